Background: an optimization exercise with open tools, aiming at small area, a short achievable clock period and few clock cycles per item. Do not read the settings as production practice.
Function was checked by simulation only, so behaviour that the tests miss may differ from the original.
Runs are listed by start time; runs that overlapped did not see each other's results, and the first one shown may already differ from the original design.
Some runs may be left out. An edit can pass the tests and still lose a function that they never use.

==> flow/design.v <==
`timescale 1ns / 1ps
`default_nettype none
package rlbe_pkg;
   localparam int LITERAL_MAX_DEF = 128;
   localparam int REPEAT_MAX_DEF  = 129;
   localparam int CHUNK_BYTES_DEF = 8;
   localparam int BYTE_W      = 8;
   localparam int MAX_LANES   = 8;
   localparam int CHUNK_W     = BYTE_W * MAX_LANES;
   localparam int COUNT_W     = 4;
   localparam int RSP_TDATA_W = 72;
   typedef struct packed {
      logic              valid;
      logic [BYTE_W-1:0] data;
      logic              final_byte;
      logic              stream_end;
   } pack_byte_type;
endpackage
`default_nettype wire
`timescale 1ns / 1ps
`default_nettype none
module rlbe_packer #(
   parameter int CHUNK_BYTES = rlbe_pkg::CHUNK_BYTES_DEF
) (
   input  wire logic                           clock,
   input  wire logic                           reset,
   input  wire rlbe_pkg::pack_byte_type        byte_in,
   output logic                                byte_ready,
   output logic                                rsp_tvalid,
   input  wire logic                           rsp_tready,
   output logic [rlbe_pkg::RSP_TDATA_W-1:0]    rsp_tdata,
   output logic                                rsp_tlast,
   output logic                                rsp_tuser
);
   localparam int BYTE_W = rlbe_pkg::BYTE_W;
   localparam int MAX_LANES = rlbe_pkg::MAX_LANES;
   localparam int CHUNK_W = rlbe_pkg::CHUNK_W;
   localparam int COUNT_W = rlbe_pkg::COUNT_W;
   localparam int RSP_TDATA_W = rlbe_pkg::RSP_TDATA_W;
   logic [CHUNK_W-1:0] asm_data_ff, asm_data_in;
   logic [COUNT_W-1:0] asm_cnt_ff, asm_cnt_in;
   logic               out_valid_ff, out_valid_in;
   logic [CHUNK_W-1:0] out_data_ff, out_data_in;
   logic [COUNT_W-1:0] out_cnt_ff, out_cnt_in;
   logic               out_last_ff, out_last_in;
   logic               out_done_ff, out_done_in;
   logic [CHUNK_W-1:0] merged;
   logic               close_chunk;
   logic               out_free;
   logic               take;
   always_comb begin
      merged = asm_data_ff;
      for (int i = 0; i < MAX_LANES; i++) begin
         if (asm_cnt_ff == COUNT_W'(i)) begin
            merged[BYTE_W*i +: BYTE_W] = byte_in.data;
         end
      end
   end
   assign close_chunk = byte_in.final_byte || (asm_cnt_ff == COUNT_W'(CHUNK_BYTES - 1));
   assign out_free    = !out_valid_ff || rsp_tready;
   assign byte_ready  = !close_chunk || out_free;
   assign take        = byte_in.valid && byte_ready;
   always_comb begin
      asm_data_in  = asm_data_ff;
      asm_cnt_in   = asm_cnt_ff;
      out_valid_in = out_valid_ff && !rsp_tready;
      out_data_in  = out_data_ff;
      out_cnt_in   = out_cnt_ff;
      out_last_in  = out_last_ff;
      out_done_in  = out_done_ff;
      if (take) begin
         if (close_chunk) begin
            out_valid_in = 1'b1;
            out_data_in  = merged;
            out_cnt_in   = asm_cnt_ff + COUNT_W'(1);
            out_last_in  = byte_in.final_byte;
            out_done_in  = byte_in.final_byte && byte_in.stream_end;
            asm_data_in  = '0;
            asm_cnt_in   = '0;
         end else begin
            asm_data_in  = merged;
            asm_cnt_in   = asm_cnt_ff + COUNT_W'(1);
         end
      end
   end
   always_ff @(posedge clock) begin
      if (reset) begin
         asm_data_ff  <= '0;
         asm_cnt_ff   <= '0;
         out_valid_ff <= 1'b0;
      end else begin
         asm_data_ff  <= asm_data_in;
         asm_cnt_ff   <= asm_cnt_in;
         out_valid_ff <= out_valid_in;
      end
      out_data_ff <= out_data_in;
      out_cnt_ff  <= out_cnt_in;
      out_last_ff <= out_last_in;
      out_done_ff <= out_done_in;
   end
   assign rsp_tvalid = out_valid_ff;
   assign rsp_tdata  = {{(RSP_TDATA_W - CHUNK_W - COUNT_W){1'b0}}, out_cnt_ff, out_data_ff};
   assign rsp_tlast  = out_last_ff;
   assign rsp_tuser  = out_done_ff;
endmodule
`default_nettype wire
`timescale 1ns / 1ps
`default_nettype none
module run_length_byte_encoder #(
   parameter int LITERAL_MAX = rlbe_pkg::LITERAL_MAX_DEF,
   parameter int REPEAT_MAX  = rlbe_pkg::REPEAT_MAX_DEF,
   parameter int CHUNK_BYTES = rlbe_pkg::CHUNK_BYTES_DEF
) (
   input  wire logic                           clock,
   input  wire logic                           reset,
   input  wire logic                           req_tvalid,
   output logic                                req_tready,
   input  wire logic [7:0]                     req_tdata,
   input  wire logic                           req_tlast,
   output logic                                rsp_tvalid,
   input  wire logic                           rsp_tready,
   output logic [rlbe_pkg::RSP_TDATA_W-1:0]    rsp_tdata,
   output logic                                rsp_tlast,
   output logic                                rsp_tuser
);
   localparam int BYTE_W = rlbe_pkg::BYTE_W;
   localparam int AW = $clog2(LITERAL_MAX);
   localparam int RW = $clog2(REPEAT_MAX + 1);
   typedef enum logic [1:0] {ST_IDLE, ST_HEAD, ST_BODY, ST_TAIL} state_type;
   typedef struct packed {
      logic              valid;
      logic [BYTE_W-1:0] head;
      logic [AW-1:0]     nbody;
      logic              tail;
      logic [BYTE_W-1:0] tail_byte;
   } seg_type;
   function automatic logic [BYTE_W-1:0] lit_head(input logic [BYTE_W-1:0] n);
      logic [BYTE_W-1:0] m;
      m = n - BYTE_W'(1);
      lit_head = {m[BYTE_W-2:0], 1'b1};
   endfunction
   function automatic logic [BYTE_W-1:0] run_head(input logic [BYTE_W-1:0] r);
      logic [BYTE_W-1:0] m;
      m = r - BYTE_W'(2);
      run_head = {m[BYTE_W-2:0], 1'b0};
   endfunction
   state_type         state_ff, state_in;
   logic [AW-1:0]     idx_ff, idx_in;
   seg_type           cur_ff, cur_in;
   seg_type           nxt_ff, nxt_in;
   logic [AW-1:0]     lit_cnt_ff, lit_cnt_in;
   logic [RW-1:0]     rep_cnt_ff, rep_cnt_in;
   logic [BYTE_W-1:0] held_ff, held_in;
   logic              started_ff, started_in;
   logic [BYTE_W-1:0] store_mem [LITERAL_MAX];
   logic [BYTE_W-1:0] mem_rd_ff;
   logic              mem_we;
   logic              accept;
   logic              stream_end;
   logic [BYTE_W-1:0] t_byte;
   logic [BYTE_W-1:0] lit8;
   logic [BYTE_W-1:0] rep8;
   seg_type           seg_a, seg_b;
   logic              seg_last;
   logic              advance;
   logic              byte_ready;
   rlbe_pkg::pack_byte_type     pack_byte;
   assign req_tready = (state_ff == ST_IDLE);
   assign accept     = req_tvalid && req_tready;
   assign t_byte     = req_tdata;
   assign stream_end = req_tlast;
   assign lit8       = BYTE_W'(lit_cnt_ff);
   assign rep8       = BYTE_W'(rep_cnt_ff);
   always_comb begin
      seg_a      = '0;
      seg_b      = '0;
      mem_we     = 1'b0;
      lit_cnt_in = lit_cnt_ff;
      rep_cnt_in = rep_cnt_ff;
      held_in    = held_ff;
      started_in = started_ff;
      if (!started_ff) begin
         held_in    = t_byte;
         lit_cnt_in = '0;
         rep_cnt_in = '0;
         started_in = 1'b1;
         seg_b      = {1'b1, lit_head(BYTE_W'(1)), {AW{1'b0}}, 1'b1, t_byte};
      end else if (t_byte == held_ff) begin
         if (rep_cnt_ff == '0) begin
            if (lit_cnt_ff != '0) begin
               seg_a = {1'b1, lit_head(lit8), lit_cnt_ff, 1'b0, held_ff};
            end
            lit_cnt_in = '0;
            rep_cnt_in = RW'(2);
            seg_b      = {1'b1, run_head(BYTE_W'(2)), {AW{1'b0}}, 1'b1, held_ff};
         end else if (rep_cnt_ff < RW'(REPEAT_MAX)) begin
            rep_cnt_in = rep_cnt_ff + RW'(1);
            seg_b      = {1'b1, run_head(rep8 + BYTE_W'(1)), {AW{1'b0}}, 1'b1, held_ff};
         end else begin
            seg_a      = {1'b1, run_head(rep8), {AW{1'b0}}, 1'b1, held_ff};
            rep_cnt_in = '0;
            seg_b      = {1'b1, lit_head(BYTE_W'(1)), {AW{1'b0}}, 1'b1, held_ff};
         end
      end else begin
         held_in = t_byte;
         if (rep_cnt_ff != '0) begin
            seg_a      = {1'b1, run_head(rep8), {AW{1'b0}}, 1'b1, held_ff};
            lit_cnt_in = '0;
            rep_cnt_in = '0;
            seg_b      = {1'b1, lit_head(BYTE_W'(1)), {AW{1'b0}}, 1'b1, t_byte};
         end else if (lit_cnt_ff < AW'(LITERAL_MAX - 1)) begin
            mem_we     = accept;
            lit_cnt_in = lit_cnt_ff + AW'(1);
            seg_b      = {1'b1, lit_head(lit8 + BYTE_W'(2)), lit_cnt_ff + AW'(1), 1'b1,
                           t_byte};
         end else begin
            seg_a      = {1'b1, lit_head(lit8 + BYTE_W'(1)), lit_cnt_ff, 1'b1, held_ff};
            lit_cnt_in = '0;
            seg_b      = {1'b1, lit_head(BYTE_W'(1)), {AW{1'b0}}, 1'b1, t_byte};
         end
      end
      if (stream_end) begin
         lit_cnt_in = '0;
         rep_cnt_in = '0;
         held_in    = '0;
         started_in = 1'b0;
      end else begin
         seg_b = '0;
      end
      if (!seg_a.valid) begin
         seg_a = seg_b;
         seg_b = '0;
      end
   end
   always_comb begin
      case (state_ff)
         ST_HEAD: seg_last = (cur_ff.nbody == '0) && !cur_ff.tail;
         ST_BODY: seg_last = (idx_ff == cur_ff.nbody - AW'(1)) && !cur_ff.tail;
         ST_TAIL: seg_last = 1'b1;
         default: seg_last = 1'b0;
      endcase
   end
   always_comb begin
      pack_byte.valid      = (state_ff != ST_IDLE);
      pack_byte.final_byte = seg_last && !nxt_ff.valid;
      pack_byte.stream_end = !started_ff;
      case (state_ff)
         ST_HEAD: pack_byte.data = cur_ff.head;
         ST_BODY: pack_byte.data = mem_rd_ff;
         ST_TAIL: pack_byte.data = cur_ff.tail_byte;
         default: pack_byte.data = '0;
      endcase
   end
   assign advance = pack_byte.valid && byte_ready;
   always_comb begin
      state_in = state_ff;
      idx_in   = idx_ff;
      cur_in   = cur_ff;
      nxt_in   = nxt_ff;
      case (state_ff)
         ST_IDLE: begin
            if (accept && seg_a.valid) begin
               cur_in   = seg_a;
               nxt_in   = seg_b;
               state_in = ST_HEAD;
               idx_in   = '0;
            end
         end
         ST_HEAD, ST_BODY, ST_TAIL: begin
            if (advance) begin
               if (seg_last) begin
                  idx_in = '0;
                  if (nxt_ff.valid) begin
                     cur_in       = nxt_ff;
                     nxt_in.valid = 1'b0;
                     state_in     = ST_HEAD;
                  end else begin
                     state_in = ST_IDLE;
                  end
               end else if (state_ff == ST_HEAD) begin
                  if (cur_ff.nbody != '0) begin
                     state_in = ST_BODY;
                     idx_in   = '0;
                  end else begin
                     state_in = ST_TAIL;
                  end
               end else if (idx_ff == cur_ff.nbody - AW'(1)) begin
                  state_in = ST_TAIL;
               end else begin
                  idx_in = idx_ff + AW'(1);
               end
            end
         end
         default: state_in = ST_IDLE;
      endcase
   end
   always_ff @(posedge clock) begin
      if (reset) begin
         state_ff     <= ST_IDLE;
         cur_ff.valid <= 1'b0;
         nxt_ff.valid <= 1'b0;
         lit_cnt_ff   <= '0;
         rep_cnt_ff   <= '0;
         held_ff      <= '0;
         started_ff   <= 1'b0;
      end else begin
         state_ff     <= state_in;
         cur_ff.valid <= cur_in.valid;
         nxt_ff.valid <= nxt_in.valid;
         if (accept) begin
            lit_cnt_ff <= lit_cnt_in;
            rep_cnt_ff <= rep_cnt_in;
            held_ff    <= held_in;
            started_ff <= started_in;
         end
      end
      idx_ff           <= idx_in;
      cur_ff.head      <= cur_in.head;
      cur_ff.nbody     <= cur_in.nbody;
      cur_ff.tail      <= cur_in.tail;
      cur_ff.tail_byte <= cur_in.tail_byte;
      nxt_ff.head      <= nxt_in.head;
      nxt_ff.nbody     <= nxt_in.nbody;
      nxt_ff.tail      <= nxt_in.tail;
      nxt_ff.tail_byte <= nxt_in.tail_byte;
   end
   always_ff @(posedge clock) begin
      if (mem_we) begin
         store_mem[lit_cnt_ff] <= held_ff;
      end
      mem_rd_ff <= store_mem[idx_in];
   end
   rlbe_packer #(
      .CHUNK_BYTES (CHUNK_BYTES)
   ) u_packer (
      .clock      (clock),
      .reset      (reset),
      .byte_in    (pack_byte),
      .byte_ready (byte_ready),
      .rsp_tvalid (rsp_tvalid),
      .rsp_tready (rsp_tready),
      .rsp_tdata  (rsp_tdata),
      .rsp_tlast  (rsp_tlast),
      .rsp_tuser  (rsp_tuser)
   );
endmodule
`default_nettype wire
==> flow/run.sh <==
#!/bin/bash
# synth_recipe.tcl (not shown) runs the flow's synth.tcl, then flattens the netlist and writes it again
# the make line also repeats each setting of config.mk as NAME=value (left out here)
make -C /OpenROAD-flow-scripts/flow DESIGN_CONFIG=/design/flow/config.mk WORK_HOME=/design/flow/orfs CLKGATE_MAP_FILE= SYNTH_SCRIPT=/design/flow/synth_recipe.tcl finish
==> flow/config.mk <==
export PLATFORM = sky130hd
export DESIGN_NAME = run_length_byte_encoder
export DESIGN_NICKNAME = run_length_byte_encoder
export VERILOG_FILES = /design/flow/design.v
export SDC_FILE = /design/flow/constraint.sdc
export NUM_CORES = 4
export LEC_CHECK = 0
export CAP_MARGIN = 20
export CORE_MARGIN = 2
export CORE_UTILIZATION = 40
export PLACE_DENSITY = 0.6
export SLEW_MARGIN = 20
==> flow/constraint.sdc <==
create_clock -name core_clock -period 6.0 [get_ports {clock}]
set_input_delay 1.2000 -clock core_clock [delete_from_list [all_inputs] [get_ports {clock}]]
set_output_delay 1.2000 -clock core_clock [all_outputs]
set_load 0.01 [all_outputs]
==> results of run 1 <==
how the worst max path moves through the flow:
stage | from | to | slack (ns) | cells after the start
global placement | req_tdata[7] | mem_rd_ff[4]$_DFF_P_ | 0.27 | 17
floorplan | held_ff[3]$_SDFFE_PP0P_ | cur_ff[0]$_DFFE_PP_ | 0.62 | 8
CTS | cur_ff[9]$_DFFE_PP_ | mem_rd_ff[5]$_DFF_P_ | 0.53 | 17
finish | cur_ff[9]$_DFFE_PP_ | mem_rd_ff[5]$_DFF_P_ | 0.41 | 17
global route | cur_ff[9]$_DFFE_PP_ | mem_rd_ff[5]$_DFF_P_ | 0.09 | 17
detailed placement | req_tdata[5] | mem_rd_ff[4]$_DFF_P_ | 0.22 | 17
critical path: cells and delay by family, from the launching register on:
family | cells | cell delay, ns
adder cells (fa/ha/maj) | 1 | 0.23
flip-flops | 1 | 0.44
AND/OR/NAND/NOR | 7 | 1.71
AO/OA/AOI/OAI | 6 | 2.49
buffers and inverters | 3 | 0.60
layout make-up:
class / count / area, µm²
clock buffer: 182 / 3732
tap: 1650 / 2064
multi-input combinational: 2489 / 13230
inverter: 27 / 108.9
clock inverter: 60 / 604.3
timing repair buffer: 210 / 1972
antenna: 1 / 2.502
fill: 11270 / 67640
sequential: 1253 / 36550
registers in the layout (all words and copies together), names as in the netlist:
register,flops
u_packer.out_cnt_ff,4
u_packer.asm_data_ff,64
u_packer.out_last_ff,1
lit_cnt_ff,7
held_ff,8
mem_rd_ff,8
u_packer.asm_cnt_ff,4
started_ff,1
u_packer.out_valid_ff,1
state_ff,2
nxt_ff,25
store_mem,1024
u_packer.out_data_ff,64
rep_cnt_ff,8
idx_ff,7
u_packer.out_done_ff,1
cur_ff,24
cell usage after synthesis (32+ instances only):
cell type / instances
nand3_1: 244
nand4_1: 40
a21oi_1: 151
clkbuf_1: 149
edfxtp_1: 1142
buf_1: 43
a32oi_1: 48
mux2i_1: 98
a31oi_1: 46
a22oi_1: 84
o21ai_0: 134
and3_1: 37
nand2_1: 877
nor2_1: 313
dfxtp_1: 111
buf_2: 62
a211oi_1: 32
nor4_1: 39
layer usage:
layer  global-route usage  share of wire  vias up
met5                    0              0        -
met4              0.06982          0.029        0
met3              0.03551          0.072      222
met2               0.3236           0.47     1278
met1               0.2862           0.43    16410
li1                     -              -    15020
cells by family (layout without fill, tap and decap cells):
| family | count (synthesis) | after routing | share of synthesized area |
|---|---|---|---|
| AND/OR/NAND/NOR | 1635 | 1635 | 0.1379 |
| flip-flops | 1253 | 1253 | 0.7181 |
| AO/OA/AOI/OAI | 667 | 667 | 0.08742 |
| buffers and inverters | 296 | 479 | 0.02485 |
| multiplexers | 101 | 101 | 0.01995 |
| XOR/XNOR | 41 | 41 | 0.007062 |
| adder cells (fa/ha/maj) | 19 | 19 | 0.004675 |
| other | 1 | 27 | 0.00007374 |
layout by cell type (no fill, tap or decap), types with 48 or more instances in the layout:
cell and n:
mux2i_1 98, buf_4 112, nand3_1 244, nor2_1 311, a32oi_1 48, nand2_1 876, clkdlybuf4s50_1 83, dfxtp_1 103
edfxtp_1 1142, a21oi_1 150, clkbuf_16 141, o21ai_0 134, a22oi_1 84
metrics by stage:
stage	instances	utilization	cell area (µm²)	worst slack, ns	hold slack [ns]
3_5_place_dp	5629	0.4283	53920	0.2183	0.4741
3_3_place_gp	5629	0.4283	53920	0.2695	0.4661
6_report	5872	0.4628	58260	0.4075	0.4780
4_1_cts	5871	0.4627	58260	0.5287	0.4820
5_1_grt	5871	0.4627	58260	0.09193	0.5057
2_1_floorplan	4038	-	50950	0.6249	0.4577
==> metrics.csv, run 1 <==
stage,metric,value,unit
outcome,status,finished clean,
cts,path_clk_slew,0.06,ns
grt,grt_usage,0.2048,
logic_synthesis,synth-edff-count,1142,
grt,antenna_found_initial,1,
cts,cts_resized,0,
cts,cts_inserted_buffers,134,
floorplanning,core-area,125900,µm²
critical_path,critical_path.slowest_cell,o21a_1,
sta,slew_headroom,0.2470,
cts,post_cts_buffers,0,
hold_path,min_from,u_packer.asm_data_ff[63]$_SDFFE_PP0N_,
sta,rsz0062_at_grt,no,
cts,cts_tree,built,
hold_path,hold_path_end,u_packer.asm_data_ff[63]$_SDFFE_PP0N_,
critical_path,arrival,6.21,ns
drt,vias_per_cell,5.608,
cts,clock_tree.buffer_depth,3,
drt,drc,0,
place,dp_hpwl,83.35,mm
grt,grt_pass1_wl,202.5,mm
cells_and_area,fin_nets,4147,
floorplanning,die_area,130000,µm²
grt,grt_start_max_net_pins,166,
place,gp_congestion,0.8841,
sta,fmax,0.1788,GHz
drt,drt-initial-drc-count,3570,
sta,period_share,0.9321,
logic_synthesis,synthArstFlopShare,0,
critical_path,crit_path_start_kind,flip-flop,
critical_path,max_stage_delay,0.70,ns
critical_path,crit_path_cell_trace,inv_1 > ha_1 > nor3b_1 > nand3_1 > nor4b_2 > a211o_1 > a21oi_1 > a32o_1 > o21a_1 > buf_4 > and3_1 > buf_4 > nand3_1 > o2111ai_1 > o21ai_0 > nand3_1 > nor2_1,
critical_path,crit_type,flip-flop to flip-flop,
critical_path,crit_required,6.62,ns
critical_path,crit-reg2reg-launch,cur_ff[9]$_DFFE_PP_,
cts,clockRootBuffer,clkbuf_16,
drt,dr.pass1.iters,8,
floorplanning,floorplan.initialDensity,0.4039,
critical_path,r2r_cells,17,
sta,hold_violations,0,
critical_path,crit_path_end_kind,flip-flop,
logic_synthesis,synth.yosys.seq_area_share,0.7181,
floorplanning,die-width,360.6,µm
sta,setup_viol,0,
cts,cts_sinks,1253,
place,portBuffers,84,
critical_path,r2r_slack,0.41,ns
critical_path,worstReg2RegEnd,mem_rd_ff[5]$_DFF_P_,
drt,postRouteAntennaNets,0,
cells_and_area,syn2layout_area_growth,14.57,%
hold_path,hold_class,flip-flop to flip-flop,
logic_synthesis,synth_area_leaders,"edfxtp_1 (67%), nand2_1 (6.5%), dfxtp_1 (4.4%), nand3_1 (2.4%), nor2_1 (2.3%)",
critical_path,critPathMaxFanout,15,
logic_synthesis,synth.distinct_cells,83,
cts,postCtsHoldBufs,0,
logic_synthesis,avgSynthCellArea,12.67,µm²
logic_synthesis,synth_top_area_cell,edfxtp_1,
logic_synthesis,ys.flop_type,edfxtp_1,
logic_synthesis,syn_area,50850,µm²
hold_path,hold_depth,1,
grt,overflow,0,
sta,tns,0,ns
grt,grt_pass1_vias,31340,
floorplanning,die_h,360.6,µm
drt,vias,32930,
logic_synthesis,synth_top_area_share,0.6744,
sta,tightest_slew,1.129,ns
critical_path,cp_common_cell,nand3_1,
cts,h-tree-depth,4,
run,maxCapViolCount,0,
logic_synthesis,synth-seq-cells,1253,
cts,clk_latency,0.74,ns
sta,maxSlewViolCount,0,
drt,drt-total-wl,135.8,mm
cells_and_area,drive_above_1_share,0.08552,
sta,fin_crit,5.593,ns
logic_synthesis,yosysWarnings,2,
floorplanning,rows,130,
sta,skew,0.02980,ns
logic_synthesis,postSynthCellCount,4013,
drt,wl_per_cell,23.12,µm
floorplanning,io_pins,89,
Testbench counts, summed over its fixed seeds: cycles 35,050, items 21,130.
Power of run 1 is not shown: the default activity estimate is doubtful for this run.
==> run 2, diff against run 1 <==
==> flow/design.v (replaced) <==
`timescale 1ns / 1ps
`default_nettype none
package rlbe_pkg;
   localparam int LITERAL_MAX_DEF = 128;
   localparam int REPEAT_MAX_DEF  = 129;
   localparam int CHUNK_BYTES_DEF = 8;
   localparam int BYTE_W      = 8;
   localparam int MAX_LANES   = 8;
   localparam int CHUNK_W     = BYTE_W * MAX_LANES;
   localparam int COUNT_W     = 4;
   localparam int RSP_TDATA_W = 72;
   typedef struct packed {
      logic              valid;
      logic [BYTE_W-1:0] data;
      logic              final_byte;
      logic              stream_end;
   } pack_byte_type;
endpackage
`default_nettype wire
`timescale 1ns / 1ps
`default_nettype none
module rlbe_packer (
   input  wire logic                           clock,
   input  wire logic                           reset,
   input  wire logic                           d_v,
   input  wire logic [7:0]                     d_hdr,
   input  wire logic [6:0]                     d_nb,
   input  wire logic [1:0]                     d_nt,
   input  wire logic [7:0]                     d_t0,
   input  wire logic [7:0]                     d_t1,
   input  wire logic [7:0]                     d_t2,
   input  wire logic                           d_user,
   input  wire logic [4:0]                     k,
   input  wire logic [63:0]                    row,
   output logic                                load,
   output logic                                d_last,
   output logic                                d_free,
   output logic                                rsp_tvalid,
   input  wire logic                           rsp_tready,
   output logic [rlbe_pkg::RSP_TDATA_W-1:0]    rsp_tdata,
   output logic                                rsp_tlast,
   output logic                                rsp_tuser
);
   logic        o_v, o_last, o_user;
   logic [63:0] o_data;
   logic [3:0]  o_cnt;
   logic [7:0]  nlast;
   logic [63:0] chunk;
   logic [3:0]  cnt;
   assign nlast  = {1'b0, d_nb} + {6'd0, d_nt};
   assign d_last = (k == nlast[7:3]);
   assign cnt    = d_last ? ({1'b0, nlast[2:0]} + 4'd1) : 4'd8;
   assign load   = d_v && (!o_v || rsp_tready);
   assign d_free = !d_v || (d_last && !o_v);
   always_comb begin
      for (int j = 0; j < 8; j++) begin
         logic [7:0] p;
         logic [7:0] t;
         p = {k, 3'(j)};
         t = p - {1'b0, d_nb} - 8'd1;
         if (p == 8'd0)
            chunk[8*j +: 8] = d_hdr;
         else if (p <= {1'b0, d_nb})
            chunk[8*j +: 8] = row[8*j +: 8];
         else if (t == 8'd0 && d_nt != 2'd0)
            chunk[8*j +: 8] = d_t0;
         else if (t == 8'd1 && d_nt >= 2'd2)
            chunk[8*j +: 8] = d_t1;
         else if (t == 8'd2 && d_nt == 2'd3)
            chunk[8*j +: 8] = d_t2;
         else
            chunk[8*j +: 8] = 8'h00;
      end
   end
   always_ff @(posedge clock) begin
      if (reset) begin
         o_v <= 1'b0;
      end else begin
         o_v <= load || (o_v && !rsp_tready);
      end
      if (load) begin
         o_data <= chunk;
         o_cnt  <= cnt;
         o_last <= d_last;
         o_user <= d_last && d_user;
      end
   end
   assign rsp_tvalid = o_v;
   assign rsp_tdata  = {4'd0, o_cnt, o_data};
   assign rsp_tlast  = o_last;
   assign rsp_tuser  = o_user;
endmodule
`default_nettype wire
`timescale 1ns / 1ps
`default_nettype none
module run_length_byte_encoder #(
   parameter int LITERAL_MAX = rlbe_pkg::LITERAL_MAX_DEF,
   parameter int REPEAT_MAX  = rlbe_pkg::REPEAT_MAX_DEF,
   parameter int CHUNK_BYTES = rlbe_pkg::CHUNK_BYTES_DEF
) (
   input  wire logic                           clock,
   input  wire logic                           reset,
   input  wire logic                           req_tvalid,
   output logic                                req_tready,
   input  wire logic [7:0]                     req_tdata,
   input  wire logic                           req_tlast,
   output logic                                rsp_tvalid,
   input  wire logic                           rsp_tready,
   output logic [rlbe_pkg::RSP_TDATA_W-1:0]    rsp_tdata,
   output logic                                rsp_tlast,
   output logic                                rsp_tuser
);
   logic       h_v, s_v, rdy;
   logic [7:0] h_d, s_d;
   logic       h_l, s_l;
   logic       go;
   logic       accept;
   assign req_tready = rdy;
   assign accept     = req_tvalid && rdy;
   always_ff @(posedge clock) begin
      if (reset) begin
         h_v <= 1'b0;
         s_v <= 1'b0;
         rdy <= 1'b1;
      end else begin
         if (s_v) begin
            h_v <= 1'b1;
            s_v <= !go;
            rdy <= go;
         end else begin
            h_v <= accept || (h_v && !go);
            s_v <= accept && h_v && !go;
            rdy <= !(accept && h_v && !go);
         end
      end
      if (s_v ? go : (!h_v || go)) begin
         h_d <= s_v ? s_d : req_tdata;
         h_l <= s_v ? s_l : req_tlast;
      end
      if (!s_v) begin
         s_d <= req_tdata;
         s_l <= req_tlast;
      end
   end
   logic       open_ff, ract_ff;
   logic [7:0] held_ff;
   logic [6:0] lcnt_ff, rm_ff;
   logic       n_open, n_ract;
   logic [7:0] n_held;
   logic [6:0] n_lcnt, n_rm;
   logic [6:0] lcnt_p1, lcnt_m1, rm_p1;
   logic       eq;
   logic       emit, swr;
   logic [7:0] c_hdr, c_t0, c_t1, c_t2;
   logic [6:0] c_nb;
   logic [1:0] c_nt;
   logic       d_v, d_free, d_busy_row;
   logic [7:0] d_hdr, d_t0, d_t1, d_t2;
   logic [6:0] d_nb;
   logic [1:0] d_nt;
   logic       d_user, d_body;
   logic       w_en;
   logic [6:0] w_addr;
   logic [7:0] w_data;
   assign eq      = (h_d == held_ff);
   assign lcnt_p1 = lcnt_ff + 7'd1;
   assign lcnt_m1 = lcnt_ff - 7'd1;
   assign rm_p1   = rm_ff + 7'd1;
   always_comb begin
      emit   = 1'b0;
      swr    = 1'b0;
      n_open = 1'b1;
      n_held = h_d;
      n_lcnt = lcnt_ff;
      n_ract = ract_ff;
      n_rm   = rm_ff;
      c_hdr  = 8'h01;
      c_nb   = 7'd0;
      c_nt   = 2'd1;
      c_t0   = held_ff;
      c_t1   = 8'h01;
      c_t2   = h_d;
      if (!open_ff) begin
         n_lcnt = 7'd0;
         n_ract = 1'b0;
         c_t0   = h_d;
      end else if (eq) begin
         if (!ract_ff) begin
            n_lcnt = 7'd0;
            n_ract = 1'b1;
            n_rm   = 7'd0;
            if (lcnt_ff != 7'd0) begin
               emit  = 1'b1;
               c_hdr = {lcnt_m1, 1'b1};
               c_nb  = lcnt_ff;
               c_nt  = h_l ? 2'd2 : 2'd0;
               c_t0  = 8'h00;
               c_t1  = held_ff;
            end else begin
               c_hdr = 8'h00;
            end
         end else if (rm_ff != 7'd127) begin
            n_rm  = rm_p1;
            c_hdr = {rm_p1, 1'b0};
         end else begin
            emit   = 1'b1;
            n_ract = 1'b0;
            c_hdr  = 8'hFE;
            c_nt   = h_l ? 2'd3 : 2'd1;
         end
      end else begin
         if (ract_ff) begin
            emit   = 1'b1;
            n_ract = 1'b0;
            n_lcnt = 7'd0;
            c_hdr  = {rm_ff, 1'b0};
            c_nt   = h_l ? 2'd3 : 2'd1;
         end else if (lcnt_ff != 7'd127) begin
            swr    = !h_l;
            n_lcnt = lcnt_p1;
            c_hdr  = {lcnt_p1, 1'b1};
            c_nb   = lcnt_ff;
            c_nt   = 2'd2;
            c_t1   = h_d;
         end else begin
            emit   = 1'b1;
            n_lcnt = 7'd0;
            c_hdr  = 8'hFF;
            c_nb   = 7'd127;
            c_nt   = h_l ? 2'd3 : 2'd1;
         end
      end
      if (h_l) begin
         emit   = 1'b1;
         n_open = 1'b0;
         n_lcnt = 7'd0;
         n_ract = 1'b0;
      end
   end
   logic [4:0] k_ff;
   assign d_busy_row = d_v && d_body && ({1'b0, lcnt_p1[6:3]} >= k_ff);
   assign go = h_v && !(emit && !d_free) && !(swr && d_busy_row);
   always_ff @(posedge clock) begin
      if (reset) begin
         open_ff <= 1'b0;
         ract_ff <= 1'b0;
         lcnt_ff <= 7'd0;
         w_en    <= 1'b0;
      end else begin
         if (go) begin
            open_ff <= n_open;
            ract_ff <= n_ract;
            lcnt_ff <= n_lcnt;
         end
         w_en <= go && swr;
      end
      if (go) begin
         held_ff <= n_held;
         rm_ff   <= n_rm;
      end
      w_addr <= lcnt_p1;
      w_data <= held_ff;
   end
   logic [63:0] rows [16];
   logic [7:0]  slot [128];
   always_comb slot[0] = 8'h00;
   for (genvar s = 1; s < 128; s++) begin : g_slot
      always_ff @(posedge clock) begin
         if (w_en && (w_addr == 7'(s))) slot[s] <= w_data;
      end
   end
   for (genvar r = 0; r < 16; r++) begin : g_row
      for (genvar j = 0; j < 8; j++) begin : g_lane
         assign rows[r][8*j +: 8] = slot[8*r + j];
      end
   end
   logic load, d_last;
   always_ff @(posedge clock) begin
      if (reset) begin
         d_v <= 1'b0;
      end else begin
         if (go && emit) d_v <= 1'b1;
         else if (load && d_last) d_v <= 1'b0;
      end
      if (go && emit) begin
         d_hdr  <= c_hdr;
         d_nb   <= c_nb;
         d_nt   <= c_nt;
         d_t0   <= c_t0;
         d_t1   <= c_t1;
         d_t2   <= c_t2;
         d_user <= h_l;
         d_body <= (c_nb != 7'd0);
         k_ff   <= 5'd0;
      end else if (load) begin
         k_ff   <= k_ff + 5'd1;
      end
   end
   rlbe_packer u_packer (
      .clock      (clock),
      .reset      (reset),
      .d_v        (d_v),
      .d_hdr      (d_hdr),
      .d_nb       (d_nb),
      .d_nt       (d_nt),
      .d_t0       (d_t0),
      .d_t1       (d_t1),
      .d_t2       (d_t2),
      .d_user     (d_user),
      .k          (k_ff),
      .row        (rows[k_ff[3:0]]),
      .load       (load),
      .d_last     (d_last),
      .d_free     (d_free),
      .rsp_tvalid (rsp_tvalid),
      .rsp_tready (rsp_tready),
      .rsp_tdata  (rsp_tdata),
      .rsp_tlast  (rsp_tlast),
      .rsp_tuser  (rsp_tuser)
   );
endmodule
`default_nettype wire
==> run 2 against run 1 <==
Against the previous run: clock skew is 0.0015 ns higher; hold slack worse by 0.0029 ns; critical path depth is 8 lower; first-iteration DRC count is 21% higher; setup slack better by 1.2 ns; routed wire length is 10% higher; maximum frequency is 26% higher; largest cell class unchanged; critical endpoint is now u_packer.o_data[23]$_DFFE_PP_.
==> metrics.csv, run 2 <==
stage,metric,value,unit,change
floorplanning,rows,125,,-3.8%
cells_and_area,n_fill_cell,10040,,-11%
drt,dr.pass1.iters,6,,-2
hold_path,hold_class,flip-flop to flip-flop,,
critical_path,critPathMaxFanout,14,,-1
cells_and_area,final_util,0.4576,,-0.005187
critical_path,crit_path_cell_trace,ha_1 > fa_1 > a21oi_1 > o21bai_2 > nor3_1 > a2111oi_0 > nor4b_2 > a22o_1 > a22o_1,,
cts,post_cts_buffers,0,,unchanged
critical_path,critical_path.slowest_cell,a2111oi_0,,
place,portBuffers,84,,unchanged
logic_synthesis,synth-seq-cells,1197,,-4.5%
logic_synthesis,synthArstFlopShare,0,,unchanged
critical_path,crit_required,6.57,ns,-0.05 ns
cells_and_area,fin_nets,3130,,-25%
cts,h-tree-depth,3,,-1
logic_synthesis,synth-edff-count,1153,,+0.96%
cts,clockRootBuffer,clkbuf_16,,
sta,hold_violations,0,,unchanged
outcome,status,finished clean,,
cts,path_clk_slew,0.06,ns,about the same
drt,postRouteAntennaNets,0,,unchanged
floorplanning,core-area,116000,µm²,-7.8%
critical_path,crit_path_end_kind,flip-flop,,
critical_path,max_stage_delay,0.74,ns,+0.04 ns
grt,overflow,0,,unchanged
cells_and_area,syn2layout_area_growth,13.60,%,
logic_synthesis,synth.distinct_cells,85,,+2.4%
grt,grt_start_max_net_pins,98,,-41%
logic_synthesis,synthTopCellsByCount,"edfxtp_1 (1153), a22oi_1 (300), nor2_1 (239)",,
cells_and_area,regArea,35530,µm²,-2.8%
floorplanning,die_area,119600,µm²,-8.0%
cts,cts_resized,0,,unchanged
critical_path,crit_type,flip-flop to flip-flop,,
cells_and_area,largest_register,slot,,
drt,vias,29290,,-11%
sta,fmax,0.2256,GHz,+26%
sta,skew,0.03133,ns,+0.001523 ns
cells_and_area,antenna_cells,0,,-1
grt,antenna_found_initial,2,,+1
logic_synthesis,synth.yosys.seq_area_share,0.7595,,+0.04145
run,maxCapViolCount,0,,unchanged
sta,tns,0,ns,unchanged
sta,tightest_slew,1.271,ns,+0.1415 ns
sta,rsz0062_at_grt,no,,
cells_and_area,mostFrequentLayoutCells,"edfxtp_1 (1153), a22oi_1 (300), nor2_1 (233), nand2_1 (136), clkbuf_16 (115)",,
critical_path,cp_common_cell,a22o_1,,
logic_synthesis,synth_top_area_share,0.7407,,+0.06631
sta,maxSlewViolCount,0,,unchanged
logic_synthesis,synth_area_leaders,"edfxtp_1 (74%), a22oi_1 (4.8%), nor2_1 (1.9%), dfxtp_1 (1.9%), a22o_1 (1.8%)",,
logic_synthesis,ys.flop_type,edfxtp_1,,
cts,postCtsHoldBufs,0,,unchanged
place,place_inst,4495,,-20%
grt,grt_pass1_wl,209.6,mm,+3.5%
logic_synthesis,syn_area,46740,µm²,-8.1%
grt,grt_usage,0.2436,,+0.03884
cells_and_area,multi_input_area,10460,µm²,-21%
cts,cts_tree,built,,
logic_synthesis,yosysMostFrequentCell,edfxtp_1,,
cts,clock_tree.buffer_depth,3,,unchanged
logic_synthesis,avgSynthCellArea,15.58,µm²,+23%
sta,setup_viol,0,,unchanged
cells_and_area,drive_above_1_share,0.09296,,+0.007440
drt,drt-total-wl,149.5,mm,+10%
cells_and_area,final_common_cell,edfxtp_1,,
cells_and_area,layoutNonFillerInstCount,4708,,-20%
place,gp_congestion,0.9569,,+8.2%
floorplanning,floorplan.initialDensity,0.4028,,-0.001112
drt,wl_per_cell,31.76,µm,+37%
cells_and_area,largest_reg_flops,1016,,-0.78%
cts,clk_latency,0.73,ns,about the same
floorplanning,die_h,345.9,µm,-4.1%
logic_synthesis,yosysWarnings,6,,+4
drt,vias_per_cell,6.222,,+11%
floorplanning,io_pins,89,,unchanged
sta,slew_headroom,0.1462,,-0.1008
sta,fin_crit,4.432,ns,-1.161 ns
grt,grt_pass1_vias,27150,,-13%
critical_path,arrival,5.00,ns,-1.21 ns
drt,drt-initial-drc-count,4303,,+21%
cts,cts_inserted_buffers,115,,-14%
logic_synthesis,postSynthCellCount,3001,,-25%
drt,drc,0,,unchanged
cells_and_area,reg_top3,"slot (1016), u_packer.o_data (64)",,
place,dp_hpwl,93.40,mm,+12%
cts,cts_sinks,1197,,-4.5%
floorplanning,die-width,345.9,µm,-4.1%
logic_synthesis,synth_top_area_cell,edfxtp_1,,
sta,period_share,0.7386,,-0.1935
critical_path,crit_path_start_kind,flip-flop,,
[run 2: cell types whose count changed in the layout (fill, tap and decap cells not counted), sizes merged, moves of 48 or more]
cell    before  now
a22oi       84  300
buf        127   76
nand3      245   78
a221oi       9   71
nand2      877  136
o21ai      141   64
a21oi      151  102
a22o         3   97
nor2       313  240
a32oi       49    1
mux2i       98    9
dfxtp      111   44
[run 2: kinds of logic after synthesis]
family / after synthesis / share of synthesized area
AO/OA/AOI/OAI: 829 / 0.1323
XOR/XNOR: 51 / 0.009556
buffers and inverters: 221 / 0.01919
AND/OR/NAND/NOR: 658 / 0.06793
flip-flops: 1197 / 0.7595
adder cells (fa/ha/maj): 26 / 0.007281
other: 1 / 0.00008022
multiplexers: 18 / 0.004095
[run 2: cell type report]
class	count	share of cell area
multi-input combinational	1586	0.1970
clock buffer	147	0.05646
timing repair buffer	160	0.02771
clock inverter	63	0.01157
inverter	31	0.002191
sequential	1197	0.6692
tap	1524	0.03591
[run 2: critical path, delay by kind of cell (launching register included)]
kind	cells	cell delay, ns
simple gates	2	0.78
flops	1	0.54
fa+ha+maj	2	1.10
compound gates	5	1.87
[run 2: worst paths after layout]
path / startpoint / to / slack [ns] / cells after the start
worst max register to register: k_ff[0]$_SDFFE_PP0P_ / u_packer.o_data[23]$_DFFE_PP_ / 1.57 / 9
worst min register to register: s_d[2]$_DFF_P_ / s_d[2]$_DFF_P_ / 0.48 / 1
worst max-delay path: k_ff[0]$_SDFFE_PP0P_ / u_packer.o_data[23]$_DFFE_PP_ / 1.57 / 9
worst min-delay path: s_d[2]$_DFF_P_ / s_d[2]$_DFF_P_ / 0.48 / 1
[run 2: through the flow]
stage | hold WS (ns) | setup WS [ns] | instance area, µm²
2_1_floorplan | 0.4111 | 1.616 | 46760
3_3_place_gp | 0.4559 | 1.734 | 49430
3_5_place_dp | 0.4630 | 1.709 | 49450
4_1_cts | 0.4776 | 1.702 | 53060
5_1_grt | 0.4980 | 1.327 | 53100
6_report | 0.4751 | 1.568 | 53100
[run 2: layer usage]
layer | part of all wire | global-route usage
met5 | 0.000060 | 0
met4 | 0.040 | 0.09215
met1 | 0.41 | 0.3457
met2 | 0.45 | 0.3736
met3 | 0.093 | 0.04513
Testbench counts for the RTL of run 2, summed over its fixed seeds: cycles 21,712, items 21,130.
Power of run 2 is not shown: the default activity estimate is doubtful for this run.
==> run 3, diff against run 2 <==
--- a/flow/design.v
+++ b/flow/design.v
@@ -31,6 +31,7 @@
    input  wire logic [7:0]                     d_t2,
    input  wire logic                           d_user,
    input  wire logic [4:0]                     k,
+   input  wire logic [4:0]                     klast,
    input  wire logic [63:0]                    row,
    output logic                                load,
    output logic                                d_last,
@@ -44,12 +45,12 @@
    logic        o_v, o_last, o_user;
    logic [63:0] o_data;
    logic [3:0]  o_cnt;
-   logic [7:0]  nlast;
+   logic [2:0]  nlast;
    logic [63:0] chunk;
    logic [3:0]  cnt;
-   assign nlast  = {1'b0, d_nb} + {6'd0, d_nt};
-   assign d_last = (k == nlast[7:3]);
-   assign cnt    = d_last ? ({1'b0, nlast[2:0]} + 4'd1) : 4'd8;
+   assign nlast  = d_nb[2:0] + {1'b0, d_nt};
+   assign d_last = (k == klast);
+   assign cnt    = d_last ? ({1'b0, nlast} + 4'd1) : 4'd8;
    assign load   = d_v && (!o_v || rsp_tready);
    assign d_free = !d_v || (d_last && !o_v);
    always_comb begin
@@ -154,11 +155,14 @@
    logic [7:0] c_hdr, c_t0, c_t1, c_t2;
    logic [6:0] c_nb;
    logic [1:0] c_nt;
+   logic [4:0] c_klast;
+   logic [4:0] wrow_ff, n_wrow, lcnt_p2_row;
    logic       d_v, d_free, d_busy_row;
    logic [7:0] d_hdr, d_t0, d_t1, d_t2;
    logic [6:0] d_nb;
    logic [1:0] d_nt;
    logic       d_user, d_body;
+   logic [4:0] d_klast;
    logic       w_en;
    logic [6:0] w_addr;
    logic [7:0] w_data;
@@ -166,6 +170,7 @@
    assign lcnt_p1 = lcnt_ff + 7'd1;
    assign lcnt_m1 = lcnt_ff - 7'd1;
    assign rm_p1   = rm_ff + 7'd1;
+   assign lcnt_p2_row = {1'b0, lcnt_ff[6:3]} + {4'd0, (lcnt_ff[2:1] == 2'b11)};
    always_comb begin
       emit   = 1'b0;
       swr    = 1'b0;
@@ -174,6 +179,8 @@
       n_lcnt = lcnt_ff;
       n_ract = ract_ff;
       n_rm   = rm_ff;
+      n_wrow = wrow_ff;
+      c_klast = 5'd0;
       c_hdr  = 8'h01;
       c_nb   = 7'd0;
       c_nt   = 2'd1;
@@ -182,11 +189,13 @@
       c_t2   = h_d;
       if (!open_ff) begin
          n_lcnt = 7'd0;
+         n_wrow = 5'd0;
          n_ract = 1'b0;
          c_t0   = h_d;
       end else if (eq) begin
          if (!ract_ff) begin
             n_lcnt = 7'd0;
+            n_wrow = 5'd0;
             n_ract = 1'b1;
             n_rm   = 7'd0;
             if (lcnt_ff != 7'd0) begin
@@ -194,6 +203,7 @@
                c_hdr = {lcnt_m1, 1'b1};
                c_nb  = lcnt_ff;
                c_nt  = h_l ? 2'd2 : 2'd0;
+               c_klast = h_l ? lcnt_p2_row : {1'b0, lcnt_ff[6:3]};
                c_t0  = 8'h00;
                c_t1  = held_ff;
             end else begin
@@ -213,11 +223,14 @@
             emit   = 1'b1;
             n_ract = 1'b0;
             n_lcnt = 7'd0;
+            n_wrow = 5'd0;
             c_hdr  = {rm_ff, 1'b0};
             c_nt   = h_l ? 2'd3 : 2'd1;
          end else if (lcnt_ff != 7'd127) begin
             swr    = !h_l;
             n_lcnt = lcnt_p1;
+            n_wrow = lcnt_p2_row;
+            c_klast = lcnt_p2_row;
             c_hdr  = {lcnt_p1, 1'b1};
             c_nb   = lcnt_ff;
             c_nt   = 2'd2;
@@ -225,6 +238,8 @@
          end else begin
             emit   = 1'b1;
             n_lcnt = 7'd0;
+            n_wrow = 5'd0;
+            c_klast = 5'd16;
             c_hdr  = 8'hFF;
             c_nb   = 7'd127;
             c_nt   = h_l ? 2'd3 : 2'd1;
@@ -234,23 +249,26 @@
          emit   = 1'b1;
          n_open = 1'b0;
          n_lcnt = 7'd0;
+         n_wrow = 5'd0;
          n_ract = 1'b0;
       end
    end
    logic [4:0] k_ff;
-   assign d_busy_row = d_v && d_body && ({1'b0, lcnt_p1[6:3]} >= k_ff);
+   assign d_busy_row = d_v && d_body && (wrow_ff >= k_ff);
    assign go = h_v && !(emit && !d_free) && !(swr && d_busy_row);
    always_ff @(posedge clock) begin
       if (reset) begin
          open_ff <= 1'b0;
          ract_ff <= 1'b0;
          lcnt_ff <= 7'd0;
+         wrow_ff <= 5'd0;
          w_en    <= 1'b0;
       end else begin
          if (go) begin
             open_ff <= n_open;
             ract_ff <= n_ract;
             lcnt_ff <= n_lcnt;
+            wrow_ff <= n_wrow;
          end
          w_en <= go && swr;
       end
@@ -282,7 +300,8 @@
          if (go && emit) d_v <= 1'b1;
          else if (load && d_last) d_v <= 1'b0;
       end
-      if (go && emit) begin
+      if (d_free) begin
+         d_klast <= c_klast;
          d_hdr  <= c_hdr;
          d_nb   <= c_nb;
          d_nt   <= c_nt;
@@ -291,6 +310,8 @@
          d_t2   <= c_t2;
          d_user <= h_l;
          d_body <= (c_nb != 7'd0);
+      end
+      if (d_free) begin
          k_ff   <= 5'd0;
       end else if (load) begin
          k_ff   <= k_ff + 5'd1;
@@ -308,6 +329,7 @@
       .d_t2       (d_t2),
       .d_user     (d_user),
       .k          (k_ff),
+      .klast      (d_klast),
       .row        (rows[k_ff[3:0]]),
       .load       (load),
       .d_last     (d_last),
--- a/flow/config.mk
+++ b/flow/config.mk
@@ -9,4 +9,5 @@
 export CORE_MARGIN = 2
 export CORE_UTILIZATION = 40
 export PLACE_DENSITY = 0.6
+export SETUP_SLACK_MARGIN = 3.5
 export SLEW_MARGIN = 20
==> run 3 against run 2 <==
Against the previous run: still clean; sequential share of layout area decreased by 6.7 points; non-clock buffer count grew 244; global-route usage increased by 2.5 points; area after synthesis is 1.0% higher; sequential cell count is 10 higher; hold slack worse by 0.0024 ns; via count is 9.7% higher; register-to-register slack better by 1.7 ns; synthesized cell count increased by 1.3%; cell count grew 6.4%; utilization grew 4.8 points; setup slack gained 1.7 ns; highest routed layer unchanged.
==> metrics.csv, run 3 <==
stage,metric,value,unit,change
outcome,status,finished clean,,
sta,slew_headroom,0.1249,,-0.02137
critical_path,worstReg2RegEnd,u_packer.o_data[4]$_DFFE_PP_,,
cells_and_area,layoutNonFillerInstCount,5010,,+6.4%
logic_synthesis,postSynthCellCount,3039,,+1.3%
cells_and_area,n_fill_cell,9468,,-5.7%
cells_and_area,largest_reg_flops,1016,,unchanged
hold_path,hold_path_end,wrow_ff[0]$_SDFFE_PP0P_,,
run,maxCapViolCount,0,,unchanged
logic_synthesis,synth_area_leaders,"edfxtp_1 (74%), a22oi_1 (4.2%), dfxtp_1 (2.1%), a22o_1 (2.0%), nor2_1 (1.8%)",,
cts,clk_latency,0.73,ns,about the same
sta,period_share,0.4597,,-0.2789
place,gp_congestion,0.9629,,+0.63%
place,place_inst,4522,,+0.60%
cells_and_area,mostFrequentLayoutCells,"edfxtp_1 (1158), a22oi_1 (247), buf_4 (178), clkbuf_16 (126), a22o_1 (108)",,
floorplanning,die_h,347.6,µm,+0.49%
cts,clockRootBuffer,clkbuf_16,,
logic_synthesis,synth-edff-count,1158,,+0.43%
drt,drt-total-wl,169.3,mm,+13%
cts,cts_inserted_buffers,118,,+2.6%
sta,fmax,0.3625,GHz,+61%
critical_path,critPathMaxFanout,33,,+19
grt,grt_usage,0.2689,,+0.02526
critical_path,crit_required,6.43,ns,-0.14 ns
grt,grt_pass1_wl,231.9,mm,+11%
grt,overflow,0,,unchanged
critical_path,r2r_slack,3.24,ns,+1.67 ns
cells_and_area,fin_nets,3418,,+9.2%
logic_synthesis,synth-seq-cells,1207,,+0.84%
logic_synthesis,avgSynthCellArea,15.54,µm²,-0.26%
sta,rsz0062_at_grt,yes,,
sta,maxSlewViolCount,0,,unchanged
cts,postCtsHoldBufs,0,,unchanged
logic_synthesis,synthArstFlopShare,0,,unchanged
sta,tightest_slew,1.313,ns,+0.04183 ns
logic_synthesis,ys.flop_type,edfxtp_1,,
logic_synthesis,synth_top_area_cell,edfxtp_1,,
drt,drc,0,,unchanged
sta,fin_crit,2.758,ns,-1.673 ns
critical_path,crit_path_end_kind,flip-flop,,
hold_path,hold_depth,2,,+1
cts,path_clk_slew,0.06,ns,about the same
drt,vias,32130,,+9.7%
hold_path,min_from,wrow_ff[0]$_SDFFE_PP0P_,,
floorplanning,die-width,347.6,µm,+0.49%
critical_path,crit_path_start_kind,flip-flop,,
critical_path,crit-reg2reg-launch,k_ff[0]$_SDFFE_PP0P_,,
floorplanning,floorplan.initialDensity,0.4014,,-0.001371
floorplanning,io_pins,89,,unchanged
critical_path,r2r_cells,9,,unchanged
critical_path,arrival,3.19,ns,-1.81 ns
sta,hold_violations,0,,unchanged
cells_and_area,multi_input_area,13460,µm²,+29%
critical_path,crit_type,flip-flop to flip-flop,,
cells_and_area,drive_above_1_share,0.3074,,+0.2145
cells_and_area,largest_register,slot,,
logic_synthesis,synth.distinct_cells,85,,unchanged
logic_synthesis,synthTopCellsByCount,"edfxtp_1 (1158), a22oi_1 (263), nor2_1 (223)",,
cts,h-tree-depth,3,,unchanged
place,dp_hpwl,93.48,mm,about the same
hold_path,hold_class,flip-flop to flip-flop,,
cells_and_area,final_common_cell,edfxtp_1,,
cells_and_area,regArea,35810,µm²,+0.78%
drt,wl_per_cell,33.79,µm,+6.4%
cts,cts_sinks,1207,,+0.84%
floorplanning,rows,126,,+0.80%
logic_synthesis,synth_top_area_share,0.7365,,-0.004142
grt,grt_start_max_net_pins,93,,-5.1%
logic_synthesis,yosysWarnings,6,,unchanged
sta,tns,0,ns,unchanged
sta,skew,0.03973,ns,+0.008409 ns
place,portBuffers,84,,unchanged
cts,clock_tree.buffer_depth,3,,unchanged
drt,vias_per_cell,6.414,,+3.1%
drt,dr.pass1.iters,7,,+1
floorplanning,die_area,120800,µm²,+0.99%
cells_and_area,antenna_cells,0,,unchanged
logic_synthesis,syn_area,47210,µm²,+1.0%
logic_synthesis,synth.yosys.seq_area_share,0.7573,,-0.002208
floorplanning,core-area,117600,µm²,+1.3%
logic_synthesis,yosysMostFrequentCell,edfxtp_1,,
drt,postRouteAntennaNets,0,,unchanged
cells_and_area,syn2layout_area_growth,26.00,%,
sta,setup_viol,0,,unchanged
grt,grt_pass1_vias,30120,,+11%
drt,drt-initial-drc-count,5271,,+22%
cells_and_area,reg_top3,"slot (1016), u_packer.o_data (64)",,
cts,cts_tree,built,,
grt,antenna_found_initial,5,,+3
-- run 3: cell types whose count changed after synthesis, sizes merged, moves of 19 or more --
cell,before,now
a21oi,102,140
o22ai,23,44
a22oi,300,263
clkbuf,122,141
a221oi,71,93
o21ai,64,84
nand2,136,116
-- run 3: worst max path at each step --
stage / startpoint / to
2_1_floorplan: d_klast[3]$_SDFFCE_PN0P_ / rm_ff[0]$_SDFFCE_PN0P_
3_3_place_gp: k_ff[3]$_SDFFE_PP0P_ / u_packer.o_data[3]$_DFFE_PP_
3_5_place_dp: k_ff[3]$_SDFFE_PP0P_ / u_packer.o_data[48]$_DFFE_PP_
4_1_cts: w_addr[5]$_DFF_P_ / slot[121][2]$_DFFE_PP_
5_1_grt: k_ff[0]$_SDFFE_PP0P_ / u_packer.o_data[3]$_DFFE_PP_
6_report: k_ff[0]$_SDFFE_PP0P_ / u_packer.o_data[4]$_DFFE_PP_
-- run 3: layout make-up --
cell class	instances	area share
timing repair buffer	404	0.07582
clock inverter	56	0.006773
multi-input combinational	1609	0.2263
inverter	38	0.003113
clock buffer	160	0.05368
sequential	1207	0.6020
tap	1536	0.03231
-- run 3: critical path: stages, from the launching register on --
cell	delay, ns
dfxtp_4	0.41
inv_2	0.09
ha_4	0.22
and3b_4	0.26
buf_12	0.19
a22o_1	0.27
a221oi_2	0.21
nand4_1	0.26
a222oi_1	0.40
nand2_1	0.12
-- run 3: metrics by stage --
step	area, µm²	hold slack (ns)	worst slack [ns]	util
2_1_floorplan	47480	0.4122	3.197	-
3_3_place_gp	49890	0.4517	2.030	0.4242
3_5_place_dp	49900	0.4565	1.916	0.4243
4_1_cts	57570	0.4701	3.180	0.4895
5_1_grt	59490	0.4863	3.208	0.5058
6_report	59490	0.4727	3.242	0.5058
-- run 3: logic make-up (layout without fill, tap and decap cells) --
logic type	count (synthesis)	count (layout)	share of synthesized area
AOI/OAI and AO/OA	879	883	0.1370
xor gates and xnor gates	53	53	0.009832
adders and majority gates	27	27	0.007474
buffers and inverters	235	658	0.01996
DFF	1207	1207	0.7573
muxes	20	20	0.004532
other	1	4	0.00007943
and+or+nand+nor	617	622	0.06382
-- run 3: timing repair --
item | CTS | global route
resized for setup | 805 | 254
setup endpoints to repair | 1104 | 805
cloned | 29 | 6
pin swaps | 163 | 128
setup buffers | 176 | 61
-- run 3: per-layer routing --
metal,global-route usage,part of all wire
met1,0.3676,0.38
met5,0,0.000077
met2,0.4124,0.45
met3,0.06257,0.12
met4,0.1156,0.045
Testbench counts for the RTL of run 3, summed over its fixed seeds: cycles 21,712, items 21,130.
Power of run 3 is not shown: the default activity estimate is doubtful for this run.
==> run 4, diff against run 3 <==
==> flow/design.v (replaced) <==
`timescale 1ns / 1ps
`default_nettype none
package rlbe_pkg;
   localparam int LITERAL_MAX_DEF = 128;
   localparam int REPEAT_MAX_DEF  = 129;
   localparam int CHUNK_BYTES_DEF = 8;
   localparam int BYTE_W      = 8;
   localparam int MAX_LANES   = 8;
   localparam int CHUNK_W     = BYTE_W * MAX_LANES;
   localparam int COUNT_W     = 4;
   localparam int RSP_TDATA_W = 72;
   typedef struct packed {
      logic              valid;
      logic [BYTE_W-1:0] data;
      logic              final_byte;
      logic              stream_end;
   } pack_byte_type;
endpackage
`default_nettype wire
`timescale 1ns / 1ps
`default_nettype none
module rlbe_packer (
   input  wire logic                           clock,
   input  wire logic                           reset,
   input  wire logic                           emit,
   input  wire logic [7:0]                     c_hdr,
   input  wire logic [7:0]                     c_ta,
   input  wire logic [7:0]                     c_tb,
   input  wire logic                           c_t0z,
   input  wire logic                           c_t1b,
   input  wire logic [1:0]                     c_nt,
   input  wire logic                           c_body,
   input  wire logic [4:0]                     c_klast,
   input  wire logic [4:0]                     c_trow,
   input  wire logic [2:0]                     c_tlane,
   input  wire logic [3:0]                     c_lcnt,
   input  wire logic                           c_user,
   input  wire logic [1023:0]                  rows,
   output logic                                d_v,
   output logic                                d_free,
   output logic                                d_body,
   output logic [15:0]                         rsel,
   output logic                                rsp_tvalid,
   input  wire logic                           rsp_tready,
   output logic [rlbe_pkg::RSP_TDATA_W-1:0]    rsp_tdata,
   output logic                                rsp_tlast,
   output logic                                rsp_tuser
);
   logic [7:0]  d_hdr, d_ta, d_tb, d_t0, d_t1, d_t2;
   logic        d_t0z, d_t1b;
   logic [1:0]  d_nt;
   logic [2:0]  d_tlane;
   logic [3:0]  d_lcnt;
   logic        d_user, d_first;
   logic [4:0]  rem;
   logic [5:0]  tcnt;
   logic        o_v, o_last, o_user;
   logic [63:0] o_data;
   logic [3:0]  o_cnt;
   logic        load, d_last, at_t, at_t1, pre_t;
   logic [63:0] row, chunk;
   assign d_last = (rem == 5'd0);
   assign load   = d_v && (!o_v || rsp_tready);
   assign d_free = !d_v || (d_last && !o_v);
   assign at_t   = (tcnt == 6'd0);
   assign at_t1  = (tcnt == 6'h3F);
   assign pre_t  = !tcnt[5] && !at_t;
   always_comb begin
      row = '0;
      for (int r = 0; r < 16; r++)
         row = row | ({64{rsel[r]}} & rows[64*r +: 64]);
   end
   assign d_t0 = d_t0z ? 8'h00 : d_ta;
   assign d_t1 = d_t1b ? d_tb : 8'h01;
   assign d_t2 = d_tb;
   always_comb begin
      for (int j = 0; j < 8; j++) begin
         logic body, s0, s1, s2;
         body = pre_t || (at_t && (3'(j) < d_tlane));
         s0   = at_t && (d_tlane == 3'(j)) && (d_nt != 2'd0);
         s1   = (at_t && (d_tlane == 3'(j - 1)) && (j >= 1) && (d_nt >= 2'd2)) ||
                (at_t1 && (j == 0) && (d_tlane == 3'd7) && (d_nt >= 2'd2));
         s2   = at_t && (d_tlane == 3'(j - 2)) && (j >= 2) && (d_nt == 2'd3);
         if (j == 0 && d_first)
            chunk[8*j +: 8] = d_hdr;
         else
            chunk[8*j +: 8] = ({8{body}} & row[8*j +: 8]) | ({8{s0}} & d_t0) |
                              ({8{s1}} & d_t1) | ({8{s2}} & d_t2);
      end
   end
   always_ff @(posedge clock) begin
      if (reset) begin
         d_v <= 1'b0;
         o_v <= 1'b0;
      end else begin
         if (emit) d_v <= 1'b1;
         else if (load && d_last) d_v <= 1'b0;
         o_v <= load || (o_v && !rsp_tready);
      end
      if (d_free) begin
         d_hdr   <= c_hdr;
         d_ta    <= c_ta;
         d_tb    <= c_tb;
         d_t0z   <= c_t0z;
         d_t1b   <= c_t1b;
         d_nt    <= c_nt;
         d_body  <= c_body;
         d_tlane <= c_tlane;
         d_lcnt  <= c_lcnt;
         d_user  <= c_user;
         d_first <= 1'b1;
         rem     <= c_klast;
         tcnt    <= {1'b0, c_trow};
         rsel    <= 16'd1;
      end else if (load) begin
         d_first <= 1'b0;
         rem     <= rem - 5'd1;
         tcnt    <= tcnt - 6'd1;
         rsel    <= {rsel[14:0], 1'b0};
      end
      if (load) begin
         o_data <= chunk;
         o_cnt  <= d_last ? d_lcnt : 4'd8;
         o_last <= d_last;
         o_user <= d_last && d_user;
      end
   end
   assign rsp_tvalid = o_v;
   assign rsp_tdata  = {4'd0, o_cnt, o_data};
   assign rsp_tlast  = o_last;
   assign rsp_tuser  = o_user;
endmodule
`default_nettype wire
`timescale 1ns / 1ps
`default_nettype none
module run_length_byte_encoder #(
   parameter int LITERAL_MAX = rlbe_pkg::LITERAL_MAX_DEF,
   parameter int REPEAT_MAX  = rlbe_pkg::REPEAT_MAX_DEF,
   parameter int CHUNK_BYTES = rlbe_pkg::CHUNK_BYTES_DEF
) (
   input  wire logic                           clock,
   input  wire logic                           reset,
   input  wire logic                           req_tvalid,
   output logic                                req_tready,
   input  wire logic [7:0]                     req_tdata,
   input  wire logic                           req_tlast,
   output logic                                rsp_tvalid,
   input  wire logic                           rsp_tready,
   output logic [rlbe_pkg::RSP_TDATA_W-1:0]    rsp_tdata,
   output logic                                rsp_tlast,
   output logic                                rsp_tuser
);
   logic       h_v, s_v, rdy;
   logic [7:0] h_d, s_d;
   logic       h_l, s_l, h_eq, s_eq;
   logic       in_eq;
   logic       go;
   logic       accept;
   logic       h_take;
   assign req_tready = rdy;
   assign accept     = req_tvalid && rdy;
   assign in_eq      = (req_tdata == h_d);
   assign h_take     = s_v ? go : (accept && (!h_v || go));
   always_ff @(posedge clock) begin
      if (reset) begin
         h_v <= 1'b0;
         s_v <= 1'b0;
         rdy <= 1'b1;
      end else begin
         if (s_v) begin
            h_v <= 1'b1;
            s_v <= !go;
            rdy <= go;
         end else begin
            h_v <= accept || (h_v && !go);
            s_v <= accept && h_v && !go;
            rdy <= !(accept && h_v && !go);
         end
      end
      if (h_take) begin
         h_d  <= s_v ? s_d  : req_tdata;
         h_l  <= s_v ? s_l  : req_tlast;
         h_eq <= s_v ? s_eq : in_eq;
      end
      if (!s_v) begin
         s_d  <= req_tdata;
         s_l  <= req_tlast;
         s_eq <= in_eq;
      end
   end
   logic       open_ff, ract_ff;
   logic [7:0] held_ff;
   logic [6:0] lcnt_ff, rm_ff;
   logic [4:0] wrow_ff;
   logic       lz_ff, lmax_ff, rmax_ff;
   logic       n_open, n_ract;
   logic [6:0] n_lcnt, n_rm;
   logic [4:0] n_wrow;
   logic [6:0] lcnt_p1, lcnt_m1, rm_p1;
   logic [4:0] lcnt_p2_row;
   logic       emit, swr;
   logic [7:0] c_hdr;
   logic       c_t0z, c_t1b;
   logic [6:0] c_nb;
   logic [1:0] c_nt;
   logic [4:0] c_klast, c_trow;
   logic [2:0] c_tlane;
   logic [3:0] c_lcnt;
   logic       d_v, d_free, d_busy_row, d_body;
   logic [15:0] w_row;
   logic [7:0]  w_lane;
   logic [7:0]  w_data;
   assign lcnt_p1 = lcnt_ff + 7'd1;
   assign lcnt_m1 = lcnt_ff - 7'd1;
   assign rm_p1   = rm_ff + 7'd1;
   assign lcnt_p2_row = {1'b0, lcnt_ff[6:3]} + {4'd0, (lcnt_ff[2:1] == 2'b11)};
   always_comb begin
      emit    = 1'b0;
      swr     = 1'b0;
      n_open  = 1'b1;
      n_lcnt  = lcnt_ff;
      n_ract  = ract_ff;
      n_rm    = rm_ff;
      n_wrow  = wrow_ff;
      c_hdr   = 8'h01;
      c_nb    = 7'd0;
      c_nt    = 2'd1;
      c_t0z   = 1'b0;
      c_t1b   = 1'b0;
      c_klast = 5'd0;
      if (!open_ff) begin
         n_lcnt = 7'd0;
         n_wrow = 5'd0;
         n_ract = 1'b0;
      end else if (h_eq) begin
         if (!ract_ff) begin
            n_lcnt = 7'd0;
            n_wrow = 5'd0;
            n_ract = 1'b1;
            n_rm   = 7'd0;
            if (!lz_ff) begin
               emit    = 1'b1;
               c_hdr   = {lcnt_m1, 1'b1};
               c_nb    = lcnt_ff;
               c_nt    = h_l ? 2'd2 : 2'd0;
               c_t0z   = 1'b1;
               c_t1b   = 1'b1;
               c_klast = h_l ? lcnt_p2_row : {1'b0, lcnt_ff[6:3]};
            end else begin
               c_hdr = 8'h00;
            end
         end else if (!rmax_ff) begin
            n_rm  = rm_p1;
            c_hdr = {rm_p1, 1'b0};
         end else begin
            emit   = 1'b1;
            n_ract = 1'b0;
            c_hdr  = 8'hFE;
            c_nt   = h_l ? 2'd3 : 2'd1;
         end
      end else begin
         if (ract_ff) begin
            emit   = 1'b1;
            n_ract = 1'b0;
            n_lcnt = 7'd0;
            n_wrow = 5'd0;
            c_hdr  = {rm_ff, 1'b0};
            c_nt   = h_l ? 2'd3 : 2'd1;
         end else if (!lmax_ff) begin
            swr     = !h_l;
            n_lcnt  = lcnt_p1;
            n_wrow  = lcnt_p2_row;
            c_hdr   = {lcnt_p1, 1'b1};
            c_nb    = lcnt_ff;
            c_nt    = 2'd2;
            c_t1b   = 1'b1;
            c_klast = lcnt_p2_row;
         end else begin
            emit    = 1'b1;
            n_lcnt  = 7'd0;
            n_wrow  = 5'd0;
            c_hdr   = 8'hFF;
            c_nb    = 7'd127;
            c_nt    = h_l ? 2'd3 : 2'd1;
            c_klast = 5'd16;
         end
      end
      if (h_l) begin
         emit   = 1'b1;
         n_open = 1'b0;
         n_lcnt = 7'd0;
         n_wrow = 5'd0;
         n_ract = 1'b0;
      end
   end
   always_comb begin
      if (c_nb == 7'd0) begin
         c_trow  = 5'd0;
         c_tlane = 3'd1;
      end else if (c_nb == 7'd127) begin
         c_trow  = 5'd16;
         c_tlane = 3'd0;
      end else begin
         c_trow  = wrow_ff;
         c_tlane = lcnt_p1[2:0];
      end
      c_lcnt = {1'b0, c_nb[2:0] + {1'b0, c_nt}} + 4'd1;
   end
   logic [15:0] rsel;
   always_comb begin
      d_busy_row = 1'b0;
      for (int r = 0; r < 16; r++)
         if (5'(r) <= wrow_ff) d_busy_row = d_busy_row | rsel[r];
      d_busy_row = d_busy_row && d_v && d_body;
   end
   assign go = h_v && !(emit && !d_free) && !(swr && d_busy_row);
   always_ff @(posedge clock) begin
      if (reset) begin
         open_ff <= 1'b0;
         ract_ff <= 1'b0;
         lcnt_ff <= 7'd0;
         wrow_ff <= 5'd0;
         lz_ff   <= 1'b1;
         lmax_ff <= 1'b0;
         w_lane  <= 8'd0;
      end else begin
         if (go) begin
            open_ff <= n_open;
            ract_ff <= n_ract;
            lcnt_ff <= n_lcnt;
            wrow_ff <= n_wrow;
            lz_ff   <= (n_lcnt == 7'd0);
            lmax_ff <= (n_lcnt == 7'd127);
         end
         for (int j = 0; j < 8; j++) w_lane[j] <= go && swr && (lcnt_p1[2:0] == 3'(j));
      end
      if (go) begin
         held_ff <= h_d;
         rm_ff   <= n_rm;
         rmax_ff <= (n_rm == 7'd127);
      end
      for (int r = 0; r < 16; r++) w_row[r] <= (lcnt_p1[6:3] == 4'(r));
      w_data <= held_ff;
   end
   logic [1023:0] rows;
   logic [7:0]  slot [128];
   always_comb slot[0] = 8'h00;
   for (genvar s = 1; s < 128; s++) begin : g_slot
      always_ff @(posedge clock) begin
         if (w_row[s / 8] && w_lane[s % 8]) slot[s] <= w_data;
      end
   end
   for (genvar r = 0; r < 16; r++) begin : g_row
      for (genvar j = 0; j < 8; j++) begin : g_lane
         assign rows[64*r + 8*j +: 8] = slot[8*r + j];
      end
   end
   rlbe_packer u_packer (
      .clock      (clock),
      .reset      (reset),
      .emit       (go && emit),
      .c_hdr      (c_hdr),
      .c_ta       (open_ff ? held_ff : h_d),
      .c_tb       (h_d),
      .c_t0z      (c_t0z),
      .c_t1b      (c_t1b),
      .c_nt       (c_nt),
      .c_body     (c_nb != 7'd0),
      .c_klast    (c_klast),
      .c_trow     (c_trow),
      .c_tlane    (c_tlane),
      .c_lcnt     (c_lcnt),
      .c_user     (h_l),
      .rows       (rows),
      .d_v        (d_v),
      .d_free     (d_free),
      .d_body     (d_body),
      .rsel       (rsel),
      .rsp_tvalid (rsp_tvalid),
      .rsp_tready (rsp_tready),
      .rsp_tdata  (rsp_tdata),
      .rsp_tlast  (rsp_tlast),
      .rsp_tuser  (rsp_tuser)
   );
endmodule
`default_nettype wire
--- a/flow/config.mk
+++ b/flow/config.mk
@@ -9,5 +9,5 @@
 export CORE_MARGIN = 2
 export CORE_UTILIZATION = 40
 export PLACE_DENSITY = 0.6
-export SETUP_SLACK_MARGIN = 3.5
+export SETUP_SLACK_MARGIN = 3.3
 export SLEW_MARGIN = 20
==> run 4 against run 3 <==
Against the previous run: still clean on timing, DRC and antenna; utilization is 4.5 points lower; final area is 9.7% lower; area after synthesis is 0.30% lower; first-iteration DRC count shrank 26%; setup slack lost 0.0091 ns; register-to-register slack barely moved; largest cell class unchanged; clock-buffer cell count down 10; routed wire length fell by 16%; die area decreased by 0.30%.
==> metrics.csv, run 4 <==
stage,metric,value,unit,change
sta,tns,0,ns,unchanged
place,dp_hpwl,85.61,mm,-8.4%
grt,grt_usage,0.2304,,-0.03846
drt,drt-initial-drc-count,3890,,-26%
logic_synthesis,synth_area_leaders,"edfxtp_1 (74%), dfxtp_1 (3.4%), a22o_1 (3.2%), a221oi_1 (3.1%), a22oi_1 (2.7%)",,
floorplanning,die_h,347.0,µm,-0.15%
cells_and_area,syn2layout_area_growth,14.07,%,
logic_synthesis,synth.yosys.seq_area_share,0.7734,,+0.01610
place,portBuffers,84,,unchanged
drt,dr.pass1.iters,7,,unchanged
cts,cts_tree,built,,
hold_path,hold_class,flip-flop to flip-flop,,
logic_synthesis,syn_area,47070,µm²,-0.30%
grt,overflow,0,,unchanged
cts,h-tree-depth,3,,unchanged
sta,fin_crit,2.768,ns,+0.009140 ns
outcome,status,finished clean,,
floorplanning,rows,125,,-0.79%
floorplanning,floorplan.initialDensity,0.4040,,+0.002541
drt,vias,28520,,-11%
sta,skew,0.03828,ns,-0.001458 ns
drt,vias_per_cell,6.242,,-2.7%
cells_and_area,largest_reg_flops,1016,,unchanged
floorplanning,core-area,116500,µm²,-0.93%
logic_synthesis,yosysMostFrequentCell,edfxtp_1,,
cts,clockRootBuffer,clkbuf_16,,
drt,drt-total-wl,141.7,mm,-16%
cts,cts_sinks,1239,,+2.7%
critical_path,crit_type,flip-flop to flip-flop,,
critical_path,critPathMaxFanout,41,,+24%
critical_path,crit_path_end_kind,flip-flop,,
logic_synthesis,postSynthCellCount,2866,,-5.7%
critical_path,crit_required,6.51,ns,+0.08 ns
cts,cts_inserted_buffers,121,,+2.5%
cells_and_area,fin_nets,2968,,-13%
cells_and_area,drive_above_1_share,0.1079,,-0.1996
critical_path,max_stage_delay,0.79,ns,+0.38 ns
sta,period_share,0.4613,,+0.001523
critical_path,crit_path_cell_trace,buf_4 > a22o_1 > a221oi_1 > and3_1 > a31oi_1 > a21oi_1 > o21ai_1,,
logic_synthesis,synth_top_area_share,0.7394,,+0.002850
logic_synthesis,synthTopCellsByCount,"edfxtp_1 (1159), a22o_1 (171), a22oi_1 (171)",,
floorplanning,io_pins,89,,unchanged
logic_synthesis,avgSynthCellArea,16.42,µm²,+5.7%
sta,rsz0062_at_grt,yes,,
sta,hold_violations,0,,unchanged
sta,maxSlewViolCount,0,,unchanged
logic_synthesis,ys.flop_type,edfxtp_1,,
grt,grt_pass1_vias,27780,,-7.8%
sta,slew_headroom,0.3136,,+0.1888
cts,path_clk_slew,0.06,ns,about the same
floorplanning,die-width,347.0,µm,-0.15%
cts,clock_tree.buffer_depth,3,,unchanged
floorplanning,die_area,120400,µm²,-0.30%
run,maxCapViolCount,0,,unchanged
logic_synthesis,synth-edff-count,1159,,+0.086%
logic_synthesis,yosysWarnings,3,,-3
drt,wl_per_cell,31.01,µm,-8.2%
logic_synthesis,synth_top_area_cell,edfxtp_1,,
grt,antenna_found_initial,9,,+4
logic_synthesis,synth.distinct_cells,73,,-14%
cells_and_area,reg_top3,"slot (1016), u_packer.o_data (64)",,
critical_path,arrival,3.28,ns,+0.09 ns
logic_synthesis,synth-seq-cells,1239,,+2.7%
cts,clk_latency,0.72,ns,about the same
drt,postRouteAntennaNets,0,,unchanged
sta,setup_viol,0,,unchanged
cells_and_area,mostFrequentLayoutCells,"edfxtp_1 (1159), a22o_1 (171), a22oi_1 (171), a221oi_1 (162), and2_1 (136)",,
logic_synthesis,synthArstFlopShare,0,,unchanged
cells_and_area,final_common_cell,edfxtp_1,,
drt,drc,0,,unchanged
sta,tightest_slew,1.028,ns,-0.2846 ns
grt,grt_start_max_net_pins,107,,+15%
sta,fmax,0.3613,GHz,-0.33%
critical_path,critical_path.slowest_cell,dfxtp_4,,
critical_path,crit_path_start_kind,flip-flop,,
cells_and_area,largest_register,slot,,
grt,grt_pass1_wl,201.9,mm,-13%
place,gp_congestion,0.8919,,-7.4%
==> run 4: critical path, delay by kind of cell (launching register included) <==
kind            cells  cell delay, ns
compound gates      5            0.94
flops               1            0.79
simple gates        1            0.18
buf+inv             1            0.57
==> run 4: worst paths after layout <==
check                                  from                       endpoint  slack (ns)  cells after the start
max          u_packer.rsel[13]$_SDFFE_PN0P_  u_packer.o_data[59]$_DFFE_PP_        3.23                      7
min                    held_ff[4]$_DFFE_PP_              w_data[4]$_DFF_P_        0.36                      0
max reg2reg  u_packer.rsel[13]$_SDFFE_PN0P_  u_packer.o_data[59]$_DFFE_PP_        3.23                      7
min reg2reg            held_ff[4]$_DFFE_PP_              w_data[4]$_DFF_P_        0.36                      0
==> run 4: final cells by class <==
class	instances	area [µm²]
clock inverters	75	695.7
fillers	9793	62830
flip-flops and latches	1239	36480
multi-input cells	1421	10020
well taps	1524	1907
repair buffers	135	1251
diodes	4	10.01
inverters	20	86.33
clock buffers	150	3229
repair inverters	1	7.507
==> run 4: layer usage <==
metal	GRT usage	wire [µm]
met5	0	0
met1	0.3129	55120
met4	0.08802	5695
met3	0.04334	14480
met2	0.3685	66400
==> run 4: cells by family (layout without fill, tap and decap cells) <==
kind of cell	Yosys count	after routing	synth area share
adder cells (fa/ha/maj)	16	16	0.004413
AO/OA/AOI/OAI	857	857	0.1355
multiplexers	27	27	0.006433
flip-flops	1239	1239	0.7734
other	1	8	0.00007967
XOR/XNOR	35	35	0.006512
AND/OR/NAND/NOR	482	482	0.05630
buffers and inverters	209	381	0.01738
==> run 4: through the flow <==
step / area [µm²] / setup slack, ns / hold WS (ns) / util / cells
2_1_floorplan: 47100 / 3.330 / 0.3424 / - / 2869
3_3_place_gp: 49460 / 1.921 / 0.3494 / 0.4245 / 4325
3_5_place_dp: 49460 / 1.861 / 0.3586 / 0.4245 / 4325
4_1_cts: 53550 / 3.301 / 0.3648 / 0.4596 / 4562
5_1_grt: 53680 / 3.205 / 0.3761 / 0.4607 / 4565
6_report: 53690 / 3.232 / 0.3583 / 0.4608 / 4569
==> run 4: timing repair <==
action | in CTS | in global routing
endpoints found under the setup margin | 253 | 75
gates cloned | 1 | 0
gates resized for setup | 113 | 37
hold endpoints to repair | 0 | 0
pin swaps | 2 | 2
hold buffers | 0 | 0
setup buffers | 11 | 3
Testbench counts for the RTL of run 4, summed over its fixed seeds: cycles 21,712, items 21,130.
Power of run 4 is not shown: the default activity estimate is doubtful for this run.
==> run 5, diff against run 4 <==
--- a/flow/design.v
+++ b/flow/design.v
@@ -61,7 +61,7 @@
    logic [63:0] row, chunk;
    assign d_last = (rem == 5'd0);
    assign load   = d_v && (!o_v || rsp_tready);
-   assign d_free = !d_v || (d_last && !o_v);
+   assign d_free = !d_v || (d_last && (!o_v || rsp_tready));
    assign at_t   = (tcnt == 6'd0);
    assign at_t1  = (tcnt == 6'h3F);
    assign pre_t  = !tcnt[5] && !at_t;
--- a/flow/config.mk
+++ b/flow/config.mk
@@ -7,7 +7,9 @@
 export LEC_CHECK = 0
 export CAP_MARGIN = 20
 export CORE_MARGIN = 2
-export CORE_UTILIZATION = 40
-export PLACE_DENSITY = 0.6
-export SETUP_SLACK_MARGIN = 3.3
+export CORE_UTILIZATION = 65
+export CTS_CLUSTER_DIAMETER = 60
+export CTS_CLUSTER_SIZE = 25
+export PLACE_DENSITY = 0.75
+export SETUP_SLACK_MARGIN = 3.6
 export SLEW_MARGIN = 20
==> run 5 against run 4 <==
Against the previous run: setup slack better by 0.16 ns; utilization grew 27 points; hold slack improved by 0.015 ns; global-route usage rose by 13 points; first-iteration DRC count is 37% higher; final area decreased by 2.3%.
==> metrics.csv, run 5 <==
stage,metric,value,unit,change
sta,hold_violations,0,,unchanged
drt,drt-initial-drc-count,5341,,+37%
critical_path,r2r_cells,9,,+2
sta,tightest_slew,1.149,ns,+0.1208 ns
cells_and_area,layoutNonFillerInstCount,3977,,-13%
critical_path,crit_path_start_kind,flip-flop,,
cells_and_area,largest_reg_flops,1016,,unchanged
floorplanning,die-width,273.1,µm,-21%
cells_and_area,n_fill_cell,4325,,-56%
drt,vias,29320,,+2.8%
logic_synthesis,synth-edff-count,1159,,unchanged
floorplanning,die_h,273.1,µm,-21%
floorplanning,core-area,71610,µm²,-39%
floorplanning,io_pins,89,,unchanged
place,gp_congestion,0.9480,,+6.3%
grt,grt_pass1_vias,27730,,-0.19%
sta,maxSlewViolCount,0,,unchanged
hold_path,hold_class,flip-flop to flip-flop,,
critical_path,crit-reg2reg-launch,u_packer.tcnt[1]$_DFFE_PP_,,
logic_synthesis,yosysMostFrequentCell,edfxtp_1,,
cts,clock_tree.buffer_depth,3,,unchanged
logic_synthesis,synth_top_area_cell,edfxtp_1,,
cells_and_area,stdcell_area,52460,µm²,-2.3%
logic_synthesis,synth-seq-cells,1239,,unchanged
drt,drt-total-wl,135.8,mm,-4.1%
cts,cts_tree,built,,
cts,clk_latency,0.66,ns,-0.06 ns
floorplanning,floorplan.initialDensity,0.6573,,+0.2534
drt,drc,0,,unchanged
critical_path,cpLargestDelayFamily,flip-flops,,
cts,cts_sinks,1239,,unchanged
logic_synthesis,synth.distinct_cells,84,,+15%
cts,path_clk_slew,0.10,ns,+0.04 ns
logic_synthesis,synth_top_area_share,0.7394,,about the same
grt,antenna_found_initial,5,,-4
floorplanning,die_area,74590,µm²,-38%
sta,rsz0062_at_grt,yes,,
logic_synthesis,synthTopCellsByCount,"edfxtp_1 (1159), a22oi_1 (229), a22o_1 (151)",,
sta,period_share,0.4351,,-0.02620
critical_path,arrival,1.41,ns,-1.87 ns
critical_path,timing.critical_path.buf_inv,1,,unchanged
sta,setup_viol,0,,unchanged
logic_synthesis,ys.flop_type,edfxtp_1,,
cells_and_area,final_common_cell,edfxtp_1,,
cells_and_area,regArea,36510,µm²,about the same
logic_synthesis,synth.yosys.seq_area_share,0.7734,,about the same
critical_path,path_depth,1,,-6
sta,fin_crit,2.610,ns,-0.1572 ns
floorplanning,rows,98,,-22%
critical_path,critical_path.slowest_cell,edfxtp_1,,
grt,grt_start_max_net_pins,119,,+11%
critical_path,crit_required,4.80,ns,-1.71 ns
cells_and_area,syn2layout_area_growth,11.45,%,
outcome,status,finished clean,,
grt,grt_pass1_wl,192.6,mm,-4.6%
cells_and_area,largest_register,slot,,
critical_path,r2r_slack,3.43,ns,+0.20 ns
cells_and_area,multi_input_area,10590,µm²,+5.6%
logic_synthesis,yosysWarnings,3,,unchanged
critical_path,max_stage_delay,0.54,ns,-0.25 ns
cells_and_area,mostFrequentLayoutCells,"edfxtp_1 (1159), a22oi_1 (226), a22o_1 (151), and2_1 (136), a221oi_1 (135)",,
critical_path,worstReg2RegEnd,u_packer.o_data[1]$_DFFE_PP_,,
logic_synthesis,avgSynthCellArea,16.34,µm²,-0.48%
drt,vias_per_cell,7.373,,+18%
logic_synthesis,synthArstFlopShare,0,,unchanged
critical_path,crit_path_cell_trace,buf_2,,
critical_path,crit_type,flip-flop to output pin,,
place,dp_hpwl,80.28,mm,-6.2%
critical_path,startpoint,u_packer.o_data[23]$_DFFE_PP_,,
drt,wl_per_cell,34.15,µm,+10%
place,place_inst,3778,,-13%
cells_and_area,fin_nets,2999,,+1.0%
logic_synthesis,syn_area,47070,µm²,about the same
logic_synthesis,synth_area_leaders,"edfxtp_1 (74%), a22oi_1 (3.7%), dfxtp_1 (3.4%), a22o_1 (2.8%), a221oi_1 (2.7%)",,
logic_synthesis,postSynthCellCount,2880,,+0.49%
place,portBuffers,84,,unchanged
sta,skew,0.03296,ns,-0.005318 ns
cts,clockRootBuffer,clkbuf_16,,
critical_path,critPathMaxFanout,1,,-98%
sta,whs,0.3732,ns,+0.01493 ns
sta,fmax,0.3831,GHz,+6.0%
place,dpl_cell_area,48770,µm²,-1.4%
cts,h-tree-depth,3,,unchanged
run,maxCapViolCount,0,,unchanged
cells_and_area,drive_above_1_share,0.1530,,+0.04512
drt,dr.pass1.iters,7,,unchanged
cells_and_area,reg_top3,"slot (1016), u_packer.o_data (64)",,
grt,grt_usage,0.3606,,+0.1302
sta,tns,0,ns,unchanged
critical_path,cp-endpoint,rsp_tdata[23],,
drt,postRouteAntennaNets,0,,unchanged
sta,slew_headroom,0.2328,,-0.08087
cts,cts_inserted_buffers,70,,-42%
critical_path,crit_path_end_kind,output pin,,
grt,overflow,0,,unchanged
run 5: cell type report:
cell class                 instances  share of cell area
timing repair buffer             187             0.03100
clock inverter                    41            0.008538
timing repair inverter             1           0.0001669
sequential                      1239              0.6959
multi-input combinational       1427              0.2018
inverter                          44            0.003744
tap                              950             0.02266
clock buffer                      81             0.03580
antenna                            7           0.0003339
run 5: timing repair:
item | in CTS | in global routing
pin swaps | 23 | 25
cloned | 3 | 0
hold buffers | 0 | 0
setup buffers | 45 | 22
gates resized for setup | 457 | 89
endpoints found under the setup margin | 342 | 191
run 5: layer usage:
| metal | part of all wire | GRT usage |
|---|---|---|
| met2 | 0.45 | 0.5388 |
| met1 | 0.36 | 0.5169 |
| met3 | 0.15 | 0.09630 |
| met5 | 0.000066 | 0.007702 |
| met4 | 0.043 | 0.1343 |
run 5: worst min-delay path by stage:
stage | from | end | depth (start not counted)
final | held_ff[5]$_DFFE_PP_ | w_data[5]$_DFF_P_ | 0
after global routing | held_ff[5]$_DFFE_PP_ | w_data[5]$_DFF_P_ | 0
after CTS | held_ff[5]$_DFFE_PP_ | w_data[5]$_DFF_P_ | 0
after detailed placement | held_ff[5]$_DFFE_PP_ | w_data[5]$_DFF_P_ | 0
after global placement | held_ff[4]$_DFFE_PP_ | w_data[4]$_DFF_P_ | 0
after floorplan | held_ff[0]$_DFFE_PP_ | w_data[0]$_DFF_P_ | 0
run 5: per-stage QoR:
stage / setup WS [ns] / utilization
2_1_floorplan: 3.522 / -
3_3_place_gp: 2.070 / 0.6810
3_5_place_dp: 1.932 / 0.6810
4_1_cts: 3.413 / 0.7241
5_1_grt: 3.365 / 0.7324
6_report: 3.390 / 0.7326
run 5: cell families after synthesis:
| logic type | count (synthesis) | share of synthesized area |
|---|---|---|
| adders and majority gates | 16 | 0.004412 |
| xor gates and xnor gates | 32 | 0.005954 |
| DFF | 1239 | 0.7734 |
| AOI/OAI and AO/OA | 797 | 0.1295 |
| and+or+nand+nor | 555 | 0.06316 |
| muxes | 23 | 0.005396 |
| other | 1 | 0.00007967 |
| buffers and inverters | 217 | 0.01810 |
Testbench counts for the RTL of run 5, summed over its fixed seeds: cycles 21,609, items 21,130.
Power of run 5 is not shown: the default activity estimate is doubtful for this run.
==> run 6, diff against run 5 <==
--- a/flow/design.v
+++ b/flow/design.v
@@ -33,7 +33,6 @@
    input  wire logic [4:0]                     c_klast,
    input  wire logic [4:0]                     c_trow,
    input  wire logic [2:0]                     c_tlane,
-   input  wire logic [3:0]                     c_lcnt,
    input  wire logic                           c_user,
    input  wire logic [1023:0]                  rows,
    output logic                                d_v,
@@ -51,6 +50,7 @@
    logic [1:0]  d_nt;
    logic [2:0]  d_tlane;
    logic [3:0]  d_lcnt;
+   logic [2:0]  lcnt_m1;
    logic        d_user, d_first;
    logic [4:0]  rem;
    logic [5:0]  tcnt;
@@ -60,6 +60,8 @@
    logic        load, d_last, at_t, at_t1, pre_t;
    logic [63:0] row, chunk;
    assign d_last = (rem == 5'd0);
+   assign lcnt_m1 = d_tlane + {1'b0, d_nt} - 3'd1;
+   assign d_lcnt  = {1'b0, lcnt_m1} + 4'd1;
    assign load   = d_v && (!o_v || rsp_tready);
    assign d_free = !d_v || (d_last && (!o_v || rsp_tready));
    assign at_t   = (tcnt == 6'd0);
@@ -106,7 +108,6 @@
          d_nt    <= c_nt;
          d_body  <= c_body;
          d_tlane <= c_tlane;
-         d_lcnt  <= c_lcnt;
          d_user  <= c_user;
          d_first <= 1'b1;
          rem     <= c_klast;
@@ -205,7 +206,6 @@
    logic [1:0] c_nt;
    logic [4:0] c_klast, c_trow;
    logic [2:0] c_tlane;
-   logic [3:0] c_lcnt;
    logic       d_v, d_free, d_busy_row, d_body;
    logic [15:0] w_row;
    logic [7:0]  w_lane;
@@ -304,7 +304,6 @@
          c_trow  = wrow_ff;
          c_tlane = lcnt_p1[2:0];
       end
-      c_lcnt = {1'b0, c_nb[2:0] + {1'b0, c_nt}} + 4'd1;
    end
    logic [15:0] rsel;
    always_comb begin
@@ -369,7 +368,6 @@
       .c_klast    (c_klast),
       .c_trow     (c_trow),
       .c_tlane    (c_tlane),
-      .c_lcnt     (c_lcnt),
       .c_user     (h_l),
       .rows       (rows),
       .d_v        (d_v),
--- a/flow/config.mk
+++ b/flow/config.mk
@@ -13,3 +13,4 @@
 export PLACE_DENSITY = 0.75
 export SETUP_SLACK_MARGIN = 3.6
 export SLEW_MARGIN = 20
+export TNS_END_PERCENT = 5
==> run 6 against run 5 <==
Against the previous run: utilization down 0.92 points; register-to-register slack got worse by 0.03 ns; maximum frequency up 0.22%; final area shrank 1.3%; critical path depth increased by 5; setup slack gained 0.0057 ns; synthesized cell count shrank 1.2%; sequential share of layout area increased by 0.59 points; die area up 0.15%; cell count down 1.9%.
==> metrics.csv, run 6 <==
stage,metric,value,unit,change
floorplanning,core-area,71610,µm²,unchanged
drt,dr.pass1.iters,6,,-1
drt,vias,28840,,-1.7%
logic_synthesis,synth-seq-cells,1235,,-0.32%
drt,drc,0,,unchanged
sta,hold_violations,0,,unchanged
outcome,status,finished clean,,
drt,wl_per_cell,35.17,µm,+3.0%
critical_path,arrival,2.98,ns,+1.57 ns
logic_synthesis,avgSynthCellArea,16.57,µm²,+1.4%
cells_and_area,largest_reg_flops,1016,,unchanged
floorplanning,floorplan.initialDensity,0.6584,,+0.001031
sta,fin_ws,3.395,ns,+0.005730 ns
floorplanning,rows,98,,unchanged
sta,tns,0,ns,unchanged
sta,slew_headroom,0.2474,,+0.01463
critical_path,crit_required,6.38,ns,+1.58 ns
cts,cts_inserted_buffers,68,,-2.9%
logic_synthesis,synthTopCellsByCount,"edfxtp_1 (1155), a22oi_1 (178), a22o_1 (168)",,
cts,h-tree-depth,3,,unchanged
sta,setup_viol,0,,unchanged
sta,maxSlewViolCount,0,,unchanged
critical_path,critical_path.slowest_cell,dfxtp_2,,
sta,rsz0062_at_grt,yes,,
cts,cts_sinks,1235,,-0.32%
critical_path,timing.critical_path.buf_inv,1,,unchanged
floorplanning,io_pins,89,,unchanged
critical_path,max_stage_delay,0.47,ns,-0.07 ns
drt,drt-initial-drc-count,4890,,-8.4%
logic_synthesis,synth_top_area_cell,edfxtp_1,,
logic_synthesis,synth-edff-count,1155,,-0.35%
drt,postRouteAntennaNets,0,,unchanged
cells_and_area,final_common_cell,edfxtp_1,,
grt,grt_start_max_net_pins,106,,-11%
logic_synthesis,yosysWarnings,3,,unchanged
cts,path_clk_slew,0.09,ns,about the same
sta,fmax,0.3839,GHz,+0.22%
drt,vias_per_cell,7.392,,+0.27%
sta,fin_crit,2.605,ns,-0.005730 ns
sta,period_share,0.4341,,-0.0009550
cells_and_area,fin_nets,2929,,-2.3%
sta,tightest_slew,1.129,ns,-0.02006 ns
cts,clk_latency,0.64,ns,-0.02 ns
critical_path,critPathMaxFanout,56,,+55
critical_path,crit_type,flip-flop to flip-flop,,
critical_path,crit_path_start_kind,flip-flop,,
hold_path,hold_class,flip-flop to flip-flop,,
grt,grt_pass1_vias,27200,,-1.9%
place,gp_congestion,0.9531,,+0.54%
cells_and_area,mostFrequentLayoutCells,"edfxtp_1 (1155), a22oi_1 (177), a22o_1 (168), a221oi_1 (161), and2_1 (135)",,
cells_and_area,syn2layout_area_growth,9.886,%,
logic_synthesis,postSynthCellCount,2846,,-1.2%
logic_synthesis,synthArstFlopShare,0,,unchanged
cts,clock_tree.buffer_depth,3,,unchanged
sta,skew,0.02272,ns,-0.01024 ns
grt,overflow,0,,unchanged
cts,clockRootBuffer,clkbuf_16,,
floorplanning,die_h,273.3,µm,about the same
place,dp_hpwl,80.28,mm,about the same
grt,grt_pass1_wl,192.9,mm,+0.15%
floorplanning,die_area,74700,µm²,+0.15%
logic_synthesis,synth_area_leaders,"edfxtp_1 (74%), dfxtp_1 (3.4%), a22o_1 (3.1%), a221oi_1 (3.0%), a22oi_1 (2.8%)",,
grt,antenna_found_initial,8,,+3
logic_synthesis,yosysMostFrequentCell,edfxtp_1,,
critical_path,cpLargestDelayFamily,compound AO/OA/AOI/OAI gates,,
logic_synthesis,syn_area,47150,µm²,+0.16%
critical_path,crit_path_end_kind,flip-flop,,
place,dpl_worst_slack,1.918,ns,-0.01440 ns
cells_and_area,largest_register,slot,,
logic_synthesis,ys.flop_type,edfxtp_1,,
drt,drt-total-wl,137.2,mm,+1.0%
run,maxCapViolCount,0,,unchanged
place,portBuffers,84,,unchanged
logic_synthesis,synth_top_area_share,0.7357,,-0.003705
grt,grt_usage,0.3672,,+0.006524
floorplanning,die-width,273.3,µm,about the same
cts,cts_tree,built,,
cells_and_area,drive_above_1_share,0.1149,,-0.03809
critical_path,crit_path_cell_trace,buf_12 > a22o_1 > a221oi_1 > and3_1 > a31oi_1 > a221o_1,,
logic_synthesis,synth.distinct_cells,90,,+7.1%
logic_synthesis,synth.yosys.seq_area_share,0.7696,,-0.003759
cells_and_area,reg_top3,"slot (1016), u_packer.o_data (64)",,
## run 6: changes by cell type in the layout (fill, tap and decap cells not counted), moves of 29 or more
| cell | change |
|---|---|
| a22oi_1 | -49 |
| a31oi_1 | +29 |
| buf_2 | -67 |
| a221o_1 | +36 |
| o21ai_0 | -36 |
| dlygate4sd2_1 | +37 |
| and3_1 | +36 |
| nand4_1 | -63 |
## run 6: path summary, 6_finish.rpt
kind / start / to / slack (ns) / cells after the start
setup / recovery: u_packer.rsel[14]$_SDFFE_PN0P_ / u_packer.o_data[21]$_DFFE_PP_ / 3.40 / 6
hold / removal: held_ff[6]$_DFFE_PP_ / w_data[6]$_DFF_P_ / 0.39 / 0
setup reg to reg: u_packer.rsel[14]$_SDFFE_PN0P_ / u_packer.o_data[21]$_DFFE_PP_ / 3.40 / 6
hold reg to reg: held_ff[6]$_DFFE_PP_ / w_data[6]$_DFF_P_ / 0.39 / 0
## run 6: timing repair
action                                  CTS  global route
hold buffers                              0             0
pin swaps                                 6            11
gates cloned                              2             0
endpoints found under the setup margin  321           266
hold endpoints to repair                  0             0
resized for setup                       159            83
setup buffers                            13            24
## run 6: layer usage
layer / wire length [µm] / part of all wire / up-vias / GRT usage
met5: 35 / 0.00026 / - / 0
met4: 6468 / 0.047 / 2 / 0.1589
met3: 18710 / 0.14 / 326 / 0.07868
met2: 63030 / 0.46 / 2337 / 0.5593
met1: 48950 / 0.36 / 14450 / 0.5210
li1: - / - / 11730 / -
## run 6: cell families after synthesis
kind of cell | count (synthesis) | synth area share
AOI/OAI and AO/OA | 770 | 0.1312
DFF | 1235 | 0.7696
and+or+nand+nor | 554 | 0.06415
muxes | 27 | 0.006343
other | 1 | 0.00007954
xor gates and xnor gates | 37 | 0.007033
buffers and inverters | 204 | 0.01685
adders and majority gates | 18 | 0.004750
## run 6: metrics by stage
| step | std cells | hold slack [ns] | area, µm² | util |
|---|---|---|---|---|
| after detailed placement | 3740 | 0.3604 | 48890 | 0.6827 |
| after floorplan | 2849 | 0.3424 | 47200 | - |
| final | 3901 | 0.3864 | 51810 | 0.7235 |
| after CTS | 3868 | 0.3826 | 51480 | 0.7189 |
| after global routing | 3895 | 0.3868 | 51790 | 0.7232 |
| after global placement | 3740 | 0.3468 | 48880 | 0.6826 |
## run 6: cell type report
class	count	area, µm²
clock inverter	35	414.1
tap	950	1189
inverter	29	131.4
sequential	1235	36360
multi-input combinational	1410	10450
timing repair inverter	1	8.758
timing repair buffer	154	1421
clock buffer	78	1813
fill	4382	19800
antenna	9	22.52
Testbench counts for the RTL of run 6, summed over its fixed seeds: cycles 21,609, items 21,130.
Power of run 6 is not shown: the default activity estimate is doubtful for this run.
==> run 7, diff against run 6 <==
--- a/flow/design.v
+++ b/flow/design.v
@@ -59,14 +59,15 @@
    logic [3:0]  o_cnt;
    logic        load, d_last, at_t, at_t1, pre_t;
    logic [63:0] row, chunk;
-   assign d_last = (rem == 5'd0);
+   logic        last_ff, at_t_ff, at_t1_ff, pre_t_ff;
+   assign d_last = last_ff;
    assign lcnt_m1 = d_tlane + {1'b0, d_nt} - 3'd1;
    assign d_lcnt  = {1'b0, lcnt_m1} + 4'd1;
    assign load   = d_v && (!o_v || rsp_tready);
    assign d_free = !d_v || (d_last && (!o_v || rsp_tready));
-   assign at_t   = (tcnt == 6'd0);
-   assign at_t1  = (tcnt == 6'h3F);
-   assign pre_t  = !tcnt[5] && !at_t;
+   assign at_t   = at_t_ff;
+   assign at_t1  = at_t1_ff;
+   assign pre_t  = pre_t_ff;
    always_comb begin
       row = '0;
       for (int r = 0; r < 16; r++)
@@ -112,11 +113,19 @@
          d_first <= 1'b1;
          rem     <= c_klast;
          tcnt    <= {1'b0, c_trow};
+         last_ff  <= (c_klast == 5'd0);
+         at_t_ff  <= (c_trow == 5'd0);
+         at_t1_ff <= 1'b0;
+         pre_t_ff <= (c_trow != 5'd0);
          rsel    <= 16'd1;
       end else if (load) begin
          d_first <= 1'b0;
          rem     <= rem - 5'd1;
          tcnt    <= tcnt - 6'd1;
+         last_ff  <= (rem == 5'd1);
+         at_t_ff  <= (tcnt == 6'd1);
+         at_t1_ff <= at_t_ff;
+         pre_t_ff <= pre_t_ff && (tcnt != 6'd1);
          rsel    <= {rsel[14:0], 1'b0};
       end
       if (load) begin
--- a/flow/config.mk
+++ b/flow/config.mk
@@ -8,8 +8,8 @@
 export CAP_MARGIN = 20
 export CORE_MARGIN = 2
 export CORE_UTILIZATION = 65
-export CTS_CLUSTER_DIAMETER = 60
-export CTS_CLUSTER_SIZE = 25
+export CTS_CLUSTER_DIAMETER = 80
+export CTS_CLUSTER_SIZE = 28
 export PLACE_DENSITY = 0.75
 export SETUP_SLACK_MARGIN = 3.6
 export SLEW_MARGIN = 20
==> run 7 against run 6 <==
Against the previous run: routed wire length fell by 2.9%; area after synthesis barely moved; highest routed layer unchanged; clock skew rose by 0.0031 ns; still clean on timing, DRC and antenna; maximum frequency fell by 1.1%; sequential share of layout area rose by 1.6 points; via count rose by 0.64%; first-iteration DRC count rose by 13%; synthesized cell count rose by 2.7%.
==> metrics.csv, run 7 <==
stage,metric,value,unit,change
cts,cts_sinks,1239,,+0.32%
floorplanning,die_h,273.3,µm,about the same
logic_synthesis,synth_top_area_cell,edfxtp_1,,
critical_path,cpLargestDelayFamily,compound AO/OA/AOI/OAI gates,,
logic_synthesis,postSynthCellCount,2922,,+2.7%
drt,drc,0,,unchanged
grt,grt_pass1_wl,188.3,mm,-2.4%
critical_path,r2r_cells,4,,-2
logic_synthesis,avgSynthCellArea,16.13,µm²,-2.6%
cts,clk_latency,0.66,ns,+0.02 ns
critical_path,r2r_slack,3.37,ns,-0.03 ns
cells_and_area,largest_register,slot,,
floorplanning,rows,98,,unchanged
place,dpl_cell_area,48840,µm²,-0.11%
grt,overflow,0,,unchanged
sta,maxSlewViolCount,0,,unchanged
run,maxCapViolCount,0,,unchanged
logic_synthesis,ys.flop_type,edfxtp_1,,
floorplanning,die-width,273.3,µm,about the same
logic_synthesis,synth.yosys.seq_area_share,0.7722,,+0.002520
grt,grt_start_max_net_pins,105,,-0.94%
drt,vias_per_cell,7.396,,about the same
sta,hold_violations,0,,unchanged
cts,cts_inserted_buffers,51,,-25%
logic_synthesis,synth-edff-count,1158,,+0.26%
cts,clockRootBuffer,clkbuf_16,,
drt,dr.pass1.iters,9,,+3
critical_path,crit_required,6.32,ns,-0.06 ns
sta,tns,0,ns,unchanged
grt,antenna_found_initial,11,,+3
critical_path,arrival,2.96,ns,-0.02 ns
logic_synthesis,synth_area_leaders,"edfxtp_1 (74%), a22oi_1 (4.3%), dfxtp_1 (3.4%), a221oi_1 (2.3%), a22o_1 (2.2%)",,
logic_synthesis,syn_area,47130,µm²,about the same
place,gp_congestion,0.9300,,-2.4%
cts,clock_tree.buffer_depth,3,,unchanged
floorplanning,die_area,74680,µm²,about the same
critical_path,worstReg2RegEnd,u_packer.o_data[40]$_DFFE_PP_,,
grt,grt_usage,0.3516,,-0.01557
critical_path,path_depth,4,,-2
critical_path,startpoint,u_packer.pre_t_ff$_DFFE_PP_,,
sta,tightest_slew,1.192,ns,+0.06352 ns
critical_path,cp-endpoint,u_packer.o_data[40]$_DFFE_PP_,,
critical_path,crit_path_cell_trace,a21o_1 > o21ai_1 > o21bai_2 > o2111ai_1,,
logic_synthesis,synth-seq-cells,1239,,+0.32%
cells_and_area,final_common_cell,edfxtp_1,,
place,dp_hpwl,79.32,mm,-1.2%
drt,wl_per_cell,33.96,µm,-3.4%
critical_path,critical_path.slowest_cell,edfxtp_1,,
sta,period_share,0.4387,,+0.004637
hold_path,hold_class,flip-flop to flip-flop,,
drt,vias,29020,,+0.64%
cells_and_area,drive_above_1_share,0.08539,,-0.02949
cells_and_area,mostFrequentLayoutCells,"edfxtp_1 (1158), a22oi_1 (269), and2_1 (137), a221oi_1 (120), a22o_1 (120)",,
logic_synthesis,yosysMostFrequentCell,edfxtp_1,,
outcome,status,finished clean,,
sta,fin_crit,2.632,ns,+0.02782 ns
critical_path,critPathMaxFanout,14,,-75%
floorplanning,floorplan.initialDensity,0.6582,,about the same
cts,cts_tree,built,,
cells_and_area,fin_nets,2969,,+1.4%
cells_and_area,syn2layout_area_growth,7.889,%,
critical_path,crit_type,flip-flop to flip-flop,,
critical_path,max_stage_delay,0.70,ns,+0.23 ns
cts,path_clk_slew,0.10,ns,about the same
drt,drt-total-wl,133.3,mm,-2.9%
floorplanning,core-area,71610,µm²,unchanged
sta,setup_viol,0,,unchanged
cells_and_area,largest_reg_flops,1016,,unchanged
cts,h-tree-depth,2,,-1
logic_synthesis,synth.distinct_cells,75,,-17%
critical_path,crit_path_end_kind,flip-flop,,
floorplanning,io_pins,89,,unchanged
drt,postRouteAntennaNets,0,,unchanged
place,portBuffers,84,,unchanged
critical_path,timing.critical_path.buf_inv,0,,-1
cells_and_area,reg_top3,"slot (1016), u_packer.o_data (64)",,
logic_synthesis,synth_top_area_share,0.7378,,+0.002087
cells_and_area,stdcell_area,50850,µm²,-1.8%
logic_synthesis,yosysWarnings,3,,unchanged
hold_path,hold_depth,0,,unchanged
sta,fmax,0.3799,GHz,-1.1%
logic_synthesis,synthTopCellsByCount,"edfxtp_1 (1158), a22oi_1 (269), and2_1 (137)",,
drt,drt-initial-drc-count,5532,,+13%
critical_path,crit_path_start_kind,flip-flop,,
sta,slew_headroom,0.1989,,-0.04846
logic_synthesis,synthArstFlopShare,0,,unchanged
sta,skew,0.02584,ns,+0.003122 ns
sta,rsz0062_at_grt,yes,,
grt,grt_pass1_vias,27270,,+0.25%
critical_path,crit-reg2reg-launch,u_packer.pre_t_ff$_DFFE_PP_,,
[run 7: cell types whose count changed in the layout (fill, tap and decap cells not counted), moves of 40 or more]
| cell | before | now |
|---|---|---|
| a221oi_1 | 161 | 120 |
| a22o_1 | 168 | 120 |
| a22oi_1 | 177 | 269 |
| and3_1 | 48 | 8 |
| nand4_1 | 2 | 54 |
[run 7: cells by family after synthesis]
| logic type | share of synthesized area |
|---|---|
| compound gates | 0.1250 |
| xor+xnor | 0.006318 |
| other cells | 0.00007956 |
| mux | 0.004937 |
| flops | 0.7722 |
| buf+inv | 0.01869 |
| simple gates | 0.06806 |
| fa+ha+maj | 0.004778 |
[run 7: per-stage QoR]
step | hold slack (ns) | util | setup slack [ns] | std cells
finish | 0.3801 | 0.7101 | 3.368 | 3924
global route | 0.3840 | 0.7094 | 3.428 | 3904
CTS | 0.3750 | 0.7047 | 3.475 | 3882
detailed placement | 0.3524 | 0.6820 | 1.931 | 3806
global placement | 0.3500 | 0.6820 | 1.967 | 3806
floorplan | 0.3424 | - | 3.296 | 2925
[run 7: cell type report]
| type | count | area (µm²) |
|---|---|---|
| flip-flops and latches | 1239 | 36490 |
| fillers | 4456 | 20760 |
| multi-input cells | 1459 | 10080 |
| repair buffers | 149 | 1444 |
| clock buffers | 58 | 1345 |
| well taps | 950 | 1189 |
| inverters | 38 | 163.9 |
| clock inverters | 8 | 80.08 |
| diodes | 23 | 57.56 |
[run 7: repair_timing]
action | in CTS | in global routing
hold buffers | 0 | 0
resized for setup | 239 | 39
setup buffers | 8 | 17
setup endpoints to repair | 289 | 215
gates cloned | 2 | 2
pin swaps | 6 | 7
[run 7: metal layers]
layer / GRT usage / up-vias / part of all wire / wire length [µm]
met3: 0.09132 / 378 / 0.14 / 18570
li1: - / 11820 / - / -
met2: 0.5340 / 2418 / 0.45 / 60560
met1: 0.4976 / 14400 / 0.36 / 48010
met4: 0.1323 / 8 / 0.046 / 6080
met5: 0 / - / 0.00038 / 51
[run 7: worst min path at each step]
stage | slack (ns) | startpoint | endpoint
4_1_cts | 0.37 | held_ff[0]$_DFFE_PP_ | w_data[0]$_DFF_P_
6_report | 0.38 | held_ff[2]$_DFFE_PP_ | w_data[2]$_DFF_P_
3_3_place_gp | 0.35 | held_ff[0]$_DFFE_PP_ | w_data[0]$_DFF_P_
2_1_floorplan | 0.34 | held_ff[0]$_DFFE_PP_ | w_data[0]$_DFF_P_
3_5_place_dp | 0.35 | held_ff[0]$_DFFE_PP_ | w_data[0]$_DFF_P_
5_1_grt | 0.38 | held_ff[0]$_DFFE_PP_ | w_data[0]$_DFF_P_
Testbench counts for the RTL of run 7, summed over its fixed seeds: cycles 21,609, items 21,130.
Power of run 7 is not shown: the default activity estimate is doubtful for this run.
==> run 8, diff against run 7 <==
--- a/flow/config.mk
+++ b/flow/config.mk
@@ -13,4 +13,3 @@
 export PLACE_DENSITY = 0.75
 export SETUP_SLACK_MARGIN = 3.6
 export SLEW_MARGIN = 20
-export TNS_END_PERCENT = 5
==> run 8 against run 7 <==
Against the previous run: synthesized cell count did not move; via count shrank 0.64%; largest cell class unchanged; still clean; sequential share of layout area grew 0.25 points; register-to-register slack improved by 0.11 ns; routed wire length is 0.44% higher; cell count hardly changed; final area is 0.31% lower; critical path depth increased by 2; critical endpoint is now wrow_ff[4]$_SDFFE_PP0P_; utilization is 0.22 points lower.
==> metrics.csv, run 8 <==
stage,metric,value,unit,change
grt,grt_usage,0.3575,,+0.005937
sta,hold_violations,0,,unchanged
floorplanning,die-width,273.3,µm,unchanged
sta,fmax,0.3961,GHz,+4.3%
cts,cts_sinks,1239,,unchanged
logic_synthesis,postSynthCellCount,2922,,unchanged
floorplanning,core-area,71610,µm²,unchanged
drt,drt-initial-drc-count,5085,,-8.1%
critical_path,crit_path_start_kind,flip-flop,,
drt,wl_per_cell,34.12,µm,+0.47%
outcome,status,finished clean,,
critical_path,critical_path.slowest_cell,or4_4,,
place,gp_congestion,0.9215,,-0.91%
logic_synthesis,synth_adder_area_share,0.004778,,unchanged
drt,dr.pass1.iters,5,,-4
drt,drc,0,,unchanged
cts,clock_tree.buffer_depth,3,,unchanged
cts,postCtsHoldBufs,0,,unchanged
grt,antenna_found_initial,12,,+1
cts,clk_latency,0.66,ns,about the same
logic_synthesis,muxShareOfSynthArea,0.004937,,unchanged
drt,drt-total-wl,133.9,mm,+0.44%
critical_path,critPathMaxFanout,8,,-6
logic_synthesis,synth-xor-area-share,0.006318,,unchanged
logic_synthesis,yosysMostFrequentCell,edfxtp_1,,
drt,top_layer,met4,,
floorplanning,die_h,273.3,µm,unchanged
logic_synthesis,synth-simple-area-share,0.06806,,unchanged
logic_synthesis,synth_area_leaders,"edfxtp_1 (74%), a22oi_1 (4.3%), dfxtp_1 (3.4%), a221oi_1 (2.3%), a22o_1 (2.2%)",,
logic_synthesis,synth-seq-cells,1239,,unchanged
sta,maxSlewViolCount,0,,unchanged
floorplanning,floorplan.initialDensity,0.6582,,unchanged
cells_and_area,largest_register,slot,,
drt,wl_met3,18.01,mm,-3.0%
logic_synthesis,synth.distinct_cells,75,,unchanged
cts,h-tree-depth,2,,unchanged
drt,vias_per_cell,7.350,,-0.62%
grt,grt_start_max_net_pins,104,,-0.95%
logic_synthesis,synth_top_area_cell,edfxtp_1,,
cells_and_area,reg_top3,"slot (1016), u_packer.o_data (64)",,
logic_synthesis,synth-edff-count,1158,,unchanged
cells_and_area,final_util,0.7079,,-0.002202
cts,path_clk_slew,0.11,ns,about the same
sta,slew_headroom,0.2607,,+0.06180
floorplanning,die_area,74680,µm²,unchanged
critical_path,cpLargestDelayFamily,simple AND/OR/NAND/NOR gates,,
place,dp_hpwl,79.73,mm,+0.51%
critical_path,crit_type,flip-flop to flip-flop,,
critical_path,cp_common_cell,or4_4,,
floorplanning,io_pins,89,,unchanged
sta,tns,0,ns,unchanged
logic_synthesis,synth-compound-area-share,0.1250,,unchanged
sta,skew,0.02122,ns,-0.004619 ns
sta,period_share,0.4208,,-0.01795
logic_synthesis,synth.yosys.seq_area_share,0.7722,,unchanged
grt,overflow,0,,unchanged
drt,postRouteAntennaNets,0,,unchanged
drt,routed-wl-met2,61.37,mm,+1.3%
grt,grt_pass1_vias,27100,,-0.62%
cells_and_area,fin_nets,2972,,+0.10%
cts,clockRootBuffer,clkbuf_16,,
cells_and_area,syn2layout_area_growth,7.555,%,
logic_synthesis,yosysWarnings,3,,unchanged
drt,vias,28840,,-0.64%
cells_and_area,final_common_cell,edfxtp_1,,
critical_path,timing.critical_path.buf_inv,0,,unchanged
hold_path,hold_class,flip-flop to flip-flop,,
sta,tightest_slew,1.107,ns,-0.08504 ns
critical_path,arrival,3.06,ns,+0.10 ns
logic_synthesis,syn_area,47130,µm²,unchanged
sta,setup_viol,0,,unchanged
critical_path,max_stage_delay,0.59,ns,-0.11 ns
run,maxCapViolCount,0,,unchanged
cells_and_area,largest_reg_flops,1016,,unchanged
logic_synthesis,synthTopCellsByCount,"edfxtp_1 (1158), a22oi_1 (269), and2_1 (137)",,
logic_synthesis,synth_comb_area_leader,compound AO/OA/AOI/OAI gates,,
sta,rsz0062_at_grt,yes,,
floorplanning,rows,98,,unchanged
logic_synthesis,avgSynthCellArea,16.13,µm²,unchanged
place,portBuffers,84,,unchanged
logic_synthesis,ys.flop_type,edfxtp_1,,
critical_path,crit_required,6.54,ns,+0.22 ns
drt,wl_met1,48.45,mm,+0.93%
cells_and_area,drive_above_1_share,0.1117,,+0.02632
critical_path,crit_path_end_kind,flip-flop,,
cts,cts_inserted_buffers,51,,unchanged
critical_path,crit_path_cell_trace,o41ai_2 > a22oi_1 > or4_4 > or4_4 > nand2_4 > mux2_4,,
logic_synthesis,synthArstFlopShare,0,,unchanged
logic_synthesis,synth_top_area_share,0.7378,,unchanged
cts,cts_tree,built,,
sta,fin_crit,2.525,ns,-0.1077 ns
critical_path,r2r_slack,3.48,ns,+0.11 ns
grt,grt_pass1_wl,190.6,mm,+1.2%
cells_and_area,mostFrequentLayoutCells,"edfxtp_1 (1158), a22oi_1 (269), and2_1 (136), a22o_1 (120), a221oi_1 (119)",,
[run 8: cell counts after synthesis]
No cell type changed its count.
[run 8: metal layers]
layer | up-vias | global-route usage
li1 | 11790 | -
met4 | 0 | 0.1405
met3 | 325 | 0.08535
met2 | 2269 | 0.5434
met5 | - | 0
met1 | 14450 | 0.5085
[run 8: cells by family (layout without fill, tap and decap cells)]
family	Yosys count	after routing
compound gates	756	756
xor+xnor	34	34
fa+ha+maj	18	18
buf+inv	227	256
flops	1239	1239
mux	21	21
other cells	1	23
simple gates	626	626
[run 8: worst paths after layout]
check                          start                      end  cells past startpoint
min             held_ff[1]$_DFFE_PP_        w_data[1]$_DFF_P_                      0
max          wrow_ff[0]$_SDFFE_PP0P_  wrow_ff[4]$_SDFFE_PP0P_                      6
max reg2reg  wrow_ff[0]$_SDFFE_PP0P_  wrow_ff[4]$_SDFFE_PP0P_                      6
min reg2reg     held_ff[1]$_DFFE_PP_        w_data[1]$_DFF_P_                      0
[run 8: final cells by class]
cell class                 count  area, µm²
clock buffer                  59       1306
sequential                  1239      36510
antenna                       19      47.55
timing repair buffer         152       1180
fill                        4463      20910
clock inverter                 7      66.31
inverter                      38      166.4
tap                          950       1189
multi-input combinational   1459      10230
[run 8: timing repair]
item                                    CTS  global route
setup buffers                            19            11
pin swaps                                 7            14
endpoints found under the setup margin  290           144
gates resized for setup                 380            52
[run 8: through the flow]
| stage | instance area [µm²] | std cells | hold WS [ns] | setup WS [ns] |
|---|---|---|---|---|
| 2_1_floorplan | 47270 | 2925 | 0.3424 | 3.296 |
| 3_3_place_gp | 48840 | 3807 | 0.3518 | 2.198 |
| 3_5_place_dp | 48840 | 3807 | 0.3585 | 2.045 |
| 4_1_cts | 50310 | 3892 | 0.3853 | 3.541 |
| 5_1_grt | 50650 | 3905 | 0.3984 | 3.457 |
| 6_report | 50690 | 3923 | 0.3856 | 3.475 |
Power of run 8 is not shown: the default activity estimate is doubtful for this run.
==> run 9, diff against run 8 <==
--- a/flow/design.v
+++ b/flow/design.v
@@ -29,7 +29,6 @@
    input  wire logic                           c_t0z,
    input  wire logic                           c_t1b,
    input  wire logic [1:0]                     c_nt,
-   input  wire logic                           c_body,
    input  wire logic [4:0]                     c_klast,
    input  wire logic [4:0]                     c_trow,
    input  wire logic [2:0]                     c_tlane,
@@ -37,8 +36,7 @@
    input  wire logic [1023:0]                  rows,
    output logic                                d_v,
    output logic                                d_free,
-   output logic                                d_body,
-   output logic [15:0]                         rsel,
+   output logic                                d_adv,
    output logic                                rsp_tvalid,
    input  wire logic                           rsp_tready,
    output logic [rlbe_pkg::RSP_TDATA_W-1:0]    rsp_tdata,
@@ -59,11 +57,13 @@
    logic [3:0]  o_cnt;
    logic        load, d_last, at_t, at_t1, pre_t;
    logic [63:0] row, chunk;
+   logic [15:0] rsel;
    logic        last_ff, at_t_ff, at_t1_ff, pre_t_ff;
    assign d_last = last_ff;
    assign lcnt_m1 = d_tlane + {1'b0, d_nt} - 3'd1;
    assign d_lcnt  = {1'b0, lcnt_m1} + 4'd1;
    assign load   = d_v && (!o_v || rsp_tready);
+   assign d_adv  = !o_v || rsp_tready;
    assign d_free = !d_v || (d_last && (!o_v || rsp_tready));
    assign at_t   = at_t_ff;
    assign at_t1  = at_t1_ff;
@@ -107,7 +107,6 @@
          d_t0z   <= c_t0z;
          d_t1b   <= c_t1b;
          d_nt    <= c_nt;
-         d_body  <= c_body;
          d_tlane <= c_tlane;
          d_user  <= c_user;
          d_first <= 1'b1;
@@ -215,7 +214,7 @@
    logic [1:0] c_nt;
    logic [4:0] c_klast, c_trow;
    logic [2:0] c_tlane;
-   logic       d_v, d_free, d_busy_row, d_body;
+   logic       d_v, d_free, d_busy_row, d_adv;
    logic [15:0] w_row;
    logic [7:0]  w_lane;
    logic [7:0]  w_data;
@@ -314,13 +313,7 @@
          c_tlane = lcnt_p1[2:0];
       end
    end
-   logic [15:0] rsel;
-   always_comb begin
-      d_busy_row = 1'b0;
-      for (int r = 0; r < 16; r++)
-         if (5'(r) <= wrow_ff) d_busy_row = d_busy_row | rsel[r];
-      d_busy_row = d_busy_row && d_v && d_body;
-   end
+   assign d_busy_row = d_v && !d_adv;
    assign go = h_v && !(emit && !d_free) && !(swr && d_busy_row);
    always_ff @(posedge clock) begin
       if (reset) begin
@@ -373,7 +366,6 @@
       .c_t0z      (c_t0z),
       .c_t1b      (c_t1b),
       .c_nt       (c_nt),
-      .c_body     (c_nb != 7'd0),
       .c_klast    (c_klast),
       .c_trow     (c_trow),
       .c_tlane    (c_tlane),
@@ -381,8 +373,7 @@
       .rows       (rows),
       .d_v        (d_v),
       .d_free     (d_free),
-      .d_body     (d_body),
-      .rsel       (rsel),
+      .d_adv      (d_adv),
       .rsp_tvalid (rsp_tvalid),
       .rsp_tready (rsp_tready),
       .rsp_tdata  (rsp_tdata),
==> run 9 against run 8 <==
Against the previous run: clock skew increased by 0.0098 ns; maximum frequency increased by 1.0%; critical path type unchanged; sequential cell count decreased by 1; final area decreased by 0.10%; global-route usage decreased by 0.17 points; hold slack got worse by 0.0086 ns; register-to-register slack improved by 0.03 ns; synthesized cell count decreased by 0.31%; utilization about the same; routed wire length decreased by 1.0%; non-clock buffer count increased by 10; critical endpoint is now u_packer.o_data[26]$_DFFE_PP_.
==> metrics.csv, run 9 <==
stage,metric,value,unit,change
cts,postCtsHoldBufs,0,,unchanged
sta,fin_crit,2.499,ns,-0.02598 ns
sta,tightest_slew,1.084,ns,-0.02311 ns
place,dp_hpwl,80.63,mm,+1.1%
logic_synthesis,synth_area_leaders,"edfxtp_1 (74%), a22oi_1 (5.3%), dfxtp_1 (3.5%), and2_1 (1.9%), a221oi_1 (1.7%)",,
critical_path,arrival,2.85,ns,-0.21 ns
sta,fmax,0.4002,GHz,+1.0%
place,gp_congestion,0.9302,,+0.94%
logic_synthesis,yosysWarnings,3,,unchanged
cells_and_area,syn2layout_area_growth,7.821,%,
sta,slew_headroom,0.2771,,+0.01642
critical_path,crit_path_start_kind,flip-flop,,
grt,met2_usage,0.5573,,+0.01387
logic_synthesis,synth_top_area_cell,edfxtp_1,,
cells_and_area,mostFrequentLayoutCells,"edfxtp_1 (1157), a22oi_1 (333), and2_1 (138), nand2_1 (100), nand3_1 (94)",,
cts,clk_latency,0.67,ns,about the same
drt,wl_per_cell,33.70,µm,-1.2%
logic_synthesis,synthTopCellsByCount,"edfxtp_1 (1157), a22oi_1 (333), and2_1 (139)",,
drt,drc,0,,unchanged
critical_path,r2r_slack,3.50,ns,+0.03 ns
logic_synthesis,synth-edff-count,1157,,-0.086%
grt,grt_usage,0.3558,,-0.001691
floorplanning,die-width,272.8,µm,-0.17%
grt,antenna_found_initial,3,,-9
sta,skew,0.03107,ns,+0.009846 ns
logic_synthesis,synth-seq-cells,1238,,-0.081%
critical_path,crit_required,6.35,ns,-0.19 ns
cts,clockRootBuffer,clkbuf_16,,
logic_synthesis,synth.distinct_cells,66,,-12%
cts,path_clk_slew,0.11,ns,about the same
critical_path,crit_path_end_kind,flip-flop,,
drt,postRouteAntennaNets,0,,unchanged
cells_and_area,fin_nets,2984,,+0.40%
grt,grt_start_max_net_pins,104,,unchanged
grt,grt_pass1_vias,27260,,+0.61%
place,portBuffers,84,,unchanged
sta,tns,0,ns,unchanged
logic_synthesis,avgSynthCellArea,16.12,µm²,about the same
cts,h-tree-depth,2,,unchanged
cells_and_area,reg_top3,"slot (1016), u_packer.o_data (64)",,
hold_path,hold_class,flip-flop to flip-flop,,
grt,busiest_layer,met2,,
place,dpl_worst_slack,2.016,ns,-0.02935 ns
grt,overflow,0,,unchanged
floorplanning,io_pins,89,,unchanged
floorplanning,rows,98,,unchanged
floorplanning,die_h,272.8,µm,-0.17%
sta,whs,0.3771,ns,-0.008578 ns
cells_and_area,final_util,0.7084,,about the same
sta,rsz0062_at_grt,yes,,
grt,grt_pass1_wl,189.6,mm,-0.55%
logic_synthesis,synth_top_area_share,0.7397,,+0.001935
grt,met1_usage,0.4877,,-0.02080
logic_synthesis,synthArstFlopShare,0,,unchanged
cells_and_area,drive_above_1_share,0.1132,,+0.001450
critical_path,critPathMaxFanout,40,,+32
cts,clock_tree.buffer_depth,3,,unchanged
floorplanning,floorplan.initialDensity,0.6571,,-0.001164
grt,met3_usage,0.06827,,-0.01708
cts,cts_inserted_buffers,52,,+2.0%
drt,dr.pass1.iters,6,,+1
sta,maxSlewViolCount,0,,unchanged
drt,vias_per_cell,7.249,,-1.4%
drt,drt-total-wl,132.5,mm,-1.0%
logic_synthesis,postSynthCellCount,2913,,-0.31%
drt,drt-initial-drc-count,4461,,-12%
sta,period_share,0.4165,,-0.004330
sta,fin_ws,3.501,ns,+0.02598 ns
logic_synthesis,synth.yosys.seq_area_share,0.7742,,+0.002055
logic_synthesis,ys.flop_type,edfxtp_1,,
cts,cts_tree,built,,
sta,setup_viol,0,,unchanged
run,maxCapViolCount,0,,unchanged
cts,cts_sinks,1238,,-0.081%
floorplanning,die_area,74430,µm²,-0.34%
logic_synthesis,yosysMostFrequentCell,edfxtp_1,,
sta,hold_violations,0,,unchanged
outcome,status,finished clean,,
cells_and_area,final_common_cell,edfxtp_1,,
floorplanning,core-area,71490,µm²,-0.17%
critical_path,crit_type,flip-flop to flip-flop,,
cells_and_area,largest_reg_flops,1016,,unchanged
cells_and_area,largest_register,slot,,
logic_synthesis,syn_area,46970,µm²,-0.35%
drt,vias,28500,,-1.2%
-- run 9: cell types whose count changed after synthesis, moves of 8 or more --
cell and change:
a21oi_1 +11, a221o_1 -10, a221oi_1 -32, a22o_1 -31
a22oi_1 +64, a2bb2oi_1 -8, and3_1 +20, clkbuf_1 -9
nand2_1 -17, nor2b_1 +32, nor4_1 -8, o21ai_0 +17
o221ai_1 +10, o31ai_1 -9
-- run 9: final timing paths --
| path | startpoint | endpoint | cells past startpoint |
|---|---|---|---|
| min | held_ff[6]$_DFFE_PP_ | w_data[6]$_DFF_P_ | 0 |
| max | u_packer.rsel[9]$_SDFFE_PN0P_ | u_packer.o_data[26]$_DFFE_PP_ | 6 |
| min reg2reg | held_ff[6]$_DFFE_PP_ | w_data[6]$_DFF_P_ | 0 |
| max reg2reg | u_packer.rsel[9]$_SDFFE_PN0P_ | u_packer.o_data[26]$_DFFE_PP_ | 6 |
-- run 9: final cells by class --
| cell class | count | area (µm²) |
|---|---|---|
| flip-flops and latches | 1238 | 36460 |
| fillers | 4552 | 20840 |
| multi-input cells | 1464 | 10110 |
| clock buffers | 69 | 1418 |
| repair buffers | 162 | 1206 |
| well taps | 950 | 1189 |
| inverters | 34 | 138.9 |
| clock inverters | 10 | 106.4 |
| repair inverters | 1 | 8.758 |
| diodes | 3 | 7.507 |
-- run 9: cell families (layout without fill, tap and decap cells) --
family                   after synthesis  after routing  synth area share
AO/OA/AOI/OAI                        753            753            0.1209
XOR/XNOR                              40             40          0.007459
adder cells (fa/ha/maj)               18             18          0.004795
buffers and inverters                216            276           0.01798
flip-flops                          1238           1238            0.7742
multiplexers                          22             22          0.005141
other                                  1              7        0.00007984
AND/OR/NAND/NOR                      625            627           0.06947
-- run 9: metrics by stage --
stage	instance area, µm²	instances
after detailed placement	48760	3808
final	50640	3931
after global routing	50640	3930
after floorplan	47090	2916
after CTS	50370	3910
after global placement	48750	3808
-- run 9: routing by layer --
layer  share of wire  wire [µm]
met1            0.36      47720
met2            0.47      62230
met3            0.11      14740
met4           0.058       7724
met5         0.00043         57
-- run 9: what timing repair did --
action / CTS / global route
endpoints found under the setup margin: 306 / 114
pin swaps: 6 / 3
resized for setup: 368 / 34
cloned: 2 / 1
setup buffers: 21 / 17
hold endpoints to repair: 0 / 0
-- run 9: critical path: stages, from the launching register on --
cell and delay (ns):
dfxtp_4 0.51, buf_12 0.28, a22o_1 0.23, a221oi_1 0.21, nand3_1 0.16, nor2_1 0.52, o221ai_1 0.28
Testbench counts for the RTL of run 9, summed over its fixed seeds: cycles 21,589, items 21,130.
Power of run 9 is not shown: the default activity estimate is doubtful for this run.
==> run 10, diff against run 9 <==
--- a/flow/design.v
+++ b/flow/design.v
@@ -47,6 +47,7 @@
    logic        d_t0z, d_t1b;
    logic [1:0]  d_nt;
    logic [2:0]  d_tlane;
+   logic [7:0]  d_tl_oh, d_tl_lt;    
    logic [3:0]  d_lcnt;
    logic [2:0]  lcnt_m1;
    logic        d_user, d_first;
@@ -79,11 +80,11 @@
    always_comb begin
       for (int j = 0; j < 8; j++) begin
          logic body, s0, s1, s2;
-         body = pre_t || (at_t && (3'(j) < d_tlane));
-         s0   = at_t && (d_tlane == 3'(j)) && (d_nt != 2'd0);
-         s1   = (at_t && (d_tlane == 3'(j - 1)) && (j >= 1) && (d_nt >= 2'd2)) ||
-                (at_t1 && (j == 0) && (d_tlane == 3'd7) && (d_nt >= 2'd2));
-         s2   = at_t && (d_tlane == 3'(j - 2)) && (j >= 2) && (d_nt == 2'd3);
+         body = pre_t || (at_t && d_tl_lt[j]);
+         s0   = at_t && d_tl_oh[j] && (d_nt != 2'd0);
+         s1   = (j >= 1) ? (at_t && d_tl_oh[(j + 7) % 8] && d_nt[1])
+                         : (at_t1 && d_tl_oh[7] && d_nt[1]);
+         s2   = (j >= 2) && at_t && d_tl_oh[(j + 6) % 8] && (d_nt == 2'd3);
          if (j == 0 && d_first)
             chunk[8*j +: 8] = d_hdr;
          else
@@ -108,6 +109,10 @@
          d_t1b   <= c_t1b;
          d_nt    <= c_nt;
          d_tlane <= c_tlane;
+         for (int j = 0; j < 8; j++) begin
+            d_tl_oh[j] <= (c_tlane == 3'(j));
+            d_tl_lt[j] <= (3'(j) < c_tlane);
+         end
          d_user  <= c_user;
          d_first <= 1'b1;
          rem     <= c_klast;
==> run 10 against run 9 <==
Against the previous run: final area is 0.72% higher; critical endpoint is now rsp_tdata[9]; still clean on timing, DRC and antenna; maximum frequency is 1.6% lower; area after synthesis is 1.1% higher.
==> metrics.csv, run 10 <==
stage,metric,value,unit,change
critical_path,critPathMaxFanout,1,,-98%
sta,fmax,0.3940,GHz,-1.6%
place,portBuffers,84,,unchanged
logic_synthesis,synth.yosys.seq_area_share,0.7747,,about the same
sta,maxSlewViolCount,0,,unchanged
hold_path,hold_class,flip-flop to flip-flop,,
drt,drt-total-wl,132.6,mm,+0.13%
floorplanning,io_pins,89,,unchanged
logic_synthesis,yosysWarnings,3,,unchanged
logic_synthesis,synth_top_area_cell,edfxtp_1,,
place,dp_hpwl,79.22,mm,-1.8%
grt,grt_pass1_vias,27040,,-0.82%
logic_synthesis,synth-edff-count,1171,,+1.2%
sta,slew_headroom,0.2424,,-0.03471
floorplanning,floorplan.initialDensity,0.6542,,-0.002865
cts,clk_latency,0.67,ns,about the same
cts,h-tree-depth,2,,unchanged
cts,cts_sinks,1252,,+1.1%
cts,clock_tree.buffer_depth,3,,unchanged
logic_synthesis,postSynthCellCount,2925,,+0.41%
cts,path_clk_slew,0.11,ns,about the same
logic_synthesis,yosysMostFrequentCell,edfxtp_1,,
place,gp_congestion,0.8997,,-3.3%
cells_and_area,final_common_cell,edfxtp_1,,
critical_path,critical_path.slowest_cell,edfxtp_1,,
drt,wl_per_cell,33.51,µm,-0.55%
cells_and_area,largest_register,slot,,
critical_path,crit_path_cell_trace,buf_2,,
logic_synthesis,synth.distinct_cells,72,,+9.1%
floorplanning,die_h,274.3,µm,+0.54%
critical_path,crit_type,flip-flop to output pin,,
grt,grt_start_max_net_pins,112,,+7.7%
sta,hold_violations,0,,unchanged
logic_synthesis,synthArstFlopShare,0,,unchanged
drt,drc,0,,unchanged
cells_and_area,syn2layout_area_growth,7.423,%,
critical_path,crit_path_end_kind,output pin,,
logic_synthesis,synthTopCellsByCount,"edfxtp_1 (1171), a22oi_1 (298), nor2_1 (142)",,
sta,tightest_slew,1.136,ns,+0.05207 ns
grt,antenna_found_initial,7,,+4
cells_and_area,drive_above_1_share,0.1031,,-0.01006
cells_and_area,fin_nets,2975,,-0.30%
cts,cts_tree,built,,
run,maxCapViolCount,0,,unchanged
logic_synthesis,ys.flop_type,edfxtp_1,,
sta,setup_viol,0,,unchanged
grt,grt_pass1_wl,188.2,mm,-0.71%
grt,grt_usage,0.3520,,-0.003864
critical_path,arrival,1.34,ns,-1.51 ns
cts,postCtsHoldBufs,0,,unchanged
sta,fin_crit,2.538,ns,+0.03938 ns
logic_synthesis,avgSynthCellArea,16.23,µm²,+0.68%
drt,vias,28700,,+0.71%
drt,drt-initial-drc-count,4894,,+9.7%
critical_path,crit_path_start_kind,flip-flop,,
cells_and_area,largest_reg_flops,1016,,unchanged
sta,tns,0,ns,unchanged
sta,period_share,0.4230,,+0.006563
cts,cts_inserted_buffers,52,,unchanged
cts,clockRootBuffer,clkbuf_16,,
sta,skew,0.03143,ns,+0.0003625 ns
logic_synthesis,synth_area_leaders,"edfxtp_1 (74%), a22oi_1 (4.7%), dfxtp_1 (3.4%), a22o_1 (2.0%), a221oi_1 (2.0%)",,
drt,postRouteAntennaNets,0,,unchanged
floorplanning,die-width,274.3,µm,+0.54%
drt,vias_per_cell,7.251,,about the same
floorplanning,die_area,75230,µm²,+1.1%
critical_path,timing.critical_path.buf_inv,1,,unchanged
critical_path,max_stage_delay,0.49,ns,-0.03 ns
critical_path,cpLargestDelayFamily,flip-flops,,
outcome,status,finished clean,,
critical_path,crit_required,4.80,ns,-1.55 ns
cells_and_area,mostFrequentLayoutCells,"edfxtp_1 (1171), a22oi_1 (298), nor2_1 (139), and2_1 (133), a22o_1 (108)",,
drt,dr.pass1.iters,7,,+1
cells_and_area,reg_top3,"slot (1016), u_packer.o_data (64)",,
logic_synthesis,synth_top_area_share,0.7405,,+0.0008233
floorplanning,rows,99,,+1.0%
sta,rsz0062_at_grt,yes,,
grt,overflow,0,,unchanged
floorplanning,core-area,72590,µm²,+1.5%
logic_synthesis,syn_area,47490,µm²,+1.1%
logic_synthesis,synth-seq-cells,1252,,+1.1%
-- run 10: cell types whose count changed after synthesis, moves of 9 or more --
| cell | delta |
|---|---|
| nor2_1 | +27 |
| a22oi_1 | -35 |
| a22o_1 | +19 |
| o21ai_0 | -36 |
| a221oi_1 | +13 |
| edfxtp_1 | +14 |
| a21oi_1 | +9 |
-- run 10: timing repair --
item                       4_1_cts  5_1_grt
setup endpoints to repair      332      161
setup buffers                   13        9
gates resized for setup        341       28
cloned                           1        1
pin swaps                        6        3
hold endpoints to repair         0        0
-- run 10: per-layer routing --
metal | share of wire | track usage | up-vias
li1 | - | - | 11770
met1 | 0.36 | 0.4938 | 14330
met2 | 0.47 | 0.5383 | 2260
met3 | 0.13 | 0.08354 | 337
met4 | 0.044 | 0.1460 | 4
met5 | 0.00095 | 0 | -
-- run 10: final timing paths --
path,depth (start not counted),startpoint,endpoint,slack (ns)
setup / recovery,1,u_packer.o_data[9]$_DFFE_PP_,rsp_tdata[9],3.46
hold / removal,0,held_ff[4]$_DFFE_PP_,w_data[4]$_DFF_P_,0.40
setup reg to reg,5,u_packer.rsel[4]$_SDFFE_PN0P_,u_packer.o_data[24]$_DFFE_PP_,3.53
hold reg to reg,0,held_ff[4]$_DFFE_PP_,w_data[4]$_DFF_P_,0.40
-- run 10: cell type report --
class | count | area, µm²
clock inverter | 7 | 115.1
clock buffer | 71 | 1438
fill | 4590 | 21580
sequential | 1252 | 36870
tap | 959 | 1200
timing repair buffer | 148 | 1091
antenna | 31 | 77.57
inverter | 28 | 130.1
multi-input combinational | 1462 | 10090
-- run 10: kinds of logic after synthesis --
logic type | synth area share
DFF | 0.7747
AOI/OAI and AO/OA | 0.1217
and+or+nand+nor | 0.06925
buffers and inverters | 0.01789
xor gates and xnor gates | 0.007009
muxes | 0.004717
adders and majority gates | 0.004743
other | 0.00007897
-- run 10: through the flow --
| stage | instances | util | worst slack (ns) | area [µm²] | hold WS [ns] |
|---|---|---|---|---|---|
| floorplan | 2928 | - | 3.441 | 47630 | 0.3424 |
| global placement | 3825 | 0.6783 | 2.561 | 49230 | 0.3520 |
| detailed placement | 3825 | 0.6783 | 2.493 | 49230 | 0.3706 |
| CTS | 3917 | 0.6986 | 3.457 | 50710 | 0.3951 |
| global route | 3930 | 0.7018 | 3.452 | 50940 | 0.4013 |
| finish | 3958 | 0.7027 | 3.462 | 51010 | 0.3954 |
Testbench counts for the RTL of run 10, summed over its fixed seeds: cycles 21,589, items 21,130.
Power of run 10 is not shown: the default activity estimate is doubtful for this run.
==> run 11, diff against run 10 <==
--- a/flow/design.v
+++ b/flow/design.v
@@ -220,8 +220,8 @@
    logic [4:0] c_klast, c_trow;
    logic [2:0] c_tlane;
    logic       d_v, d_free, d_busy_row, d_adv;
-   logic [15:0] w_row;
-   logic [7:0]  w_lane;
+   logic [15:0] w_row_n;    
+   logic [7:0]  w_lane_n;   
    logic [7:0]  w_data;
    assign lcnt_p1 = lcnt_ff + 7'd1;
    assign lcnt_m1 = lcnt_ff - 7'd1;
@@ -328,7 +328,7 @@
          wrow_ff <= 5'd0;
          lz_ff   <= 1'b1;
          lmax_ff <= 1'b0;
-         w_lane  <= 8'd0;
+         w_lane_n <= 8'hFF;
       end else begin
          if (go) begin
             open_ff <= n_open;
@@ -338,14 +338,14 @@
             lz_ff   <= (n_lcnt == 7'd0);
             lmax_ff <= (n_lcnt == 7'd127);
          end
-         for (int j = 0; j < 8; j++) w_lane[j] <= go && swr && (lcnt_p1[2:0] == 3'(j));
+         for (int j = 0; j < 8; j++) w_lane_n[j] <= !(go && swr && (lcnt_p1[2:0] == 3'(j)));
       end
       if (go) begin
          held_ff <= h_d;
          rm_ff   <= n_rm;
          rmax_ff <= (n_rm == 7'd127);
       end
-      for (int r = 0; r < 16; r++) w_row[r] <= (lcnt_p1[6:3] == 4'(r));
+      for (int r = 0; r < 16; r++) w_row_n[r] <= (lcnt_p1[6:3] != 4'(r));
       w_data <= held_ff;
    end
    logic [1023:0] rows;
@@ -353,7 +353,7 @@
    always_comb slot[0] = 8'h00;
    for (genvar s = 1; s < 128; s++) begin : g_slot
       always_ff @(posedge clock) begin
-         if (w_row[s / 8] && w_lane[s % 8]) slot[s] <= w_data;
+         if (!(w_row_n[s / 8] || w_lane_n[s % 8])) slot[s] <= w_data;
       end
    end
    for (genvar r = 0; r < 16; r++) begin : g_row
==> run 11 against run 10 <==
Against the previous run: sequential share of layout area increased by 0.18 points; global-route usage increased by 0.46 points; synthesized cell count increased by 1.5%; setup slack improved by 0.058 ns; critical path type unchanged.
==> metrics.csv, run 11 <==
stage,metric,value,unit,change
outcome,status,finished clean,,
cts,cts_inserted_buffers,52,,unchanged
cts,cts_tree,built,,
drt,drc,0,,unchanged
drt,vias_per_cell,7.349,,+1.4%
grt,grt_usage,0.3565,,+0.004554
cts,h-tree-depth,2,,unchanged
hold_path,hold_depth,0,,unchanged
critical_path,crit_path_end_kind,output pin,,
sta,setup_viol,0,,unchanged
sta,tns,0,ns,unchanged
cts,cts_sinks,1252,,unchanged
hold_path,hold_class,flip-flop to flip-flop,,
sta,rsz0062_at_grt,yes,,
logic_synthesis,synthArstFlopShare,0,,unchanged
logic_synthesis,yosysMostFrequentCell,edfxtp_1,,
grt,grt_start_max_net_pins,104,,-7.1%
logic_synthesis,synth.yosys.seq_area_share,0.7754,,about the same
critical_path,crit_path_start_kind,flip-flop,,
sta,fmax,0.4032,GHz,+2.3%
sta,hold_violations,0,,unchanged
logic_synthesis,postSynthCellCount,2968,,+1.5%
critical_path,critPathMaxFanout,1,,unchanged
cells_and_area,largest_reg_flops,1016,,unchanged
cells_and_area,mostFrequentLayoutCells,"edfxtp_1 (1171), a22oi_1 (290), nor2_1 (205), a22o_1 (111), a221oi_1 (106)",,
critical_path,timing.critical_path.buf_inv,1,,unchanged
critical_path,critical_path.slowest_cell,edfxtp_1,,
cells_and_area,final_common_cell,edfxtp_1,,
sta,fin_crit,2.480,ns,-0.05820 ns
critical_path,path_depth,1,,unchanged
logic_synthesis,synth-seq-cells,1252,,unchanged
drt,dr.pass1.iters,6,,-1
critical_path,crit_path_cell_trace,buf_2,,
logic_synthesis,synth.distinct_cells,70,,-2.8%
critical_path,max_stage_delay,0.45,ns,-0.04 ns
critical_path,cpLargestDelayFamily,flip-flops,,
run,maxCapViolCount,0,,unchanged
logic_synthesis,yosysWarnings,3,,unchanged
floorplanning,die_h,274.2,µm,about the same
critical_path,arrival,1.28,ns,-0.06 ns
logic_synthesis,synthTopCellsByCount,"edfxtp_1 (1171), a22oi_1 (290), nor2_1 (232)",,
logic_synthesis,synth_area_leaders,"edfxtp_1 (74%), a22oi_1 (4.6%), dfxtp_1 (3.4%), a221oi_1 (2.0%), a22o_1 (2.0%)",,
cts,clk_latency,0.66,ns,about the same
floorplanning,rows,99,,unchanged
floorplanning,io_pins,89,,unchanged
drt,postRouteAntennaNets,0,,unchanged
logic_synthesis,avgSynthCellArea,15.98,µm²,-1.5%
floorplanning,core-area,72590,µm²,unchanged
logic_synthesis,synth_top_area_cell,edfxtp_1,,
drt,drt-initial-drc-count,4888,,-0.12%
sta,period_share,0.4133,,-0.009700
cells_and_area,syn2layout_area_growth,7.261,%,
grt,grt_pass1_vias,27990,,+3.5%
floorplanning,die-width,274.2,µm,about the same
logic_synthesis,ys.flop_type,edfxtp_1,,
grt,antenna_found_initial,1,,-6
place,portBuffers,84,,unchanged
sta,maxSlewViolCount,0,,unchanged
drt,vias,28980,,+0.99%
floorplanning,die_area,75160,µm²,about the same
grt,grt_pass1_wl,191.0,mm,+1.5%
cts,postCtsHoldBufs,0,,unchanged
drt,wl_per_cell,34.05,µm,+1.6%
grt,overflow,0,,unchanged
place,gp_congestion,1.035,,+15%
floorplanning,floorplan.initialDensity,0.6536,,about the same
logic_synthesis,synth_top_area_share,0.7412,,about the same
cells_and_area,reg_top3,"slot (1016), u_packer.o_data (64)",,
sta,tightest_slew,1.176,ns,+0.04012 ns
critical_path,crit_required,4.80,ns,about the same
cells_and_area,fin_nets,2988,,+0.44%
cts,path_clk_slew,0.11,ns,about the same
cells_and_area,drive_above_1_share,0.1100,,+0.006894
critical_path,r2r_cells,6,,+1
cts,clockRootBuffer,clkbuf_16,,
sta,skew,0.02162,ns,-0.009809 ns
critical_path,crit_type,flip-flop to output pin,,
cells_and_area,largest_register,slot,,
sta,slew_headroom,0.2128,,-0.02965
logic_synthesis,syn_area,47440,µm²,about the same
cts,clock_tree.buffer_depth,3,,unchanged
place,dp_hpwl,81.58,mm,+3.0%
drt,drt-total-wl,134.3,mm,+1.2%
logic_synthesis,synth-edff-count,1171,,unchanged
-- run 11: changes by cell type after synthesis, moves of 9 or more --
cell,before,now
clkbuf_1,130,158
and2_1,134,6
nand2b_1,23,14
o31ai_1,4,13
nor2_1,142,232
o22ai_1,16,6
a21oi_1,63,72
-- run 11: timing repair --
action | 4_1_cts | 5_1_grt
pin swaps | 7 | 8
setup buffers | 9 | 12
resized for setup | 388 | 34
cloned | 1 | 2
setup endpoints to repair | 332 | 160
-- run 11: logic make-up after synthesis --
logic type	Yosys count	synth area share
adder cells (fa/ha/maj)	18	0.004747
other	1	0.00007904
XOR/XNOR	36	0.006646
AO/OA/AOI/OAI	764	0.1245
buffers and inverters	246	0.02028
flip-flops	1252	0.7754
AND/OR/NAND/NOR	630	0.06345
multiplexers	21	0.004905
-- run 11: layout make-up --
class / instances / area [µm²]
repair buffers: 146 / 1102
flip-flops and latches: 1252 / 36880
diodes: 3 / 7.507
clock buffers: 70 / 1390
clock inverters: 9 / 93.84
fillers: 4663 / 21700
multi-input cells: 1476 / 10100
well taps: 959 / 1200
inverters: 29 / 120.1
-- run 11: path summary, 6_finish.rpt --
path                                                     from                           end  slack [ns]
worst min-delay path                     held_ff[1]$_DFFE_PP_             w_data[1]$_DFF_P_        0.38
worst max-delay path             u_packer.o_data[7]$_DFFE_PP_                  rsp_tdata[7]        3.52
worst min register to register           held_ff[1]$_DFFE_PP_             w_data[1]$_DFF_P_        0.38
worst max register to register  u_packer.rsel[2]$_SDFFE_PN0P_  u_packer.o_data[6]$_DFFE_PP_        3.59
-- run 11: metal layers --
metal  GRT usage  up-vias  wire (µm)
li1            -    11850          -
met1      0.4872    14500      46980
met2      0.5492     2261      62190
met3     0.07698      373      16790
met4      0.1822        2       8305
met5           0        -         12
-- run 11: through the flow --
stage	util	instance area (µm²)	cells	setup WS, ns	hold slack (ns)
after global routing	0.7009	50880	3941	3.494	0.3886
after CTS	0.6970	50600	3926	3.512	0.3763
after floorplan	-	47530	2971	3.509	0.3424
final	0.7010	50890	3944	3.520	0.3789
after detailed placement	0.6758	49060	3837	2.477	0.3518
after global placement	0.6758	49060	3837	2.534	0.3470
Testbench counts for the RTL of run 11, summed over its fixed seeds: cycles 21,589, items 21,130.
Power of run 11 is not shown: the default activity estimate is doubtful for this run.

## port drivers added, routing unchanged
How much do the figures lean on ideal ports? The routed layouts below were timed once more, with nothing changed but the port constraints. Step 1 (the two cells are an assumption about what drives the block):
set clk [get_ports {clock}]
set_driving_cell -lib_cell sky130_fd_sc_hd__clkbuf_16 $clk
set_driving_cell -lib_cell sky130_fd_sc_hd__buf_2 [delete_from_list [all_inputs] $clk]
Step 2, shift: input delay + t, output delay - t, t = (earliest + latest rising clock arrival at the registers) / 2. This alone moves slack from input paths to output paths. Three values: no drivers, after step 1, after step 2; two values: the first two.
run | t, ns | slack for setup (ns) | latest minus earliest clock arrival (ns) | worst data-port slew with drivers (ns)
run 1 | 0.799 | 0.407 / 0.407 / 0.198 | 0.038 / 0.037 | 0.05
run 2 | 0.786 | 1.568 / 1.568 / 1.568 | 0.036 / 0.037 | 0.10
run 3 | 0.778 | 3.242 / 3.178 / 3.085 | 0.041 / 0.041 | 0.08
run 4 | 0.770 | 3.232 / 3.232 / 2.814 | 0.039 / 0.039 | 0.03
run 5 | 0.709 | 3.390 / 3.324 / 3.153 | 0.034 / 0.034 | 0.05
run 6 | 0.698 | 3.395 / 3.393 / 2.847 | 0.030 / 0.029 | 0.04
run 7 | 0.710 | 3.368 / 3.368 / 2.932 | 0.040 / 0.039 | 0.03
run 8 | 0.725 | 3.475 / 3.475 / 2.966 | 0.024 / 0.024 | 0.04
run 9 | 0.723 | 3.501 / 3.473 / 3.018 | 0.032 / 0.032 | 0.04
run 10 | 0.720 | 3.462 / 3.392 / 3.139 | 0.035 / 0.035 | 0.04
run 11 | 0.719 | 3.520 / 3.453 / 2.953 | 0.026 / 0.026 | 0.08
After both steps setup and hold are still met in every run listed. For run 11, which loses most, drivers alone change the setup slack by -0.067 ns; drivers and shift together by -0.567 ns.
